From an optimization exercise on the open Yosys and OpenROAD flow, aimed at small area, a short achievable clock period and few clock cycles per item; shortcuts taken in it are not production practice. Function was checked by simulation only, so behaviour that the tests miss may differ from the original. Order is by start time. A run may have started before the one above it ended, and the first run may already hold edits. Not every run is shown, and edits may drop behaviour that the tests do not exercise. No activity file was given, so power comes from the tool's default toggle rates.

<file path="config.mk">
export PLATFORM = sky130hd
export DESIGN_NAME = mem_island_top
export DESIGN_NICKNAME = mem_island_top
export VERILOG_FILES = /design/flow/design.v
export SDC_FILE = /design/flow/constraint.sdc
export NUM_CORES = 4
export LEC_CHECK = 0
export CAP_MARGIN = 20
export CELL_PAD_IN_SITES_DETAIL_PLACEMENT = 1
export CELL_PAD_IN_SITES_GLOBAL_PLACEMENT = 2
export CORE_MARGIN = 2
export CORE_UTILIZATION = 30
export PLACE_DENSITY = 0.35
export SLEW_MARGIN = 20
</file>
<file path="constraint.sdc">
create_clock -name core_clock -period 8.0 [get_ports {clk_i}]
set_input_delay 1.6000 -clock core_clock [delete_from_list [all_inputs] [get_ports {clk_i}]]
set_output_delay 1.6000 -clock core_clock [all_outputs]
set_load 0.01 [all_outputs]
</file>
<file path="run.sh">
#!/bin/bash
# synth_recipe.tcl (not shown) runs the flow's synth.tcl, then flattens the netlist and writes it again
# the make line also repeats each setting of config.mk as NAME=value (left out here)
make -C /OpenROAD-flow-scripts/flow DESIGN_CONFIG=/design/flow/config.mk WORK_HOME=/design/flow/orfs CLKGATE_MAP_FILE= SYNTH_SCRIPT=/design/flow/synth_recipe.tcl finish
</file>
<file path="design.v">
`timescale 1ns/1ps
`default_nettype none
module sram_bank #(
   parameter int unsigned WordsPerBank = 64,
   parameter int unsigned RowW         = 12
) (
   input  wire logic            clk_i,
   input  wire logic            req_i,
   input  wire logic [RowW-1:0] row_i,
   input  wire logic            we_i,
   input  wire logic [31:0]     wdata_i,
   input  wire logic [3:0]      strb_i,
   output      logic [31:0]     rdata_o
);
   localparam int unsigned RowWidth = $clog2(WordsPerBank);
   logic [31:0]          mem_q [0:WordsPerBank-1];
   logic [31:0]          rdata_q;
   logic [RowWidth-1:0]  row_idx;
   assign row_idx = row_i[RowWidth-1:0];
   always_ff @(posedge clk_i) begin
      if (req_i) begin
         if (we_i) begin
            for (int b = 0; b < 4; b++) begin
               if (strb_i[b]) begin
                  mem_q[row_idx][8*b +: 8] <= wdata_i[8*b +: 8];
               end
            end
         end else begin
            rdata_q <= mem_q[row_idx];
         end
      end
   end
   assign rdata_o = rdata_q;
endmodule
`default_nettype wire
`timescale 1ns/1ps
`default_nettype none
module bank_arbiter #(
   parameter int unsigned WordsPerBank     = 64,
   parameter int unsigned WidePriorityWait = 1,
   parameter int unsigned RowW             = 12
) (
   input  wire logic            clk_i,
   input  wire logic            rst_ni,
   input  wire logic            narrow_req_i,
   input  wire logic [RowW-1:0] narrow_row_i,
   input  wire logic            narrow_we_i,
   input  wire logic [31:0]     narrow_wdata_i,
   input  wire logic [3:0]      narrow_strb_i,
   output      logic            narrow_gnt_o,
   input  wire logic            wide_req_i,
   input  wire logic [RowW-1:0] wide_row_i,
   input  wire logic            wide_we_i,
   input  wire logic [31:0]     wide_wdata_i,
   input  wire logic [3:0]      wide_strb_i,
   output      logic            wide_gnt_o,
   output      logic            wide_rvalid_o,
   output      logic [31:0]     rdata_o
);
   localparam int unsigned CntWidth =
      (WidePriorityWait > 0) ? $clog2(WidePriorityWait + 1) : 1;
   logic [CntWidth-1:0] wait_cnt_q, wait_cnt_d;
   logic                wide_turn;
   logic                wide_rvalid_q;
   logic                sram_req;
   logic [RowW-1:0]     sram_row;
   logic                sram_we;
   logic [31:0]         sram_wdata;
   logic [3:0]          sram_strb;
   assign wide_turn = (WidePriorityWait != 0) && wide_req_i &&
                      (wait_cnt_q == CntWidth'(WidePriorityWait));
   assign narrow_gnt_o = narrow_req_i & ~wide_turn;
   assign wide_gnt_o   = wide_req_i & ~narrow_gnt_o;
   always_comb begin
      wait_cnt_d = '0;
      if ((WidePriorityWait != 0) && narrow_req_i && wide_req_i && !wide_turn) begin
         wait_cnt_d = wait_cnt_q + 1'b1;
      end
   end
   always_ff @(posedge clk_i or negedge rst_ni) begin
      if (!rst_ni) begin
         wait_cnt_q    <= '0;
         wide_rvalid_q <= 1'b0;
      end else begin
         wait_cnt_q    <= wait_cnt_d;
         wide_rvalid_q <= wide_gnt_o;
      end
   end
   assign sram_req      = narrow_gnt_o | wide_gnt_o;
   assign sram_row      = wide_gnt_o ? wide_row_i     : narrow_row_i;
   assign sram_we       = wide_gnt_o ? wide_we_i      : narrow_we_i;
   assign sram_wdata    = wide_gnt_o ? wide_wdata_i   : narrow_wdata_i;
   assign sram_strb     = wide_gnt_o ? wide_strb_i    : narrow_strb_i;
   assign wide_rvalid_o = wide_rvalid_q;
   sram_bank #(
      .WordsPerBank(WordsPerBank),
      .RowW        (RowW)
   ) i_sram_bank (
      .clk_i  (clk_i),
      .req_i  (sram_req),
      .row_i  (sram_row),
      .we_i   (sram_we),
      .wdata_i(sram_wdata),
      .strb_i (sram_strb),
      .rdata_o(rdata_o)
   );
endmodule
`default_nettype wire
`timescale 1ns/1ps
`default_nettype none
module narrow_router #(
   parameter int unsigned RowW = 12
) (
   input  wire logic             clk_i,
   input  wire logic             rst_ni,
   input  wire logic             req_i,
   output      logic             gnt_o,
   input  wire logic [15:0]      addr_i,
   input  wire logic             we_i,
   input  wire logic [31:0]      wdata_i,
   input  wire logic [3:0]       strb_i,
   output      logic             rvalid_o,
   output      logic [31:0]      rdata_o,
   output      logic [3:0]       bank_req_o,
   output      logic [RowW-1:0]  bank_row_o,
   output      logic             bank_we_o,
   output      logic [31:0]      bank_wdata_o,
   output      logic [3:0]       bank_strb_o,
   input  wire logic [3:0]       bank_gnt_i,
   input  wire logic [4*32-1:0]  bank_rdata_i
);
   logic       wb, wb_q;
   logic       sb, sb_q;
   logic       valid_q;
   assign wb = addr_i[3];
   assign sb = addr_i[2];
   always_comb begin
      bank_req_o          = '0;
      bank_req_o[{wb,sb}] = req_i;
      bank_row_o          = addr_i[15:4];
      bank_we_o           = we_i;
      bank_wdata_o        = wdata_i;
      bank_strb_o         = strb_i;
   end
   assign gnt_o = bank_gnt_i[{wb,sb}];
   always_ff @(posedge clk_i or negedge rst_ni) begin
      if (!rst_ni) begin
         valid_q <= 1'b0;
         wb_q    <= '0;
         sb_q    <= '0;
      end else begin
         valid_q <= req_i & gnt_o;
         if (req_i && gnt_o) begin
            wb_q <= wb;
            sb_q <= sb;
         end
      end
   end
   assign rvalid_o = valid_q;
   assign rdata_o  = bank_rdata_i[{wb_q,sb_q}*32 +: 32];
endmodule
`default_nettype wire
`timescale 1ns/1ps
`default_nettype none
module wide_splitter #(
   parameter int unsigned RowW = 12
) (
   input  wire logic             clk_i,
   input  wire logic             rst_ni,
   input  wire logic             req_i,
   output      logic             gnt_o,
   input  wire logic [15:0]      addr_i,
   input  wire logic             we_i,
   input  wire logic [63:0]      wdata_i,
   input  wire logic [7:0]       strb_i,
   output      logic             rvalid_o,
   input  wire logic             rready_i,
   output      logic [63:0]      rdata_o,
   output      logic [1:0]       part_req_o,
   output      logic [RowW-1:0]  part_row_o,
   output      logic             part_we_o,
   output      logic [63:0]      part_wdata_o,
   output      logic [7:0]       part_strb_o,
   input  wire logic [1:0]       part_gnt_i,
   input  wire logic [1:0]       part_rvalid_i,
   input  wire logic [63:0]      part_rdata_i
);
   logic         busy_q;
   logic [1:0]   pend_q;
   logic [1:0]   done_q;
   logic [15:0]  addr_q;
   logic         we_q;
   logic [63:0]  wdata_q;
   logic [7:0]   strb_q;
   logic [63:0]  rdata_q;
   logic         accept;
   assign gnt_o    = ~busy_q;
   assign accept   = req_i & gnt_o;
   assign rvalid_o = busy_q & (&done_q);
   assign rdata_o  = rdata_q;
   assign part_req_o = pend_q;
   assign part_row_o   = addr_q[15:4];
   assign part_we_o    = we_q;
   assign part_wdata_o = wdata_q;
   assign part_strb_o  = strb_q;
   always_ff @(posedge clk_i or negedge rst_ni) begin
      if (!rst_ni) begin
         busy_q <= 1'b0;
         pend_q <= '0;
         done_q <= '0;
      end else if (accept) begin
         busy_q <= 1'b1;
         pend_q <= '1;
         done_q <= '0;
      end else begin
         pend_q <= pend_q & ~part_gnt_i;
         done_q <= done_q | part_rvalid_i;
         if (rvalid_o && rready_i) begin
            busy_q <= 1'b0;
            done_q <= '0;
         end
      end
   end
   always_ff @(posedge clk_i) begin
      if (accept) begin
         addr_q  <= addr_i;
         we_q    <= we_i;
         wdata_q <= wdata_i;
         strb_q  <= strb_i;
      end
      for (int j = 0; j < 2; j++) begin
         if (part_rvalid_i[j]) begin
            rdata_q[j*32 +: 32] <= part_rdata_i[j*32 +: 32];
         end
      end
   end
endmodule
`default_nettype wire
`timescale 1ns/1ps
`default_nettype none
module wide_router #(
   parameter int unsigned WideMaxOutstanding = 2
) (
   input  wire logic          clk_i,
   input  wire logic          rst_ni,
   input  wire logic          req_i,
   output      logic          gnt_o,
   input  wire logic [15:0]   addr_i,
   output      logic          rvalid_o,
   output      logic [63:0]   rdata_o,
   output      logic [1:0]    split_req_o,
   input  wire logic [1:0]    split_gnt_i,
   input  wire logic [1:0]    split_rvalid_i,
   output      logic [1:0]    split_rready_o,
   input  wire logic [127:0]  split_rdata_i
);
   localparam int unsigned PtrWidth = $clog2(WideMaxOutstanding);
   localparam int unsigned CntWidth = $clog2(WideMaxOutstanding + 1);
   logic [WideMaxOutstanding-1:0] order_q;
   logic [PtrWidth-1:0]           wr_ptr_q, rd_ptr_q;
   logic [CntWidth-1:0]           count_q;
   logic                          req_bank, head_bank;
   logic                          full, empty, push, pop;
   assign req_bank  = addr_i[3];
   assign head_bank = order_q[rd_ptr_q];
   assign full      = (count_q == CntWidth'(WideMaxOutstanding));
   assign empty     = (count_q == '0);
   always_comb begin
      split_req_o            = '0;
      split_req_o[req_bank]  = req_i & ~full;
      split_rready_o            = '0;
      split_rready_o[head_bank] = ~empty;
   end
   assign gnt_o    = req_i & ~full & split_gnt_i[req_bank];
   assign push     = gnt_o;
   assign rvalid_o = ~empty & split_rvalid_i[head_bank];
   assign pop      = rvalid_o;
   assign rdata_o  = split_rdata_i[head_bank*64 +: 64];
   always_ff @(posedge clk_i or negedge rst_ni) begin
      if (!rst_ni) begin
         wr_ptr_q <= '0;
         rd_ptr_q <= '0;
         count_q  <= '0;
      end else begin
         if (push) begin
            wr_ptr_q <= wr_ptr_q + 1'b1;
         end
         if (pop) begin
            rd_ptr_q <= rd_ptr_q + 1'b1;
         end
         count_q <= count_q + CntWidth'(push) - CntWidth'(pop);
      end
   end
   always_ff @(posedge clk_i) begin
      if (push) begin
         order_q[wr_ptr_q] <= req_bank;
      end
   end
endmodule
`default_nettype wire
`timescale 1ns/1ps
`default_nettype none
module mem_island_top #(
   parameter int unsigned WordsPerBank     = 32,
   parameter int unsigned WidePriorityWait = 1
) (
   input  wire logic         clk_i,
   input  wire logic         rst_ni,
   input  wire logic         narrow_req_i,
   output      logic         narrow_gnt_o,
   input  wire logic [15:0]  narrow_addr_i,
   input  wire logic         narrow_we_i,
   input  wire logic [31:0]  narrow_wdata_i,
   input  wire logic [3:0]   narrow_strb_i,
   output      logic         narrow_rvalid_o,
   output      logic [31:0]  narrow_rdata_o,
   input  wire logic         wide_req_i,
   output      logic         wide_gnt_o,
   input  wire logic [15:0]  wide_addr_i,
   input  wire logic         wide_we_i,
   input  wire logic [63:0]  wide_wdata_i,
   input  wire logic [7:0]   wide_strb_i,
   output      logic         wide_rvalid_o,
   output      logic [63:0]  wide_rdata_o
);
   localparam int unsigned RowW = 12;
   logic [3:0]       nb_req, nb_gnt;
   logic [RowW-1:0]  nb_row;
   logic             nb_we;
   logic [31:0]      nb_wdata;
   logic [3:0]       nb_strb;
   logic [4*32-1:0]  bank_rdata;
   logic [1:0]       split_req, split_gnt, split_rvalid, split_rready;
   logic [127:0]     split_rdata;
   logic [3:0]       part_req, part_gnt, part_rvalid;
   logic [RowW-1:0]  part_row   [0:1];
   logic [1:0]       part_we;
   logic [63:0]      part_wdata [0:1];
   logic [7:0]       part_strb  [0:1];
   narrow_router #(
      .RowW(RowW)
   ) i_narrow_router (
      .clk_i       (clk_i),
      .rst_ni      (rst_ni),
      .req_i       (narrow_req_i),
      .gnt_o       (narrow_gnt_o),
      .addr_i      (narrow_addr_i),
      .we_i        (narrow_we_i),
      .wdata_i     (narrow_wdata_i),
      .strb_i      (narrow_strb_i),
      .rvalid_o    (narrow_rvalid_o),
      .rdata_o     (narrow_rdata_o),
      .bank_req_o  (nb_req),
      .bank_row_o  (nb_row),
      .bank_we_o   (nb_we),
      .bank_wdata_o(nb_wdata),
      .bank_strb_o (nb_strb),
      .bank_gnt_i  (nb_gnt),
      .bank_rdata_i(bank_rdata)
   );
   wide_router i_wide_router (
      .clk_i         (clk_i),
      .rst_ni        (rst_ni),
      .req_i         (wide_req_i),
      .gnt_o         (wide_gnt_o),
      .addr_i        (wide_addr_i),
      .rvalid_o      (wide_rvalid_o),
      .rdata_o       (wide_rdata_o),
      .split_req_o   (split_req),
      .split_gnt_i   (split_gnt),
      .split_rvalid_i(split_rvalid),
      .split_rready_o(split_rready),
      .split_rdata_i (split_rdata)
   );
   for (genvar w = 0; w < 2; w++) begin : gen_wide_bank
      wide_splitter #(
         .RowW(RowW)
      ) i_wide_splitter (
         .clk_i        (clk_i),
         .rst_ni       (rst_ni),
         .req_i        (split_req[w]),
         .gnt_o        (split_gnt[w]),
         .addr_i       (wide_addr_i),
         .we_i         (wide_we_i),
         .wdata_i      (wide_wdata_i),
         .strb_i       (wide_strb_i),
         .rvalid_o     (split_rvalid[w]),
         .rready_i     (split_rready[w]),
         .rdata_o      (split_rdata[w*64 +: 64]),
         .part_req_o   (part_req[w*2 +: 2]),
         .part_row_o   (part_row[w]),
         .part_we_o    (part_we[w]),
         .part_wdata_o (part_wdata[w]),
         .part_strb_o  (part_strb[w]),
         .part_gnt_i   (part_gnt[w*2 +: 2]),
         .part_rvalid_i(part_rvalid[w*2 +: 2]),
         .part_rdata_i (bank_rdata[w*64 +: 64])
      );
      for (genvar s = 0; s < 2; s++) begin : gen_sub_bank
         bank_arbiter #(
            .WordsPerBank    (WordsPerBank),
            .WidePriorityWait(WidePriorityWait),
            .RowW            (RowW)
         ) i_bank_arbiter (
            .clk_i         (clk_i),
            .rst_ni        (rst_ni),
            .narrow_req_i  (nb_req[w*2+s]),
            .narrow_row_i  (nb_row),
            .narrow_we_i   (nb_we),
            .narrow_wdata_i(nb_wdata),
            .narrow_strb_i (nb_strb),
            .narrow_gnt_o  (nb_gnt[w*2+s]),
            .wide_req_i    (part_req[w*2+s]),
            .wide_row_i    (part_row[w]),
            .wide_we_i     (part_we[w]),
            .wide_wdata_i  (part_wdata[w][s*32 +: 32]),
            .wide_strb_i   (part_strb[w][s*4 +: 4]),
            .wide_gnt_o    (part_gnt[w*2+s]),
            .wide_rvalid_o (part_rvalid[w*2+s]),
            .rdata_o       (bank_rdata[(w*2+s)*32 +: 32])
         );
      end
   end
endmodule
`default_nettype wire
</file>
==> results of run 1 <==
-- synthesized netlist by cell type (9+ instances only) --
cell type	n
a21oi_1	1127
o31ai_1	362
a22oi_1	122
nand3b_1	9
nand2_1	1984
nor3_1	70
nand4_1	63
buf_2	126
and4_1	22
or4_1	11
a221oi_1	352
buf_1	172
and3_1	131
a22o_1	33
o21ai_0	320
or2_2	11
nand3_1	317
nor3b_1	37
mux2_2	290
mux4_2	34
a221o_1	46
mux2i_1	1314
a2111oi_0	26
nor2b_1	22
nor2_1	691
or3_1	29
o22ai_1	639
o211ai_1	22
nand2b_1	36
o2bb2ai_1	201
inv_1	49
a31oi_1	90
nor4_1	290
a21o_1	33
clkbuf_1	824
edfxtp_1	4510
dfrtp_1	25
o22a_1	22
-- worst min path at each step --
stage	startpoint	to	slack [ns]
finish	register	gen_wide_bank[1].i_wide_splitter.rdata_q[34]	0.46
global route	register	gen_wide_bank[1].i_wide_splitter.rdata_q[34]	0.47
CTS	register	gen_wide_bank[1].i_wide_splitter.rdata_q[34]	0.45
detailed placement	register	gen_wide_bank[1].i_wide_splitter.rdata_q[34]	0.45
global placement	register	gen_wide_bank[1].i_wide_splitter.rdata_q[34]	0.44
floorplan	register	gen_wide_bank[1].i_wide_splitter.rdata_q[0]	0.42
-- cell families after synthesis --
kind of cell             Yosys count
AO/OA/AOI/OAI                   3469
multiplexers                    1640
adder cells (fa/ha/maj)            3
XOR/XNOR                           3
flip-flops                      4535
AND/OR/NAND/NOR                 3752
buffers and inverters           1173
-- worst max-delay path, cell delays in order --
cell and delay [ns]:
clkdlybuf4s50_1 0.86, inv_1 0.14, ha_1 0.41, nor2_1 0.48
and3_1 0.39, nand2_1 0.08, buf_4 0.22, a31oi_1 0.30
buf_4 0.26, clkdlybuf4s50_1 0.57
-- registers in the layout, indices dropped and copies added (netlist names), 2 cells and up, named ones only --
signal,flops
gen_wide_bank.gen_sub_bank.i_bank_arbiter.i_sram_bank.mem_q,4096
gen_wide_bank.gen_sub_bank.i_bank_arbiter.wait_cnt_q,4
gen_wide_bank.gen_sub_bank.i_bank_arbiter.wide_rvalid_q,4
gen_wide_bank.i_wide_splitter.addr_q,10
gen_wide_bank.i_wide_splitter.busy_q,2
gen_wide_bank.i_wide_splitter.done_q,4
gen_wide_bank.i_wide_splitter.pend_q,4
gen_wide_bank.i_wide_splitter.rdata_q,128
gen_wide_bank.i_wide_splitter.strb_q,16
gen_wide_bank.i_wide_splitter.wdata_q,128
gen_wide_bank.i_wide_splitter.we_q,2
i_wide_router.count_q,2
-- per-layer routing --
metal	share of wire, %	up-vias	global-route usage [%]
met5	0.020	-	0
li1	-	58200	-
met3	4.4	921	3.22
met1	45	71800	34.3
met4	2.7	26	6.22
met2	48	3045	42.1
-- through the flow --
step                utilization, %  hold slack, ns  cell area [µm²]  setup WS [ns]
floorplan                        -           0.421           197000           1.05
global route                  35.5           0.465           232000          0.930
finish                        35.5           0.457           232000           1.06
global placement              32.8           0.445           215000          0.335
CTS                           35.5           0.454           232000           1.13
detailed placement            32.8           0.447           215000          0.337
-- cell type report --
cell class,count,area share (%)
repair buffers,1147,4.38
clock buffers,731,6.53
multi-input cells,8867,24.7
well taps,8671,4.67
diodes,34,0.0366
clock inverters,266,1.03
flip-flops and latches,4535,58.6
inverters,50,0.0845
-- power by group --
group	total, µW	internal [µW]	switching (µW)
sequential	27000	26700	269
clock	25000	14500	10400
combinational	6450	1800	4650
==> flow_summary.ini, run 1 <==
[status]
status = finished clean

[detailed_routing]
wl_per_cell_um = 35.1
post-route-drc-count = 0
num_vias = 134000
routed_wl_um = 853000
via_per_inst = 5.51
drt_iter0_drc = 10300
drt_first_pass_iters = 5
drtAntennaViolNets = 0

[grt]
grt_pass1_wl_um = 1160000
antenna_found_initial = 100
first_global_vias = 139000
grt_overflow_total = 0
grt_usage_pct = 25.0
grt_max_degree = 170

[clock_tree]
cts_buffers = 564
holdBufCountCts = 0
clk_pin_slew_ns = 0.06
cts-root-buf = clkbuf_16
cts.sinks = 4535
clock_latency_ns = 1.08
ctsResizeCount = 0
cts_tree = done
cts_buffer_depth = 4
cts_max_level = 6
postCtsSetupBuffers = 0

[sta]
max_slew_margin_pct = 19.6
finalHoldViolCount = 0
fin_crit_sh_pct = 86.8
tightest_slew_ns = 1.21
setup_viol = 0
max_clock_freq_mhz = 144
drv_slew = 0
fin_setup_tns_ns = 0
clock_skew_ns = 0.0488
min_period_ns = 6.94
rsz0062_at_grt = no

[synthesis]
syn_nets = 14700
yosys.area_share.adder_pct = 0.0191
yosys-top-cells-area = edfxtp_1 (69%), mux2i_1 (6.7%), nand2_1 (3.8%)
synthCells = 14600
ys_async_sr_fraction_pct = 0.551
synth_comb_area_leader = compound AO/OA/AOI/OAI gates
synth_compound_area_share_pct = 11.4
synth_mux_area_share_pct = 8.74
synth-xor-area-share_pct = 0.0133
syn_avg_cell_area_um2 = 13.5
synth_cell_type_count = 77
ys_seq_area_share_pct = 69.1
synth_top_area_share_pct = 68.8
yosys_register_bits = 4535
ys_warn_count = 9
synthSimpleGateAreaFrac_pct = 8.39
synth_ff_type = edfxtp_1
synth_top_cell_by_area = edfxtp_1
syn-cell-area_um2 = 197000
synth-edff-count = 4510

[die]
core_um2 = 654000
ios = 246
fp.dieW_um = 814
num_rows = 297
die_area_um2 = 663000
die-height_um = 814
start_util_pct = 30.1

[placement]
hpwl_um = 569000
place_congestion = 0.799
dp.cells = 23300
port_buffers = 226

[cells_and_area]
multi_input_area_um2 = 57400
register_area_um2 = 136000
layout.nets = 15300
final_cells = 24300
final_cell_mix = edfxtp_1 (4510), nand2_1 (1948), mux2i_1 (1294), a21oi_1 (1120), buf_4 (837)
final_common_cell = edfxtp_1
syn2layout_area_growth_pct = 18.0
n_fill_cell = 67400
drive_above_1_share_pct = 13.9

[power_and_ir_drop]
total_power_uw = 58400
leakagePower_uw = 0.0773
vdd_drop_max_mv = 0.225
power_density_nw_per_um2 = 251

[critical_path]
crit_start = narrow_addr_i[3]
rr_startpoint = gen_wide_bank[0].i_wide_splitter.pend_q[1]
path_class = primary input to primary output
start_kind = primary input
r2r_cells = 9
path_max_fanout = 15
worstPathRequired_ns = 6.40
rrSetupSlack_ns = 2.53
worst_setup_path_end_kind = primary output
worst_ep_arrival_time_ns = 5.34
crit_path_end = narrow_gnt_o

[min_path]
hold_depth = 0
min_path_type = register to register

[job]
max_cap_viol_count = 0
Testbench counts, summed over its fixed seeds: cycles 24,213, items 20,000.
==> inputs of run 2 (changes only) <==
==> design.v (replaced) <==
`timescale 1ns/1ps
`default_nettype none
module mem_island_top (
   input  wire logic         clk_i,
   input  wire logic         rst_ni,
   input  wire logic         narrow_req_i,
   output      logic         narrow_gnt_o,
   input  wire logic [15:0]  narrow_addr_i,
   input  wire logic         narrow_we_i,
   input  wire logic [31:0]  narrow_wdata_i,
   input  wire logic [3:0]   narrow_strb_i,
   output      logic         narrow_rvalid_o,
   output      logic [31:0]  narrow_rdata_o,
   input  wire logic         wide_req_i,
   output      logic         wide_gnt_o,
   input  wire logic [15:0]  wide_addr_i,
   input  wire logic         wide_we_i,
   input  wire logic [63:0]  wide_wdata_i,
   input  wire logic [7:0]   wide_strb_i,
   output      logic         wide_rvalid_o,
   output      logic [63:0]  wide_rdata_o
);
   logic [127:0][31:0] mem_q;
   logic        n_nogo_q;
   logic        n_v_q, n_we_q;
   logic [6:0]  n_a_q;
   logic [31:0] n_wd_q;
   logic [3:0]  n_st_q;
   logic        n_acc;
   assign narrow_gnt_o = ~n_nogo_q;
   assign n_acc        = narrow_req_i & ~n_nogo_q;
   always_ff @(posedge clk_i or negedge rst_ni) begin
      if (!rst_ni) n_v_q <= 1'b0;
      else         n_v_q <= n_acc;
   end
   always_ff @(posedge clk_i) begin
      n_we_q <= narrow_we_i;
      n_a_q  <= narrow_addr_i[8:2];
      n_wd_q <= narrow_wdata_i;
      n_st_q <= narrow_strb_i;
   end
   logic        w_v_q, w_we_q;
   logic [5:0]  w_a_q;
   logic [63:0] w_wd_q;
   logic [7:0]  w_st_q;
   logic        k_v_q, k_we_q;
   logic [5:0]  k_a_q;
   logic [63:0] k_wd_q;
   logic [7:0]  k_st_q;
   logic        w_acc, w_blk, w_adv;
   logic [1:0]  w_lost_q;
   assign wide_gnt_o = ~k_v_q;
   assign w_acc      = wide_req_i & ~k_v_q;
   assign w_adv      = ~w_blk;
   always_ff @(posedge clk_i or negedge rst_ni) begin
      if (!rst_ni) begin
         w_v_q    <= 1'b0;
         k_v_q    <= 1'b0;
         w_lost_q <= '0;
         n_nogo_q <= 1'b0;
      end else begin
         if (w_adv) begin
            w_v_q <= k_v_q | w_acc;
            k_v_q <= 1'b0;
         end else begin
            k_v_q <= k_v_q | w_acc;
         end
         if (w_blk) begin
            if (w_lost_q != 2'd3) w_lost_q <= w_lost_q + 2'd1;
         end else begin
            w_lost_q <= '0;
         end
         n_nogo_q <= w_blk & (w_lost_q >= 2'd2);
      end
   end
   always_ff @(posedge clk_i) begin
      if (w_adv) begin
         if (k_v_q) begin
            w_we_q <= k_we_q;
            w_a_q  <= k_a_q;
            w_wd_q <= k_wd_q;
            w_st_q <= k_st_q;
         end else begin
            w_we_q <= wide_we_i;
            w_a_q  <= wide_addr_i[8:3];
            w_wd_q <= wide_wdata_i;
            w_st_q <= wide_strb_i;
         end
      end
      if (!k_v_q) begin
         k_we_q <= wide_we_i;
         k_a_q  <= wide_addr_i[8:3];
         k_wd_q <= wide_wdata_i;
         k_st_q <= wide_strb_i;
      end
   end
   logic n_rd, n_wr, w_rd, w_wr, rd_clash, wr_clash;
   logic [3:0] w_st_half;
   assign n_rd = n_v_q & ~n_we_q;
   assign n_wr = n_v_q &  n_we_q;
   assign w_rd = w_v_q & ~w_we_q;
   assign w_wr = w_v_q &  w_we_q;
   assign w_st_half = n_a_q[0] ? w_st_q[7:4] : w_st_q[3:0];
   assign rd_clash  = n_rd & w_rd & (n_a_q[2:1] == w_a_q[1:0]);
   assign wr_clash  = n_wr & w_wr & |(n_st_q & w_st_half);
   assign w_blk     = rd_clash | wr_clash;
   logic [1:0][31:0] bus_d;
   logic             w_wr_ok;
   assign w_wr_ok = w_wr & ~w_blk;
   always_comb begin
      for (int p = 0; p < 2; p++) begin
         for (int j = 0; j < 4; j++) begin
            if (n_wr && (n_a_q[0] == p[0]) && n_st_q[j]) begin
               bus_d[p][8*j +: 8] = n_wd_q[8*j +: 8];
            end else begin
               bus_d[p][8*j +: 8] = w_wd_q[32*p + 8*j +: 8];
            end
         end
      end
   end
   for (genvar w = 0; w < 128; w++) begin : gen_word
      for (genvar j = 0; j < 4; j++) begin : gen_byte
         logic en;
         assign en = (n_wr && n_a_q == 7'(w) && n_st_q[j]) ||
                     (w_wr_ok && w_a_q == 6'(w >> 1) && w_st_q[4*(w % 2) + j]);
         always_ff @(posedge clk_i) begin
            if (en) mem_q[w][8*j +: 8] <= bus_d[w % 2][8*j +: 8];
         end
      end
   end
   logic [7:0][3:0]  bank_row;
   logic [7:0][31:0] bank_out;
   always_comb begin
      for (int b = 0; b < 8; b++) begin
         if (n_rd && n_a_q[2:0] == 3'(b)) bank_row[b] = n_a_q[6:3];
         else                     bank_row[b] = w_a_q[5:2];
      end
   end
   logic [7:0][15:0][31:0] bank_words;
   for (genvar b = 0; b < 8; b++) begin : gen_rbank
      for (genvar r = 0; r < 16; r++) begin : gen_row
         assign bank_words[b][r] = mem_q[r*8 + b];
      end
      assign bank_out[b] = bank_words[b][bank_row[b]];
   end
   logic        n_rv_q, w_rv_q;
   logic [31:0] n_rd_q;
   logic [63:0] w_rd_q;
   always_ff @(posedge clk_i or negedge rst_ni) begin
      if (!rst_ni) begin
         n_rv_q <= 1'b0;
         w_rv_q <= 1'b0;
      end else begin
         n_rv_q <= n_v_q;
         w_rv_q <= w_v_q & ~w_blk;
      end
   end
   always_ff @(posedge clk_i) begin
      n_rd_q <= bank_out[n_a_q[2:0]];
      w_rd_q <= {bank_out[{w_a_q[1:0], 1'b1}], bank_out[{w_a_q[1:0], 1'b0}]};
   end
   assign narrow_rvalid_o = n_rv_q;
   assign narrow_rdata_o  = n_rd_q;
   assign wide_rvalid_o   = w_rv_q;
   assign wide_rdata_o    = w_rd_q;
endmodule
`default_nettype wire
==> flow_summary.ini, run 2 <==
[clock_tree]
clk_pin_slew_ns = 0.05
cts_buffer_depth = 4
cts_tree = done
ctsResizeCount = 0
cts_max_level = 6
postCtsSetupBuffers = 0
holdBufCountCts = 0
cts.sinks = 4402
cts-root-buf = clkbuf_16
clock_latency_ns = 1.12
cts_buffers = 541

[grt]
antenna_found_initial = 141
grt_usage_pct = 26.3
first_global_vias = 114000
grt_overflow_total = 0
grt_max_degree = 95
grt_pass1_wl_um = 1070000

[synthesis]
ys_seq_area_share_pct = 73.0
syn_avg_cell_area_um2 = 15.0
synth_commonest_cells = edfxtp_1 (4175), nand2_1 (1639), mux2i_1 (1189), clkbuf_1 (569), o22ai_1 (522)
yosys-top-cells-area = edfxtp_1 (70%), mux2i_1 (6.7%), nand2_1 (3.5%)
syn_nets = 12000
synth_top_area_share_pct = 70.4
ys_async_sr_fraction_pct = 0.182
yosys_register_bits = 4402
syn-cell-area_um2 = 178000
synth_most_common_cell = edfxtp_1
ys_warn_count = 1
synth-edff-count = 4175
synth_ff_type = edfxtp_1
synth_cell_type_count = 92
synthCells = 11800
synth_top_cell_by_area = edfxtp_1

[critical_path]
worstPathRequired_ns = 8.99
start_kind = register
crit_start = n_a_q[1]
cpMostUsedCell = buf_4
worst_ep_arrival_time_ns = 7.03
cp_slowest_stage_delay_ns = 0.79
path_max_fanout = 40
critical_path.cell_chain = buf_4 -> nand2b_1 -> buf_4 -> o21ai_1 -> and2_2 -> nand2_1 -> nor2_2 -> buf_4 -> nand2_1 -> nand3_1 -> a21oi_1 -> a211oi_1 -> buf_4
crit_slowest_cell = o21ai_1
rrSetupSlack_ns = 1.96
rr_startpoint = n_a_q[1]
worst_setup_path_end_kind = register
path_class = register to register

[die]
start_util_pct = 30.1
fp.dieW_um = 774
core_um2 = 591000
ios = 246
num_rows = 282
die_area_um2 = 600000
die-height_um = 774

[detailed_routing]
drt_first_pass_iters = 5
wl_per_cell_um = 39.7
drtAntennaViolNets = 0
drt_iter0_drc = 11500
via_per_inst = 5.54
routed_wl_um = 815000
num_vias = 114000
post-route-drc-count = 0

[sta]
min_period_ns = 6.04
fin_setup_tns_ns = 0
max_slew_margin_pct = 13.4
clock_skew_ns = 0.0527
max_clock_freq_mhz = 166
rsz0062_at_grt = no
tightest_slew_ns = 1.30
setup_viol = 0
finalHoldViolCount = 0
fin_crit_sh_pct = 75.5
whs_ns = 0.469
drv_slew = 0

[power_and_ir_drop]
leakagePower_uw = 0.0700
power_density_nw_per_um2 = 274
vdd_drop_max_mv = 0.210

[placement]
dp.cells = 19500
place_congestion = 0.860
hpwl_um = 565000
port_buffers = 226

[cells_and_area]
final_cell_mix = edfxtp_1 (4175), nand2_1 (1622), mux2i_1 (1176), clkbuf_16 (547), o22ai_1 (522)
final_cells = 20500
largest-register = mem_q
drive_above_1_share_pct = 13.4
layout.nets = 12400
utilization_pct = 35.3
final_common_cell = edfxtp_1
largest_register_ffs = 4096
syn2layout_area_growth_pct = 17.2

[status]
status = finished clean

[min_path]
hold_start = k_st_q[6]
min_path_type = register to register

[job]
max_cap_viol_count = 0
==> run 2: changes by cell type in the layout (fill, tap and decap cells not counted), moves of 327 or more <==
cell / delta
a221oi_1: -327
edfxtp_1: -335
a32o_1: +379
buf_4: -349
a21oi_1: -999
o31ai_1: -361
nor2_1: -351
==> run 2: cell type report <==
| class | count | area, µm² |
|---|---|---|
| clock inverter | 255 | 2190 |
| clock buffer | 704 | 14500 |
| timing repair buffer | 740 | 6450 |
| fill | 59700 | 382000 |
| multi-input combinational | 6524 | 45600 |
| antenna | 51 | 128 |
| inverter | 22 | 86.3 |
| tap | 7810 | 9770 |
| sequential | 4402 | 130000 |
==> run 2: worst paths after layout <==
| path | to | cells past startpoint |
|---|---|---|
| max in group asynchronous | k_v_q | 1 |
| min in group asynchronous | w_rv_q | 1 |
| max | n_rd_q[9] | 13 |
| min | k_st_q[6] | 1 |
| min reg2reg | k_st_q[6] | 1 |
| max reg2reg | n_rd_q[9] | 13 |
==> run 2: through the flow <==
stage | total power (µW) | worst slack [ns] | cell area, µm²
4_1_cts | 57800 | 1.99 | 209000
3_5_place_dp | 34200 | 1.99 | 192000
2_1_floorplan | 29500 | 0.302 | 178000
5_1_grt | 58800 | 1.84 | 209000
3_3_place_gp | 34100 | 2.02 | 192000
6_report | 57200 | 1.96 | 209000
==> run 2: worst max-delay path, delay by kind of cell (launching register included) <==
kind                   cells  cell delay (ns)
AO/OA/AOI/OAI              3             1.18
buffers and inverters      4             1.52
flip-flops                 1             0.49
AND/OR/NAND/NOR            6             2.57
==> run 2: kinds of logic (layout without fill, tap and decap cells) <==
logic type / count (synthesis) / count (layout) / share of synthesized area [%]
AOI/OAI and AO/OA: 2175 / 2175 / 8.92
xor gates and xnor gates: 3 / 3 / 0.0148
adders and majority gates: 2 / 2 / 0.0141
buffers and inverters: 910 / 1721 / 2.11
DFF: 4402 / 4402 / 73.0
muxes: 1432 / 1432 / 8.70
other: 0 / 51 / 0
and+or+nand+nor: 2912 / 2912 / 7.25
==> run 2: layer usage <==
metal	track usage [%]	part of all wire [%]	vias up
li1	-	-	47700
met1	35.8	44	61200
met2	43.4	47	3593
met3	4.06	5.6	1014
met4	8.02	3.3	34
met5	0	0.026	-
==> run 2: report_power, final <==
group	internal [µW]	leakage, µW	total, µW	switching [µW]
combinational	1820	0.0222	7470	5660
clock	13500	0.00812	23500	10000
sequential	25900	0.0396	26200	324
total	41200	0.0700	57200	16000
Testbench counts for the RTL of run 2, summed over its fixed seeds: cycles 12,471, items 20,000.
==> inputs of run 3 (changes only) <==
--- a/design.v
+++ b/design.v
@@ -128,12 +128,16 @@
          end
       end
    end
-   logic [7:0][3:0]  bank_row;
+   logic [7:0][3:0]  bank_row_q;
    logic [7:0][31:0] bank_out;
-   always_comb begin
+   logic             n_rd_nxt;
+   logic [5:0]       w_a_nxt;
+   assign n_rd_nxt = n_acc & ~narrow_we_i;
+   assign w_a_nxt  = ~w_adv ? w_a_q : (k_v_q ? k_a_q : wide_addr_i[8:3]);
+   always_ff @(posedge clk_i) begin
       for (int b = 0; b < 8; b++) begin
-         if (n_rd && n_a_q[2:0] == 3'(b)) bank_row[b] = n_a_q[6:3];
-         else                     bank_row[b] = w_a_q[5:2];
+         if (n_rd_nxt && narrow_addr_i[4:2] == 3'(b)) bank_row_q[b] <= narrow_addr_i[8:5];
+         else                                         bank_row_q[b] <= w_a_nxt[5:2];
       end
    end
    logic [7:0][15:0][31:0] bank_words;
@@ -141,7 +145,7 @@
       for (genvar r = 0; r < 16; r++) begin : gen_row
          assign bank_words[b][r] = mem_q[r*8 + b];
       end
-      assign bank_out[b] = bank_words[b][bank_row[b]];
+      assign bank_out[b] = bank_words[b][bank_row_q[b]];
    end
    logic        n_rv_q, w_rv_q;
    logic [31:0] n_rd_q;
--- a/config.mk
+++ b/config.mk
@@ -9,6 +9,7 @@
 export CELL_PAD_IN_SITES_DETAIL_PLACEMENT = 1
 export CELL_PAD_IN_SITES_GLOBAL_PLACEMENT = 2
 export CORE_MARGIN = 2
-export CORE_UTILIZATION = 30
-export PLACE_DENSITY = 0.35
+export CORE_UTILIZATION = 45
+export PLACE_DENSITY = 0.55
+export SETUP_SLACK_MARGIN = 4.5
 export SLEW_MARGIN = 20
==> flow_summary.ini, run 3 <==
[synthesis]
syn_nets = 8324
synth_top_area_share_pct = 72.3
synthCells = 8176
synth-edff-count = 4171
syn_avg_cell_area_um2 = 21.2
yosys_register_bits = 4434
ys_warn_count = 1
syn-cell-area_um2 = 173000
synth_cell_type_count = 60
synth_ff_type = edfxtp_1
synth_commonest_cells = edfxtp_1 (4171), mux4_2 (1149), o22ai_1 (444), nand2_1 (338), clkbuf_1 (293)
ys_seq_area_share_pct = 75.4
yosys-top-cells-area = edfxtp_1 (72%), mux4_2 (15%), dfxtp_1 (2.9%)
synth_most_common_cell = edfxtp_1
synth_top_cell_by_area = edfxtp_1
ys_async_sr_fraction_pct = 0.180

[cells_and_area]
drive_above_1_share_pct = 34.9
largest-register = mem_q
final_common_cell = edfxtp_1
layout.nets = 9023
n_fill_cell = 32500
largest_register_ffs = 4096
final_cell_mix = edfxtp_1 (4171), mux4_2 (1149), clkbuf_16 (493), buf_4 (330), nand2_1 (321)
syn2layout_area_growth_pct = 19.7

[power_and_ir_drop]
comb_power_share_pct = 12.0
clockPowerShare_pct = 39.9
leakagePower_uw = 0.0642
seqPwrFrac_pct = 48.1
vdd_drop_max_mv = 0.214
intPower_uw = 40900
p_switching_uw = 14100
power_density_nw_per_um2 = 265
switching_share_pct = 25.6

[critical_path]
cp_slowest_stage_delay_ns = 0.70
start_kind = register
path_class = register to register
path_buf_inv = 4
worstPathRequired_ns = 8.62
critPathTopFamily = buffers and inverters
cpMostUsedCell = buf_16
critical_path.cell_chain = buf_16 -> xnor2_1 -> a31oi_4 -> buf_6 -> buf_12 -> nand4b_1 -> buf_16 -> o22ai_2
crit_slowest_cell = o22ai_2
worst_setup_path_end_kind = register
path_max_fanout = 86
worst_ep_arrival_time_ns = 4.39

[sta]
max_clock_freq_mhz = 265
fin_crit_sh_pct = 47.2
drv_slew = 0
setup_viol = 0
clock_skew_ns = 0.0416
rsz0062_at_grt = yes
max_slew_margin_pct = 11.0
fin_setup_tns_ns = 0
finalHoldViolCount = 0
whs_ns = 0.418
min_period_ns = 3.77
tightest_slew_ns = 1.34

[grt]
grt_usage_pct = 32.1
antenna_found_initial = 85
first_global_vias = 93900
grt_pass1_wl_um = 843000
grt_max_degree = 87
grt_overflow_total = 0

[die]
die_area_um2 = 390000
fp.dieW_um = 624
num_rows = 227
start_util_pct = 45.3
core_um2 = 383000
die-height_um = 624
ios = 246

[detailed_routing]
via_per_inst = 6.49
post-route-drc-count = 0
wl_per_cell_um = 43.8
num_vias = 93900
routed_wl_um = 634000
drt_iter0_drc = 12100
drt_first_pass_iters = 6
drtAntennaViolNets = 0

[min_path]
min_path_type = register to register

[clock_tree]
cts.sinks = 4434
cts_buffers = 468
cts_buffer_depth = 4
clk_pin_slew_ns = 0.06
cts_max_level = 5
clock_latency_ns = 1.02
holdBufCountCts = 0
cts_tree = done
cts-root-buf = clkbuf_16

[placement]
hpwl_um = 397000
port_buffers = 226
place_congestion = 0.865

[job]
max_cap_viol_count = 0

[status]
status = finished clean
-- run 3: cell types whose count changed after synthesis, moves of 273 or more --
cell | previous run | this run
a32o_1 | 379 | 0
clkbuf_1 | 569 | 293
mux2i_1 | 1189 | 283
mux4_2 | 76 | 1149
nand2_1 | 1639 | 338
nand3_1 | 425 | 24
nor2_1 | 353 | 80
-- run 3: path summary, 6_finish.rpt --
path / startpoint / endpoint / slack, ns / depth (start not counted)
hold / removal: n_v_q / n_rv_q / 0.42 / 0
setup reg to reg: w_a_q[0] / mem_q[1125] / 4.23 / 8
hold reg to reg: n_v_q / n_rv_q / 0.42 / 0
setup / recovery: w_a_q[0] / mem_q[1125] / 4.23 / 8
max in group asynchronous: rst_ni / k_v_q / 6.23 / 1
min in group asynchronous: rst_ni / n_nogo_q / 1.11 / 1
-- run 3: repair_timing --
action / 4_1_cts / 5_1_grt
setup buffers: 143 / 55
setup endpoints to repair: 7755 / 3586
cloned: 16 / 10
gates resized for setup: 978 / 128
pin swaps: 70 / 35
-- run 3: routing by layer --
layer  part of all wire [%]  GRT usage [%]  wire length, µm
met1                     40           44.5           253000
met2                     47           49.7           296000
met3                    8.5           6.47            53600
met4                    5.0           13.9            31500
met5                  0.027              0              168
-- run 3: layout make-up --
class                           instances  area (µm²)  area share [%]
Antenna cell                          140         350           0.169
Clock buffer                          630       12900            6.24
Clock inverter                        251        2430            1.17
Inverter                               16        68.8          0.0332
Multi-Input combinational cell       3192       45700            22.0
Sequential cell                      4434      131000            63.1
Tap cell                             5038        6300            3.04
Timing Repair Buffer                  763        8750            4.22
-- run 3: power groups by stage --
stage | sequential (µW) | combinational, µW | clock (µW)
floorplan | 26600 | 3010 | 0
global placement | 27000 | 5980 | 0
detailed placement | 27000 | 6060 | 0
CTS | 26400 | 6460 | 22200
global route | 26400 | 6740 | 23000
finish | 26400 | 6620 | 21900
-- run 3: per-stage QoR --
| step | total power, µW | utilization (%) | setup WS [ns] | area (µm²) | instances |
|---|---|---|---|---|---|
| 2_1_floorplan | 29600 | - | 4.67 | 173000 | 8176 |
| 3_3_place_gp | 32900 | 47.6 | 2.99 | 182000 | 13200 |
| 3_5_place_dp | 33000 | 47.7 | 2.87 | 182000 | 13200 |
| 4_1_cts | 55100 | 53.6 | 4.14 | 205000 | 14300 |
| 5_1_grt | 56200 | 54.2 | 4.32 | 207000 | 14500 |
| 6_report | 55000 | 54.2 | 4.23 | 207000 | 14500 |
-- run 3: kinds of logic (layout without fill, tap and decap cells) --
group	Yosys count	count (layout)	synth area share (%)
other	0	140	0
AOI/OAI and AO/OA	959	959	3.66
buffers and inverters	552	1660	1.40
DFF	4434	4434	75.4
muxes	1664	1664	18.1
adders and majority gates	2	2	0.0145
xor gates and xnor gates	3	3	0.0152
and+or+nand+nor	562	564	1.41
Testbench counts for the RTL of run 3, summed over its fixed seeds: cycles 12,471, items 20,000.
==> inputs of run 4 (changes only) <==
--- a/design.v
+++ b/design.v
@@ -94,16 +94,43 @@
          k_st_q <= wide_strb_i;
       end
    end
-   logic n_rd, n_wr, w_rd, w_wr, rd_clash, wr_clash;
-   logic [3:0] w_st_half;
+   logic n_rd, n_wr, w_rd, w_wr;
+   logic w_blk_q, w_blk_nxt;
+   logic        wv_nxt, wwe_nxt;
+   logic [5:0]  wa_nxt;
+   logic [7:0]  wst_nxt;
+   logic [3:0]  wst_half_nxt;
    assign n_rd = n_v_q & ~n_we_q;
    assign n_wr = n_v_q &  n_we_q;
    assign w_rd = w_v_q & ~w_we_q;
    assign w_wr = w_v_q &  w_we_q;
-   assign w_st_half = n_a_q[0] ? w_st_q[7:4] : w_st_q[3:0];
-   assign rd_clash  = n_rd & w_rd & (n_a_q[2:1] == w_a_q[1:0]);
-   assign wr_clash  = n_wr & w_wr & |(n_st_q & w_st_half);
-   assign w_blk     = rd_clash | wr_clash;
+   always_comb begin
+      if (!w_adv) begin
+         wv_nxt  = w_v_q;
+         wwe_nxt = w_we_q;
+         wa_nxt  = w_a_q;
+         wst_nxt = w_st_q;
+      end else if (k_v_q) begin
+         wv_nxt  = 1'b1;
+         wwe_nxt = k_we_q;
+         wa_nxt  = k_a_q;
+         wst_nxt = k_st_q;
+      end else begin
+         wv_nxt  = w_acc;
+         wwe_nxt = wide_we_i;
+         wa_nxt  = wide_addr_i[8:3];
+         wst_nxt = wide_strb_i;
+      end
+   end
+   assign wst_half_nxt = narrow_addr_i[2] ? wst_nxt[7:4] : wst_nxt[3:0];
+   assign w_blk_nxt = n_acc & wv_nxt &
+                      ((~narrow_we_i & ~wwe_nxt & (narrow_addr_i[4:3] == wa_nxt[1:0])) |
+                       ( narrow_we_i &  wwe_nxt & |(narrow_strb_i & wst_half_nxt)));
+   always_ff @(posedge clk_i or negedge rst_ni) begin
+      if (!rst_ni) w_blk_q <= 1'b0;
+      else         w_blk_q <= w_blk_nxt;
+   end
+   assign w_blk = w_blk_q;
    logic [1:0][31:0] bus_d;
    logic             w_wr_ok;
    assign w_wr_ok = w_wr & ~w_blk;
@@ -133,7 +160,7 @@
    logic             n_rd_nxt;
    logic [5:0]       w_a_nxt;
    assign n_rd_nxt = n_acc & ~narrow_we_i;
-   assign w_a_nxt  = ~w_adv ? w_a_q : (k_v_q ? k_a_q : wide_addr_i[8:3]);
+   assign w_a_nxt  = wa_nxt;
    always_ff @(posedge clk_i) begin
       for (int b = 0; b < 8; b++) begin
          if (n_rd_nxt && narrow_addr_i[4:2] == 3'(b)) bank_row_q[b] <= narrow_addr_i[8:5];
--- a/config.mk
+++ b/config.mk
@@ -10,6 +10,8 @@
 export CELL_PAD_IN_SITES_GLOBAL_PLACEMENT = 2
 export CORE_MARGIN = 2
 export CORE_UTILIZATION = 45
+export CTS_BUF_LIST = sky130_fd_sc_hd__clkbuf_8
+export CTS_CLUSTER_SIZE = 24
 export PLACE_DENSITY = 0.55
 export SETUP_SLACK_MARGIN = 4.5
 export SLEW_MARGIN = 20
==> flow_summary.ini, run 4 <==
[status]
status = finished clean

[critical_path]
worst_setup_path_end_kind = primary output
crit_slowest_cell = dfrtp_4
cp_slowest_stage_delay_ns = 0.57
worstPathRequired_ns = 6.40
path_class = register to primary output
path_max_fanout = 2
critical_path.cell_chain = buf_16 -> clkinv_4 -> buf_6
path_buf_inv = 3
rrSetupSlack_ns = 4.43
critPathTopFamily = flip-flops
worst_ep_arrival_time_ns = 2.17
start_kind = register

[clock_tree]
cts_tree = done
clock_latency_ns = 1.28
cts.sinks = 4435
cts_buffers = 744
cts_buffer_depth = 4
cts-root-buf = clkbuf_8
clk_pin_slew_ns = 0.06
cts_max_level = 6
holdBufCountCts = 0

[synthesis]
syn-cell-area_um2 = 174000
synth-edff-count = 4160
synth_commonest_cells = edfxtp_1 (4160), mux4_2 (1206), a22o_1 (529), clkbuf_1 (304), dfxtp_1 (266)
synth_cell_type_count = 54
synth_top_area_share_pct = 71.7
synthCells = 8036
ys_warn_count = 1
ys_async_sr_fraction_pct = 0.203
syn_avg_cell_area_um2 = 21.7
synth_most_common_cell = edfxtp_1
yosys_register_bits = 4435
syn_nets = 8184
yosys-top-cells-area = edfxtp_1 (72%), mux4_2 (16%), dfxtp_1 (3.1%)
synth_ff_type = edfxtp_1
synth_top_cell_by_area = edfxtp_1
ys_seq_area_share_pct = 74.9

[job]
max_cap_viol_count = 0

[placement]
place_congestion = 0.922
port_buffers = 226
dp_slack_ns = 3.46
hpwl_um = 421000

[detailed_routing]
drtAntennaViolNets = 0
routed_wl_um = 619000
drt_first_pass_iters = 5
num_vias = 92800
wl_per_cell_um = 42.3
drt_iter0_drc = 12100
post-route-drc-count = 0
via_per_inst = 6.34

[grt]
antenna_found_initial = 59
grt_usage_pct = 31.4
met2_usage_pct = 45.2
grt_use_met3_pct = 6.48
grt-busiest-layer = met1
grt_overflow_total = 0
grt_pass1_wl_um = 824000
first_global_vias = 93500
grt_max_degree = 100
met1_usage_pct = 45.8

[die]
ios = 246
start_util_pct = 45.2
core_um2 = 385000
fp.dieW_um = 626
num_rows = 228
die_area_um2 = 392000
die-height_um = 626

[sta]
fin_crit_sh_pct = 47.1
setup_viol = 0
drv_slew = 0
max_slew_margin_pct = 21.1
fin_ws_ns = 4.23
min_period_ns = 3.77
fin_setup_tns_ns = 0
max_clock_freq_mhz = 266
clock_skew_ns = 0.0508
finalHoldViolCount = 0
tightest_slew_ns = 1.18
rsz0062_at_grt = yes

[cells_and_area]
largest-register = mem_q
n_fill_cell = 33700
layout.nets = 8938
drive_above_1_share_pct = 33.1
final_common_cell = edfxtp_1
final_cell_mix = edfxtp_1 (4160), mux4_2 (1206), clkbuf_8 (812), a22o_1 (422), inv_1 (266)
syn2layout_area_growth_pct = 14.2
largest_register_ffs = 4096

[min_path]
min_path_type = register to register

[power_and_ir_drop]
leakagePower_uw = 0.0638
power_density_nw_per_um2 = 259
vdd_drop_max_mv = 0.173
run 4: changes by cell type after synthesis, sizes merged, moves of 21 or more:
cell	delta
a22oi	+22
nor2	+164
buf	-30
o22ai	-415
nand2	-219
o21ai	-87
a31oi	-21
a221oi	-47
mux4	+57
mux2i	-81
a22o	+514
run 4: timing repair:
item | 4_1_cts | 5_1_grt
gates cloned | 7 | 3
pin swaps | 14 | 2
gates resized for setup | 704 | 110
endpoints found under the setup margin | 5954 | 1171
setup buffers | 53 | 21
run 4: cell type report:
type,count,area (µm²),share of cell area (%)
Antenna cell,54,135,0.0679
Clock buffer,812,11200,5.62
Clock inverter,547,2720,1.37
Inverter,10,45.0,0.0226
Multi-Input combinational cell,3076,42400,21.3
Sequential cell,4435,131000,65.7
Tap cell,5175,6470,3.25
Timing Repair Buffer,523,5340,2.68
run 4: metrics by stage:
| step | hold WS [ns] | utilization (%) | area, µm² | instances | total power, µW |
|---|---|---|---|---|---|
| after CTS | 0.427 | 51.4 | 198000 | 14600 | 52000 |
| after floorplan | 0.381 | - | 174000 | 8036 | 29700 |
| after detailed placement | 0.416 | 47.4 | 183000 | 13100 | 32800 |
| after global routing | 0.438 | 51.6 | 199000 | 14600 | 53100 |
| after global placement | 0.407 | 47.4 | 183000 | 13100 | 32800 |
| final | 0.431 | 51.6 | 199000 | 14600 | 51600 |
run 4: power breakdown:
part           switching (µW)  internal [µW]  total [µW]
Sequential                364          26100       26400
Clock                    9330           9810       19100
Combinational            3960           2060        6030
Total                   13700          37900       51600
run 4: cell families after synthesis:
group	synth area share, %
multiplexers	18.4
buffers and inverters	1.28
XOR/XNOR	0.0151
flip-flops	74.9
adder cells (fa/ha/maj)	0.0144
AND/OR/NAND/NOR	1.24
AO/OA/AOI/OAI	4.17
run 4: worst reg2reg max path, delay by kind of cell, from the launching register on:
kind | cells | cell delay (ns)
compound gates | 1 | 0.75
flops | 1 | 0.38
simple gates | 4 | 2.02
run 4: worst paths after layout:
kind / startpoint / to / cells past startpoint
max: k_v_q / wide_gnt_o / 3
min: n_v_q / n_rv_q / 0
max reg2reg: n_v_q / mem_q[3154] / 5
min reg2reg: n_v_q / n_rv_q / 0
max in group asynchronous: rst_ni / k_v_q / 1
min in group asynchronous: rst_ni / w_lost_q[1] / 1
run 4: metal layers:
layer | vias up | part of all wire [%]
met1 | 51200 | 42
met5 | - | 0.033
li1 | 36000 | -
met3 | 1039 | 8.4
met4 | 30 | 5.6
met2 | 4512 | 44
Testbench counts for the RTL of run 4, summed over its fixed seeds: cycles 12,471, items 20,000.
==> inputs of run 5 (changes only) <==
==> design.v (replaced) <==
`timescale 1ns/1ps
`default_nettype none
module mem_island_top (
   input  wire logic         clk_i,
   input  wire logic         rst_ni,
   input  wire logic         narrow_req_i,
   output      logic         narrow_gnt_o,
   input  wire logic [15:0]  narrow_addr_i,
   input  wire logic         narrow_we_i,
   input  wire logic [31:0]  narrow_wdata_i,
   input  wire logic [3:0]   narrow_strb_i,
   output      logic         narrow_rvalid_o,
   output      logic [31:0]  narrow_rdata_o,
   input  wire logic         wide_req_i,
   output      logic         wide_gnt_o,
   input  wire logic [15:0]  wide_addr_i,
   input  wire logic         wide_we_i,
   input  wire logic [63:0]  wide_wdata_i,
   input  wire logic [7:0]   wide_strb_i,
   output      logic         wide_rvalid_o,
   output      logic [63:0]  wide_rdata_o
);
   logic [127:0][31:0] mem_q;
   logic        n_nogo_q, n_acc;
   logic        n_v_q;
   logic [31:0] n_wd_q;
   logic [7:0][3:0] n_lo_st_q;    
   logic [15:0]     n_hi_q;       
   logic [1:0][3:0] n_bsel_q;     
   logic [7:0]      n_bank_q;     
   logic [7:0]  n_lo_oh;
   logic [15:0] n_hi_oh;
   logic        n_wr_nxt, n_rd_nxt;
   assign narrow_gnt_o = ~n_nogo_q;
   assign n_acc        = narrow_req_i & ~n_nogo_q;
   assign n_wr_nxt     = n_acc &  narrow_we_i;
   assign n_rd_nxt     = n_acc & ~narrow_we_i;
   always_comb begin
      n_lo_oh = '0;
      n_hi_oh = '0;
      n_lo_oh[narrow_addr_i[4:2]] = 1'b1;
      n_hi_oh[narrow_addr_i[8:5]] = 1'b1;
   end
   always_ff @(posedge clk_i or negedge rst_ni) begin
      if (!rst_ni) n_v_q <= 1'b0;
      else         n_v_q <= n_acc;
   end
   always_ff @(posedge clk_i) begin
      n_wd_q <= narrow_wdata_i;
      n_hi_q <= n_hi_oh;
      for (int l = 0; l < 8; l++) begin
         n_lo_st_q[l] <= {4{n_wr_nxt & n_lo_oh[l]}} & narrow_strb_i;
         n_bank_q[l]  <= n_rd_nxt & n_lo_oh[l];
      end
      for (int p = 0; p < 2; p++) begin
         n_bsel_q[p] <= {4{n_wr_nxt & (narrow_addr_i[2] == p[0])}} & narrow_strb_i;
      end
   end
   logic        w_v_q, w_we_q;
   logic [5:0]  w_a_q;
   logic [63:0] w_wd_q;
   logic [7:0]  w_st_q;
   logic        w_acc, w_adv, w_blk_q, w_blk_nxt;
   logic [1:0]  w_lost_q;
   logic        wv_nxt, wwe_nxt;
   logic [5:0]  wa_nxt;
   logic [63:0] wwd_nxt;
   logic [7:0]  wst_nxt;
   assign wide_gnt_o = ~w_blk_q;
   assign w_acc      = wide_req_i & ~w_blk_q;
   assign w_adv      = ~w_blk_q;
   always_comb begin
      if (!w_adv) begin
         wv_nxt  = w_v_q;
         wwe_nxt = w_we_q;
         wa_nxt  = w_a_q;
         wwd_nxt = w_wd_q;
         wst_nxt = w_st_q;
      end else begin
         wv_nxt  = w_acc;
         wwe_nxt = wide_we_i;
         wa_nxt  = wide_addr_i[8:3];
         wwd_nxt = wide_wdata_i;
         wst_nxt = wide_strb_i;
      end
   end
   logic [3:0] wst_half_nxt;
   assign wst_half_nxt = narrow_addr_i[2] ? wst_nxt[7:4] : wst_nxt[3:0];
   assign w_blk_nxt = n_acc & wv_nxt &
                      ((~narrow_we_i & ~wwe_nxt & (narrow_addr_i[4:3] == wa_nxt[1:0])) |
                       ( narrow_we_i &  wwe_nxt & |(narrow_strb_i & wst_half_nxt)));
   always_ff @(posedge clk_i or negedge rst_ni) begin
      if (!rst_ni) begin
         w_v_q    <= 1'b0;
         w_blk_q  <= 1'b0;
         w_lost_q <= '0;
         n_nogo_q <= 1'b0;
      end else begin
         w_v_q   <= wv_nxt;
         w_blk_q <= w_blk_nxt;
         if (w_blk_q) begin
            if (w_lost_q != 2'd3) w_lost_q <= w_lost_q + 2'd1;
         end else begin
            w_lost_q <= '0;
         end
         n_nogo_q <= w_blk_q & (w_lost_q >= 2'd2);
      end
   end
   always_ff @(posedge clk_i) begin
      w_we_q <= wwe_nxt;
      w_a_q  <= wa_nxt;
      w_wd_q <= wwd_nxt;
      w_st_q <= wst_nxt;
   end
   logic [3:0][1:0][3:0] w_lo_st_q;    
   logic [15:0]          w_hi_q;       
   logic [3:0]           w_pair_q;     
   logic [3:0]           w_m_oh;
   logic [15:0]          w_hi_oh;
   always_comb begin
      w_m_oh  = '0;
      w_hi_oh = '0;
      w_m_oh[wa_nxt[1:0]]  = 1'b1;
      w_hi_oh[wa_nxt[5:2]] = 1'b1;
   end
   always_ff @(posedge clk_i) begin
      w_hi_q   <= w_hi_oh;
      w_pair_q <= w_m_oh;
      for (int m = 0; m < 4; m++) begin
         for (int h = 0; h < 2; h++) begin
            w_lo_st_q[m][h] <= {4{wv_nxt & wwe_nxt & w_m_oh[m]}} & wst_nxt[4*h +: 4];
         end
      end
   end
   logic [1:0][31:0] bus_d;
   logic [15:0]      w_hi_ok;
   assign w_hi_ok = w_hi_q & {16{~w_blk_q}};
   always_comb begin
      for (int p = 0; p < 2; p++) begin
         for (int j = 0; j < 4; j++) begin
            bus_d[p][8*j +: 8] = n_bsel_q[p][j] ? n_wd_q[8*j +: 8] : w_wd_q[32*p + 8*j +: 8];
         end
      end
   end
   for (genvar w = 0; w < 128; w++) begin : gen_word
      for (genvar j = 0; j < 4; j++) begin : gen_byte
         logic en;
         assign en = (n_lo_st_q[w % 8][j] & n_hi_q[w / 8]) |
                     (w_lo_st_q[(w % 8) / 2][w % 2][j] & w_hi_ok[w / 8]);
         always_ff @(posedge clk_i) begin
            if (en) mem_q[w][8*j +: 8] <= bus_d[w % 2][8*j +: 8];
         end
      end
   end
   logic [7:0][15:0] row_oh_q;
   always_ff @(posedge clk_i) begin
      for (int b = 0; b < 8; b++) begin
         if (n_rd_nxt && n_lo_oh[b]) row_oh_q[b] <= n_hi_oh;
         else                        row_oh_q[b] <= w_hi_oh;
      end
   end
   logic [7:0][31:0] bank_out;
   always_comb begin
      for (int b = 0; b < 8; b++) begin
         bank_out[b] = '0;
         for (int r = 0; r < 16; r++) begin
            bank_out[b] = bank_out[b] | (mem_q[r*8 + b] & {32{row_oh_q[b][r]}});
         end
      end
   end
   logic [31:0] n_rdata_d;
   logic [63:0] w_rdata_d;
   always_comb begin
      n_rdata_d = '0;
      w_rdata_d = '0;
      for (int b = 0; b < 8; b++) begin
         n_rdata_d = n_rdata_d | (bank_out[b] & {32{n_bank_q[b]}});
      end
      for (int m = 0; m < 4; m++) begin
         w_rdata_d = w_rdata_d | ({bank_out[2*m+1], bank_out[2*m]} & {64{w_pair_q[m]}});
      end
   end
   logic        n_rv_q, w_rv_q;
   logic [31:0] n_rdata_q;
   logic [63:0] w_rdata_q;
   always_ff @(posedge clk_i or negedge rst_ni) begin
      if (!rst_ni) begin
         n_rv_q <= 1'b0;
         w_rv_q <= 1'b0;
      end else begin
         n_rv_q <= n_v_q;
         w_rv_q <= w_v_q & ~w_blk_q;
      end
   end
   always_ff @(posedge clk_i) begin
      n_rdata_q <= n_rdata_d;
      w_rdata_q <= w_rdata_d;
   end
   assign narrow_rvalid_o = n_rv_q;
   assign narrow_rdata_o  = n_rdata_q;
   assign wide_rvalid_o   = w_rv_q;
   assign wide_rdata_o    = w_rdata_q;
endmodule
`default_nettype wire
--- a/config.mk
+++ b/config.mk
@@ -10,8 +10,6 @@
 export CELL_PAD_IN_SITES_GLOBAL_PLACEMENT = 2
 export CORE_MARGIN = 2
 export CORE_UTILIZATION = 45
-export CTS_BUF_LIST = sky130_fd_sc_hd__clkbuf_8
-export CTS_CLUSTER_SIZE = 24
 export PLACE_DENSITY = 0.55
-export SETUP_SLACK_MARGIN = 4.5
+export SETUP_SLACK_MARGIN = 5.0
 export SLEW_MARGIN = 20
==> flow_summary.ini, run 5 <==
[synthesis]
ys_seq_area_share_pct = 80.1
yosys-top-cells-area = edfxtp_1 (75%), a22o_1 (8.1%), a221oi_1 (5.4%)
syn_avg_cell_area_um2 = 18.3
synthCells = 9039
syn_nets = 9196
synth_cell_type_count = 54
synth_ff_type = edfxtp_1
ys_warn_count = 1
synth_top_area_share_pct = 75.3
synth_commonest_cells = edfxtp_1 (4160), a22o_1 (1536), a221oi_1 (1024), clkbuf_1 (646), dfxtp_1 (387)
synth_most_common_cell = edfxtp_1
ys_async_sr_fraction_pct = 0.176
yosys_register_bits = 4555
syn-cell-area_um2 = 166000
synth_top_cell_by_area = edfxtp_1
synth-edff-count = 4160

[sta]
max_slew_margin_pct = 19.2
clock_skew_ns = 0.0427
fin_setup_tns_ns = 0
drv_slew = 0
min_period_ns = 3.43
fin_crit_sh_pct = 42.9
max_clock_freq_mhz = 291
setup_viol = 0
rsz0062_at_grt = yes
tightest_slew_ns = 1.21
finalHoldViolCount = 0

[clock_tree]
cts_buffer_depth = 4
clock_latency_ns = 1.02
cts_buffers = 475
clk_pin_slew_ns = 0.06
cts_max_level = 5
cts-root-buf = clkbuf_16
cts_tree = done
cts.sinks = 4555

[critical_path]
rrSetupSlack_ns = 4.86
worst_setup_path_end_kind = primary output
critical_path.cell_chain = buf_6 -> clkinvlp_4 -> buf_6
cp_slowest_stage_delay_ns = 0.47
worstPathRequired_ns = 6.40
start_kind = register
critPathTopFamily = flip-flops
path_buf_inv = 3
worst_ep_arrival_time_ns = 1.83
r2r_cells = 6
crit_slowest_cell = dfrtp_4
path_class = register to primary output
path_max_fanout = 2
r2r-end = mem_q[1837]
rr_startpoint = w_blk_q
cpMostUsedCell = buf_6

[die]
ios = 246
start_util_pct = 45.3
fp.dieW_um = 611
die_area_um2 = 373000
die-height_um = 611
num_rows = 222
core_um2 = 366000

[cells_and_area]
layout.nets = 9554
final_common_cell = edfxtp_1
syn2layout_area_growth_pct = 15.4
drive_above_1_share_pct = 16.6
largest-register = mem_q
final_cell_mix = edfxtp_1 (4160), a22o_1 (1527), a221oi_1 (983), clkbuf_16 (487), buf_4 (364)
n_fill_cell = 32600
stdcell_area_um2 = 191000
largest_register_ffs = 4096
top_regs = mem_q (4096), row_oh_q (128)

[grt]
antenna_found_initial = 67
first_global_vias = 99100
grt_pass1_wl_um = 905000
grt_usage_pct = 36.1
grt_max_degree = 68
grt_overflow_total = 0

[power_and_ir_drop]
total_power_uw = 53800
vdd_drop_max_mv = 0.206
leakagePower_uw = 0.0612
power_density_nw_per_um2 = 281

[detailed_routing]
via_per_inst = 6.89
num_vias = 102000
drt_iter0_drc = 14900
post-route-drc-count = 0
drt_first_pass_iters = 6
routed_wl_um = 685000
drtAntennaViolNets = 0
wl_per_cell_um = 46.3

[placement]
post_dp_cell_area_um2 = 174000
hpwl_um = 434000
place_congestion = 0.919
port_buffers = 226

[status]
status = finished clean

[job]
max_cap_viol_count = 0

[min_path]
hold_depth = 0
hold_start = n_v_q
min_path_type = register to register
holdPathEnd = n_rv_q
[run 5: changes by cell type in the layout (fill, tap and decap cells not counted), moves of 123 or more]
cell	before	now
inv_1	266	48
mux2i_1	198	46
clkbuf_16	3	487
diode_2	54	177
clkbuf_8	812	27
a22o_1	422	1527
nand4_1	4	288
mux4_2	1206	0
mux2_2	242	56
buf_4	222	364
dfxtp_2	22	165
a221oi_1	9	983
[run 5: cell type report]
class                   count  area (µm²)  area share (%)
diodes                    177         443           0.232
inverters                  58         264           0.138
clock buffers             627       13000            6.79
repair buffers            613        5300            2.77
multi-input cells        3694       31000            16.2
clock inverters           258        2070            1.08
well taps                4816        6030            3.15
flip-flops and latches   4555      133000            69.6
[run 5: timing repair]
action	4_1_cts	5_1_grt
setup buffers	98	23
gates resized for setup	710	85
endpoints found under the setup margin	2042	269
pin swaps	112	35
gates cloned	1	0
hold buffers	0	0
[run 5: power breakdown]
part	internal, µW	switching [µW]	total [µW]	leakage (µW)
clock network	12300	9370	21700	0.00742
logic	1320	3890	5210	0.0130
registers	26500	424	26900	0.0409
total	40100	13700	53800	0.0612
[run 5: stage by stage]
step / setup WS (ns) / cells / util, % / hold WS (ns)
floorplan: 4.83 / 9039 / - / 0.331
global placement: 3.19 / 13600 / 47.5 / 0.347
detailed placement: 3.23 / 13600 / 47.5 / 0.358
CTS: 4.24 / 14600 / 52.0 / 0.376
global route: 4.54 / 14800 / 52.2 / 0.379
finish: 4.57 / 14800 / 52.3 / 0.374
[run 5: layer usage]
layer	track usage, %	wire length [µm]	vias up
met1	48.2	266000	55100
met4	18.0	39200	20
li1	-	-	39700
met2	55.7	314000	5955
met3	8.20	65500	1199
met5	0	158	-
[run 5: worst max path at each step]
stage | from | endpoint | depth (start not counted)
floorplan | narrow_addr_i[2] | row_oh_q[70] | 8
global placement | wide_addr_i[5] | row_oh_q[118] | 6
detailed placement | wide_addr_i[5] | row_oh_q[38] | 6
CTS | n_rdata_q[1] | narrow_rdata_o[1] | 1
global route | w_blk_q | wide_gnt_o | 3
finish | w_blk_q | wide_gnt_o | 3
[run 5: cell families after synthesis]
group | Yosys count | share of synthesized area, %
AND/OR/NAND/NOR | 630 | 2.10
flip-flops | 4555 | 80.1
XOR/XNOR | 8 | 0.0513
AO/OA/AOI/OAI | 2922 | 15.0
multiplexers | 122 | 0.795
adder cells (fa/ha/maj) | 11 | 0.0830
buffers and inverters | 791 | 1.81
Testbench counts for the RTL of run 5, summed over its fixed seeds: cycles 12,431, items 20,000.
==> inputs of run 6 (changes only) <==
--- a/config.mk
+++ b/config.mk
@@ -10,6 +10,8 @@
 export CELL_PAD_IN_SITES_GLOBAL_PLACEMENT = 2
 export CORE_MARGIN = 2
 export CORE_UTILIZATION = 45
+export CTS_CLUSTER_DIAMETER = 100
+export CTS_CLUSTER_SIZE = 20
 export PLACE_DENSITY = 0.55
 export SETUP_SLACK_MARGIN = 5.0
 export SLEW_MARGIN = 20
==> flow_summary.ini, run 6 <==
[grt]
grt_usage_pct = 35.8
grt_overflow_total = 0
antenna_found_initial = 67
grt_pass1_wl_um = 898000
grt_max_degree = 68
first_global_vias = 96900

[synthesis]
synth_commonest_cells = edfxtp_1 (4160), a22o_1 (1536), a221oi_1 (1024), clkbuf_1 (646), dfxtp_1 (387)
synth_most_common_cell = edfxtp_1
synthCells = 9039
synth-edff-count = 4160
syn-cell-area_um2 = 166000
synth_top_area_share_pct = 75.3
ys_warn_count = 1
yosys_register_bits = 4555
syn_avg_cell_area_um2 = 18.3
ys_async_sr_fraction_pct = 0.176
synth_ff_type = edfxtp_1
syn_nets = 9196
synth_cell_type_count = 54
ys_seq_area_share_pct = 80.1
synth_top_cell_by_area = edfxtp_1
yosys-top-cells-area = edfxtp_1 (75%), a22o_1 (8.1%), a221oi_1 (5.4%)

[power_and_ir_drop]
power_density_nw_per_um2 = 253
seqPwrFrac_pct = 57.9
leakagePower_uw = 0.0575
total_power_uw = 46400
p_switching_uw = 12100
clockPowerShare_pct = 30.9
vdd_drop_max_mv = 0.182
intPower_uw = 34300
comb_power_share_pct = 11.2
switching_share_pct = 26.1

[detailed_routing]
wl_per_cell_um = 47.6
via_per_inst = 7.03
num_vias = 101000
drt_iter0_drc = 14900
post-route-drc-count = 0
drtAntennaViolNets = 0
routed_wl_um = 681000
drt_first_pass_iters = 6

[critical_path]
crit_start = w_blk_q
rrSetupSlack_ns = 4.80
rr_startpoint = row_oh_q[97]
path_class = register to primary output
start_kind = register
worstPathRequired_ns = 6.40
path_max_fanout = 3
r2r-end = w_rdata_q[25]
r2r_cells = 6
crit_path_end = wide_gnt_o
worst_setup_path_end_kind = primary output
worst_ep_arrival_time_ns = 1.80

[die]
ios = 246
die-height_um = 611
core_um2 = 366000
num_rows = 222
fp.dieW_um = 611
die_area_um2 = 373000
start_util_pct = 45.3

[min_path]
min_path_type = register to register
hold_depth = 0

[clock_tree]
cts_buffers = 265
cts_tree = done
cts_max_level = 5
cts.sinks = 4555
clk_pin_slew_ns = 0.09
cts_buffer_depth = 4
clock_latency_ns = 0.97
cts-root-buf = clkbuf_16

[sta]
drv_slew = 0
max_clock_freq_mhz = 294
clock_skew_ns = 0.0409
finalHoldViolCount = 0
fin_crit_sh_pct = 42.6
tightest_slew_ns = 1.24
max_slew_margin_pct = 17.3
whs_ns = 0.384
setup_viol = 0
min_period_ns = 3.40
fin_setup_tns_ns = 0
rsz0062_at_grt = yes

[job]
max_cap_viol_count = 0

[placement]
post_dp_cell_area_um2 = 174000
port_buffers = 226
hpwl_um = 434000
place_congestion = 0.919

[cells_and_area]
utilization_pct = 50.2
final_cell_mix = edfxtp_1 (4160), a22o_1 (1522), a221oi_1 (983), buf_4 (368), nand4_1 (288)
syn2layout_area_growth_pct = 10.8
drive_above_1_share_pct = 13.6
largest_register_ffs = 4096
largest-register = mem_q
top_regs = mem_q (4096), row_oh_q (128)
final_common_cell = edfxtp_1
layout.nets = 9346
stdcell_area_um2 = 184000

[status]
status = finished clean
-- run 6: cell type report --
class | count | area (µm²)
Antenna cell | 167 | 418
Clock buffer | 389 | 7490
Clock inverter | 6 | 47.5
Fill cell | 32900 | 182000
Inverter | 58 | 267
Multi-Input combinational cell | 3694 | 31000
Sequential cell | 4555 | 133000
Tap cell | 4816 | 6030
Timing Repair Buffer | 615 | 5310
-- run 6: routing by layer --
metal	global-route usage, %	share of wire [%]	routed length, µm
met1	48.5	39	266000
met2	55.1	46	311000
met3	7.26	9.3	63500
met4	18.6	5.9	40300
met5	0	0.0094	64
-- run 6: cell families after synthesis --
| logic type | after synthesis | synth area share, % |
|---|---|---|
| adders and majority gates | 11 | 0.0830 |
| buffers and inverters | 791 | 1.81 |
| and+or+nand+nor | 630 | 2.10 |
| muxes | 122 | 0.795 |
| DFF | 4555 | 80.1 |
| AOI/OAI and AO/OA | 2922 | 15.0 |
| xor gates and xnor gates | 8 | 0.0513 |
-- run 6: timing repair --
item	CTS	global route
pin swaps	112	31
gates resized for setup	725	78
setup buffers	98	25
hold buffers	0	0
endpoints found under the setup margin	2041	285
gates cloned	1	0
-- run 6: how the worst min path moves through the flow --
stage                     start  slack [ns]     end
after floorplan           n_v_q        0.33  n_rv_q
final                     n_v_q        0.38  n_rv_q
after global placement    n_v_q        0.35  n_rv_q
after CTS                 n_v_q        0.38  n_rv_q
after global routing      n_v_q        0.39  n_rv_q
after detailed placement  n_v_q        0.36  n_rv_q
-- run 6: stage by stage --
step                setup slack, ns  cells
floorplan                      4.83   9039
global placement               3.19  13600
detailed placement             3.23  13600
CTS                            4.27  14100
global route                   4.57  14300
finish                         4.60  14300
-- run 6: critical path, cell delays in order (launching register included) --
cell and delay, ns:
dfrtp_4 0.48, buf_6 0.13, clkinvlp_4 0.11, buf_6 0.12
-- run 6: power groups by stage --
stage | logic, µW | registers [µW] | clock network (µW)
floorplan | 1820 | 27100 | 0
global placement | 4710 | 27300 | 0
detailed placement | 4770 | 27300 | 0
CTS | 5000 | 26800 | 14500
global route | 5240 | 26900 | 15200
finish | 5210 | 26900 | 14300
==> inputs of run 7 (changes only) <==
--- a/design.v
+++ b/design.v
@@ -21,7 +21,7 @@
    output      logic [63:0]  wide_rdata_o
 );
    logic [127:0][31:0] mem_q;
-   logic        n_nogo_q, n_acc;
+   logic        n_nogo_q, n_gnt_q, n_acc;
    logic        n_v_q;
    logic [31:0] n_wd_q;
    logic [7:0][3:0] n_lo_st_q;    
@@ -31,7 +31,7 @@
    logic [7:0]  n_lo_oh;
    logic [15:0] n_hi_oh;
    logic        n_wr_nxt, n_rd_nxt;
-   assign narrow_gnt_o = ~n_nogo_q;
+   assign narrow_gnt_o = n_gnt_q;
    assign n_acc        = narrow_req_i & ~n_nogo_q;
    assign n_wr_nxt     = n_acc &  narrow_we_i;
    assign n_rd_nxt     = n_acc & ~narrow_we_i;
@@ -60,13 +60,13 @@
    logic [5:0]  w_a_q;
    logic [63:0] w_wd_q;
    logic [7:0]  w_st_q;
-   logic        w_acc, w_adv, w_blk_q, w_blk_nxt;
+   logic        w_acc, w_adv, w_blk_q, w_blk_nxt, w_gnt_q;
    logic [1:0]  w_lost_q;
    logic        wv_nxt, wwe_nxt;
    logic [5:0]  wa_nxt;
    logic [63:0] wwd_nxt;
    logic [7:0]  wst_nxt;
-   assign wide_gnt_o = ~w_blk_q;
+   assign wide_gnt_o = w_gnt_q;
    assign w_acc      = wide_req_i & ~w_blk_q;
    assign w_adv      = ~w_blk_q;
    always_comb begin
@@ -95,6 +95,8 @@
          w_blk_q  <= 1'b0;
          w_lost_q <= '0;
          n_nogo_q <= 1'b0;
+         n_gnt_q  <= 1'b1;
+         w_gnt_q  <= 1'b1;
       end else begin
          w_v_q   <= wv_nxt;
          w_blk_q <= w_blk_nxt;
@@ -104,6 +106,8 @@
             w_lost_q <= '0;
          end
          n_nogo_q <= w_blk_q & (w_lost_q >= 2'd2);
+         n_gnt_q  <= ~(w_blk_q & (w_lost_q >= 2'd2));
+         w_gnt_q  <= ~w_blk_nxt;
       end
    end
    always_ff @(posedge clk_i) begin
@@ -124,7 +128,7 @@
       w_hi_oh[wa_nxt[5:2]] = 1'b1;
    end
    always_ff @(posedge clk_i) begin
-      w_hi_q   <= w_hi_oh;
+      w_hi_q   <= w_hi_oh & {16{~w_blk_nxt}};
       w_pair_q <= w_m_oh;
       for (int m = 0; m < 4; m++) begin
          for (int h = 0; h < 2; h++) begin
@@ -134,7 +138,7 @@
    end
    logic [1:0][31:0] bus_d;
    logic [15:0]      w_hi_ok;
-   assign w_hi_ok = w_hi_q & {16{~w_blk_q}};
+   assign w_hi_ok = w_hi_q;
    always_comb begin
       for (int p = 0; p < 2; p++) begin
          for (int j = 0; j < 4; j++) begin
@@ -152,11 +156,10 @@
          end
       end
    end
-   logic [7:0][15:0] row_oh_q;
-   always_ff @(posedge clk_i) begin
+   logic [7:0][15:0] row_oh;
+   always_comb begin
       for (int b = 0; b < 8; b++) begin
-         if (n_rd_nxt && n_lo_oh[b]) row_oh_q[b] <= n_hi_oh;
-         else                        row_oh_q[b] <= w_hi_oh;
+         row_oh[b] = n_bank_q[b] ? n_hi_q : w_hi_q;
       end
    end
    logic [7:0][31:0] bank_out;
@@ -164,7 +167,7 @@
       for (int b = 0; b < 8; b++) begin
          bank_out[b] = '0;
          for (int r = 0; r < 16; r++) begin
-            bank_out[b] = bank_out[b] | (mem_q[r*8 + b] & {32{row_oh_q[b][r]}});
+            bank_out[b] = bank_out[b] | (mem_q[r*8 + b] & {32{row_oh[b][r]}});
          end
       end
    end
==> flow_summary.ini, run 7 <==
[status]
status = finished clean

[power_and_ir_drop]
leakagePower_uw = 0.0589
power_density_nw_per_um2 = 239
vdd_drop_max_mv = 0.181

[job]
max_cap_viol_count = 0

[grt]
first_global_vias = 94400
grt_usage_pct = 33.9
antenna_found_initial = 68
grt_overflow_total = 0
grt_max_degree = 65
grt_pass1_wl_um = 848000

[cells_and_area]
layout.nets = 9374
final_common_cell = edfxtp_1
utilization_pct = 52.0
largest_register_ffs = 4096
n_fill_cell = 31800
multi_input_area_um2 = 36000
final_cell_mix = edfxtp_1 (4160), a22o_1 (1407), a221oi_1 (619), buf_4 (413), clkbuf_16 (264)
stdcell_area_um2 = 189000
largest-register = mem_q
top_regs = mem_q (4096), w_rdata_q (64), w_wd_q (64)
register_area_um2 = 131000
syn2layout_area_growth_pct = 15.0
drive_above_1_share_pct = 20.1

[sta]
min_period_ns = 3.25
rsz0062_at_grt = yes
max_slew_margin_pct = 22.1
fin_crit_sh_pct = 40.6
max_clock_freq_mhz = 308
tightest_slew_ns = 1.14
drv_slew = 0
clock_skew_ns = 0.0414
finalHoldViolCount = 0
setup_viol = 0
fin_setup_tns_ns = 0
whs_ns = 0.354

[synthesis]
ys_async_sr_fraction_pct = 0.226
syn-cell-area_um2 = 164000
yosys-top-cells-area = edfxtp_1 (76%), a22o_1 (7.5%), a221oi_1 (4.7%)
synth_commonest_cells = edfxtp_1 (4160), a22o_1 (1414), a221oi_1 (887), clkbuf_1 (591), a22oi_1 (281)
ys_warn_count = 1
synth_cell_type_count = 52
synth-edff-count = 4160
synthCells = 8821
syn_avg_cell_area_um2 = 18.6
synth_most_common_cell = edfxtp_1
yosys_register_bits = 4429
synth_ff_type = edfxtp_1
synth_top_cell_by_area = edfxtp_1
synth_top_area_share_pct = 76.1
syn_nets = 8980
ys_seq_area_share_pct = 79.5

[critical_path]
crit_slowest_cell = a22oi_2
rrSetupSlack_ns = 4.75
worst_setup_path_end_kind = register
worst_ep_arrival_time_ns = 3.99
path_max_fanout = 16
cpMostUsedCell = nand4_1
worstPathRequired_ns = 8.74
start_kind = register
path_class = register to register
r2r_cells = 8
critical_path.cell_chain = buf_12 -> buf_16 -> buf_4 -> mux2_8 -> a221oi_2 -> nand4_1 -> a22oi_2 -> nand4_1
cp_slowest_stage_delay_ns = 0.62

[detailed_routing]
post-route-drc-count = 0
via_per_inst = 6.90
wl_per_cell_um = 46.3
drt_iter0_drc = 13800
drt_first_pass_iters = 7
num_vias = 98400
routed_wl_um = 659000
drtAntennaViolNets = 0

[clock_tree]
clock_latency_ns = 1.01
cts-root-buf = clkbuf_16
cts_max_level = 4
cts_buffers = 243
cts_tree = done
clk_pin_slew_ns = 0.09
holdBufCountCts = 0
cts_buffer_depth = 4
cts.sinks = 4429

[die]
die_area_um2 = 369000
start_util_pct = 45.3
die-height_um = 608
num_rows = 221
ios = 246
fp.dieW_um = 608
core_um2 = 363000

[min_path]
min_path_type = register to register
hold_depth = 0

[placement]
post_dp_cell_area_um2 = 171000
hpwl_um = 401000
place_congestion = 0.890
port_buffers = 226
-- run 7: changes by cell type in the layout (fill, tap and decap cells not counted), sizes merged, moves of 124 or more --
cell / delta
a221oi: -124
and4: +128
buf: +198
dfxtp: -128
mux2: +174
nand4: -130
-- run 7: final cells by class --
| cell class | count | area share [%] |
|---|---|---|
| flip-flops and latches | 4429 | 69.3 |
| multi-input cells | 3681 | 19.1 |
| repair buffers | 830 | 4.64 |
| clock buffers | 437 | 3.68 |
| well taps | 4794 | 3.18 |
| diodes | 46 | 0.0610 |
| inverters | 30 | 0.0597 |
| clock inverters | 4 | 0.0279 |
-- run 7: metal layers --
metal / GRT usage, % / wire [µm]
met1: 44.7 / 254000
met5: 0 / 103
met4: 16.0 / 36500
met2: 53.9 / 308000
met3: 6.92 / 60900
-- run 7: timing repair --
item | 4_1_cts | 5_1_grt
gates cloned | 26 | 44
setup buffers | 246 | 130
pin swaps | 143 | 101
gates resized for setup | 1288 | 367
setup endpoints to repair | 208 | 190
-- run 7: where the power goes --
part	switching [µW]	internal, µW
logic	3990	1710
registers	219	25700
clock network	7540	5870
-- run 7: final timing paths --
kind | from | end
worst max-delay path | n_bank_q[1] | n_rdata_q[30]
worst min-delay path | n_v_q | n_rv_q
worst max register to register | n_bank_q[1] | n_rdata_q[30]
worst min register to register | n_v_q | n_rv_q
max in group asynchronous | rst_ni | w_gnt_q
min in group asynchronous | rst_ni | n_rv_q
-- run 7: kinds of logic after synthesis --
group,synth area share (%)
xor gates and xnor gates,0.0534
buffers and inverters,1.84
muxes,1.53
DFF,79.5
adders and majority gates,0.0991
AOI/OAI and AO/OA,15.0
and+or+nand+nor,2.05
-- run 7: critical path, delay by kind of cell, from the launching register on --
family,cells,cell delay [ns]
AOI/OAI and AO/OA,2,0.95
buffers and inverters,3,0.43
DFF,1,0.48
muxes,1,0.45
and+or+nand+nor,2,0.62
-- run 7: metrics by stage --
stage,instances,worst slack [ns],total power (µW)
floorplan,8821,4.98,28100
global placement,13300,3.37,31000
detailed placement,13300,3.37,31100
CTS,14000,4.70,44700
global route,14200,4.72,45900
finish,14300,4.75,45100
Testbench counts for the RTL of run 7, summed over its fixed seeds: cycles 12,431, items 20,000.
==> inputs of run 8 (changes only) <==
--- a/config.mk
+++ b/config.mk
@@ -9,9 +9,9 @@
 export CELL_PAD_IN_SITES_DETAIL_PLACEMENT = 1
 export CELL_PAD_IN_SITES_GLOBAL_PLACEMENT = 2
 export CORE_MARGIN = 2
-export CORE_UTILIZATION = 45
+export CORE_UTILIZATION = 55
 export CTS_CLUSTER_DIAMETER = 100
 export CTS_CLUSTER_SIZE = 20
-export PLACE_DENSITY = 0.55
+export PLACE_DENSITY = 0.65
 export SETUP_SLACK_MARGIN = 5.0
 export SLEW_MARGIN = 20
==> flow_summary.ini, run 8 <==
[synthesis]
synthCells = 8821
ys_async_sr_fraction_pct = 0.226
synth_top_area_share_pct = 76.1
synth_top_cell_by_area = edfxtp_1
yosys-top-cells-area = edfxtp_1 (76%), a22o_1 (7.5%), a221oi_1 (4.7%)
synth_commonest_cells = edfxtp_1 (4160), a22o_1 (1414), a221oi_1 (887), clkbuf_1 (591), a22oi_1 (281)
syn_nets = 8980
synth-edff-count = 4160
syn_avg_cell_area_um2 = 18.6
ys_warn_count = 1
synth_cell_type_count = 52
syn-cell-area_um2 = 164000
synth_most_common_cell = edfxtp_1
synth_ff_type = edfxtp_1
yosys_register_bits = 4429
ys_seq_area_share_pct = 79.5

[placement]
port_buffers = 226
place_congestion = 0.894
hpwl_um = 373000

[sta]
setup_viol = 0
drv_slew = 0
min_period_ns = 3.22
fin_setup_tns_ns = 0
fin_crit_sh_pct = 40.2
clock_skew_ns = 0.0530
tightest_slew_ns = 1.29
finalHoldViolCount = 0
max_clock_freq_mhz = 311
max_slew_margin_pct = 13.9
rsz0062_at_grt = yes

[cells_and_area]
top_regs = mem_q (4096), w_rdata_q (64), w_wd_q (64)
final_cell_mix = edfxtp_1 (4160), a22o_1 (1412), a221oi_1 (658), buf_4 (394), clkbuf_16 (255)
layout.nets = 9315
drive_above_1_share_pct = 18.5
final_common_cell = edfxtp_1
largest-register = mem_q
n_fill_cell = 24600
syn2layout_area_growth_pct = 13.3
largest_register_ffs = 4096

[critical_path]
path_class = register to primary output
path_buf_inv = 1
start_kind = register
crit_start = w_gnt_q
critical_path.cell_chain = buf_6
worst_ep_arrival_time_ns = 1.62
worstPathRequired_ns = 6.40
rrSetupSlack_ns = 4.83
cp_slowest_stage_delay_ns = 0.54
r2r_cells = 11
critPathTopFamily = flip-flops
r2r-end = n_rdata_q[22]
rr_startpoint = n_bank_q[7]
path_max_fanout = 1
worst_setup_path_end_kind = primary output
crit_slowest_cell = dfstp_2

[min_path]
min_path_type = register to register
hold_start = n_v_q
hold_depth = 0
holdPathEnd = n_rv_q

[power_and_ir_drop]
leakagePower_uw = 0.0582
power_density_nw_per_um2 = 240
total_power_uw = 44600
vdd_drop_max_mv = 0.258

[clock_tree]
holdBufCountCts = 0
cts-root-buf = clkbuf_16
clock_latency_ns = 1.00
cts_buffer_depth = 4
cts_buffers = 243
cts.sinks = 4429
clk_pin_slew_ns = 0.09
cts_max_level = 4
cts_tree = done

[die]
die_area_um2 = 303000
core_um2 = 297000
start_util_pct = 55.3
num_rows = 200
die-height_um = 550
ios = 246
fp.dieW_um = 550

[grt]
first_global_vias = 96400
grt_max_degree = 67
grt_usage_pct = 40.3
grt_pass1_wl_um = 827000
grt_overflow_total = 0
antenna_found_initial = 62

[detailed_routing]
routed_wl_um = 627000
via_per_inst = 7.52
wl_per_cell_um = 46.9
post-route-drc-count = 0
drtAntennaViolNets = 0
drt_first_pass_iters = 6
num_vias = 100000
drt_iter0_drc = 16100

[job]
max_cap_viol_count = 0

[status]
status = finished clean
## run 8: stage by stage
stage / area [µm²] / std cells / utilization, % / worst slack, ns / hold slack, ns
6_report: 186000 / 13400 / 62.6 / 4.78 / 0.367
5_1_grt: 186000 / 13300 / 62.6 / 4.76 / 0.384
4_1_cts: 183000 / 13200 / 61.8 / 4.73 / 0.359
3_5_place_dp: 170000 / 12500 / 57.3 / 3.48 / 0.337
3_3_place_gp: 170000 / 12500 / 57.3 / 3.52 / 0.335
2_1_floorplan: 164000 / 8821 / - / 4.98 / 0.331
## run 8: area by class of cell
cell class	count	area [µm²]	area share [%]
Timing Repair Buffer	767	7890	4.25
Clock buffer	448	6980	3.75
Sequential cell	4429	131000	70.3
Antenna cell	47	118	0.0633
Tap cell	3939	4930	2.65
Multi-Input combinational cell	3685	35100	18.9
Inverter	30	116	0.0626
Clock inverter	6	75.1	0.0404
## run 8: cells by family (layout without fill, tap and decap cells)
| group | after synthesis | in the layout | synth area share [%] |
|---|---|---|---|
| other | 0 | 47 | 0 |
| muxes | 213 | 263 | 1.53 |
| adders and majority gates | 13 | 13 | 0.0991 |
| buffers and inverters | 757 | 1251 | 1.84 |
| DFF | 4429 | 4429 | 79.5 |
| xor gates and xnor gates | 10 | 10 | 0.0534 |
| and+or+nand+nor | 543 | 543 | 2.05 |
| AOI/OAI and AO/OA | 2856 | 2856 | 15.0 |
## run 8: timing repair
action                                  4_1_cts  5_1_grt
endpoints found under the setup margin      221      197
pin swaps                                   126       71
endpoints found under the hold margin         0        0
resized for setup                          1239      217
setup buffers                               241       94
gates cloned                                 45       20
## run 8: how the worst max path moves through the flow
stage                                to  slack [ns]  cells after the start
after CTS                    wide_gnt_o        4.73                      1
after global placement     n_rdata_q[7]        3.52                      8
after global routing       narrow_gnt_o        4.76                      1
final                        wide_gnt_o        4.78                      1
after detailed placement  n_rdata_q[30]        3.48                      7
after floorplan               w_hi_q[8]        4.98                      7
## run 8: metal layers
layer | routed length [µm] | GRT usage [%] | part of all wire (%)
met5 | 421 | 0.500 | 0.067
met4 | 46500 | 25.3 | 7.4
met3 | 76200 | 10.8 | 12
met2 | 283000 | 61.1 | 45
met1 | 220000 | 52.1 | 35
## run 8: power by group
part,total (µW),internal [µW],switching (µW)
clock,13300,5890,7410
sequential,25900,25700,209
combinational,5400,1630,3770
==> inputs of run 9 (changes only) <==
--- a/config.mk
+++ b/config.mk
@@ -9,9 +9,10 @@
 export CELL_PAD_IN_SITES_DETAIL_PLACEMENT = 1
 export CELL_PAD_IN_SITES_GLOBAL_PLACEMENT = 2
 export CORE_MARGIN = 2
-export CORE_UTILIZATION = 55
+export CORE_UTILIZATION = 45
 export CTS_CLUSTER_DIAMETER = 100
 export CTS_CLUSTER_SIZE = 20
-export PLACE_DENSITY = 0.65
+export PLACE_DENSITY = 0.55
 export SETUP_SLACK_MARGIN = 5.0
 export SLEW_MARGIN = 20
+export TNS_END_PERCENT = 10
==> flow_summary.ini, run 9 <==
[die]
die_area_um2 = 369000
core_um2 = 363000
num_rows = 221
die-height_um = 608
fp.dieW_um = 608
ios = 246
start_util_pct = 45.3

[sta]
whs_ns = 0.363
max_clock_freq_mhz = 299
setup_viol = 0
fin_crit_sh_pct = 41.7
drv_slew = 0
tightest_slew_ns = 1.18
max_slew_margin_pct = 21.2
rsz0062_at_grt = yes
fin_setup_tns_ns = 0
clock_skew_ns = 0.0506
min_period_ns = 3.34
finalHoldViolCount = 0

[grt]
grt_use_met3_pct = 5.45
grt_pass1_wl_um = 845000
grt-busiest-layer = met2
met1_usage_pct = 45.1
grt_max_degree = 67
met2_usage_pct = 54.0
grt_usage_pct = 33.8
grt_overflow_total = 0
antenna_found_initial = 78
first_global_vias = 93500

[critical_path]
rrSetupSlack_ns = 4.69
start_kind = primary input
r2r_cells = 7
rr_startpoint = w_hi_q[5]
path_max_fanout = 8
crit_path_end = w_lo_st_q[15]
worstPathRequired_ns = 8.89
worst_setup_path_end_kind = register
path_class = primary input to register
worst_ep_arrival_time_ns = 4.23
r2r-end = w_rdata_q[3]
crit_start = wide_addr_i[4]

[cells_and_area]
final_cells = 14100
multi_input_area_um2 = 34600
layout.nets = 9218
register_area_um2 = 131000
largest_register_ffs = 4096
n_fill_cell = 32300
final_common_cell = edfxtp_1
final_cell_mix = edfxtp_1 (4160), a22o_1 (1412), a221oi_1 (731), buf_4 (319), a22oi_1 (261)
drive_above_1_share_pct = 15.4
top_regs = mem_q (4096), w_rdata_q (64), w_wd_q (64)
largest-register = mem_q
syn2layout_area_growth_pct = 12.9

[synthesis]
syn-cell-area_um2 = 164000
synth_mux_area_share_pct = 1.53
yosys_register_bits = 4429
ys_async_sr_fraction_pct = 0.226
yosys.area_share.adder_pct = 0.0991
synth_top_cell_by_area = edfxtp_1
synth-xor-area-share_pct = 0.0534
synth_commonest_cells = edfxtp_1 (4160), a22o_1 (1414), a221oi_1 (887), clkbuf_1 (591), a22oi_1 (281)
yosys-top-cells-area = edfxtp_1 (76%), a22o_1 (7.5%), a221oi_1 (4.7%)
ys_seq_area_share_pct = 79.5
synth_top_area_share_pct = 76.1
syn_nets = 8980
synthCells = 8821
synth_compound_area_share_pct = 15.0
synth-edff-count = 4160
synthSimpleGateAreaFrac_pct = 2.05
synth_most_common_cell = edfxtp_1
synth_ff_type = edfxtp_1
ys_warn_count = 1
syn_avg_cell_area_um2 = 18.6
synth_cell_type_count = 52
synth_comb_area_leader = compound AO/OA/AOI/OAI gates

[job]
max_cap_viol_count = 0

[power_and_ir_drop]
vdd_drop_max_mv = 0.188
leakagePower_uw = 0.0575
total_power_uw = 44800
power_density_nw_per_um2 = 242

[detailed_routing]
drt_first_pass_iters = 6
wl_per_cell_um = 46.0
routed_wl_um = 650000
via_per_inst = 6.88
drt_iter0_drc = 13400
post-route-drc-count = 0
drtAntennaViolNets = 0
num_vias = 97200

[clock_tree]
clock_latency_ns = 1.01
cts_buffers = 243
cts_buffer_depth = 4
cts_tree = done
cts.sinks = 4429
clk_pin_slew_ns = 0.09
holdBufCountCts = 0
cts_max_level = 4
cts-root-buf = clkbuf_16

[min_path]
min_path_type = register to register

[placement]
hpwl_um = 401000
place_congestion = 0.876
port_buffers = 226
dp.cells = 13300

[status]
status = finished clean
[run 9: cell counts after synthesis]
Identical to the previous run, type by type.
[run 9: metrics by stage]
stage	cell area, µm²	setup slack (ns)	util (%)
6_report	185000	4.66	51.1
5_1_grt	185000	4.74	51.1
3_3_place_gp	171000	3.26	47.2
3_5_place_dp	171000	3.23	47.2
4_1_cts	183000	4.66	50.6
2_1_floorplan	164000	4.98	-
[run 9: layer usage]
metal,share of wire [%],vias to the layer above
met5,0.011,-
met4,5.6,10
met3,8.3,982
met2,47,4958
met1,39,52800
li1,-,38400
[run 9: worst min-delay path by stage]
stage	startpoint	slack [ns]	to	depth (start not counted)
after floorplan	n_v_q	0.33	n_rv_q	0
after global placement	n_v_q	0.33	n_rv_q	0
after detailed placement	n_v_q	0.34	n_rv_q	0
after CTS	n_v_q	0.36	n_rv_q	0
after global routing	n_v_q	0.38	n_rv_q	0
final	n_v_q	0.36	n_rv_q	0
[run 9: layout make-up]
| cell class | instances | area share [%] |
|---|---|---|
| Sequential cell | 4429 | 70.6 |
| Multi-Input combinational cell | 3686 | 18.7 |
| Clock buffer | 451 | 3.77 |
| Timing Repair Buffer | 669 | 3.59 |
| Tap cell | 4794 | 3.24 |
| Antenna cell | 56 | 0.0757 |
| Inverter | 30 | 0.0608 |
| Clock inverter | 7 | 0.0514 |
[run 9: what timing repair did]
action | in CTS | in global routing
setup buffers | 204 | 47
setup endpoints to repair | 228 | 246
gates resized for setup | 762 | 231
gates cloned | 29 | 33
pin swaps | 119 | 12
[run 9: report_power, final]
group	internal, µW	switching (µW)	leakage (µW)
clock	5910	7580	0.00335
sequential	25700	246	0.0398
combinational	1450	3880	0.0143
[run 9: kinds of logic after synthesis]
family                     after synthesis
AOI/OAI and AO/OA                     2856
and+or+nand+nor                        543
xor gates and xnor gates                10
DFF                                   4429
adders and majority gates               13
muxes                                  213
buffers and inverters                  757
[run 9: critical path: stages]
cell and delay, ns:
clkdlybuf4s50_1 0.41, mux2i_1 0.32, inv_1 0.13, nor2_1 0.64, nand2_1 0.80, nor2_1 0.30
==> inputs of run 10 (changes only) <==
--- a/config.mk
+++ b/config.mk
@@ -9,10 +9,10 @@
 export CELL_PAD_IN_SITES_DETAIL_PLACEMENT = 1
 export CELL_PAD_IN_SITES_GLOBAL_PLACEMENT = 2
 export CORE_MARGIN = 2
-export CORE_UTILIZATION = 45
+export CORE_UTILIZATION = 55
 export CTS_CLUSTER_DIAMETER = 100
 export CTS_CLUSTER_SIZE = 20
-export PLACE_DENSITY = 0.55
+export PLACE_DENSITY = 0.65
 export SETUP_SLACK_MARGIN = 5.0
 export SLEW_MARGIN = 20
 export TNS_END_PERCENT = 10
==> flow_summary.ini, run 10 <==
[status]
status = finished clean

[sta]
fin_crit_sh_pct = 41.5
finalHoldViolCount = 0
tightest_slew_ns = 1.24
rsz0062_at_grt = yes
clock_skew_ns = 0.0432
max_slew_margin_pct = 17.1
fin_setup_tns_ns = 0
drv_slew = 0
setup_viol = 0
fin_ws_ns = 4.68
max_clock_freq_mhz = 301
min_period_ns = 3.32

[clock_tree]
cts_max_level = 4
clock_latency_ns = 1.01
cts-root-buf = clkbuf_16
cts_buffers = 243
holdBufCountCts = 0
cts_tree = done
cts_buffer_depth = 4
cts.sinks = 4429
clk_pin_slew_ns = 0.09

[power_and_ir_drop]
seqPwrFrac_pct = 58.9
power_density_nw_per_um2 = 242
leakagePower_uw = 0.0568
vdd_drop_max_mv = 0.224
intPower_uw = 32900
p_switching_uw = 11000
total_power_uw = 44000
clockPowerShare_pct = 30.0
switching_share_pct = 25.1
comb_power_share_pct = 11.0

[placement]
dp_slack_ns = 3.34
place_congestion = 0.907
hpwl_um = 374000
dp.cells = 12500
port_buffers = 226

[die]
core_um2 = 297000
die-height_um = 550
fp.dieW_um = 550
ios = 246
start_util_pct = 55.3
num_rows = 200
die_area_um2 = 303000

[synthesis]
yosys.area_share.adder_pct = 0.0991
synthSimpleGateAreaFrac_pct = 2.05
ys_warn_count = 1
synth_top_area_share_pct = 76.1
synth_comb_area_leader = compound AO/OA/AOI/OAI gates
ys_seq_area_share_pct = 79.5
syn_nets = 8980
synth_top_cell_by_area = edfxtp_1
synthCells = 8821
yosys-top-cells-area = edfxtp_1 (76%), a22o_1 (7.5%), a221oi_1 (4.7%)
yosys_register_bits = 4429
synth_ff_type = edfxtp_1
synth_compound_area_share_pct = 15.0
synth_commonest_cells = edfxtp_1 (4160), a22o_1 (1414), a221oi_1 (887), clkbuf_1 (591), a22oi_1 (281)
synth-xor-area-share_pct = 0.0534
synth_cell_type_count = 52
synth-edff-count = 4160
syn-cell-area_um2 = 164000
synth_most_common_cell = edfxtp_1
syn_avg_cell_area_um2 = 18.6
synth_mux_area_share_pct = 1.53
ys_async_sr_fraction_pct = 0.226

[detailed_routing]
via_per_inst = 7.43
drtAntennaViolNets = 0
post-route-drc-count = 0
drt_iter0_drc = 15400
drt_first_pass_iters = 6
routed_wl_um = 603000
wl_per_cell_um = 45.8
num_vias = 97900

[critical_path]
path_class = register to register
cp_slowest_stage_delay_ns = 0.61
critPathTopFamily = compound AO/OA/AOI/OAI gates
critical_path.cell_chain = buf_8 -> mux2_2 -> buf_6 -> a22o_1 -> a221oi_1 -> nand4_1 -> buf_4 -> a22oi_2 -> nand4_1
path_buf_inv = 3
worst_setup_path_end_kind = register
rrSetupSlack_ns = 4.68
cpMostUsedCell = nand4_1
path_max_fanout = 32
worst_ep_arrival_time_ns = 4.12
start_kind = register
crit_slowest_cell = a22oi_2
worstPathRequired_ns = 8.80

[cells_and_area]
syn2layout_area_growth_pct = 10.9
largest-register = mem_q
drive_above_1_share_pct = 13.8
final_cells = 13200
final_common_cell = edfxtp_1
top_regs = mem_q (4096), w_rdata_q (64), w_wd_q (64)
register_area_um2 = 131000
final_cell_mix = edfxtp_1 (4160), a22o_1 (1414), a221oi_1 (808), buf_4 (330), a22oi_1 (255)
utilization_pct = 61.3
largest_register_ffs = 4096
layout.nets = 9178
n_fill_cell = 24900
multi_input_area_um2 = 32900

[grt]
grt_overflow_total = 0
grt_pass1_wl_um = 810000
grt_max_degree = 67
first_global_vias = 95800
grt_usage_pct = 39.4
antenna_found_initial = 72

[job]
max_cap_viol_count = 0

[min_path]
min_path_type = register to register
-- run 10: cell count changes in the layout (fill, tap and decap cells not counted), sizes merged, moves of 2 or more --
cell           delta
dlygate4sd2       +6
diode            -23
inv               -2
clkbuf           -48
clkdlybuf4s50     +2
mux2             -31
-- run 10: final timing paths --
path,startpoint,end,depth (start not counted)
max,n_bank_q[7],n_rdata_q[24],9
min,n_v_q,n_rv_q,0
max reg2reg,n_bank_q[7],n_rdata_q[24],9
min reg2reg,n_v_q,n_rv_q,0
max in group asynchronous,rst_ni,n_gnt_q,1
min in group asynchronous,rst_ni,n_rv_q,1
-- run 10: cell families (layout without fill, tap and decap cells) --
| logic type | after synthesis | in the layout |
|---|---|---|
| DFF | 4429 | 4429 |
| AOI/OAI and AO/OA | 2856 | 2856 |
| buffers and inverters | 757 | 1117 |
| and+or+nand+nor | 543 | 543 |
| muxes | 213 | 233 |
| adders and majority gates | 13 | 13 |
| xor gates and xnor gates | 10 | 10 |
| other | 0 | 33 |
-- run 10: metal layers --
| layer | part of all wire (%) | track usage [%] |
|---|---|---|
| met2 | 46 | 61.1 |
| met1 | 36 | 51.4 |
| met3 | 11 | 9.27 |
| met5 | 0.050 | 0 |
| met4 | 7.0 | 22.8 |
-- run 10: layout make-up --
type | count | share of cell area, %
Antenna cell | 33 | 0.0454
Timing Repair Buffer | 660 | 3.51
Clock inverter | 4 | 0.0234
Sequential cell | 4429 | 71.8
Inverter | 30 | 0.0619
Clock buffer | 423 | 3.81
Tap cell | 3939 | 2.71
Multi-Input combinational cell | 3655 | 18.1
-- run 10: timing repair --
item                       4_1_cts  5_1_grt
gates cloned                    22        2
pin swaps                       80        5
resized for setup              699       96
setup buffers                  204       22
setup endpoints to repair      229      212
-- run 10: stage by stage --
stage | instance area (µm²) | hold WS [ns]
after global placement | 170000 | 0.344
after CTS | 181000 | 0.364
after floorplan | 164000 | 0.331
after global routing | 182000 | 0.374
final | 182000 | 0.360
after detailed placement | 170000 | 0.338
-- run 10: power groups by stage --
stage	Combinational (µW)	Sequential (µW)	Clock, µW
after floorplan	1750	26300	0
after global placement	4130	26500	0
after detailed placement	4220	26500	0
after CTS	4620	25900	13300
after global routing	4870	25900	13900
final	4850	25900	13200
==> inputs of run 11 (changes only) <==
--- a/design.v
+++ b/design.v
@@ -95,8 +95,6 @@
          w_blk_q  <= 1'b0;
          w_lost_q <= '0;
          n_nogo_q <= 1'b0;
-         n_gnt_q  <= 1'b1;
-         w_gnt_q  <= 1'b1;
       end else begin
          w_v_q   <= wv_nxt;
          w_blk_q <= w_blk_nxt;
@@ -106,9 +104,11 @@
             w_lost_q <= '0;
          end
          n_nogo_q <= w_blk_q & (w_lost_q >= 2'd2);
-         n_gnt_q  <= ~(w_blk_q & (w_lost_q >= 2'd2));
-         w_gnt_q  <= ~w_blk_nxt;
-      end
+      end
+   end
+   always_ff @(posedge clk_i) begin
+      n_gnt_q <= ~(w_blk_q & (w_lost_q >= 2'd2));
+      w_gnt_q <= ~w_blk_nxt;
    end
    always_ff @(posedge clk_i) begin
       w_we_q <= wwe_nxt;
@@ -186,14 +186,9 @@
    logic        n_rv_q, w_rv_q;
    logic [31:0] n_rdata_q;
    logic [63:0] w_rdata_q;
-   always_ff @(posedge clk_i or negedge rst_ni) begin
-      if (!rst_ni) begin
-         n_rv_q <= 1'b0;
-         w_rv_q <= 1'b0;
-      end else begin
-         n_rv_q <= n_v_q;
-         w_rv_q <= w_v_q & ~w_blk_q;
-      end
+   always_ff @(posedge clk_i) begin
+      n_rv_q <= n_v_q;
+      w_rv_q <= w_v_q & ~w_blk_q;
    end
    always_ff @(posedge clk_i) begin
       n_rdata_q <= n_rdata_d;
--- a/config.mk
+++ b/config.mk
@@ -15,4 +15,3 @@
 export PLACE_DENSITY = 0.65
 export SETUP_SLACK_MARGIN = 5.0
 export SLEW_MARGIN = 20
-export TNS_END_PERCENT = 10
==> flow_summary.ini, run 11 <==
[min_path]
hold_start = n_v_q
holdPathEnd = n_rv_q
hold_depth = 0
min_path_type = register to register

[sta]
min_period_ns = 3.23
whs_ns = 0.360
fin_setup_tns_ns = 0
drv_slew = 0
max_clock_freq_mhz = 309
clock_skew_ns = 0.0381
fin_crit_sh_pct = 40.4
fin_ws_ns = 4.77
tightest_slew_ns = 1.23
setup_viol = 0
max_slew_margin_pct = 16.5
finalHoldViolCount = 0
rsz0062_at_grt = yes

[detailed_routing]
via_per_inst = 7.49
wl_per_cell_um = 46.9
drtAntennaViolNets = 0
drt_first_pass_iters = 6
num_vias = 99100
post-route-drc-count = 0
routed_wl_um = 620000
drt_iter0_drc = 15100

[cells_and_area]
register_area_um2 = 131000
n_fill_cell = 24800
drive_above_1_share_pct = 17.9
layout.nets = 9214
final_common_cell = edfxtp_1
syn2layout_area_growth_pct = 12.6
top_regs = mem_q (4096), w_rdata_q (64), w_wd_q (64)
multi_input_area_um2 = 34900
final_cell_mix = edfxtp_1 (4160), a22o_1 (1409), a221oi_1 (637), buf_4 (314), clkbuf_16 (258)
largest-register = mem_q
utilization_pct = 62.2
largest_register_ffs = 4096

[critical_path]
rr_startpoint = w_hi_q[8]
worst_ep_arrival_time_ns = 4.00
worstPathRequired_ns = 8.77
start_kind = register
r2r-end = n_rdata_q[28]
path_max_fanout = 32
path_class = register to register
rrSetupSlack_ns = 4.77
worst_setup_path_end_kind = register
r2r_cells = 8

[synthesis]
synth_top_area_share_pct = 76.2
synthCells = 8821
ys_seq_area_share_pct = 79.5
ys_async_sr_fraction_pct = 0.135
syn_avg_cell_area_um2 = 18.6
synth-edff-count = 4160
yosys_register_bits = 4429
synth_most_common_cell = edfxtp_1
yosys-top-cells-area = edfxtp_1 (76%), a22o_1 (7.5%), a221oi_1 (4.7%)
synth_commonest_cells = edfxtp_1 (4160), a22o_1 (1414), a221oi_1 (887), clkbuf_1 (591), a22oi_1 (281)
synth_ff_type = edfxtp_1
synth_cell_type_count = 51
syn-cell-area_um2 = 164000
synth_top_cell_by_area = edfxtp_1
syn_nets = 8980
ys_warn_count = 1

[die]
start_util_pct = 55.3
die-height_um = 550
fp.dieW_um = 550
num_rows = 200
ios = 246
die_area_um2 = 303000
core_um2 = 297000

[clock_tree]
holdBufCountCts = 0
cts_tree = done
cts_buffer_depth = 4
cts_buffers = 243
cts-root-buf = clkbuf_16
cts_max_level = 4
clk_pin_slew_ns = 0.09
clock_latency_ns = 0.98
cts.sinks = 4429

[placement]
hpwl_um = 374000
dp_slack_ns = 3.47
port_buffers = 226
place_congestion = 0.897

[grt]
first_global_vias = 95700
grt_max_degree = 67
grt_pass1_wl_um = 812000
grt_overflow_total = 0
grt_usage_pct = 39.6
antenna_found_initial = 62

[status]
status = finished clean

[power_and_ir_drop]
power_density_nw_per_um2 = 241
leakagePower_uw = 0.0576
vdd_drop_max_mv = 0.193

[job]
max_cap_viol_count = 0
## run 11: cell count changes in the layout (fill, tap and decap cells not counted), moves of 14 or more
cell | previous run | this run
a221oi_1 | 808 | 637
a221oi_2 | 91 | 248
buf_6 | 44 | 152
dlygate4sd2_1 | 60 | 0
dfxtp_1 | 189 | 134
dfxtp_2 | 14 | 62
and4_4 | 55 | 83
clkbuf_1 | 172 | 199
and4_1 | 46 | 22
mux2_8 | 38 | 62
mux2_4 | 95 | 73
buf_4 | 330 | 314
a221oi_4 | 1 | 15
## run 11: worst max path at each step
stage,from,endpoint,slack (ns),depth (start not counted)
3_3_place_gp,narrow_addr_i[2],n_lo_st_q[16],3.46,9
6_report,w_hi_q[8],n_rdata_q[28],4.77,8
3_5_place_dp,n_bank_q[7],n_rdata_q[25],3.47,7
5_1_grt,n_bank_q[7],n_rdata_q[28],4.79,10
4_1_cts,n_rdata_q[9],narrow_rdata_o[9],4.79,1
2_1_floorplan,wide_strb_i[4],w_hi_q[8],4.98,7
## run 11: routing by layer
metal | GRT usage (%) | wire length [µm]
met1 | 50.7 | 217000
met2 | 62.3 | 287000
met3 | 9.41 | 70100
met4 | 23.2 | 45000
met5 | 0 | 338
## run 11: per-stage QoR
stage / power (µW) / cells / area, µm²
5_1_grt: 45200 / 13200 / 185000
3_3_place_gp: 30700 / 12500 / 170000
2_1_floorplan: 28100 / 8821 / 164000
3_5_place_dp: 30700 / 12500 / 170000
6_report: 44500 / 13200 / 185000
4_1_cts: 44000 / 13100 / 182000
## run 11: area by class of cell
| type | instances | area share, % |
|---|---|---|
| clock inverter | 5 | 0.0224 |
| clock buffer | 446 | 3.75 |
| timing repair buffer | 686 | 3.83 |
| inverter | 30 | 0.0630 |
| tap | 3939 | 2.67 |
| antenna | 24 | 0.0325 |
| sequential | 4429 | 70.7 |
| multi-input combinational | 3665 | 18.9 |
## run 11: logic make-up (layout without fill, tap and decap cells)
family          after synthesis  after routing  share of synthesized area [%]
compound gates             2856           2856                           15.0
xor+xnor                     10             10                         0.0534
fa+ha+maj                    13             13                         0.0992
buf+inv                     757           1167                           1.84
flops                      4429           4429                           79.5
mux                         213            243                           1.53
other cells                   0             24                              0
simple gates                543            543                           2.05
## run 11: repair_timing
item,in CTS,in global routing
pin swaps,115,103
hold endpoints to repair,0,0
gates resized for setup,1309,226
setup endpoints to repair,213,181
cloned,16,28
setup buffers,182,57
## run 11: critical path, cell delays in order, from the launching register on
cell and delay, ns:
dfxtp_4 0.45, buf_8 0.24, mux2_2 0.34, buf_8 0.24, a221oi_2 0.46, nand4_1 0.17
buf_4 0.20, a22oi_2 0.54, nand4_1 0.27
## run 11: power breakdown
| part | internal [µW] | switching (µW) |
|---|---|---|
| Sequential | 25700 | 239 |
| Clock | 5840 | 7400 |
| Combinational | 1570 | 3660 |
| Total | 33200 | 11300 |
Testbench counts for the RTL of run 11, summed over its fixed seeds: cycles 12,431, items 20,000.
==> inputs of run 12 (changes only) <==
--- a/config.mk
+++ b/config.mk
@@ -9,9 +9,9 @@
 export CELL_PAD_IN_SITES_DETAIL_PLACEMENT = 1
 export CELL_PAD_IN_SITES_GLOBAL_PLACEMENT = 2
 export CORE_MARGIN = 2
-export CORE_UTILIZATION = 55
+export CORE_UTILIZATION = 60
 export CTS_CLUSTER_DIAMETER = 100
 export CTS_CLUSTER_SIZE = 20
-export PLACE_DENSITY = 0.65
+export PLACE_DENSITY = 0.7
 export SETUP_SLACK_MARGIN = 5.0
 export SLEW_MARGIN = 20
==> flow_summary.ini, run 12 <==
[placement]
hpwl_um = 369000
dp.cells = 12100
port_buffers = 226
place_congestion = 0.906
post_dp_cell_area_um2 = 169000

[sta]
max_slew_margin_pct = 6.79
fin_setup_tns_ns = 0
finalHoldViolCount = 0
tightest_slew_ns = 1.37
rsz0062_at_grt = yes
fin_crit_sh_pct = 42.5
max_clock_freq_mhz = 294
clock_skew_ns = 0.0354
whs_ns = 0.351
min_period_ns = 3.40
setup_viol = 0
drv_slew = 0

[min_path]
hold_start = n_v_q
hold_depth = 0
min_path_type = register to register
holdPathEnd = n_rv_q

[synthesis]
synth_commonest_cells = edfxtp_1 (4160), a22o_1 (1414), a221oi_1 (887), clkbuf_1 (591), a22oi_1 (281)
ys_async_sr_fraction_pct = 0.135
syn-cell-area_um2 = 164000
ys_seq_area_share_pct = 79.5
ys_warn_count = 1
yosys_register_bits = 4429
synth-edff-count = 4160
synth_cell_type_count = 51
yosys-top-cells-area = edfxtp_1 (76%), a22o_1 (7.5%), a221oi_1 (4.7%)
synth_most_common_cell = edfxtp_1
synth_ff_type = edfxtp_1
synth_top_cell_by_area = edfxtp_1
syn_nets = 8980
synth_top_area_share_pct = 76.2
syn_avg_cell_area_um2 = 18.6
synthCells = 8821

[clock_tree]
cts_max_level = 4
clock_latency_ns = 1.00
cts_buffers = 243
clk_pin_slew_ns = 0.09
cts_tree = done
cts_buffer_depth = 4
cts.sinks = 4429
cts-root-buf = clkbuf_16
holdBufCountCts = 0

[detailed_routing]
met2_length_um = 285000
routed_wl_um = 640000
drt_first_pass_iters = 8
wl_per_cell_um = 49.4
routedLengthMet1_um = 207000
drt_iter0_drc = 17200
wl_met3_um = 85300
via_per_inst = 7.95
drtAntennaViolNets = 0
num_vias = 103000
post-route-drc-count = 0
top_layer = met5

[critical_path]
worst_ep_arrival_time_ns = 4.11
worst_setup_path_end_kind = register
start_kind = register
r2r_cells = 9
rrSetupSlack_ns = 4.60
r2r-end = n_rdata_q[10]
path_class = register to register
rr_startpoint = n_bank_q[1]
worstPathRequired_ns = 8.71
path_max_fanout = 9

[cells_and_area]
top_regs = mem_q (4096), w_rdata_q (64), w_wd_q (64)
final_cell_mix = edfxtp_1 (4160), a22o_1 (1410), a221oi_1 (643), buf_4 (356), clkbuf_16 (256)
drive_above_1_share_pct = 18.4
final_cells = 12900
syn2layout_area_growth_pct = 13.2
largest-register = mem_q
largest_register_ffs = 4096
final_common_cell = edfxtp_1
stdcell_area_um2 = 186000
layout.nets = 9280

[power_and_ir_drop]
power_density_nw_per_um2 = 241
vdd_drop_max_mv = 0.198
leakagePower_uw = 0.0581
total_power_uw = 44700

[grt]
grt_max_degree = 67
first_global_vias = 99500
grt_pass1_wl_um = 832000
grt_overflow_total = 0
grt_usage_pct = 44.1
antenna_found_initial = 53

[die]
num_rows = 191
ios = 246
fp.dieW_um = 527
start_util_pct = 60.4
die-height_um = 527
core_um2 = 271000
die_area_um2 = 278000

[status]
status = finished clean

[job]
max_cap_viol_count = 0
==> run 12: cell counts after synthesis <==
No cell type changed its count.
==> run 12: metrics by stage <==
stage          util, %  setup slack, ns
5_1_grt           68.3             4.72
4_1_cts           67.3             4.78
2_1_floorplan        -             4.98
3_3_place_gp      62.4             3.64
3_5_place_dp      62.4             3.55
6_report          68.4             4.60
==> run 12: kinds of logic (layout without fill, tap and decap cells) <==
kind of cell    Yosys count  in the layout  synth area share (%)
xor+xnor                 10             10                0.0534
buf+inv                 757           1215                  1.84
mux                     213            263                  1.53
flops                  4429           4429                  79.5
simple gates            543            543                  2.05
compound gates         2856           2856                  15.0
other cells               0             38                     0
fa+ha+maj                13             13                0.0992
==> run 12: critical path, cell delays in order, from the launching register on <==
cell and delay (ns):
dfxtp_4 0.52, buf_16 0.23, mux2_8 0.48, buf_12 0.18
a22o_1 0.26, a221oi_1 0.32, nand4_1 0.21, buf_4 0.24
a22oi_2 0.23, nand4_1 0.41
==> run 12: worst max-delay path by stage <==
stage	cells after the start	endpoint	slack (ns)	startpoint
6_report	9	n_rdata_q[10]	4.60	n_bank_q[1]
5_1_grt	9	n_rdata_q[10]	4.72	n_bank_q[1]
4_1_cts	1	narrow_rdata_o[2]	4.78	n_rdata_q[2]
3_5_place_dp	9	n_lo_st_q[19]	3.55	narrow_addr_i[2]
3_3_place_gp	9	n_lo_st_q[18]	3.64	narrow_addr_i[2]
2_1_floorplan	7	w_hi_q[8]	4.98	wide_strb_i[4]
==> run 12: layout make-up <==
cell class / instances / area (µm²)
clock buffers: 448 / 6960
repair buffers: 732 / 7770
clock inverters: 5 / 58.8
flip-flops and latches: 4429 / 131000
diodes: 38 / 95.1
multi-input cells: 3685 / 35500
inverters: 30 / 119
fillers: 21400 / 85900
well taps: 3570 / 4470
==> run 12: repair_timing <==
action                     in CTS  in global routing
setup buffers                 206                103
pin swaps                     119                 99
gates cloned                   47                 22
gates resized for setup      1298                267
setup endpoints to repair     226                230
==> run 12: power by group <==
group          leakage, µW  total, µW  switching, µW  internal (µW)
combinational       0.0150       5400           3780           1610
sequential          0.0398      26000            234          25700
clock              0.00332      13300           7440           5870
total               0.0581      44700          11500          33200
==> run 12: routing by layer <==
layer / vias up / GRT usage [%]
met2: 8763 / 66.6
met3: 2326 / 11.9
met1: 53300 / 55.1
li1: 38500 / -
met4: 38 / 32.7
met5: - / 0.190
==> inputs of run 13 (changes only) <==
--- a/design.v
+++ b/design.v
@@ -26,7 +26,7 @@
    logic [31:0] n_wd_q;
    logic [7:0][3:0] n_lo_st_q;    
    logic [15:0]     n_hi_q;       
-   logic [1:0][3:0] n_bsel_q;     
+   logic [3:0][3:0] n_bsel_q;     
    logic [7:0]      n_bank_q;     
    logic [7:0]  n_lo_oh;
    logic [15:0] n_hi_oh;
@@ -52,8 +52,8 @@
          n_lo_st_q[l] <= {4{n_wr_nxt & n_lo_oh[l]}} & narrow_strb_i;
          n_bank_q[l]  <= n_rd_nxt & n_lo_oh[l];
       end
-      for (int p = 0; p < 2; p++) begin
-         n_bsel_q[p] <= {4{n_wr_nxt & (narrow_addr_i[2] == p[0])}} & narrow_strb_i;
+      for (int p = 0; p < 4; p++) begin
+         n_bsel_q[p] <= {4{n_wr_nxt & (narrow_addr_i[3:2] == p[1:0])}} & narrow_strb_i;
       end
    end
    logic        w_v_q, w_we_q;
@@ -88,7 +88,8 @@
    assign wst_half_nxt = narrow_addr_i[2] ? wst_nxt[7:4] : wst_nxt[3:0];
    assign w_blk_nxt = n_acc & wv_nxt &
                       ((~narrow_we_i & ~wwe_nxt & (narrow_addr_i[4:3] == wa_nxt[1:0])) |
-                       ( narrow_we_i &  wwe_nxt & |(narrow_strb_i & wst_half_nxt)));
+                       ( narrow_we_i &  wwe_nxt & (narrow_addr_i[3] == wa_nxt[0]) &
+                         |(narrow_strb_i & wst_half_nxt)));
    always_ff @(posedge clk_i or negedge rst_ni) begin
       if (!rst_ni) begin
          w_v_q    <= 1'b0;
@@ -136,13 +137,13 @@
          end
       end
    end
-   logic [1:0][31:0] bus_d;
+   logic [3:0][31:0] bus_d;
    logic [15:0]      w_hi_ok;
    assign w_hi_ok = w_hi_q;
    always_comb begin
-      for (int p = 0; p < 2; p++) begin
+      for (int p = 0; p < 4; p++) begin
          for (int j = 0; j < 4; j++) begin
-            bus_d[p][8*j +: 8] = n_bsel_q[p][j] ? n_wd_q[8*j +: 8] : w_wd_q[32*p + 8*j +: 8];
+            bus_d[p][8*j +: 8] = n_bsel_q[p][j] ? n_wd_q[8*j +: 8] : w_wd_q[32*(p % 2) + 8*j +: 8];
          end
       end
    end
@@ -152,7 +153,7 @@
          assign en = (n_lo_st_q[w % 8][j] & n_hi_q[w / 8]) |
                      (w_lo_st_q[(w % 8) / 2][w % 2][j] & w_hi_ok[w / 8]);
          always_ff @(posedge clk_i) begin
-            if (en) mem_q[w][8*j +: 8] <= bus_d[w % 2][8*j +: 8];
+            if (en) mem_q[w][8*j +: 8] <= bus_d[w % 4][8*j +: 8];
          end
       end
    end
--- a/config.mk
+++ b/config.mk
@@ -9,9 +9,9 @@
 export CELL_PAD_IN_SITES_DETAIL_PLACEMENT = 1
 export CELL_PAD_IN_SITES_GLOBAL_PLACEMENT = 2
 export CORE_MARGIN = 2
-export CORE_UTILIZATION = 60
+export CORE_UTILIZATION = 55
 export CTS_CLUSTER_DIAMETER = 100
 export CTS_CLUSTER_SIZE = 20
-export PLACE_DENSITY = 0.7
+export PLACE_DENSITY = 0.65
 export SETUP_SLACK_MARGIN = 5.0
 export SLEW_MARGIN = 20
==> flow_summary.ini, run 13 <==
[cells_and_area]
layout.nets = 9311
largest_register_ffs = 4096
top_regs = mem_q (4096), w_rdata_q (64), w_wd_q (64)
utilization_pct = 62.2
syn2layout_area_growth_pct = 12.7
n_fill_cell = 24800
final_cell_mix = edfxtp_1 (4160), a22o_1 (1411), a221oi_1 (657), buf_4 (303), clkbuf_16 (255)
final_cells = 13400
final_common_cell = edfxtp_1
stdcell_area_um2 = 186000
drive_above_1_share_pct = 17.9
largest-register = mem_q

[min_path]
hold_start = n_v_q
holdPathEnd = n_rv_q
hold_depth = 0
min_path_type = register to register

[clock_tree]
cts_buffers = 243
cts-root-buf = clkbuf_16
clk_pin_slew_ns = 0.09
holdBufCountCts = 0
cts_buffer_depth = 4
cts.sinks = 4437
clock_latency_ns = 1.00
cts_tree = done
cts_max_level = 4

[critical_path]
path_class = register to register
path_buf_inv = 5
r2r-end = n_rdata_q[29]
rr_startpoint = n_bank_q[7]
path_max_fanout = 8
start_kind = register
critical_path.cell_chain = buf_12 -> buf_16 -> buf_12 -> mux2_8 -> buf_6 -> a22o_1 -> a221oi_4 -> nand4_1 -> buf_6 -> a22oi_2 -> nand4_1
worst_setup_path_end_kind = register
critPathTopFamily = compound AO/OA/AOI/OAI gates
crit_slowest_cell = a22oi_2
rrSetupSlack_ns = 4.66
cp_slowest_stage_delay_ns = 0.53
r2r_cells = 11
worst_ep_arrival_time_ns = 4.11
worstPathRequired_ns = 8.77

[synthesis]
synth_ff_type = edfxtp_1
synth_top_cell_by_area = edfxtp_1
synth-edff-count = 4160
yosys-top-cells-area = edfxtp_1 (76%), a22o_1 (7.5%), a221oi_1 (4.7%)
synth_commonest_cells = edfxtp_1 (4160), a22o_1 (1414), a221oi_1 (891), clkbuf_1 (603), a22oi_1 (284)
syn-cell-area_um2 = 165000
synth_most_common_cell = edfxtp_1
syn_avg_cell_area_um2 = 18.5
synthCells = 8923
yosys_register_bits = 4437
syn_nets = 9084
synth_top_area_share_pct = 75.8
ys_warn_count = 1
ys_seq_area_share_pct = 79.1
synth_cell_type_count = 50
ys_async_sr_fraction_pct = 0.135

[job]
max_cap_viol_count = 0

[detailed_routing]
via_per_inst = 7.61
drt_iter0_drc = 18000
drt_first_pass_iters = 6
post-route-drc-count = 0
wl_per_cell_um = 48.8
routed_wl_um = 652000
drtAntennaViolNets = 0
num_vias = 102000

[placement]
hpwl_um = 401000
place_congestion = 0.960
port_buffers = 226
post_dp_cell_area_um2 = 170000
dp.cells = 12500

[grt]
grt_max_degree = 51
grt-busiest-layer = met2
grt_overflow_total = 0
grt_pass1_wl_um = 853000
grt_usage_pct = 42.0
met2_usage_pct = 59.8
met1_usage_pct = 57.0
grt_use_met3_pct = 13.1
first_global_vias = 96700
antenna_found_initial = 58

[power_and_ir_drop]
power_density_nw_per_um2 = 239
leakagePower_uw = 0.0580
vdd_drop_max_mv = 0.207

[die]
die_area_um2 = 304000
num_rows = 201
die-height_um = 552
core_um2 = 299000
start_util_pct = 55.1
fp.dieW_um = 552
ios = 246

[sta]
drv_slew = 0
setup_viol = 0
max_clock_freq_mhz = 300
tightest_slew_ns = 1.13
max_slew_margin_pct = 24.2
rsz0062_at_grt = yes
fin_crit_sh_pct = 41.7
fin_setup_tns_ns = 0
min_period_ns = 3.34
finalHoldViolCount = 0
clock_skew_ns = 0.0584
whs_ns = 0.350

[status]
status = finished clean
==> run 13: logic make-up after synthesis <==
kind of cell | synth area share (%)
multiplexers | 1.92
buffers and inverters | 1.85
XOR/XNOR | 0.0478
AND/OR/NAND/NOR | 2.03
AO/OA/AOI/OAI | 14.9
flip-flops | 79.1
adder cells (fa/ha/maj) | 0.114
==> run 13: where the power goes <==
group | switching (µW) | internal (µW)
sequential | 337 | 25700
clock | 7440 | 5890
combinational | 3620 | 1500
total | 11400 | 33100
==> run 13: cell type report <==
type                       count  area (µm²)  share of cell area [%]
inverter                      40         151                  0.0815
clock inverter                 3        21.3                  0.0114
tap                         3958        4950                    2.66
sequential                  4437      131000                    70.4
multi-input combinational   3749       35400                    19.1
timing repair buffer         679        7300                    3.93
antenna                       40         100                  0.0539
clock buffer                 453        7000                    3.76
==> run 13: worst max-delay path by stage <==
stage / from / to / slack [ns] / cells past startpoint
final: n_bank_q[7] / n_rdata_q[29] / 4.66 / 11
after detailed placement: n_bank_q[6] / n_rdata_q[19] / 3.15 / 7
after global routing: n_bank_q[7] / n_rdata_q[25] / 4.79 / 8
after global placement: n_bank_q[6] / n_rdata_q[19] / 3.17 / 7
after CTS: n_rdata_q[1] / narrow_rdata_o[1] / 4.77 / 1
after floorplan: wide_addr_i[4] / w_hi_q[7] / 4.97 / 7
==> run 13: metrics by stage <==
| stage | worst slack [ns] | total power [µW] |
|---|---|---|
| after CTS | 4.77 | 44000 |
| after floorplan | 4.97 | 28000 |
| after detailed placement | 3.15 | 30600 |
| after global placement | 3.17 | 30500 |
| after global routing | 4.79 | 45100 |
| final | 4.66 | 44500 |
==> run 13: metal layers <==
| layer | share of wire (%) | up-vias |
|---|---|---|
| li1 | - | 38700 |
| met1 | 36 | 53900 |
| met2 | 42 | 7594 |
| met3 | 14 | 1468 |
| met4 | 7.5 | 24 |
| met5 | 0.038 | - |
==> run 13: repair_timing <==
item,4_1_cts,5_1_grt
endpoints found under the setup margin,230,211
pin swaps,126,78
gates cloned,43,11
setup buffers,269,46
resized for setup,1297,227
Testbench counts for the RTL of run 13, summed over its fixed seeds: cycles 12,281, items 20,000.
==> inputs of run 14 (changes only) <==
--- a/config.mk
+++ b/config.mk
@@ -9,9 +9,9 @@
 export CELL_PAD_IN_SITES_DETAIL_PLACEMENT = 1
 export CELL_PAD_IN_SITES_GLOBAL_PLACEMENT = 2
 export CORE_MARGIN = 2
-export CORE_UTILIZATION = 55
+export CORE_UTILIZATION = 50
 export CTS_CLUSTER_DIAMETER = 100
 export CTS_CLUSTER_SIZE = 20
-export PLACE_DENSITY = 0.65
+export PLACE_DENSITY = 0.6
 export SETUP_SLACK_MARGIN = 5.0
 export SLEW_MARGIN = 20
==> flow_summary.ini, run 14 <==
[min_path]
min_path_type = register to register
hold_depth = 0
holdPathEnd = n_rv_q
hold_start = n_v_q

[sta]
rsz0062_at_grt = yes
whs_ns = 0.348
fin_crit_sh_pct = 42.4
min_period_ns = 3.39
tightest_slew_ns = 1.19
fin_setup_tns_ns = 0
finalHoldViolCount = 0
clock_skew_ns = 0.0486
drv_slew = 0
setup_viol = 0
max_clock_freq_mhz = 295
max_slew_margin_pct = 20.4

[power_and_ir_drop]
vdd_drop_max_mv = 0.184
leakagePower_uw = 0.0580
power_density_nw_per_um2 = 238
total_power_uw = 44500

[clock_tree]
clock_latency_ns = 1.00
cts.sinks = 4437
cts_buffers = 243
cts_max_level = 4
cts_tree = done
holdBufCountCts = 0
clk_pin_slew_ns = 0.09
cts-root-buf = clkbuf_16
cts_buffer_depth = 4

[critical_path]
start_kind = register
rr_startpoint = n_bank_q[1]
rrSetupSlack_ns = 4.61
r2r_cells = 9
path_max_fanout = 16
worstPathRequired_ns = 8.65
worst_ep_arrival_time_ns = 4.05
path_class = register to register
worst_setup_path_end_kind = register
r2r-end = n_rdata_q[9]

[placement]
port_buffers = 226
hpwl_um = 400000
place_congestion = 0.899
dp.cells = 12900

[cells_and_area]
drive_above_1_share_pct = 18.3
n_fill_cell = 28000
syn2layout_area_growth_pct = 13.2
final_cells = 13700
largest_register_ffs = 4096
final_common_cell = edfxtp_1
utilization_pct = 57.0
layout.nets = 9311
largest-register = mem_q
top_regs = mem_q (4096), w_rdata_q (64), w_wd_q (64)
final_cell_mix = edfxtp_1 (4160), a22o_1 (1413), a221oi_1 (648), buf_4 (278), a22oi_1 (254)

[synthesis]
synthCells = 8923
synth_cell_type_count = 50
syn-cell-area_um2 = 165000
synth_most_common_cell = edfxtp_1
yosys_register_bits = 4437
synth_commonest_cells = edfxtp_1 (4160), a22o_1 (1414), a221oi_1 (891), clkbuf_1 (603), a22oi_1 (284)
synth_top_cell_by_area = edfxtp_1
syn_nets = 9084
ys_async_sr_fraction_pct = 0.135
synth-edff-count = 4160
ys_warn_count = 1
synth_ff_type = edfxtp_1
yosys-top-cells-area = edfxtp_1 (76%), a22o_1 (7.5%), a221oi_1 (4.7%)
ys_seq_area_share_pct = 79.1
syn_avg_cell_area_um2 = 18.5
synth_top_area_share_pct = 75.8

[detailed_routing]
drt_first_pass_iters = 6
post-route-drc-count = 0
via_per_inst = 7.27
drtAntennaViolNets = 0
routed_wl_um = 651000
wl_per_cell_um = 47.5
drt_iter0_drc = 15400
num_vias = 99700

[status]
status = finished clean

[grt]
grt_overflow_total = 0
met2_usage_pct = 56.3
grt_pass1_wl_um = 855000
grt-busiest-layer = met2
antenna_found_initial = 47
first_global_vias = 95800
met1_usage_pct = 51.7
grt_use_met3_pct = 10.2
grt_usage_pct = 38.2
grt_max_degree = 67

[die]
fp.dieW_um = 578
core_um2 = 328000
start_util_pct = 50.3
die_area_um2 = 334000
num_rows = 210
ios = 246
die-height_um = 578

[job]
max_cap_viol_count = 0
-- run 14: metal layers --
layer | wire [µm] | up-vias | part of all wire (%)
li1 | - | 38700 | -
met1 | 243000 | 53500 | 37
met2 | 287000 | 6356 | 44
met3 | 77000 | 1187 | 12
met4 | 44200 | 18 | 6.8
met5 | 417 | - | 0.064
-- run 14: cell families (layout without fill, tap and decap cells) --
family / after synthesis / in the layout / synth area share, %
buffers and inverters: 774 / 1134 / 1.85
AOI/OAI and AO/OA: 2859 / 2859 / 14.9
DFF: 4437 / 4437 / 79.1
other: 0 / 24 / 0
adders and majority gates: 15 / 15 / 0.114
and+or+nand+nor: 555 / 555 / 2.03
xor gates and xnor gates: 9 / 9 / 0.0478
muxes: 274 / 335 / 1.92
-- run 14: power by group --
group	total (µW)	switching (µW)	internal [µW]
clock network	13300	7480	5840
logic	5250	3740	1510
registers	25900	249	25700
-- run 14: final cells by class --
cell class                 count  area, µm²  share of cell area (%)
antenna                       24       60.1                  0.0322
clock buffer                 434       6900                    3.70
tap                         4346       5440                    2.91
timing repair buffer         655       7110                    3.81
multi-input combinational   3773      36200                    19.4
sequential                  4437     131000                    70.0
clock inverter                 5       47.5                  0.0255
inverter                      40        155                  0.0831
-- run 14: through the flow --
stage | worst slack [ns] | cell area, µm²
2_1_floorplan | 4.97 | 165000
3_3_place_gp | 3.15 | 171000
3_5_place_dp | 3.08 | 171000
4_1_cts | 4.79 | 185000
5_1_grt | 4.84 | 187000
6_report | 4.61 | 187000
-- run 14: worst max-delay path by stage --
stage                        end  slack (ns)      startpoint
CTS                 n_rdata_q[9]        4.79     n_bank_q[1]
finish              n_rdata_q[9]        4.61     n_bank_q[1]
global placement       w_hi_q[0]        3.15  wide_strb_i[3]
global route        n_rdata_q[9]        4.84      n_hi_q[15]
detailed placement     w_hi_q[0]        3.08  wide_strb_i[3]
floorplan              w_hi_q[7]        4.97  wide_addr_i[4]
-- run 14: what timing repair did --
| action | in CTS | in global routing |
|---|---|---|
| resized for setup | 1361 | 169 |
| setup endpoints to repair | 236 | 191 |
| setup buffers | 246 | 45 |
| gates cloned | 67 | 12 |
| pin swaps | 138 | 51 |
-- run 14: worst max-delay path: stages, from the launching register on --
cell      delay (ns)
dfxtp_4         0.50
buf_12          0.18
mux2_4          0.35
buf_12          0.18
a22o_1          0.26
a221oi_2        0.20
nand4_1         0.14
buf_6           0.16
a22oi_2         0.44
nand4_1         0.58
==> inputs of run 15 (changes only) <==
--- a/config.mk
+++ b/config.mk
@@ -9,9 +9,9 @@
 export CELL_PAD_IN_SITES_DETAIL_PLACEMENT = 1
 export CELL_PAD_IN_SITES_GLOBAL_PLACEMENT = 2
 export CORE_MARGIN = 2
-export CORE_UTILIZATION = 50
+export CORE_UTILIZATION = 55
 export CTS_CLUSTER_DIAMETER = 100
-export CTS_CLUSTER_SIZE = 20
-export PLACE_DENSITY = 0.6
+export CTS_CLUSTER_SIZE = 24
+export PLACE_DENSITY = 0.65
 export SETUP_SLACK_MARGIN = 5.0
 export SLEW_MARGIN = 20
==> flow_summary.ini, run 15 <==
[clock_tree]
cts-root-buf = clkbuf_16
cts.sinks = 4437
clk_pin_slew_ns = 0.11
cts_buffers = 206
holdBufCountCts = 0
cts_max_level = 4
clock_latency_ns = 0.98
cts_tree = done
cts_buffer_depth = 4

[cells_and_area]
top_regs = mem_q (4096), w_rdata_q (64), w_wd_q (64)
syn2layout_area_growth_pct = 12.0
final_common_cell = edfxtp_1
largest-register = mem_q
largest_register_ffs = 4096
final_cell_mix = edfxtp_1 (4160), a22o_1 (1410), a221oi_1 (674), buf_4 (306), a22oi_1 (256)
drive_above_1_share_pct = 17.5
n_fill_cell = 24800
layout.nets = 9268

[grt]
grt_overflow_total = 0
grt_pass1_wl_um = 854000
grt_usage_pct = 42.2
first_global_vias = 96400
antenna_found_initial = 57
grt_max_degree = 51

[power_and_ir_drop]
power_density_nw_per_um2 = 235
switching_share_pct = 25.7
vdd_drop_max_mv = 0.228
comb_power_share_pct = 11.8
intPower_uw = 32300
clockPowerShare_pct = 28.2
seqPwrFrac_pct = 59.9
leakagePower_uw = 0.0574
total_power_uw = 43500
p_switching_uw = 11200

[detailed_routing]
num_vias = 102000
drtAntennaViolNets = 0
post-route-drc-count = 0
via_per_inst = 7.65
routed_wl_um = 655000
drt_iter0_drc = 16800
wl_per_cell_um = 49.3
drt_first_pass_iters = 6

[critical_path]
path_max_fanout = 5
start_kind = register
worst_ep_arrival_time_ns = 4.06
worst_setup_path_end_kind = register
crit_start = n_hi_q[3]
worstPathRequired_ns = 8.68
rr_startpoint = n_hi_q[3]
path_class = register to register

[status]
status = finished clean

[die]
num_rows = 201
die-height_um = 552
die_area_um2 = 304000
ios = 246
core_um2 = 299000
fp.dieW_um = 552
start_util_pct = 55.1

[synthesis]
ys_seq_area_share_pct = 79.1
syn_nets = 9084
ys_warn_count = 1
synthCells = 8923
syn-cell-area_um2 = 165000
synth_commonest_cells = edfxtp_1 (4160), a22o_1 (1414), a221oi_1 (891), clkbuf_1 (603), a22oi_1 (284)
synth_top_cell_by_area = edfxtp_1
synth_top_area_share_pct = 75.8
yosys-top-cells-area = edfxtp_1 (76%), a22o_1 (7.5%), a221oi_1 (4.7%)
yosys_register_bits = 4437
ys_async_sr_fraction_pct = 0.135
synth-edff-count = 4160
syn_avg_cell_area_um2 = 18.5
synth_most_common_cell = edfxtp_1
synth_ff_type = edfxtp_1
synth_cell_type_count = 50

[placement]
port_buffers = 226
hpwl_um = 401000
place_congestion = 0.960

[sta]
drv_slew = 0
clock_skew_ns = 0.0571
min_period_ns = 3.38
finalHoldViolCount = 0
fin_setup_tns_ns = 0
max_clock_freq_mhz = 296
tightest_slew_ns = 1.20
rsz0062_at_grt = yes
max_slew_margin_pct = 20.0
setup_viol = 0
fin_crit_sh_pct = 42.2

[min_path]
hold_start = n_v_q
min_path_type = register to register

[job]
max_cap_viol_count = 0
[run 15: final timing paths]
| check | endpoint | slack [ns] | cells after the start |
|---|---|---|---|
| worst min register to register | n_rv_q | 0.35 | 0 |
| worst max-delay path | n_rdata_q[27] | 4.62 | 10 |
| worst min-delay path | n_rv_q | 0.35 | 0 |
| max in group asynchronous | w_v_q | 6.77 | 1 |
| worst max register to register | n_rdata_q[27] | 4.62 | 10 |
| min in group asynchronous | w_lost_q[1] | 0.94 | 1 |
[run 15: layer usage]
metal	routed length, µm	vias to the layer above	track usage, %
met4	49300	16	25.6
met2	276000	7839	59.8
met5	209	-	0
met1	235000	53700	56.5
met3	93900	1496	14.3
li1	-	38600	-
[run 15: layout make-up]
| type | instances | area (µm²) | share of cell area, % |
|---|---|---|---|
| multi-input cells | 3756 | 35500 | 19.2 |
| flip-flops and latches | 4437 | 131000 | 70.9 |
| clock buffers | 368 | 5920 | 3.21 |
| diodes | 53 | 133 | 0.0718 |
| inverters | 40 | 151 | 0.0820 |
| well taps | 3958 | 4950 | 2.68 |
| repair buffers | 666 | 7100 | 3.85 |
[run 15: per-stage QoR]
step | cell area, µm² | hold WS [ns] | worst slack, ns | utilization (%) | instances
after global placement | 170000 | 0.334 | 3.17 | 57.0 | 12500
after CTS | 183000 | 0.352 | 4.76 | 61.1 | 13200
final | 185000 | 0.351 | 4.62 | 61.8 | 13300
after detailed placement | 170000 | 0.330 | 3.15 | 57.0 | 12500
after global routing | 185000 | 0.358 | 4.79 | 61.7 | 13200
after floorplan | 165000 | 0.324 | 4.97 | - | 8923
[run 15: cell families (layout without fill, tap and decap cells)]
group | count (synthesis) | after routing | synth area share (%)
flops | 4437 | 4437 | 79.1
compound gates | 2859 | 2859 | 14.9
buf+inv | 774 | 1074 | 1.85
simple gates | 555 | 555 | 2.03
mux | 274 | 318 | 1.92
fa+ha+maj | 15 | 15 | 0.114
xor+xnor | 9 | 9 | 0.0478
other cells | 0 | 53 | 0
[run 15: critical path, stage by stage (launching register included)]
cell      delay [ns]
dfxtp_4         0.46
buf_6           0.16
buf_12          0.13
mux2_4          0.33
buf_16          0.16
a22o_4          0.25
a221oi_4        0.25
nand4_1         0.16
buf_6           0.16
a22oi_2         0.54
nand4_1         0.46
[run 15: repair_timing]
item	4_1_cts	5_1_grt
setup endpoints to repair	234	214
setup buffers	261	41
pin swaps	118	67
gates resized for setup	1273	228
gates cloned	47	14
[run 15: power by group through the flow]
stage | Clock (µW) | Sequential, µW | Combinational [µW]
6_report | 12300 | 26000 | 5140
5_1_grt | 12900 | 26000 | 5110
4_1_cts | 12200 | 26000 | 4690
3_5_place_dp | 0 | 26600 | 4030
3_3_place_gp | 0 | 26600 | 3940
2_1_floorplan | 0 | 26300 | 1650

[re-timing with driven ports]
No port has a modelled driver above. Below, the same layouts with a new extraction and two added sets of constraints. Step 1 assumes that a clkbuf_16 drives the clock port and a buf_2 every other input. Step 2 also shifts input and output timing later by t, the mid clock arrival at the registers, as if the neighbouring blocks saw the same clock. Three values: ideal, step 1, step 2; two values: the first two.
run | t, ns | setup WS [ns] | clock arrival spread, ns | worst data-port slew with drivers (ns)
run 1 | 1.183 | 1.057 / 0.847 / 0.112 | 0.059 / 0.058 | 0.47
run 2 | 1.211 | 1.962 / 1.962 / 1.962 | 0.054 / 0.053 | 0.14
run 3 | 1.135 | 4.227 / 4.227 / 3.477 | 0.045 / 0.045 | 0.27
run 4 | 1.376 | 4.234 / 4.117 / 3.509 | 0.054 / 0.055 | 0.18
run 5 | 1.129 | 4.567 / 4.441 / 3.889 | 0.048 / 0.048 | 0.25
run 6 | 1.063 | 4.596 / 4.483 / 3.888 | 0.041 / 0.041 | 0.27
run 7 | 1.113 | 4.755 / 4.637 / 4.010 | 0.045 / 0.045 | 0.12
run 8 | 1.082 | 4.781 / 4.672 / 4.012 | 0.057 / 0.057 | 0.11
run 9 | 1.106 | 4.661 / 4.600 / 3.608 | 0.054 / 0.054 | 0.16
run 10 | 1.082 | 4.680 / 4.660 / 3.833 | 0.046 / 0.046 | 0.11
run 11 | 1.079 | 4.765 / 4.677 / 4.103 | 0.042 / 0.041 | 0.11
run 12 | 1.096 | 4.603 / 4.603 / 3.984 | 0.041 / 0.042 | 0.12
run 13 | 1.083 | 4.662 / 4.662 / 3.928 | 0.060 / 0.060 | 0.15
run 14 | 1.090 | 4.606 / 4.606 / 3.931 | 0.050 / 0.050 | 0.36
run 15 | 1.060 | 4.623 / 4.623 / 3.977 | 0.062 / 0.062 | 0.15
After both steps every run listed still meets setup and hold. The setup slack of run 9, which loses most, moves by -0.061 ns with the drivers and by -1.053 ns with both steps.
